Background: an optimization exercise with open tools, aiming at small area, a short achievable clock period and few clock cycles per item. Do not read the settings as production practice.
Function was checked by simulation only, so behaviour that the tests miss may differ from the original.
Order is by start time. A run may have started before the one above it ended, and the first run may already hold edits.
Not every run is shown, and edits may drop behaviour that the tests do not exercise.
Power is estimated from default activity; no workload was simulated.

File: flow/design.v
package mulmod_pkg;
  typedef enum logic [1:0] {
    MODE_MUL = 2'd0,
    MODE_ADD = 2'd1,
    MODE_SUB = 2'd2,
    MODE_RSV = 2'd3
  } mode_e;
  localparam int MULMOD_LAT = 4;
  localparam int BARRETT_Q_EXTRA = 1;
  localparam int BARRETT_R_EXTRA = 2;
endpackage
module barrett_lane
#(
  parameter int W = 14
) (
  input  logic         clk,
  input  logic         rst,
  input  logic         en,
  input  logic [W-1:0] p_i,
  input  logic [W:0]   mu_i,
  input  logic [W-1:0] a_i,
  input  logic [W-1:0] b_i,
  input  mulmod_pkg::mode_e        mode_s1_i,
  input  mulmod_pkg::mode_e        mode_s3_i,
  output logic [W-1:0] res_o,
  output logic         err_o
);
  localparam int QW = W + mulmod_pkg::BARRETT_Q_EXTRA;
  localparam int RW = W + mulmod_pkg::BARRETT_R_EXTRA;
  logic [W-1:0]   a1_q, b1_q;
  logic [3:0]     err_q;
  logic [2*W-1:0] prod2_q, prod2_d;
  logic [RW-1:0]  prod3_q;
  logic [QW-1:0]  q3_q, q3_d;
  logic [W-1:0]   res4_q, res4_d;
  logic           err1_d;
  logic [RW-1:0]  pext, r0, r1, r2, ras;
  assign err1_d = (a_i >= p_i) || (b_i >= p_i);
  always_comb begin
    prod2_d = '0;
    case (mode_s1_i)
      mulmod_pkg::MODE_ADD: prod2_d = {{(W-1){1'b0}}, {1'b0, a1_q} + {1'b0, b1_q}};
      mulmod_pkg::MODE_SUB: prod2_d = {{(W-1){1'b0}}, {1'b0, a1_q} + {1'b0, p_i} - {1'b0, b1_q}};
      default:  prod2_d = {{W{1'b0}}, a1_q} * {{W{1'b0}}, b1_q};
    endcase
  end
  assign q3_d = QW'(({{QW{1'b0}}, prod2_q[2*W-1:W-1]} * {{QW{1'b0}}, mu_i}) >> (W + 1));
  assign pext = {2'b00, p_i};
  assign r0   = prod3_q - ({1'b0, q3_q} * pext);
  always_comb begin
    r1     = (r0 >= pext) ? (r0 - pext) : r0;
    r2     = (r1 >= pext) ? (r1 - pext) : r1;
    ras    = (prod3_q >= pext) ? (prod3_q - pext) : prod3_q;
    res4_d = r2[W-1:0];
    if (mode_s3_i == mulmod_pkg::MODE_ADD || mode_s3_i == mulmod_pkg::MODE_SUB) begin
      res4_d = ras[W-1:0];
    end
  end
  always_ff @(posedge clk) begin
    if (rst) begin
      a1_q    <= '0;
      b1_q    <= '0;
      err_q   <= '0;
      prod2_q <= '0;
      prod3_q <= '0;
      q3_q    <= '0;
      res4_q  <= '0;
    end else if (en) begin
      a1_q    <= a_i;
      b1_q    <= b_i;
      err_q   <= {err_q[2:0], err1_d};
      prod2_q <= prod2_d;
      prod3_q <= prod2_q[RW-1:0];
      q3_q    <= q3_d;
      res4_q  <= res4_d;
    end
  end
  assign res_o = res4_q;
  assign err_o = err_q[3];
endmodule
module mulmod_lanes_pipe
#(
  parameter int DATA_WIDTH = 14,
  parameter int LANES      = 4,
  parameter int TAG_WIDTH  = 8
) (
  input  logic                        clk,
  input  logic                        rst,
  input  logic                        cfg_we,
  input  logic [DATA_WIDTH-1:0]       cfg_p,
  input  logic [DATA_WIDTH:0]         cfg_mu,
  output logic                        cfg_ready,
  input  logic                        in_valid,
  output logic                        in_ready,
  input  logic [1:0]                  in_mode,
  input  logic [LANES*DATA_WIDTH-1:0] in_a,
  input  logic [LANES*DATA_WIDTH-1:0] in_b,
  input  logic [TAG_WIDTH-1:0]        in_tag,
  output logic                        out_valid,
  input  logic                        out_ready,
  output logic [LANES*DATA_WIDTH-1:0] out_res,
  output logic [TAG_WIDTH-1:0]        out_tag,
  output logic [LANES-1:0]            out_err
);
  localparam int L = mulmod_pkg::MULMOD_LAT;
  logic [L-1:0]          vld_q, vld_d;
  mulmod_pkg::mode_e                 mode_q [L];
  logic [TAG_WIDTH-1:0]  tag_q  [L];
  logic [DATA_WIDTH-1:0] p_q, p_d;
  logic [DATA_WIDTH:0]   mu_q, mu_d;
  logic [LANES-1:0]      lane_err;
  logic                  en;
  assign en        = !vld_q[L-1] || out_ready;
  assign in_ready  = en;
  assign out_valid = vld_q[L-1];
  assign cfg_ready = !(|vld_q) && !in_valid;
  always_comb begin
    vld_d = vld_q;
    p_d   = p_q;
    mu_d  = mu_q;
    if (en) begin
      vld_d = {vld_q[L-2:0], in_valid};
    end
    if (cfg_we && cfg_ready) begin
      p_d  = cfg_p;
      mu_d = cfg_mu;
    end
  end
  always_ff @(posedge clk) begin
    if (rst) begin
      vld_q <= '0;
      p_q   <= '0;
      mu_q  <= '0;
      for (int i = 0; i < L; i++) begin
        mode_q[i] <= mulmod_pkg::MODE_MUL;
        tag_q[i]  <= '0;
      end
    end else begin
      vld_q <= vld_d;
      p_q   <= p_d;
      mu_q  <= mu_d;
      if (en) begin
        mode_q[0] <= mulmod_pkg::mode_e'(in_mode);
        tag_q[0]  <= in_tag;
        for (int i = 1; i < L; i++) begin
          mode_q[i] <= mode_q[i-1];
          tag_q[i]  <= tag_q[i-1];
        end
      end
    end
  end
  for (genvar g = 0; g < LANES; g++) begin : g_lane
    barrett_lane #(.W(DATA_WIDTH)) u_lane (
      .clk       (clk),
      .rst       (rst),
      .en        (en),
      .p_i       (p_q),
      .mu_i      (mu_q),
      .a_i       (in_a[g*DATA_WIDTH +: DATA_WIDTH]),
      .b_i       (in_b[g*DATA_WIDTH +: DATA_WIDTH]),
      .mode_s1_i (mode_q[0]),
      .mode_s3_i (mode_q[2]),
      .res_o     (out_res[g*DATA_WIDTH +: DATA_WIDTH]),
      .err_o     (lane_err[g])
    );
  end
  assign out_tag = tag_q[L-1];
  assign out_err = lane_err | {LANES{mode_q[L-1] == mulmod_pkg::MODE_RSV}};
endmodule
File: flow/run.sh
#!/bin/bash
# synth_recipe.tcl (not shown) runs the flow's synth.tcl, then flattens the netlist and writes it again
# the make line also repeats each setting of config.mk as NAME=value (left out here)
make -C /OpenROAD-flow-scripts/flow DESIGN_CONFIG=/design/flow/config.mk WORK_HOME=/design/flow/orfs CLKGATE_MAP_FILE= SYNTH_SCRIPT=/design/flow/synth_recipe.tcl finish
File: flow/config.mk
export PLATFORM = sky130hd
export DESIGN_NAME = mulmod_lanes_pipe
export DESIGN_NICKNAME = mulmod_lanes_pipe
export VERILOG_FILES = /design/flow/design.v
export SDC_FILE = /design/flow/constraint.sdc
export NUM_CORES = 4
export LEC_CHECK = 0
export CAP_MARGIN = 20
export CORE_MARGIN = 2
export CORE_UTILIZATION = 40
export SLEW_MARGIN = 20
File: flow/constraint.sdc
create_clock -name core_clock -period 11.0 [get_ports {clk}]
set_input_delay 2.2000 -clock core_clock [delete_from_list [all_inputs] [get_ports {clk}]]
set_output_delay 2.2000 -clock core_clock [all_outputs]
set_load 0.01 [all_outputs]
==> summary.txt, run 1 <==
CTS
  – CTS Buffer Depth: 3
  – Worst-Skew Late Latency: between 0.7 and 0.8 ns
  – TritonCTS buffer count: 69
  – H-tree lvl count: 3
  – CTS tree: built
  – CTS root buf: clkbuf_16
  – Clock sink count: 493
  – Clock-pin slew on the worst setup and hold paths: 0.06 ns

Setup path
  – Req. time, crit path: 11.57 ns
  – Most Frequent Cell on Critical Path: ha_1
  – Slowest stage cell on the critical path: a221o_1
  – Timing endpoint of the critical path: g_lane[2].u_lane.res4_q[4]$_SDFFE_PP0P_
  – RR Endpoint: g_lane[2].u_lane.res4_q[4]$_SDFFE_PP0P_
  – CP max FO: 19
  – Setup crit start kind: register
  – Critical Path AT: about 11 ns
  – Setup CP Type: reg2reg
  – Reg-to-reg startpoint: p_q[0]$_SDFFE_PP0P_
  – Worst-case reg-to-reg path depth: 39
  – Critical Path Sink Type: register
  – Max incr delay on CP: roughly 0.66 ns
  – Worst setup startpoint: p_q[0]$_SDFFE_PP0P_
  – R2R Setup Slk: about 0.67 ns

Yosys
  – Post-synth cell types: 93
  – Async SR Flop Fraction: 0
  – Synth top area share: 0.323
  – Mean Syn Cell Area: about 8.5 um2
  – Synthesized area: between 0.1 and 0.15 mm2
  – Synth area leaders: fa_1 32%, ha_1 16%, dfxtp_1 9.4%
  – Register area share after synthesis: 0.0943
  – Post-synth EDFFs: 0
  – Yosys top cell by area: fa_1
  – Top FF cell, synth: dfxtp_1
  – Mapped Cells: roughly 12,000
  – Yosys warns: 6
  – Synth Net Count: approximately 16,000
  – Yosys reg bits: 493

Placement
  – Port bufs: about 230
  – Detail Placement HPWL: 255,000 um
  – Gp weighted congestion: a little over 0.9
  – # placed instances: 15,700

Hold path
  – Hold Path Class: reg2reg

Global route
  – Initial antenna violation count: 7
  – Largest net degree at the start of global routing: roughly 160
  – Total GRT Usage: 0.252
  – Global route overflow: 0
  – Vias in the first global route: between 80,000 and 90,000
  – Global-route wire length before repair: approximately 520,000 um

Timing
  – Final Skew: approximately 0.047 ns
  – Hold Fails Final Rpt: 0
  – Measured slew at the worst slew-check pin: about 1.2 ns
  – Setup_tns: 0 ns
  – RSZ-0062 raised after global routing: false
  – Max Freq: between 0.09 and 0.1 GHz
  – Final Setup Violations: 0
  – Slew margin rel.: 0.220
  – Final Max Slew Viols: 0
  – Final worst-path cycle share: 0.939
  – Minimum clock period: 10.33 ns

Finish
  – Area Overhead vs Synth: 8.29%
  – Nets: 15,400
  – Fillcell total: ~26,000
  – Non-filler cells, final: roughly 16,000
  – Ratio of cells with drive above 1 in the final layout: 0.0366
  – Multi-input gate area: 0.0851 mm2
  – Register Area: slightly below 0.01 mm2
  – Commonest non-fill, non-tap cell in the layout: nand2_1
  – Most frequent cells in the layout: 2,077 x nand2_1, 2,027 x inv_1, 1,688 x fa_1, 1,320 x ha_1, 957 x and2_1

Detailed routing
  – Final ANT Viol Nets: 0
  – DR WL/cell: between 20 and 25 um
  – Vias per inst: 5.27
  – Final wirelength: about 330,000 um
  – Vias after detailed routing: approximately 83,000
  – # DRC: 0
  – First DRT Iteration DRCs: approximately 5,500
  – DRT Pass-1 Iters: 6

Floorplan
  – DIE WIDTH: between 500 and 600 um
  – Area of the core: roughly 0.26 mm2
  – Boundary Pins: 227
  – Rows: 187
  – Die footprint: roughly 0.27 mm2
  – Initial core utilization: 0.403
  – Die span in y: between 500 and 600 um

Power
  – Max IR drop VDD: between 0.3 and 0.4 mV
  – Lkg Pwr: 53.9 nW
  – Pwr dens: between 150 and 200 mW/mm2

Flow run
  – Max_cap viols: 0

Status
  – Status: complete, no violations
==> power breakdown <==
group / total (mW) / switching, mW / internal [mW] / leakage, nW
logic: 15.6 / 8.78 / 6.77 / 48.7
registers: 2.60 / 0.529 / 2.07 / 4.07
clock network: 2.52 / 1.03 / 1.49 / 1.20
==> registers in the layout, summed over array words and instances, names as in the netlist <==
register	cells
g_lane.u_lane.a1_q	56
vld_q	4
g_lane.u_lane.b1_q	56
g_lane.u_lane.err_q	16
mu_q	15
g_lane.u_lane.prod3_q	64
g_lane.u_lane.res4_q	56
mode_q	8
g_lane.u_lane.q3_q	60
p_q	14
g_lane.u_lane.prod2_q	112
tag_q	32
==> Yosys cell counts, drive strengths merged (15+ instances only) <==
library cell and count:
a211o 15, clkbuf 534, o21a 98, nor2b 56, a31oi 22, a21o 131
o21ai 344, o31ai 18, or2 18, o41ai 15, o21bai 54, a221o 28
dfxtp 493, and3 18, nor3 102, mux2 46, fa 1688, nand3 64
xor2 180, mux2i 51, nor4 16, a221oi 27, a211oi 65, a21boi 22
o211ai 46, and2 957, or3 40, o221ai 18, a21oi 726, inv 2042
nand2b 64, xnor2 348, ha 1322, nand4 57, nor2 304, a22oi 31
buf 31, nand2 2078, a2111oi 17
==> final cells by class <==
| cell class | count | area share |
|---|---|---|
| flip-flops and latches | 493 | 0.0875 |
| multi-input cells | 9234 | 0.751 |
| well taps | 3496 | 0.0386 |
| repair buffers | 426 | 0.0338 |
| clock buffers | 91 | 0.0171 |
| diodes | 4 | 0.0000883 |
| clock inverters | 33 | 0.00457 |
| inverters | 2042 | 0.0677 |
==> stage by stage <==
stage / hold slack [ns] / instance area (um2) / setup slack (ns) / util / power, mW
final: 0.440 / 113000 / 0.667 / 0.436 / 20.7
after global routing: 0.458 / 113000 / 0.0846 / 0.436 / 22.5
after floorplan: 0.425 / 105000 / 0.899 / - / 14.1
after detailed placement: 0.440 / 111000 / 0.373 / 0.426 / 17.8
after global placement: 0.433 / 111000 / 0.517 / 0.426 / 17.9
after CTS: 0.428 / 113000 / 0.248 / 0.436 / 20.5
==> metal layers <==
| metal | track usage | part of all wire |
|---|---|---|
| met5 | 0 | 0.000039 |
| met4 | 0.0889 | 0.041 |
| met3 | 0.0381 | 0.066 |
| met2 | 0.404 | 0.45 |
| met1 | 0.345 | 0.45 |
==> kinds of logic (layout without fill, tap and decap cells) <==
family | Yosys count | in the layout | share of synthesized area
muxes | 97 | 97 | 0.00986
and+or+nand+nor | 3803 | 3803 | 0.169
xor gates and xnor gates | 531 | 531 | 0.0451
buffers and inverters | 2607 | 2592 | 0.0940
other | 0 | 4 | 0
AOI/OAI and AO/OA | 1793 | 1793 | 0.106
DFF | 493 | 493 | 0.0943
adders and majority gates | 3010 | 3010 | 0.481
==> what timing repair did <==
| action | CTS | global route |
|---|---|---|
| hold endpoints to repair | 0 | 0 |
| setup buffers | 0 | 1 |
| hold buffers | 0 | 0 |
| endpoints found under the setup margin | 0 | 43 |
| resized for setup | 0 | 10 |
==> worst max-delay path: cells and delay by family, from the launching register on <==
kind	cells	cell delay, ns
xor+xnor	1	0.26
compound gates	18	4.10
flops	1	0.58
buf+inv	2	0.11
simple gates	6	0.90
fa+ha+maj	10	3.43
mux	2	0.75
==> how the worst min path moves through the flow <==
stage                                         startpoint  cells past startpoint                                   endpoint  slack, ns
5_1_grt           g_lane[1].u_lane.err_q[3]$_SDFFE_PP0P_                      2     g_lane[1].u_lane.err_q[3]$_SDFFE_PP0P_       0.46
3_3_place_gp      g_lane[1].u_lane.err_q[3]$_SDFFE_PP0P_                      2     g_lane[1].u_lane.err_q[3]$_SDFFE_PP0P_       0.43
4_1_cts         g_lane[2].u_lane.prod2_q[3]$_SDFFE_PP0P_                      2   g_lane[2].u_lane.prod3_q[3]$_SDFFE_PP0P_       0.43
6_report        g_lane[2].u_lane.prod2_q[3]$_SDFFE_PP0P_                      2   g_lane[2].u_lane.prod3_q[3]$_SDFFE_PP0P_       0.44
3_5_place_dp      g_lane[1].u_lane.err_q[3]$_SDFFE_PP0P_                      2     g_lane[1].u_lane.err_q[3]$_SDFFE_PP0P_       0.44
2_1_floorplan  g_lane[1].u_lane.prod2_q[10]$_SDFFE_PP0P_                      2  g_lane[1].u_lane.prod2_q[10]$_SDFFE_PP0P_       0.42
Testbench counts, summed over its fixed seeds: cycles 16,032, items 16,000.
--- run 2: outline of the changes from run 1 ---
flow/design.v: 169 -> 2385 lines; modules unchanged: 0
  barrett_lane: edited, 69 -> 2295 lines, shown in part
  mulmod_lanes_pipe: edited, 89 -> 83 lines
  code outside the modules changed too, not shown
==> module barrett_lane, changes in run 2, first 53 of 2359 lines <==
@@ -1,69 +1,2295 @@
-module barrett_lane
-#(
-  parameter int W = 14
-) (
-  input  logic         clk,
-  input  logic         rst,
-  input  logic         en,
-  input  logic [W-1:0] p_i,
-  input  logic [W:0]   mu_i,
-  input  logic [W-1:0] a_i,
-  input  logic [W-1:0] b_i,
-  input  mulmod_pkg::mode_e        mode_s1_i,
-  input  mulmod_pkg::mode_e        mode_s3_i,
-  output logic [W-1:0] res_o,
-  output logic         err_o
+module barrett_lane (
+  input  logic        clk,
+  input  logic        en,
+  input  logic [13:0] p_i,       
+  input  logic [12:0] c_i,       
+  input  logic [13:0] mu_i,      
+  input  logic        mul_i,     
+  input  logic        add_i,
+  input  logic        sub_i,
+  input  logic        rsv_i,
+  input  logic [13:0] a_i,       
+  input  logic [13:0] b_i,
+  output logic [13:0] res_o,
+  output logic        err_o
 );
-  localparam int QW = W + mulmod_pkg::BARRETT_Q_EXTRA;
-  localparam int RW = W + mulmod_pkg::BARRETT_R_EXTRA;
-  logic [W-1:0]   a1_q, b1_q;
-  logic [3:0]     err_q;
-  logic [2*W-1:0] prod2_q, prod2_d;
-  logic [RW-1:0]  prod3_q;
-  logic [QW-1:0]  q3_q, q3_d;
-  logic [W-1:0]   res4_q, res4_d;
-  logic           err1_d;
-  logic [RW-1:0]  pext, r0, r1, r2, ras;
-  assign err1_d = (a_i >= p_i) || (b_i >= p_i);
-  always_comb begin
-    prod2_d = '0;
-    case (mode_s1_i)
-      mulmod_pkg::MODE_ADD: prod2_d = {{(W-1){1'b0}}, {1'b0, a1_q} + {1'b0, b1_q}};
-      mulmod_pkg::MODE_SUB: prod2_d = {{(W-1){1'b0}}, {1'b0, a1_q} + {1'b0, p_i} - {1'b0, b1_q}};
-      default:  prod2_d = {{W{1'b0}}, a1_q} * {{W{1'b0}}, b1_q};
-    endcase
-  end
-  assign q3_d = QW'(({{QW{1'b0}}, prod2_q[2*W-1:W-1]} * {{QW{1'b0}}, mu_i}) >> (W + 1));
-  assign pext = {2'b00, p_i};
-  assign r0   = prod3_q - ({1'b0, q3_q} * pext);
==> module mulmod_lanes_pipe as of run 2 <==
module mulmod_lanes_pipe
#(
  parameter int DATA_WIDTH = 14,
  parameter int LANES      = 4,
  parameter int TAG_WIDTH  = 8
) (
  input  logic                        clk,
  input  logic                        rst,
  input  logic                        cfg_we,
  input  logic [DATA_WIDTH-1:0]       cfg_p,
  input  logic [DATA_WIDTH:0]         cfg_mu,
  output logic                        cfg_ready,
  input  logic                        in_valid,
  output logic                        in_ready,
  input  logic [1:0]                  in_mode,
  input  logic [LANES*DATA_WIDTH-1:0] in_a,
  input  logic [LANES*DATA_WIDTH-1:0] in_b,
  input  logic [TAG_WIDTH-1:0]        in_tag,
  output logic                        out_valid,
  input  logic                        out_ready,
  output logic [LANES*DATA_WIDTH-1:0] out_res,
  output logic [TAG_WIDTH-1:0]        out_tag,
  output logic [LANES-1:0]            out_err
);
  localparam int L = mulmod_pkg::MULMOD_LAT;
  logic [L-1:0]          vld_q;
  logic [TAG_WIDTH-1:0]  tag_q [L];
  logic [1:0]            mode0_q;
  logic [DATA_WIDTH-1:0] p_q;
  logic [DATA_WIDTH-1:0] mu_q;      
  logic [12:0]           c;
  logic                  en;
  logic                  mul0, add0, sub0, rsv0;
  assign en        = !vld_q[L-1] || out_ready;
  assign in_ready  = en;
  assign out_valid = vld_q[L-1];
  assign cfg_ready = !(|vld_q) && !in_valid;
  always_ff @(posedge clk) begin
    if (rst) begin
      vld_q <= '0;
    end else if (en) begin
      vld_q <= {vld_q[L-2:0], in_valid};
    end
  end
  always_ff @(posedge clk) begin
    if (cfg_we && cfg_ready) begin
      p_q  <= cfg_p;
      mu_q <= cfg_mu[DATA_WIDTH-1:0];
    end
  end
  always_ff @(posedge clk) begin
    if (en) begin
      mode0_q  <= in_mode;
      tag_q[0] <= in_tag;
      for (int i = 1; i < L; i++) begin
        tag_q[i] <= tag_q[i-1];
      end
    end
  end
  assign c    = 13'(~p_q + 14'd1);    
  assign mul0 = (mode0_q == mulmod_pkg::MODE_MUL);
  assign add0 = (mode0_q == mulmod_pkg::MODE_ADD);
  assign sub0 = (mode0_q == mulmod_pkg::MODE_SUB);
  assign rsv0 = (mode0_q == mulmod_pkg::MODE_RSV);
  for (genvar g = 0; g < LANES; g++) begin : g_lane
    barrett_lane u_lane (
      .clk   (clk),
      .en    (en),
      .p_i   (p_q),
      .c_i   (c),
      .mu_i  (mu_q),
      .mul_i (mul0),
      .add_i (add0),
      .sub_i (sub0),
      .rsv_i (rsv0),
      .a_i   (in_a[g*DATA_WIDTH +: DATA_WIDTH]),
      .b_i   (in_b[g*DATA_WIDTH +: DATA_WIDTH]),
      .res_o (out_res[g*DATA_WIDTH +: DATA_WIDTH]),
      .err_o (out_err[g])
    );
  end
  assign out_tag = tag_q[L-1];
endmodule
==> run 2 against run 1 <==
Synthesized cell count is 28% lower. Cell area is 16% lower. Utilization is 0.14 points higher. Worst hold slack worse by 0.027 ns. Highest routed layer unchanged.
==> summary.txt, run 2 <==
Status
  – Status: complete, no violations

Timing
  – Slew margin rel.: 0.307
  – Final WS setup: roughly 2.7 ns
  – Setup_tns: 0 ns
  – Measured slew at the worst slew-check pin: about 1.0 ns
  – RSZ-0062 raised after global routing: false
  – Hold Fails Final Rpt: 0
  – Final Skew: around 0.037 ns
  – Max Freq: 0.121 GHz
  – Final Setup Violations: 0
  – Final worst-path cycle share: 0.753
  – Final Max Slew Viols: 0
  – Minimum clock period: 8.28 ns

CTS
  – CTS tree: built
  – H-tree lvl count: 3
  – # Post-CTS Setup Buffers: 0
  – CTS Buffer Depth: 3
  – Post_cts resized: 0
  – Cts hold-fix bufs: 0
  – TritonCTS buffer count: 75
  – Clock-pin slew on the worst setup and hold paths: about 0.060 ns
  – CTS root buf: clkbuf_16
  – Clock sink count: approximately 560
  – Worst-Skew Late Latency: approximately 0.73 ns

Yosys
  – Synth area leaders: fa_1 35%, edfxtp_1 19%, ha_1 9.1%
  – Top FF cell, synth: edfxtp_1
  – Yosys warns: 3
  – Register area share after synthesis: 0.190
  – Synthesized-area fraction occupied by and/or/nand/nor cells: 0.165
  – Mean Syn Cell Area: approximately 9.9 um2
  – Post-synth EDFFs: 550
  – Multiplexer share of the synthesized area: 0.00773
  – Post-synthesis adder-cell area fraction: 0.446
  – Post-synth cell types: 80
  – Async SR Flop Fraction: 0
  – XOR/XNOR share of the synthesized area: 0.0439
  – Yosys reg bits: 555
  – Synthesized area: 0.0876 mm2
  – Synth top area share: 0.354
  – Compound-Gate Fraction of Synth Area: 0.0561
  – Top cells by count, synth: 1,738 x inv_1, 1,548 x fa_1, 835 x and2_1
  – Yosys top cell by area: fa_1
  – Largest family of logic cells by synthesized area: adder cells
  – Top-count cell post-synth: inv_1
  – Mapped Cells: between 8,000 and 9,000
  – Synth Net Count: approximately 11,000

Finish
  – Commonest non-fill, non-tap cell in the layout: inv_1
  – Most frequent cells in the layout: 1,734 x inv_1, 1,548 x fa_1, 834 x and2_1, 806 x nand2_1, 638 x ha_1
  – Ratio of cells with drive above 1 in the final layout: 0.0281
  – Biggest regs: g_lane.u_lane.x1_q (112), g_lane.u_lane.r3_q (64), g_lane.u_lane.xl2_q (64)
  – Final instance area: 0.0951 mm2
  – Multi-input gate area: roughly 0.063 mm2
  – Register Area: 0.0166 mm2
  – Area Overhead vs Synth: 8.58%
  – Fillcell total: 20,800
  – Nets: about 11,000
  – Max reg flops: roughly 110
  – Largest Register: g_lane.u_lane.x1_q

Setup path
  – Setup crit start kind: register
  – CP max FO: approximately 220
  – Max incr delay on CP: about 0.57 ns
  – Slowest stage cell on the critical path: fa_1
  – Most Frequent Cell on Critical Path: fa_1
  – Setup CP Type: reg2reg
  – Crit-path cells: inv_1, ha_4, buf_12, buf_4, and2_1, nand2_1, fa_1, fa_1, fa_1, fa_1, fa_1, inv_1, ha_1, ha_1, ha_1, and3_1, a22o_1, a41o_1, a2111oi_2, o21bai_1, and2_1, o311ai_1
  – Req. time, crit path: ~12 ns
  – Critical Path AT: just under 9 ns
  – Critical Path Sink Type: register

Floorplan
  – Initial core utilization: 0.403
  – Boundary Pins: around 230
  – DIE WIDTH: between 400 and 500 um
  – Die footprint: 0.223 mm2
  – Rows: between 150 and 200
  – Area of the core: roughly 0.22 mm2
  – Die span in y: around 470 um

Detailed routing
  – First DRT Iteration DRCs: 4,706
  – # DRC: 0
  – Vias per inst: approximately 5.3
  – Final wirelength: between 200,000 and 250,000 um
  – DR WL/cell: around 21 um
  – Vias after detailed routing: a little over 60,000
  – Final ANT Viol Nets: 0
  – DRT Pass-1 Iters: 6

Global route
  – Total GRT Usage: 0.224
  – Global route overflow: 0
  – Global-route wire length before repair: a little under 400,000 um
  – Vias in the first global route: approximately 67,000
  – Largest net degree at the start of global routing: about 220
  – Initial antenna violation count: 11

Placement
  – Gp weighted congestion: 0.905
  – Port bufs: ~230
  – DP Area: roughly 0.093 mm2
  – Setup WS pre-CTS: between 2 and 3 ns
  – Detail Placement HPWL: ~180,000 um

Flow run
  – Max_cap viols: 0

Hold path
  – Hold Path Class: reg2reg
## run 2: changes by cell type in the layout (fill, tap and decap cells not counted), moves of 123 or more
cell      previous run  this run
fa_1              1688      1548
a21oi_1            724       225
o21ai_0            315       146
edfxtp_1             0       550
nand2_1           2077       806
and3_1              18       493
ha_1              1320       638
and2_1             957       834
inv_1             2027      1734
buf_4              195        66
dfxtp_1            470         5
## run 2: area by class of cell
class                   count  area share
flip-flops and latches    555       0.175
clock inverters            49     0.00551
multi-input cells        6172       0.663
inverters                1738      0.0687
repair buffers            295      0.0297
clock buffers              88      0.0209
diodes                      4    0.000105
well taps                2854      0.0376
## run 2: kinds of logic (layout without fill, tap and decap cells)
family | Yosys count | count (layout)
DFF | 555 | 555
and+or+nand+nor | 2726 | 2726
xor gates and xnor gates | 430 | 430
muxes | 67 | 67
AOI/OAI and AO/OA | 759 | 759
other | 0 | 4
buffers and inverters | 2132 | 2170
adders and majority gates | 2190 | 2190
## run 2: per-layer routing
layer,global-route usage,vias up,share of wire
li1,-,27800,-
met1,0.306,31400,0.43
met2,0.356,2316,0.45
met3,0.0411,446,0.077
met4,0.0823,2,0.039
met5,0,-,0.000053
## run 2: path summary, 6_finish.rpt
path,from,end,slack [ns],depth (start not counted)
worst min register to register,g_lane[2].u_lane.x1_q[11]$_DFFE_PP_,g_lane[2].u_lane.xl2_q[11]$_DFFE_PP_,0.41,0
worst min-delay path,g_lane[2].u_lane.x1_q[11]$_DFFE_PP_,g_lane[2].u_lane.xl2_q[11]$_DFFE_PP_,0.41,0
worst max register to register,mode0_q[0]$_DFFE_PP_,g_lane[2].u_lane.x1_q[26]$_DFFE_PP_,2.72,22
worst max-delay path,mode0_q[0]$_DFFE_PP_,g_lane[2].u_lane.x1_q[26]$_DFFE_PP_,2.72,22
## run 2: metrics by stage
stage           util  hold slack, ns  cells
6_report       0.437           0.414  11800
5_1_grt        0.437           0.421  11800
4_1_cts        0.437           0.414  11800
2_1_floorplan      -           0.400   8859
3_5_place_dp   0.426           0.405  11600
3_3_place_gp   0.426           0.404  11600
## run 2: critical path, delay by kind of cell, from the launching register on
family / cells / cell delay (ns)
adders and majority gates: 9 / 3.96
buffers and inverters: 4 / 1.34
AOI/OAI and AO/OA: 5 / 1.32
and+or+nand+nor: 4 / 0.81
DFF: 1 / 0.40
Testbench counts for the RTL of run 2, summed over its fixed seeds: cycles 16,040, items 16,000.
Power of run 2 is not shown: default switching activity piles up to over one toggle a cycle in this logic, so the estimate is an artifact.
==> run 3: too many edits to list; what changed since run 2 <==
flow/design.v: 2385 -> 1429 lines; modules unchanged: 0
  barrett_lane: edited, 2295 -> 1337 lines, shown in part
  mulmod_lanes_pipe: edited, 83 -> 85 lines
==> module barrett_lane, changes in run 3, first 45 of 3126 lines <==
@@ -3,9 +3,10 @@
   input  logic        en,
   input  logic [13:0] p_i,       
   input  logic [12:0] c_i,       
+  input  logic [15:0] np3_i,     
   input  logic [13:0] mu_i,      
+  input  logic [16:0] mu3_i,     
   input  logic        mul_i,     
-  input  logic        add_i,
   input  logic        sub_i,
   input  logic        rsv_i,
   input  logic [13:0] a_i,       
@@ -13,2262 +14,1300 @@
   output logic [13:0] res_o,
   output logic        err_o
 );
-  logic [13:0] a0_q, b0_q;
+  logic [13:0] a0_q, bb0_q;
+  logic        mul0_q, sub0_q;
+  logic        e0_q, e1_q, e2_q, e3_q, e4_q;
   logic [27:0] x1_q;
-  logic        e1_q, e2_q, e3_q, e4_q;
   logic [13:0] q2_q;
   logic [15:0] xl2_q;
   logic [15:0] r3_q;
   logic [13:0] res4_q;
-  logic [13:0] bm, ev, fv;
-  logic        err_a;
-  assign bm = {b0_q[13:1] & {13{mul_i}}, b0_q[0] | ~mul_i};
-  assign ev = (b0_q ^ {14{sub_i}}) & {14{add_i | sub_i}};
-  assign fv = {p_i[12:0], 1'b1} & {14{sub_i}};
-  assign err_a = (a0_q >= p_i) || (b0_q >= p_i) || rsv_i;
-  logic ta_pp0_0; assign ta_pp0_0 = a0_q[0] & bm[0];
-  logic ta_pp0_1; assign ta_pp0_1 = a0_q[0] & bm[1];
-  logic ta_pp0_2; assign ta_pp0_2 = a0_q[0] & bm[2];
-  logic ta_pp0_3; assign ta_pp0_3 = a0_q[0] & bm[3];
-  logic ta_pp0_4; assign ta_pp0_4 = a0_q[0] & bm[4];
-  logic ta_pp0_5; assign ta_pp0_5 = a0_q[0] & bm[5];
-  logic ta_pp0_6; assign ta_pp0_6 = a0_q[0] & bm[6];
-  logic ta_pp0_7; assign ta_pp0_7 = a0_q[0] & bm[7];
-  logic ta_pp0_8; assign ta_pp0_8 = a0_q[0] & bm[8];
-  logic ta_pp0_9; assign ta_pp0_9 = a0_q[0] & bm[9];
-  logic ta_pp0_10; assign ta_pp0_10 = a0_q[0] & bm[10];
-  logic ta_pp0_11; assign ta_pp0_11 = a0_q[0] & bm[11];
-  logic ta_pp0_12; assign ta_pp0_12 = a0_q[0] & bm[12];
==> module mulmod_lanes_pipe as of run 3 <==
module mulmod_lanes_pipe
#(
  parameter int DATA_WIDTH = 14,
  parameter int LANES      = 4,
  parameter int TAG_WIDTH  = 8
) (
  input  logic                        clk,
  input  logic                        rst,
  input  logic                        cfg_we,
  input  logic [DATA_WIDTH-1:0]       cfg_p,
  input  logic [DATA_WIDTH:0]         cfg_mu,
  output logic                        cfg_ready,
  input  logic                        in_valid,
  output logic                        in_ready,
  input  logic [1:0]                  in_mode,
  input  logic [LANES*DATA_WIDTH-1:0] in_a,
  input  logic [LANES*DATA_WIDTH-1:0] in_b,
  input  logic [TAG_WIDTH-1:0]        in_tag,
  output logic                        out_valid,
  input  logic                        out_ready,
  output logic [LANES*DATA_WIDTH-1:0] out_res,
  output logic [TAG_WIDTH-1:0]        out_tag,
  output logic [LANES-1:0]            out_err
);
  localparam int L = mulmod_pkg::MULMOD_LAT;
  logic [L-1:0]          vld_q;
  logic [TAG_WIDTH-1:0]  tag_q [L];
  logic [13:0]           p_q;       
  logic [12:0]           c_q;       
  logic [15:0]           np3_q;     
  logic [13:0]           mu_q;      
  logic [16:0]           mu3_q;     
  logic                  en;
  logic                  in_mul, in_sub, in_rsv;
  assign en        = !vld_q[L-1] || out_ready;
  assign in_ready  = en;
  assign out_valid = vld_q[L-1];
  assign cfg_ready = !(|vld_q) && !in_valid;
  always_ff @(posedge clk) begin
    if (rst) begin
      vld_q <= '0;
    end else if (en) begin
      vld_q <= {vld_q[L-2:0], in_valid};
    end
  end
  always_ff @(posedge clk) begin
    if (cfg_we && cfg_ready) begin
      p_q   <= cfg_p;
      c_q   <= 13'(14'd0 - cfg_p);
      np3_q <= 16'(17'd0 - 17'(cfg_p) * 17'd3);
      mu_q  <= cfg_mu[13:0];
      mu3_q <= 17'(cfg_mu) * 17'd3;
    end
  end
  always_ff @(posedge clk) begin
    if (en) begin
      tag_q[0] <= in_tag;
      for (int i = 1; i < L; i++) begin
        tag_q[i] <= tag_q[i-1];
      end
    end
  end
  assign in_mul = (in_mode == mulmod_pkg::MODE_MUL);
  assign in_sub = (in_mode == mulmod_pkg::MODE_SUB);
  assign in_rsv = (in_mode == mulmod_pkg::MODE_RSV);
  for (genvar g = 0; g < LANES; g++) begin : g_lane
    barrett_lane u_lane (
      .clk   (clk),
      .en    (en),
      .p_i   (p_q),
      .c_i   (c_q),
      .np3_i (np3_q),
      .mu_i  (mu_q),
      .mu3_i (mu3_q),
      .mul_i (in_mul),
      .sub_i (in_sub),
      .rsv_i (in_rsv),
      .a_i   (in_a[g*DATA_WIDTH +: DATA_WIDTH]),
      .b_i   (in_b[g*DATA_WIDTH +: DATA_WIDTH]),
      .res_o (out_res[g*DATA_WIDTH +: DATA_WIDTH]),
      .err_o (out_err[g])
    );
  end
  assign out_tag = tag_q[L-1];
endmodule
==> run 3 against run 2 <==
Still clean on timing, DRC and antenna. Worst hold slack got worse by 0.0090 ns. Synthesized area fell by 2.5%. Register-to-register slack improved by 0.98 ns. Cell area fell by 2.8%. Sequential share of layout area rose by 2.0 points. Global-route usage rose by 3.8 points. Wire length rose by 19%. Utilization fell by 0.17 points. Setup slack improved by 0.98 ns.
==> summary.txt, run 3 <==
Global route
  – Initial antenna violation count: 10
  – Global-route wire length before repair: about 440,000 um
  – Global route overflow: 0
  – Vias in the first global route: about 70,000
  – Total GRT Usage: 0.262
  – Largest net degree at the start of global routing: between 150 and 200

Finish
  – Fillcell total: 20,500
  – Nets: 10,600
  – Area Overhead vs Synth: 8.18%
  – Max reg flops: 112
  – Ratio of cells with drive above 1 in the final layout: 0.0873
  – Largest Register: g_lane.u_lane.x1_q
  – Biggest regs: g_lane.u_lane.x1_q (112), g_lane.u_lane.r3_q (64), g_lane.u_lane.xl2_q (64)
  – Most frequent cells in the layout: 1,091 x inv_1, 763 x fa_1, 612 x ha_1, 597 x edfxtp_1, 527 x o21ai_0
  – Commonest non-fill, non-tap cell in the layout: inv_1

Yosys
  – Synthesized area: ~0.085 mm2
  – Mapped Cells: a little over 9,000
  – Async SR Flop Fraction: 0
  – Yosys warns: 3
  – Top cells by count, synth: 1,094 x inv_1, 763 x fa_1, 710 x clkbuf_1
  – Synth Net Count: between 10,000 and 15,000
  – Mean Syn Cell Area: 9.17 um2
  – Top-count cell post-synth: inv_1
  – Post-synth cell types: 95
  – Synth top area share: 0.210
  – Yosys reg bits: ~600
  – Register area share after synthesis: 0.211
  – Top FF cell, synth: edfxtp_1
  – Post-synth EDFFs: 597
  – Yosys top cell by area: edfxtp_1
  – Synth area leaders: edfxtp_1 21%, fa_1 18%, ha_1 9.0%

Timing
  – Max Freq: 0.137 GHz
  – Final Max Slew Viols: 0
  – Minimum clock period: roughly 7.3 ns
  – Final Setup Violations: 0
  – Slew margin rel.: 0.216
  – Final worst-path cycle share: 0.664
  – Measured slew at the worst slew-check pin: roughly 1.2 ns
  – Final Skew: between 0.06 and 0.07 ns
  – RSZ-0062 raised after global routing: false
  – Setup_tns: 0 ns
  – Hold Fails Final Rpt: 0

Placement
  – Detail Placement HPWL: approximately 220,000 um
  – Gp weighted congestion: 0.952
  – Port bufs: 226

CTS
  – Cts hold-fix bufs: 0
  – Clock-pin slew on the worst setup and hold paths: about 0.06 ns
  – CTS tree: built
  – H-tree lvl count: 3
  – Worst-Skew Late Latency: approximately 0.76 ns
  – CTS root buf: clkbuf_16
  – # Post-CTS Setup Buffers: 0
  – TritonCTS buffer count: a little over 80
  – CTS Buffer Depth: 3
  – Clock sink count: 602
  – Post_cts resized: 0

Detailed routing
  – Vias per inst: between 6 and 7
  – First DRT Iteration DRCs: between 9,000 and 10,000
  – DRT Pass-1 Iters: 12
  – DR WL/cell: 24.6 um
  – Vias after detailed routing: 71,800
  – Final ANT Viol Nets: 0
  – Final wirelength: ~300,000 um
  – # DRC: 0

Status
  – Status: complete, no violations

Setup path
  – Critical Path Sink Type: register
  – Delay-heaviest family, CP: adder cells
  – Setup CP Type: reg2reg
  – Crit-path cells: inv_1, nor2_1, a221oi_1, o221ai_1, o21ai_0, fa_1, inv_1, fa_1, inv_1, fa_1, ha_1, ha_1, and3_1, a221oi_2, nand2b_1, o21ba_2, o211ai_1, nand2_1, a21o_1, mux2i_1, a2111oi_0
  – Critical Path AT: around 7.8 ns
  – Req. time, crit path: 11.45 ns
  – Slowest stage cell on the critical path: edfxtp_1
  – Setup crit start kind: register
  – CP max FO: 28
  – Max incr delay on CP: approximately 0.88 ns
  – Buf/Inv on CP: 3

Floorplan
  – Boundary Pins: 227
  – DIE WIDTH: approximately 470 um
  – Area of the core: between 0.2 and 0.25 mm2
  – Die span in y: about 470 um
  – Rows: approximately 170
  – Die footprint: between 0.2 and 0.25 mm2
  – Initial core utilization: 0.403

Hold path
  – Hold Path Class: reg2reg

Flow run
  – Max_cap viols: 0
==> run 3: worst paths after layout <==
| kind | start | end | slack, ns | cells after the start |
|---|---|---|---|---|
| setup / recovery | g_lane[3].u_lane.bb0_q[2]$_DFFE_PP_ | g_lane[3].u_lane.x1_q[27]$_DFFE_PP_ | 3.70 | 21 |
| hold / removal | g_lane[2].u_lane.x1_q[0]$_DFFE_PP_ | g_lane[2].u_lane.xl2_q[0]$_DFFE_PP_ | 0.40 | 0 |
| setup reg to reg | g_lane[3].u_lane.bb0_q[2]$_DFFE_PP_ | g_lane[3].u_lane.x1_q[27]$_DFFE_PP_ | 3.70 | 21 |
| hold reg to reg | g_lane[2].u_lane.x1_q[0]$_DFFE_PP_ | g_lane[2].u_lane.xl2_q[0]$_DFFE_PP_ | 0.40 | 0 |
==> run 3: logic make-up after synthesis <==
group,Yosys count,share of synthesized area
simple gates,1719,0.0941
xor+xnor,522,0.0535
fa+ha+maj,1428,0.275
flops,602,0.211
mux,587,0.0746
compound gates,2564,0.208
buf+inv,1898,0.0842
==> run 3: final cells by class <==
| class | instances | area [um2] | share of cell area |
|---|---|---|---|
| Antenna cell | 6 | 15.0 | 0.000162 |
| Sequential cell | 602 | 18000 | 0.195 |
| Inverter | 1104 | 4150 | 0.0449 |
| Clock inverter | 57 | 686 | 0.00742 |
| Multi-Input combinational cell | 6820 | 60200 | 0.652 |
| Clock buffer | 94 | 2080 | 0.0225 |
| Timing Repair Buffer | 411 | 3680 | 0.0399 |
| Tap cell | 2821 | 3530 | 0.0382 |
==> run 3: per-layer routing <==
metal / GRT usage / share of wire / up-vias
li1: - / - / 32300
met1: 0.355 / 0.42 / 35100
met2: 0.408 / 0.44 / 3680
met3: 0.0497 / 0.092 / 704
met4: 0.114 / 0.049 / 6
met5: 0 / 0.00016 / -
==> run 3: metrics by stage <==
step                      area (um2)  hold slack, ns  instances  setup WS [ns]   util
after global placement         89600           0.401      11800           3.73  0.422
final                          92400           0.405      11900           3.70  0.436
after CTS                      92400           0.405      11900           3.55  0.436
after detailed placement       89600           0.405      11800           3.64  0.422
after floorplan                85400           0.400       9320          0.147      -
after global routing           92400           0.424      11900           3.31  0.436
Testbench counts for the RTL of run 3, summed over its fixed seeds: cycles 16,040, items 16,000.
Power of run 3 is left out for the same reason.
## Run 4: large edit since run 3, in outline
flow/design.v: 1429 -> 1392 lines; modules unchanged: 0
  barrett_lane: edited, 1337 -> 1240 lines, shown in part
  mm_add: new, 29 lines
  mm_ge: new, 26 lines
  mulmod_lanes_pipe: edited, 85 -> 90 lines
==> module barrett_lane as of run 4, first 57 of 1240 lines <==
module barrett_lane (
  input  logic        clk,
  input  logic        en,
  input  logic [13:0] p_i,       
  input  logic [12:0] c_i,       
  input  logic [15:0] np3_i,     
  input  logic [13:0] mu_i,      
  input  logic [16:0] mu3_i,     
  input  logic        mul_i,     
  input  logic        sub_i,
  input  logic        rsv_i,
  input  logic [13:0] a_i,       
  input  logic [13:0] b_i,
  output logic [13:0] res_o,
  output logic        err_o
);
  logic [13:0] a0_q;
  logic [15:0] m3_0_q;
  logic [20:0] sel0_q;
  logic        e0_q, e1_q, e2_q, e3_q, e4_q;
  logic [27:0] x1_q;
  logic [13:0] q2_q;
  logic [15:0] xl2_q;
  logic [15:0] r3_q;
  logic [13:0] res4_q;
  logic        err_in;
  logic [15:0] opb, opc, m3_in;
  logic [20:0] sel_in;
  logic        a_ge, b_ge;
  mm_ge #(.W(14)) u_age (.a(a_i), .b(p_i), .ge(a_ge));
  mm_ge #(.W(14)) u_bge (.a(b_i), .b(p_i), .ge(b_ge));
  assign err_in = a_ge | b_ge | rsv_i;
  assign opb    = mul_i ? {1'b0, a_i, 1'b0} : {2'b00, b_i ^ {14{sub_i}}};
  assign opc    = {2'b00, {p_i[12:0], 1'b1} & {14{sub_i}}};
  logic ti_w1;
  logic ti_w2;
  assign ti_w1 = a_i[0] ^ opb[0];
  assign ti_w2 = a_i[0] & opb[0];
  logic ti_w3;
  logic ti_w4;
  assign ti_w3 = a_i[1] ^ opb[1] ^ opc[1];
  assign ti_w4 = a_i[1] ? (opb[1] | opc[1]) : (opb[1] & opc[1]);
  logic ti_w5;
  logic ti_w6;
  assign ti_w5 = a_i[2] ^ opb[2] ^ opc[2];
  assign ti_w6 = a_i[2] ? (opb[2] | opc[2]) : (opb[2] & opc[2]);
  logic ti_w7;
  logic ti_w8;
  assign ti_w7 = a_i[3] ^ opb[3] ^ opc[3];
  assign ti_w8 = a_i[3] ? (opb[3] | opc[3]) : (opb[3] & opc[3]);
  logic ti_w9;
  logic ti_w10;
  assign ti_w9 = a_i[4] ^ opb[4] ^ opc[4];
  assign ti_w10 = a_i[4] ? (opb[4] | opc[4]) : (opb[4] & opc[4]);
  logic ti_w11;
  logic ti_w12;
  assign ti_w11 = a_i[5] ^ opb[5] ^ opc[5];
==> module mm_add as of run 4 <==
module mm_add #(
  parameter int W = 16
) (
  input  logic [W-1:0] a,
  input  logic [W-1:0] b,
  input  logic         ci,
  output logic [W-1:0] s,
  output logic         co
);
  localparam int LV = (W + 1 > 32) ? 6 : (W + 1 > 16) ? 5 : (W + 1 > 8) ? 4 : (W + 1 > 4) ? 3 : (W + 1 > 2) ? 2 : 1;
  logic [W:0] g [LV+1];
  logic [W:0] p [LV+1];
  assign g[0] = {a & b, ci};
  assign p[0] = {a ^ b, 1'b0};
  for (genvar l = 0; l < LV; l++) begin : g_lvl
    for (genvar i = 0; i <= W; i++) begin : g_bit
      if ((i >> l) & 1) begin : g_node
        localparam int K = ((i >> l) << l) - 1;
        assign g[l+1][i] = g[l][i] | (p[l][i] & g[l][K]);
        assign p[l+1][i] = p[l][i] & p[l][K];
      end else begin : g_pass
        assign g[l+1][i] = g[l][i];
        assign p[l+1][i] = p[l][i];
      end
    end
  end
  assign s  = p[0][W:1] ^ g[LV][W-1:0];
  assign co = g[LV][W];
endmodule
==> module mm_ge as of run 4 <==
module mm_ge #(
  parameter int W = 16
) (
  input  logic [W-1:0] a,
  input  logic [W-1:0] b,
  output logic         ge
);
  localparam int LV = (W + 1 > 32) ? 6 : (W + 1 > 16) ? 5 : (W + 1 > 8) ? 4 : (W + 1 > 4) ? 3 : (W + 1 > 2) ? 2 : 1;
  logic [W:0] g [LV+1];
  logic [W:0] p [LV+1];
  assign g[0] = {a & ~b, 1'b1};
  assign p[0] = {a ^ ~b, 1'b0};
  for (genvar l = 0; l < LV; l++) begin : g_lvl
    for (genvar i = 0; i <= W; i++) begin : g_bit
      if ((i >> l) & 1) begin : g_node
        localparam int K = ((i >> l) << l) - 1;
        assign g[l+1][i] = g[l][i] | (p[l][i] & g[l][K]);
        assign p[l+1][i] = p[l][i] & p[l][K];
      end else begin : g_pass
        assign g[l+1][i] = g[l][i];
        assign p[l+1][i] = p[l][i];
      end
    end
  end
  assign ge = g[LV][W];
endmodule
==> module mulmod_lanes_pipe, changes in run 4 <==
@@ -43,13 +43,18 @@
       vld_q <= {vld_q[L-2:0], in_valid};
     end
   end
+  logic [15:0] cfg_np, cfg_np3;
+  logic [16:0] cfg_mu3;
+  mm_add #(.W(16)) u_np  (.a(~{2'b00, cfg_p}), .b(16'd0), .ci(1'b1), .s(cfg_np), .co());
+  mm_add #(.W(16)) u_np3 (.a(cfg_np), .b({cfg_np[14:0], 1'b0}), .ci(1'b0), .s(cfg_np3), .co());
+  mm_add #(.W(17)) u_mu3 (.a({2'b00, cfg_mu}), .b({1'b0, cfg_mu, 1'b0}), .ci(1'b0), .s(cfg_mu3), .co());
   always_ff @(posedge clk) begin
     if (cfg_we && cfg_ready) begin
       p_q   <= cfg_p;
-      c_q   <= 13'(14'd0 - cfg_p);
-      np3_q <= 16'(17'd0 - 17'(cfg_p) * 17'd3);
+      c_q   <= cfg_np[12:0];
+      np3_q <= cfg_np3;
       mu_q  <= cfg_mu[13:0];
-      mu3_q <= 17'(cfg_mu) * 17'd3;
+      mu3_q <= cfg_mu3;
     end
   end
   always_ff @(posedge clk) begin
--- a/flow/config.mk
+++ b/flow/config.mk
@@ -7,5 +7,6 @@
 export LEC_CHECK = 0
 export CAP_MARGIN = 20
 export CORE_MARGIN = 2
-export CORE_UTILIZATION = 40
+export CORE_UTILIZATION = 50
+export SETUP_SLACK_MARGIN = 5
 export SLEW_MARGIN = 20
==> run 4 against run 3 <==
Still clean. Worst hold slack lost 0.015 ns. First-iteration DRC count grew 0.51%. Sequential share of layout area grew 4.1 points. Cell area shrank 4.9%. Synthesized cell count shrank 7.2%. Utilization grew 11 points. Count of clock-buffer cells in the layout grew 4. Flip-flop and latch count grew 90. Register-to-register slack gained 1.3 ns. Maximum frequency grew 22%. Critical endpoint is now g_lane[1].u_lane.res4_q[13]$_DFFE_PP_. Largest cell class unchanged.
==> summary.txt, run 4 <==
Setup path
  – Setup CP Type: reg2reg
  – Delay-heaviest family, CP: compound AO/OA/AOI/OAI gates
  – Buf/Inv on CP: 4
  – Worst-case reg-to-reg path depth: 27
  – R2R Setup Slk: approximately 5.0 ns
  – Critical Path Sink Type: register
  – Critical Path AT: roughly 6.4 ns
  – Slowest stage cell on the critical path: or4_4
  – CP max FO: 6
  – Setup crit start kind: register
  – Reg-to-reg startpoint: p_q[0]$_DFFE_PP_
  – RR Endpoint: g_lane[1].u_lane.res4_q[13]$_DFFE_PP_
  – Most Frequent Cell on Critical Path: o21a_1
  – Req. time, crit path: between 10 and 15 ns
  – Max incr delay on CP: 0.58 ns

Detailed routing
  – Final wirelength: roughly 280,000 um
  – First DRT Iteration DRCs: between 9,000 and 10,000
  – # DRC: 0
  – DR WL/cell: ~26 um
  – Final ANT Viol Nets: 0
  – Vias per inst: 6.45
  – DRT Pass-1 Iters: 17
  – Vias after detailed routing: about 69,000

Yosys
  – Register area share after synthesis: 0.258
  – Mean Syn Cell Area: 9.29 um2
  – Post-synth cell types: around 80
  – Synth area leaders: edfxtp_1 26%, xnor2_1 11%, ha_1 11%
  – Post-synth EDFFs: 687
  – Async SR Flop Fraction: 0
  – Yosys reg bits: ~690
  – Mapped Cells: just under 9,000
  – Synth Net Count: about 9,600
  – Top FF cell, synth: edfxtp_1
  – Synthesized area: between 0.08 and 0.09 mm2
  – Top cells by count, synth: 1,030 x xnor2_1, 690 x ha_1, 687 x edfxtp_1
  – Synth top area share: 0.257
  – Yosys warns: 24
  – Top-count cell post-synth: xnor2_1
  – Yosys top cell by area: edfxtp_1

CTS
  – Clock sink count: just under 700
  – CTS root buf: clkbuf_16
  – H-tree lvl count: 3
  – TritonCTS buffer count: 84
  – CTS Buffer Depth: 3
  – CTS tree: built
  – Cts hold-fix bufs: 0
  – Clock-pin slew on the worst setup and hold paths: about 0.06 ns
  – Worst-Skew Late Latency: around 0.73 ns

Finish
  – Max reg flops: 112
  – Ratio of cells with drive above 1 in the final layout: 0.0922
  – Register Area: a little over 0.02 mm2
  – Biggest regs: g_lane.u_lane.x1_q (112), g_lane.u_lane.sel0_q (84)
  – Fillcell total: about 14,000
  – Area Overhead vs Synth: 9.44%
  – Commonest non-fill, non-tap cell in the layout: xnor2_1
  – Nets: approximately 9,500
  – Multi-input gate area: roughly 0.056 mm2
  – Largest Register: g_lane.u_lane.x1_q
  – Most frequent cells in the layout: 1,023 x xnor2_1, 689 x ha_1, 687 x edfxtp_1, 620 x nand2_1, 521 x nor2_1

Placement
  – Setup WS pre-CTS: 3.68 ns
  – Port bufs: 226
  – Gp weighted congestion: ~0.95
  – Detail Placement HPWL: 200,000 um

Flow run
  – Max_cap viols: 0

Timing
  – Final WS setup: about 5.0 ns
  – Hold Fails Final Rpt: 0
  – RSZ-0062 raised after global routing: true
  – Final Setup Violations: 0
  – Minimum clock period: between 5 and 6 ns
  – Final worst-path cycle share: 0.544
  – Max Freq: roughly 0.17 GHz
  – Slew margin rel.: 0.198
  – Measured slew at the worst slew-check pin: 1.20 ns
  – Final Skew: between 0.06 and 0.07 ns
  – Final Max Slew Viols: 0

Hold path
  – Hold Startpoint: g_lane[3].u_lane.x1_q[6]$_DFFE_PP_
  – Hold Path Class: reg2reg
  – Hold Path Sink: g_lane[3].u_lane.xl2_q[6]$_DFFE_PP_
  – Hold depth: 0

Floorplan
  – Boundary Pins: approximately 230
  – Initial core utilization: 0.502
  – DIE WIDTH: about 400 um
  – Rows: ~150
  – Area of the core: roughly 0.16 mm2
  – Die footprint: approximately 0.16 mm2
  – Die span in y: 405 um

Global route
  – Largest net degree at the start of global routing: ~170
  – Initial antenna violation count: 18
  – Global route overflow: 0
  – Vias in the first global route: between 60,000 and 70,000
  – Global-route wire length before repair: just over 400,000 um
  – Total GRT Usage: 0.325

Status
  – Status: complete, no violations
-- run 4: cell types whose count changed after synthesis, sizes merged, moves of 202 or more --
cell and change:
fa -705, clkbuf -250, maj3 +426, a222oi +230
o21ai -202, inv -713, xnor2 +613, xor2 +396
-- run 4: worst max path at each step --
stage / start / end / slack, ns / cells past startpoint
after global placement: p_q[0]$_DFFE_PP_ / g_lane[1].u_lane.res4_q[13]$_DFFE_PP_ / 3.82 / 26
after CTS: p_q[1]$_DFFE_PP_ / g_lane[1].u_lane.res4_q[13]$_DFFE_PP_ / 4.86 / 27
after detailed placement: p_q[0]$_DFFE_PP_ / g_lane[1].u_lane.res4_q[13]$_DFFE_PP_ / 3.68 / 26
after floorplan: out_ready / g_lane[0].u_lane.a0_q[0]$_DFFE_PP_ / -1.17 / 3
final: p_q[0]$_DFFE_PP_ / g_lane[1].u_lane.res4_q[13]$_DFFE_PP_ / 5.02 / 27
after global routing: p_q[2]$_DFFE_PP_ / g_lane[0].u_lane.res4_q[13]$_DFFE_PP_ / 4.78 / 26
-- run 4: per-layer routing --
| metal | up-vias | part of all wire | wire, um | track usage |
|---|---|---|---|---|
| met2 | 3555 | 0.44 | 123000 | 0.515 |
| li1 | 31900 | - | - | - |
| met3 | 628 | 0.096 | 26400 | 0.0562 |
| met4 | 10 | 0.047 | 13100 | 0.141 |
| met5 | - | 0.00024 | 67 | 0 |
| met1 | 33300 | 0.41 | 114000 | 0.436 |
-- run 4: layout make-up --
cell class	count	share of cell area
multi-input combinational	7003	0.639
sequential	692	0.236
timing repair buffer	425	0.0455
tap	2086	0.0297
clock buffer	98	0.0246
inverter	386	0.0167
clock inverter	59	0.00857
antenna	7	0.000199
timing repair inverter	1	0.0000569
-- run 4: kinds of logic after synthesis --
| family | share of synthesized area |
|---|---|
| mux | 0.0578 |
| buf+inv | 0.0460 |
| compound gates | 0.190 |
| simple gates | 0.0926 |
| xor+xnor | 0.173 |
| fa+ha+maj | 0.182 |
| flops | 0.258 |
-- run 4: what timing repair did --
item,CTS,global route
setup endpoints to repair,54,51
gates resized for setup,30,63
cloned,1,3
setup buffers,7,74
pin swaps,0,26
-- run 4: stage by stage --
step | hold WS, ns | utilization | area (um2) | TNS [ns] | instances
after global placement | 0.401 | 0.524 | 83900 | 0 | 10500
after CTS | 0.376 | 0.544 | 87000 | 0 | 10700
after floorplan | 0.400 | - | 80400 | -718.64 | 8649
after detailed placement | 0.405 | 0.524 | 83900 | 0 | 10500
final | 0.390 | 0.549 | 87900 | 0 | 10800
after global routing | 0.401 | 0.549 | 87900 | 0 | 10800
-- run 4: worst reg2reg max path, cell delays in order, from the launching register on --
cell	delay, ns
edfxtp_1	0.40
clkinvlp_4	0.15
buf_12	0.15
buf_12	0.13
ha_4	0.22
o21a_1	0.17
o21a_1	0.17
o21a_1	0.17
o21a_1	0.17
o21a_1	0.17
o21ai_1	0.14
a21oi_1	0.08
or4_4	0.58
a31oi_4	0.23
a22o_1	0.18
inv_1	0.05
ha_1	0.27
nor2b_1	0.12
o21ai_1	0.16
a21boi_1	0.09
o21a_1	0.20
o21a_1	0.21
o21a_1	0.22
o31a_1	0.34
o41a_1	0.39
a21o_1	0.20
a21oi_2	0.14
xnor3_1	0.22
Testbench counts for the RTL of run 4, summed over its fixed seeds: cycles 16,040, items 16,000.
Power of run 4 is not shown: the default activity estimate is doubtful for this run.
==> run 5, diff against run 4 <==
--- a/flow/design.v
+++ b/flow/design.v
@@ -46,55 +46,55 @@
   logic ti_w3;
   logic ti_w4;
   assign ti_w3 = a_i[1] ^ opb[1] ^ opc[1];
-  assign ti_w4 = a_i[1] ? (opb[1] | opc[1]) : (opb[1] & opc[1]);
+  assign ti_w4 = (a_i[1] & opb[1]) | (opc[1] & (a_i[1] | opb[1]));
   logic ti_w5;
   logic ti_w6;
   assign ti_w5 = a_i[2] ^ opb[2] ^ opc[2];
-  assign ti_w6 = a_i[2] ? (opb[2] | opc[2]) : (opb[2] & opc[2]);
+  assign ti_w6 = (a_i[2] & opb[2]) | (opc[2] & (a_i[2] | opb[2]));
   logic ti_w7;
   logic ti_w8;
   assign ti_w7 = a_i[3] ^ opb[3] ^ opc[3];
-  assign ti_w8 = a_i[3] ? (opb[3] | opc[3]) : (opb[3] & opc[3]);
+  assign ti_w8 = (a_i[3] & opb[3]) | (opc[3] & (a_i[3] | opb[3]));
   logic ti_w9;
   logic ti_w10;
   assign ti_w9 = a_i[4] ^ opb[4] ^ opc[4];
-  assign ti_w10 = a_i[4] ? (opb[4] | opc[4]) : (opb[4] & opc[4]);
+  assign ti_w10 = (a_i[4] & opb[4]) | (opc[4] & (a_i[4] | opb[4]));
   logic ti_w11;
   logic ti_w12;
   assign ti_w11 = a_i[5] ^ opb[5] ^ opc[5];
-  assign ti_w12 = a_i[5] ? (opb[5] | opc[5]) : (opb[5] & opc[5]);
+  assign ti_w12 = (a_i[5] & opb[5]) | (opc[5] & (a_i[5] | opb[5]));
   logic ti_w13;
   logic ti_w14;
   assign ti_w13 = a_i[6] ^ opb[6] ^ opc[6];
-  assign ti_w14 = a_i[6] ? (opb[6] | opc[6]) : (opb[6] & opc[6]);
+  assign ti_w14 = (a_i[6] & opb[6]) | (opc[6] & (a_i[6] | opb[6]));
   logic ti_w15;
   logic ti_w16;
   assign ti_w15 = a_i[7] ^ opb[7] ^ opc[7];
-  assign ti_w16 = a_i[7] ? (opb[7] | opc[7]) : (opb[7] & opc[7]);
+  assign ti_w16 = (a_i[7] & opb[7]) | (opc[7] & (a_i[7] | opb[7]));
   logic ti_w17;
   logic ti_w18;
   assign ti_w17 = a_i[8] ^ opb[8] ^ opc[8];
-  assign ti_w18 = a_i[8] ? (opb[8] | opc[8]) : (opb[8] & opc[8]);
+  assign ti_w18 = (a_i[8] & opb[8]) | (opc[8] & (a_i[8] | opb[8]));
   logic ti_w19;
   logic ti_w20;
   assign ti_w19 = a_i[9] ^ opb[9] ^ opc[9];
-  assign ti_w20 = a_i[9] ? (opb[9] | opc[9]) : (opb[9] & opc[9]);
+  assign ti_w20 = (a_i[9] & opb[9]) | (opc[9] & (a_i[9] | opb[9]));
   logic ti_w21;
   logic ti_w22;
   assign ti_w21 = a_i[10] ^ opb[10] ^ opc[10];
-  assign ti_w22 = a_i[10] ? (opb[10] | opc[10]) : (opb[10] & opc[10]);
+  assign ti_w22 = (a_i[10] & opb[10]) | (opc[10] & (a_i[10] | opb[10]));
   logic ti_w23;
   logic ti_w24;
   assign ti_w23 = a_i[11] ^ opb[11] ^ opc[11];
-  assign ti_w24 = a_i[11] ? (opb[11] | opc[11]) : (opb[11] & opc[11]);
+  assign ti_w24 = (a_i[11] & opb[11]) | (opc[11] & (a_i[11] | opb[11]));
   logic ti_w25;
   logic ti_w26;
   assign ti_w25 = a_i[12] ^ opb[12] ^ opc[12];
-  assign ti_w26 = a_i[12] ? (opb[12] | opc[12]) : (opb[12] & opc[12]);
+  assign ti_w26 = (a_i[12] & opb[12]) | (opc[12] & (a_i[12] | opb[12]));
   logic ti_w27;
   logic ti_w28;
   assign ti_w27 = a_i[13] ^ opb[13] ^ opc[13];
-  assign ti_w28 = a_i[13] ? (opb[13] | opc[13]) : (opb[13] & opc[13]);
+  assign ti_w28 = (a_i[13] & opb[13]) | (opc[13] & (a_i[13] | opb[13]));
   logic [15:0] mi_s, mi_c;
   assign mi_s = {opb[15], opb[14], ti_w26, ti_w24, ti_w22, ti_w20, ti_w18, ti_w16, ti_w14, ti_w12, ti_w10, ti_w8, ti_w6, ti_w4, ti_w2, opc[0]};
   assign mi_c = {1'b0, ti_w28, ti_w27, ti_w25, ti_w23, ti_w21, ti_w19, ti_w17, ti_w15, ti_w13, ti_w11, ti_w9, ti_w7, ti_w5, ti_w3, ti_w1};
@@ -227,11 +227,11 @@
   logic ta_w3;
   logic ta_w4;
   assign ta_w3 = ta_r0_5 ^ ta_r1_3 ^ ta_r2_1;
-  assign ta_w4 = ta_r0_5 ? (ta_r1_3 | ta_r2_1) : (ta_r1_3 & ta_r2_1);
+  assign ta_w4 = (ta_r0_5 & ta_r1_3) | (ta_r2_1 & (ta_r0_5 | ta_r1_3));
   logic ta_w5;
   logic ta_w6;
   assign ta_w5 = ta_r0_6 ^ ta_r1_4 ^ ta_r2_2;
-  assign ta_w6 = ta_r0_6 ? (ta_r1_4 | ta_r2_2) : (ta_r1_4 & ta_r2_2);
+  assign ta_w6 = (ta_r0_6 & ta_r1_4) | (ta_r2_2 & (ta_r0_6 | ta_r1_4));
   logic ta_w7;
   logic ta_w8;
   assign ta_w7 = ta_r3_0 ^ ta_w4;
@@ -239,19 +239,19 @@
   logic ta_w9;
   logic ta_w10;
   assign ta_w9 = ta_r0_7 ^ ta_r1_5 ^ ta_r2_3;
-  assign ta_w10 = ta_r0_7 ? (ta_r1_5 | ta_r2_3) : (ta_r1_5 & ta_r2_3);
+  assign ta_w10 = (ta_r0_7 & ta_r1_5) | (ta_r2_3 & (ta_r0_7 | ta_r1_5));
   logic ta_w11;
   logic ta_w12;
   assign ta_w11 = ta_r3_1 ^ ta_w6 ^ ta_w9;
-  assign ta_w12 = ta_r3_1 ? (ta_w6 | ta_w9) : (ta_w6 & ta_w9);
+  assign ta_w12 = (ta_r3_1 & ta_w6) | (ta_w9 & (ta_r3_1 | ta_w6));
   logic ta_w13;
   logic ta_w14;
   assign ta_w13 = ta_r0_8 ^ ta_r1_6 ^ ta_r2_4;
-  assign ta_w14 = ta_r0_8 ? (ta_r1_6 | ta_r2_4) : (ta_r1_6 & ta_r2_4);
+  assign ta_w14 = (ta_r0_8 & ta_r1_6) | (ta_r2_4 & (ta_r0_8 | ta_r1_6));
   logic ta_w15;
   logic ta_w16;
   assign ta_w15 = ta_r3_2 ^ ta_r4_0 ^ ta_w10;
-  assign ta_w16 = ta_r3_2 ? (ta_r4_0 | ta_w10) : (ta_r4_0 & ta_w10);
+  assign ta_w16 = (ta_r3_2 & ta_r4_0) | (ta_w10 & (ta_r3_2 | ta_r4_0));
   logic ta_w17;
   logic ta_w18;
   assign ta_w17 = ta_w13 ^ ta_w12;
@@ -259,27 +259,27 @@
   logic ta_w19;
   logic ta_w20;
   assign ta_w19 = ta_r0_9 ^ ta_r1_7 ^ ta_r2_5;
-  assign ta_w20 = ta_r0_9 ? (ta_r1_7 | ta_r2_5) : (ta_r1_7 & ta_r2_5);
+  assign ta_w20 = (ta_r0_9 & ta_r1_7) | (ta_r2_5 & (ta_r0_9 | ta_r1_7));
   logic ta_w21;
   logic ta_w22;
   assign ta_w21 = ta_r3_3 ^ ta_r4_1 ^ ta_w14;
-  assign ta_w22 = ta_r3_3 ? (ta_r4_1 | ta_w14) : (ta_r4_1 & ta_w14);
+  assign ta_w22 = (ta_r3_3 & ta_r4_1) | (ta_w14 & (ta_r3_3 | ta_r4_1));
   logic ta_w23;
   logic ta_w24;
   assign ta_w23 = ta_w19 ^ ta_w16 ^ ta_w21;
-  assign ta_w24 = ta_w19 ? (ta_w16 | ta_w21) : (ta_w16 & ta_w21);
+  assign ta_w24 = (ta_w19 & ta_w16) | (ta_w21 & (ta_w19 | ta_w16));
   logic ta_w25;
   logic ta_w26;
   assign ta_w25 = ta_r0_10 ^ ta_r1_8 ^ ta_r2_6;
-  assign ta_w26 = ta_r0_10 ? (ta_r1_8 | ta_r2_6) : (ta_r1_8 & ta_r2_6);
+  assign ta_w26 = (ta_r0_10 & ta_r1_8) | (ta_r2_6 & (ta_r0_10 | ta_r1_8));
   logic ta_w27;
   logic ta_w28;
   assign ta_w27 = ta_r3_4 ^ ta_r4_2 ^ ta_r5_0;
-  assign ta_w28 = ta_r3_4 ? (ta_r4_2 | ta_r5_0) : (ta_r4_2 & ta_r5_0);
+  assign ta_w28 = (ta_r3_4 & ta_r4_2) | (ta_r5_0 & (ta_r3_4 | ta_r4_2));
   logic ta_w29;
   logic ta_w30;
   assign ta_w29 = ta_w20 ^ ta_w25 ^ ta_w27;
-  assign ta_w30 = ta_w20 ? (ta_w25 | ta_w27) : (ta_w25 & ta_w27);
+  assign ta_w30 = (ta_w20 & ta_w25) | (ta_w27 & (ta_w20 | ta_w25));
   logic ta_w31;
   logic ta_w32;
   assign ta_w31 = ta_w22 ^ ta_w29;
@@ -287,35 +287,35 @@
   logic ta_w33;
   logic ta_w34;
   assign ta_w33 = ta_r0_11 ^ ta_r1_9 ^ ta_r2_7;
-  assign ta_w34 = ta_r0_11 ? (ta_r1_9 | ta_r2_7) : (ta_r1_9 & ta_r2_7);
+  assign ta_w34 = (ta_r0_11 & ta_r1_9) | (ta_r2_7 & (ta_r0_11 | ta_r1_9));
   logic ta_w35;
   logic ta_w36;
   assign ta_w35 = ta_r3_5 ^ ta_r4_3 ^ ta_r5_1;
-  assign ta_w36 = ta_r3_5 ? (ta_r4_3 | ta_r5_1) : (ta_r4_3 & ta_r5_1);
+  assign ta_w36 = (ta_r3_5 & ta_r4_3) | (ta_r5_1 & (ta_r3_5 | ta_r4_3));
   logic ta_w37;
   logic ta_w38;
   assign ta_w37 = ta_w26 ^ ta_w28 ^ ta_w33;
-  assign ta_w38 = ta_w26 ? (ta_w28 | ta_w33) : (ta_w28 & ta_w33);
+  assign ta_w38 = (ta_w26 & ta_w28) | (ta_w33 & (ta_w26 | ta_w28));
   logic ta_w39;
   logic ta_w40;
   assign ta_w39 = ta_w35 ^ ta_w30 ^ ta_w37;
-  assign ta_w40 = ta_w35 ? (ta_w30 | ta_w37) : (ta_w30 & ta_w37);
+  assign ta_w40 = (ta_w35 & ta_w30) | (ta_w37 & (ta_w35 | ta_w30));
   logic ta_w41;
   logic ta_w42;
   assign ta_w41 = ta_r0_12 ^ ta_r1_10 ^ ta_r2_8;
-  assign ta_w42 = ta_r0_12 ? (ta_r1_10 | ta_r2_8) : (ta_r1_10 & ta_r2_8);
+  assign ta_w42 = (ta_r0_12 & ta_r1_10) | (ta_r2_8 & (ta_r0_12 | ta_r1_10));
   logic ta_w43;
   logic ta_w44;
   assign ta_w43 = ta_r3_6 ^ ta_r4_4 ^ ta_r5_2;
-  assign ta_w44 = ta_r3_6 ? (ta_r4_4 | ta_r5_2) : (ta_r4_4 & ta_r5_2);
+  assign ta_w44 = (ta_r3_6 & ta_r4_4) | (ta_r5_2 & (ta_r3_6 | ta_r4_4));
   logic ta_w45;
   logic ta_w46;
   assign ta_w45 = ta_r6_0 ^ ta_w34 ^ ta_w36;
-  assign ta_w46 = ta_r6_0 ? (ta_w34 | ta_w36) : (ta_w34 & ta_w36);
+  assign ta_w46 = (ta_r6_0 & ta_w34) | (ta_w36 & (ta_r6_0 | ta_w34));
   logic ta_w47;
   logic ta_w48;
   assign ta_w47 = ta_w41 ^ ta_w43 ^ ta_w38;
-  assign ta_w48 = ta_w41 ? (ta_w43 | ta_w38) : (ta_w43 & ta_w38);
+  assign ta_w48 = (ta_w41 & ta_w43) | (ta_w38 & (ta_w41 | ta_w43));
   logic ta_w49;
   logic ta_w50;
   assign ta_w49 = ta_w45 ^ ta_w40;
@@ -323,79 +323,79 @@
   logic ta_w51;
   logic ta_w52;
   assign ta_w51 = ta_r0_13 ^ ta_r1_11 ^ ta_r2_9;
-  assign ta_w52 = ta_r0_13 ? (ta_r1_11 | ta_r2_9) : (ta_r1_11 & ta_r2_9);
+  assign ta_w52 = (ta_r0_13 & ta_r1_11) | (ta_r2_9 & (ta_r0_13 | ta_r1_11));
   logic ta_w53;
   logic ta_w54;
   assign ta_w53 = ta_r3_7 ^ ta_r4_5 ^ ta_r5_3;
-  assign ta_w54 = ta_r3_7 ? (ta_r4_5 | ta_r5_3) : (ta_r4_5 & ta_r5_3);
+  assign ta_w54 = (ta_r3_7 & ta_r4_5) | (ta_r5_3 & (ta_r3_7 | ta_r4_5));
   logic ta_w55;
   logic ta_w56;
   assign ta_w55 = ta_r6_1 ^ ta_w42 ^ ta_w44;
-  assign ta_w56 = ta_r6_1 ? (ta_w42 | ta_w44) : (ta_w42 & ta_w44);
+  assign ta_w56 = (ta_r6_1 & ta_w42) | (ta_w44 & (ta_r6_1 | ta_w42));
   logic ta_w57;
   logic ta_w58;
   assign ta_w57 = ta_w51 ^ ta_w53 ^ ta_w46;
-  assign ta_w58 = ta_w51 ? (ta_w53 | ta_w46) : (ta_w53 & ta_w46);
+  assign ta_w58 = (ta_w51 & ta_w53) | (ta_w46 & (ta_w51 | ta_w53));
   logic ta_w59;
   logic ta_w60;
   assign ta_w59 = ta_w55 ^ ta_w48 ^ ta_w57;
-  assign ta_w60 = ta_w55 ? (ta_w48 | ta_w57) : (ta_w48 & ta_w57);
+  assign ta_w60 = (ta_w55 & ta_w48) | (ta_w57 & (ta_w55 | ta_w48));
   logic ta_w61;
   logic ta_w62;
   assign ta_w61 = ta_r0_14 ^ ta_r1_12 ^ ta_r2_10;
-  assign ta_w62 = ta_r0_14 ? (ta_r1_12 | ta_r2_10) : (ta_r1_12 & ta_r2_10);
+  assign ta_w62 = (ta_r0_14 & ta_r1_12) | (ta_r2_10 & (ta_r0_14 | ta_r1_12));
   logic ta_w63;
   logic ta_w64;
   assign ta_w63 = ta_r3_8 ^ ta_r4_6 ^ ta_r5_4;
-  assign ta_w64 = ta_r3_8 ? (ta_r4_6 | ta_r5_4) : (ta_r4_6 & ta_r5_4);
+  assign ta_w64 = (ta_r3_8 & ta_r4_6) | (ta_r5_4 & (ta_r3_8 | ta_r4_6));
   logic ta_w65;
   logic ta_w66;
   assign ta_w65 = ta_r6_2 ^ ta_w52 ^ ta_w54;
-  assign ta_w66 = ta_r6_2 ? (ta_w52 | ta_w54) : (ta_w52 & ta_w54);
+  assign ta_w66 = (ta_r6_2 & ta_w52) | (ta_w54 & (ta_r6_2 | ta_w52));
   logic ta_w67;
   logic ta_w68;
   assign ta_w67 = ta_w61 ^ ta_w63 ^ ta_w56;
-  assign ta_w68 = ta_w61 ? (ta_w63 | ta_w56) : (ta_w63 & ta_w56);
+  assign ta_w68 = (ta_w61 & ta_w63) | (ta_w56 & (ta_w61 | ta_w63));
   logic ta_w69;
   logic ta_w70;
   assign ta_w69 = ta_w65 ^ ta_w58 ^ ta_w67;
-  assign ta_w70 = ta_w65 ? (ta_w58 | ta_w67) : (ta_w58 & ta_w67);
+  assign ta_w70 = (ta_w65 & ta_w58) | (ta_w67 & (ta_w65 | ta_w58));
   logic ta_w71;
   logic ta_w72;
   assign ta_w71 = ta_r0_15 ^ ta_r1_13 ^ ta_r2_11;
-  assign ta_w72 = ta_r0_15 ? (ta_r1_13 | ta_r2_11) : (ta_r1_13 & ta_r2_11);
+  assign ta_w72 = (ta_r0_15 & ta_r1_13) | (ta_r2_11 & (ta_r0_15 | ta_r1_13));
   logic ta_w73;
   logic ta_w74;
   assign ta_w73 = ta_r3_9 ^ ta_r4_7 ^ ta_r5_5;
-  assign ta_w74 = ta_r3_9 ? (ta_r4_7 | ta_r5_5) : (ta_r4_7 & ta_r5_5);
+  assign ta_w74 = (ta_r3_9 & ta_r4_7) | (ta_r5_5 & (ta_r3_9 | ta_r4_7));
   logic ta_w75;
   logic ta_w76;
   assign ta_w75 = ta_r6_3 ^ ta_w62 ^ ta_w64;
-  assign ta_w76 = ta_r6_3 ? (ta_w62 | ta_w64) : (ta_w62 & ta_w64);
+  assign ta_w76 = (ta_r6_3 & ta_w62) | (ta_w64 & (ta_r6_3 | ta_w62));
   logic ta_w77;
   logic ta_w78;
   assign ta_w77 = ta_w71 ^ ta_w73 ^ ta_w66;
-  assign ta_w78 = ta_w71 ? (ta_w73 | ta_w66) : (ta_w73 & ta_w66);
+  assign ta_w78 = (ta_w71 & ta_w73) | (ta_w66 & (ta_w71 | ta_w73));
   logic ta_w79;
   logic ta_w80;
   assign ta_w79 = ta_w75 ^ ta_w68 ^ ta_w77;
-  assign ta_w80 = ta_w75 ? (ta_w68 | ta_w77) : (ta_w68 & ta_w77);
+  assign ta_w80 = (ta_w75 & ta_w68) | (ta_w77 & (ta_w75 | ta_w68));
   logic ta_w81;
   logic ta_w82;
   assign ta_w81 = ta_r1_14 ^ ta_r2_12 ^ ta_r3_10;
-  assign ta_w82 = ta_r1_14 ? (ta_r2_12 | ta_r3_10) : (ta_r2_12 & ta_r3_10);
+  assign ta_w82 = (ta_r1_14 & ta_r2_12) | (ta_r3_10 & (ta_r1_14 | ta_r2_12));
   logic ta_w83;
   logic ta_w84;
   assign ta_w83 = ta_r4_8 ^ ta_r5_6 ^ ta_r6_4;
-  assign ta_w84 = ta_r4_8 ? (ta_r5_6 | ta_r6_4) : (ta_r5_6 & ta_r6_4);
+  assign ta_w84 = (ta_r4_8 & ta_r5_6) | (ta_r6_4 & (ta_r4_8 | ta_r5_6));
   logic ta_w85;
   logic ta_w86;
   assign ta_w85 = ta_w72 ^ ta_w74 ^ ta_w81;
-  assign ta_w86 = ta_w72 ? (ta_w74 | ta_w81) : (ta_w74 & ta_w81);
+  assign ta_w86 = (ta_w72 & ta_w74) | (ta_w81 & (ta_w72 | ta_w74));
   logic ta_w87;
   logic ta_w88;
   assign ta_w87 = ta_w83 ^ ta_w76 ^ ta_w85;
-  assign ta_w88 = ta_w83 ? (ta_w76 | ta_w85) : (ta_w76 & ta_w85);
+  assign ta_w88 = (ta_w83 & ta_w76) | (ta_w85 & (ta_w83 | ta_w76));
   logic ta_w89;
   logic ta_w90;
   assign ta_w89 = ta_w78 ^ ta_w87;
@@ -403,19 +403,19 @@
   logic ta_w91;
   logic ta_w92;
   assign ta_w91 = ta_r1_15 ^ ta_r2_13 ^ ta_r3_11;
-  assign ta_w92 = ta_r1_15 ? (ta_r2_13 | ta_r3_11) : (ta_r2_13 & ta_r3_11);
+  assign ta_w92 = (ta_r1_15 & ta_r2_13) | (ta_r3_11 & (ta_r1_15 | ta_r2_13));
   logic ta_w93;
   logic ta_w94;
   assign ta_w93 = ta_r4_9 ^ ta_r5_7 ^ ta_r6_5;
-  assign ta_w94 = ta_r4_9 ? (ta_r5_7 | ta_r6_5) : (ta_r5_7 & ta_r6_5);
+  assign ta_w94 = (ta_r4_9 & ta_r5_7) | (ta_r6_5 & (ta_r4_9 | ta_r5_7));
   logic ta_w95;
   logic ta_w96;
   assign ta_w95 = ta_w82 ^ ta_w84 ^ ta_w91;
-  assign ta_w96 = ta_w82 ? (ta_w84 | ta_w91) : (ta_w84 & ta_w91);
+  assign ta_w96 = (ta_w82 & ta_w84) | (ta_w91 & (ta_w82 | ta_w84));
   logic ta_w97;
   logic ta_w98;
   assign ta_w97 = ta_w93 ^ ta_w86 ^ ta_w95;
-  assign ta_w98 = ta_w93 ? (ta_w86 | ta_w95) : (ta_w86 & ta_w95);
+  assign ta_w98 = (ta_w93 & ta_w86) | (ta_w95 & (ta_w93 | ta_w86));
   logic ta_w99;
   logic ta_w100;
   assign ta_w99 = ta_w88 ^ ta_w97;
@@ -423,31 +423,31 @@
   logic ta_w101;
   logic ta_w102;
   assign ta_w101 = ta_r2_14 ^ ta_r3_12 ^ ta_r4_10;
-  assign ta_w102 = ta_r2_14 ? (ta_r3_12 | ta_r4_10) : (ta_r3_12 & ta_r4_10);
+  assign ta_w102 = (ta_r2_14 & ta_r3_12) | (ta_r4_10 & (ta_r2_14 | ta_r3_12));
   logic ta_w103;
   logic ta_w104;
   assign ta_w103 = ta_r5_8 ^ ta_r6_6 ^ ta_w92;
-  assign ta_w104 = ta_r5_8 ? (ta_r6_6 | ta_w92) : (ta_r6_6 & ta_w92);
+  assign ta_w104 = (ta_r5_8 & ta_r6_6) | (ta_w92 & (ta_r5_8 | ta_r6_6));
   logic ta_w105;
   logic ta_w106;
   assign ta_w105 = ta_w94 ^ ta_w101 ^ ta_w96;
-  assign ta_w106 = ta_w94 ? (ta_w101 | ta_w96) : (ta_w101 & ta_w96);
+  assign ta_w106 = (ta_w94 & ta_w101) | (ta_w96 & (ta_w94 | ta_w101));
   logic ta_w107;
   logic ta_w108;
   assign ta_w107 = ta_w103 ^ ta_w98 ^ ta_w105;
-  assign ta_w108 = ta_w103 ? (ta_w98 | ta_w105) : (ta_w98 & ta_w105);
+  assign ta_w108 = (ta_w103 & ta_w98) | (ta_w105 & (ta_w103 | ta_w98));
   logic ta_w109;
   logic ta_w110;
   assign ta_w109 = ta_r2_15 ^ ta_r3_13 ^ ta_r4_11;
-  assign ta_w110 = ta_r2_15 ? (ta_r3_13 | ta_r4_11) : (ta_r3_13 & ta_r4_11);
+  assign ta_w110 = (ta_r2_15 & ta_r3_13) | (ta_r4_11 & (ta_r2_15 | ta_r3_13));
   logic ta_w111;
   logic ta_w112;
   assign ta_w111 = ta_r5_9 ^ ta_r6_7 ^ ta_w102;
-  assign ta_w112 = ta_r5_9 ? (ta_r6_7 | ta_w102) : (ta_r6_7 & ta_w102);
+  assign ta_w112 = (ta_r5_9 & ta_r6_7) | (ta_w102 & (ta_r5_9 | ta_r6_7));
   logic ta_w113;
   logic ta_w114;
   assign ta_w113 = ta_w109 ^ ta_w104 ^ ta_w111;
-  assign ta_w114 = ta_w109 ? (ta_w104 | ta_w111) : (ta_w104 & ta_w111);
+  assign ta_w114 = (ta_w109 & ta_w104) | (ta_w111 & (ta_w109 | ta_w104));
   logic ta_w115;
   logic ta_w116;
   assign ta_w115 = ta_w106 ^ ta_w113;
@@ -455,23 +455,23 @@
   logic ta_w117;
   logic ta_w118;
   assign ta_w117 = ta_r3_14 ^ ta_r4_12 ^ ta_r5_10;
-  assign ta_w118 = ta_r3_14 ? (ta_r4_12 | ta_r5_10) : (ta_r4_12 & ta_r5_10);
+  assign ta_w118 = (ta_r3_14 & ta_r4_12) | (ta_r5_10 & (ta_r3_14 | ta_r4_12));
   logic ta_w119;
   logic ta_w120;
   assign ta_w119 = ta_r6_8 ^ ta_w110 ^ ta_w117;
-  assign ta_w120 = ta_r6_8 ? (ta_w110 | ta_w117) : (ta_w110 & ta_w117);
+  assign ta_w120 = (ta_r6_8 & ta_w110) | (ta_w117 & (ta_r6_8 | ta_w110));
   logic ta_w121;
   logic ta_w122;
   assign ta_w121 = ta_w112 ^ ta_w119 ^ ta_w114;
-  assign ta_w122 = ta_w112 ? (ta_w119 | ta_w114) : (ta_w119 & ta_w114);
+  assign ta_w122 = (ta_w112 & ta_w119) | (ta_w114 & (ta_w112 | ta_w119));
   logic ta_w123;
   logic ta_w124;
   assign ta_w123 = ta_r3_15 ^ ta_r4_13 ^ ta_r5_11;
-  assign ta_w124 = ta_r3_15 ? (ta_r4_13 | ta_r5_11) : (ta_r4_13 & ta_r5_11);
+  assign ta_w124 = (ta_r3_15 & ta_r4_13) | (ta_r5_11 & (ta_r3_15 | ta_r4_13));
   logic ta_w125;
   logic ta_w126;
   assign ta_w125 = ta_r6_9 ^ ta_w118 ^ ta_w123;
-  assign ta_w126 = ta_r6_9 ? (ta_w118 | ta_w123) : (ta_w118 & ta_w123);
+  assign ta_w126 = (ta_r6_9 & ta_w118) | (ta_w123 & (ta_r6_9 | ta_w118));
   logic ta_w127;
   logic ta_w128;
   assign ta_w127 = ta_w120 ^ ta_w125;
@@ -479,15 +479,15 @@
   logic ta_w129;
   logic ta_w130;
   assign ta_w129 = ta_r4_14 ^ ta_r5_12 ^ ta_r6_10;
-  assign ta_w130 = ta_r4_14 ? (ta_r5_12 | ta_r6_10) : (ta_r5_12 & ta_r6_10);
+  assign ta_w130 = (ta_r4_14 & ta_r5_12) | (ta_r6_10 & (ta_r4_14 | ta_r5_12));
   logic ta_w131;
   logic ta_w132;
   assign ta_w131 = ta_w124 ^ ta_w129 ^ ta_w126;
-  assign ta_w132 = ta_w124 ? (ta_w129 | ta_w126) : (ta_w129 & ta_w126);
+  assign ta_w132 = (ta_w124 & ta_w129) | (ta_w126 & (ta_w124 | ta_w129));
   logic ta_w133;
   logic ta_w134;
   assign ta_w133 = ta_r4_15 ^ ta_r5_13 ^ ta_r6_11;
-  assign ta_w134 = ta_r4_15 ? (ta_r5_13 | ta_r6_11) : (ta_r5_13 & ta_r6_11);
+  assign ta_w134 = (ta_r4_15 & ta_r5_13) | (ta_r6_11 & (ta_r4_15 | ta_r5_13));
   logic ta_w135;
   logic ta_w136;
   assign ta_w135 = ta_w130 ^ ta_w133;
@@ -495,7 +495,7 @@
   logic ta_w137;
   logic ta_w138;
   assign ta_w137 = ta_r5_14 ^ ta_r6_12 ^ ta_w134;
-  assign ta_w138 = ta_r5_14 ? (ta_r6_12 | ta_w134) : (ta_r6_12 & ta_w134);
+  assign ta_w138 = (ta_r5_14 & ta_r6_12) | (ta_w134 & (ta_r5_14 | ta_r6_12));
   logic ta_w139;
   logic ta_w140;
   assign ta_w139 = ta_r5_15 ^ ta_r6_13;
@@ -632,75 +632,75 @@
   logic tb_w1;
   logic tb_w2;
   assign tb_w1 = tb_r2_7 ^ tb_r3_5 ^ tb_r4_3;
-  assign tb_w2 = tb_r2_7 ? (tb_r3_5 | tb_r4_3) : (tb_r3_5 & tb_r4_3);
+  assign tb_w2 = (tb_r2_7 & tb_r3_5) | (tb_r4_3 & (tb_r2_7 | tb_r3_5));
   logic tb_w3;
   logic tb_w4;
   assign tb_w3 = tb_r0_12 ^ tb_r1_10 ^ tb_r2_8;
-  assign tb_w4 = tb_r0_12 ? (tb_r1_10 | tb_r2_8) : (tb_r1_10 & tb_r2_8);
+  assign tb_w4 = (tb_r0_12 & tb_r1_10) | (tb_r2_8 & (tb_r0_12 | tb_r1_10));
   logic tb_w5;
   logic tb_w6;
   assign tb_w5 = tb_r3_6 ^ tb_r4_4 ^ tb_r5_2;
-  assign tb_w6 = tb_r3_6 ? (tb_r4_4 | tb_r5_2) : (tb_r4_4 & tb_r5_2);
+  assign tb_w6 = (tb_r3_6 & tb_r4_4) | (tb_r5_2 & (tb_r3_6 | tb_r4_4));
   logic tb_w7;
   logic tb_w8;
   assign tb_w7 = tb_r6_0 ^ tb_w2 ^ tb_w3;
-  assign tb_w8 = tb_r6_0 ? (tb_w2 | tb_w3) : (tb_w2 & tb_w3);
+  assign tb_w8 = (tb_r6_0 & tb_w2) | (tb_w3 & (tb_r6_0 | tb_w2));
   logic tb_w9;
   logic tb_w10;
   assign tb_w9 = tb_r0_13 ^ tb_r1_11 ^ tb_r2_9;
-  assign tb_w10 = tb_r0_13 ? (tb_r1_11 | tb_r2_9) : (tb_r1_11 & tb_r2_9);
+  assign tb_w10 = (tb_r0_13 & tb_r1_11) | (tb_r2_9 & (tb_r0_13 | tb_r1_11));
   logic tb_w11;
   logic tb_w12;
   assign tb_w11 = tb_r3_7 ^ tb_r4_5 ^ tb_r5_3;
-  assign tb_w12 = tb_r3_7 ? (tb_r4_5 | tb_r5_3) : (tb_r4_5 & tb_r5_3);
+  assign tb_w12 = (tb_r3_7 & tb_r4_5) | (tb_r5_3 & (tb_r3_7 | tb_r4_5));
   logic tb_w13;
   logic tb_w14;
   assign tb_w13 = tb_r6_1 ^ tb_w4 ^ tb_w6;
-  assign tb_w14 = tb_r6_1 ? (tb_w4 | tb_w6) : (tb_w4 & tb_w6);
+  assign tb_w14 = (tb_r6_1 & tb_w4) | (tb_w6 & (tb_r6_1 | tb_w4));
   logic tb_w15;
   logic tb_w16;
   assign tb_w15 = tb_w9 ^ tb_w11 ^ tb_w8;
-  assign tb_w16 = tb_w9 ? (tb_w11 | tb_w8) : (tb_w11 & tb_w8);
+  assign tb_w16 = (tb_w9 & tb_w11) | (tb_w8 & (tb_w9 | tb_w11));
   logic tb_w17;
   logic tb_w18;
   assign tb_w17 = tb_r7_0 ^ tb_r0_14 ^ tb_r1_12;
-  assign tb_w18 = tb_r7_0 ? (tb_r0_14 | tb_r1_12) : (tb_r0_14 & tb_r1_12);
+  assign tb_w18 = (tb_r7_0 & tb_r0_14) | (tb_r1_12 & (tb_r7_0 | tb_r0_14));
   logic tb_w19;
   logic tb_w20;
   assign tb_w19 = tb_r2_10 ^ tb_r3_8 ^ tb_r4_6;
-  assign tb_w20 = tb_r2_10 ? (tb_r3_8 | tb_r4_6) : (tb_r3_8 & tb_r4_6);
+  assign tb_w20 = (tb_r2_10 & tb_r3_8) | (tb_r4_6 & (tb_r2_10 | tb_r3_8));
   logic tb_w21;
   logic tb_w22;
   assign tb_w21 = tb_r5_4 ^ tb_r6_2 ^ tb_w10;
-  assign tb_w22 = tb_r5_4 ? (tb_r6_2 | tb_w10) : (tb_r6_2 & tb_w10);
+  assign tb_w22 = (tb_r5_4 & tb_r6_2) | (tb_w10 & (tb_r5_4 | tb_r6_2));
   logic tb_w23;
   logic tb_w24;
   assign tb_w23 = tb_w12 ^ tb_w17 ^ tb_w19;
-  assign tb_w24 = tb_w12 ? (tb_w17 | tb_w19) : (tb_w17 & tb_w19);
+  assign tb_w24 = (tb_w12 & tb_w17) | (tb_w19 & (tb_w12 | tb_w17));
   logic tb_w25;
   logic tb_w26;
   assign tb_w25 = tb_w14 ^ tb_w21 ^ tb_w23;
-  assign tb_w26 = tb_w14 ? (tb_w21 | tb_w23) : (tb_w21 & tb_w23);
+  assign tb_w26 = (tb_w14 & tb_w21) | (tb_w23 & (tb_w14 | tb_w21));
   logic tb_w27;
   logic tb_w28;
   assign tb_w27 = tb_r7_1 ^ tb_r0_15 ^ tb_r1_13;
-  assign tb_w28 = tb_r7_1 ? (tb_r0_15 | tb_r1_13) : (tb_r0_15 & tb_r1_13);
+  assign tb_w28 = (tb_r7_1 & tb_r0_15) | (tb_r1_13 & (tb_r7_1 | tb_r0_15));
   logic tb_w29;
   logic tb_w30;
   assign tb_w29 = tb_r2_11 ^ tb_r3_9 ^ tb_r4_7;
-  assign tb_w30 = tb_r2_11 ? (tb_r3_9 | tb_r4_7) : (tb_r3_9 & tb_r4_7);
+  assign tb_w30 = (tb_r2_11 & tb_r3_9) | (tb_r4_7 & (tb_r2_11 | tb_r3_9));
   logic tb_w31;
   logic tb_w32;
   assign tb_w31 = tb_r5_5 ^ tb_r6_3 ^ tb_w18;
-  assign tb_w32 = tb_r5_5 ? (tb_r6_3 | tb_w18) : (tb_r6_3 & tb_w18);
+  assign tb_w32 = (tb_r5_5 & tb_r6_3) | (tb_w18 & (tb_r5_5 | tb_r6_3));
   logic tb_w33;
   logic tb_w34;
   assign tb_w33 = tb_w20 ^ tb_w27 ^ tb_w29;
-  assign tb_w34 = tb_w20 ? (tb_w27 | tb_w29) : (tb_w27 & tb_w29);
+  assign tb_w34 = (tb_w20 & tb_w27) | (tb_w29 & (tb_w20 | tb_w27));
   logic tb_w35;
   logic tb_w36;
   assign tb_w35 = tb_w22 ^ tb_w24 ^ tb_w31;
-  assign tb_w36 = tb_w22 ? (tb_w24 | tb_w31) : (tb_w24 & tb_w31);
+  assign tb_w36 = (tb_w22 & tb_w24) | (tb_w31 & (tb_w22 | tb_w24));
   logic tb_w37;
   logic tb_w38;
   assign tb_w37 = tb_w33 ^ tb_w26;
@@ -708,47 +708,47 @@
   logic tb_w39;
   logic tb_w40;
   assign tb_w39 = tb_r7_2 ^ tb_r0_16 ^ tb_r1_14;
-  assign tb_w40 = tb_r7_2 ? (tb_r0_16 | tb_r1_14) : (tb_r0_16 & tb_r1_14);
+  assign tb_w40 = (tb_r7_2 & tb_r0_16) | (tb_r1_14 & (tb_r7_2 | tb_r0_16));
   logic tb_w41;
   logic tb_w42;
   assign tb_w41 = tb_r2_12 ^ tb_r3_10 ^ tb_r4_8;
-  assign tb_w42 = tb_r2_12 ? (tb_r3_10 | tb_r4_8) : (tb_r3_10 & tb_r4_8);
+  assign tb_w42 = (tb_r2_12 & tb_r3_10) | (tb_r4_8 & (tb_r2_12 | tb_r3_10));
   logic tb_w43;
   logic tb_w44;
   assign tb_w43 = tb_r5_6 ^ tb_r6_4 ^ tb_w28;
-  assign tb_w44 = tb_r5_6 ? (tb_r6_4 | tb_w28) : (tb_r6_4 & tb_w28);
+  assign tb_w44 = (tb_r5_6 & tb_r6_4) | (tb_w28 & (tb_r5_6 | tb_r6_4));
   logic tb_w45;
   logic tb_w46;
   assign tb_w45 = tb_w30 ^ tb_w39 ^ tb_w41;
-  assign tb_w46 = tb_w30 ? (tb_w39 | tb_w41) : (tb_w39 & tb_w41);
+  assign tb_w46 = (tb_w30 & tb_w39) | (tb_w41 & (tb_w30 | tb_w39));
   logic tb_w47;
   logic tb_w48;
   assign tb_w47 = tb_w32 ^ tb_w34 ^ tb_w43;
-  assign tb_w48 = tb_w32 ? (tb_w34 | tb_w43) : (tb_w34 & tb_w43);
+  assign tb_w48 = (tb_w32 & tb_w34) | (tb_w43 & (tb_w32 | tb_w34));
   logic tb_w49;
   logic tb_w50;
   assign tb_w49 = tb_w45 ^ tb_w36 ^ tb_w47;
-  assign tb_w50 = tb_w45 ? (tb_w36 | tb_w47) : (tb_w36 & tb_w47);
+  assign tb_w50 = (tb_w45 & tb_w36) | (tb_w47 & (tb_w45 | tb_w36));
   logic tb_w51;
   logic tb_w52;
   assign tb_w51 = tb_r7_3 ^ tb_r1_15 ^ tb_r2_13;
-  assign tb_w52 = tb_r7_3 ? (tb_r1_15 | tb_r2_13) : (tb_r1_15 & tb_r2_13);
+  assign tb_w52 = (tb_r7_3 & tb_r1_15) | (tb_r2_13 & (tb_r7_3 | tb_r1_15));
   logic tb_w53;
   logic tb_w54;
   assign tb_w53 = tb_r3_11 ^ tb_r4_9 ^ tb_r5_7;
-  assign tb_w54 = tb_r3_11 ? (tb_r4_9 | tb_r5_7) : (tb_r4_9 & tb_r5_7);
+  assign tb_w54 = (tb_r3_11 & tb_r4_9) | (tb_r5_7 & (tb_r3_11 | tb_r4_9));
   logic tb_w55;
   logic tb_w56;
   assign tb_w55 = tb_r6_5 ^ tb_w40 ^ tb_w42;
-  assign tb_w56 = tb_r6_5 ? (tb_w40 | tb_w42) : (tb_w40 & tb_w42);
+  assign tb_w56 = (tb_r6_5 & tb_w40) | (tb_w42 & (tb_r6_5 | tb_w40));
   logic tb_w57;
   logic tb_w58;
   assign tb_w57 = tb_w51 ^ tb_w53 ^ tb_w44;
-  assign tb_w58 = tb_w51 ? (tb_w53 | tb_w44) : (tb_w53 & tb_w44);
+  assign tb_w58 = (tb_w51 & tb_w53) | (tb_w44 & (tb_w51 | tb_w53));
   logic tb_w59;
   logic tb_w60;
   assign tb_w59 = tb_w46 ^ tb_w55 ^ tb_w48;
-  assign tb_w60 = tb_w46 ? (tb_w55 | tb_w48) : (tb_w55 & tb_w48);
+  assign tb_w60 = (tb_w46 & tb_w55) | (tb_w48 & (tb_w46 | tb_w55));
   logic tb_w61;
   logic tb_w62;
   assign tb_w61 = tb_w57 ^ tb_w59;
@@ -756,23 +756,23 @@
   logic tb_w63;
   logic tb_w64;
   assign tb_w63 = tb_r7_4 ^ tb_r1_16 ^ tb_r2_14;
-  assign tb_w64 = tb_r7_4 ? (tb_r1_16 | tb_r2_14) : (tb_r1_16 & tb_r2_14);
+  assign tb_w64 = (tb_r7_4 & tb_r1_16) | (tb_r2_14 & (tb_r7_4 | tb_r1_16));
   logic tb_w65;
   logic tb_w66;
   assign tb_w65 = tb_r3_12 ^ tb_r4_10 ^ tb_r5_8;
-  assign tb_w66 = tb_r3_12 ? (tb_r4_10 | tb_r5_8) : (tb_r4_10 & tb_r5_8);
+  assign tb_w66 = (tb_r3_12 & tb_r4_10) | (tb_r5_8 & (tb_r3_12 | tb_r4_10));
   logic tb_w67;
   logic tb_w68;
   assign tb_w67 = tb_r6_6 ^ tb_w52 ^ tb_w54;
-  assign tb_w68 = tb_r6_6 ? (tb_w52 | tb_w54) : (tb_w52 & tb_w54);
+  assign tb_w68 = (tb_r6_6 & tb_w52) | (tb_w54 & (tb_r6_6 | tb_w52));
   logic tb_w69;
   logic tb_w70;
   assign tb_w69 = tb_w63 ^ tb_w65 ^ tb_w56;
-  assign tb_w70 = tb_w63 ? (tb_w65 | tb_w56) : (tb_w65 & tb_w56);
+  assign tb_w70 = (tb_w63 & tb_w65) | (tb_w56 & (tb_w63 | tb_w65));
   logic tb_w71;
   logic tb_w72;
   assign tb_w71 = tb_w67 ^ tb_w58 ^ tb_w69;
-  assign tb_w72 = tb_w67 ? (tb_w58 | tb_w69) : (tb_w58 & tb_w69);
+  assign tb_w72 = (tb_w67 & tb_w58) | (tb_w69 & (tb_w67 | tb_w58));
   logic tb_w73;
   logic tb_w74;
   assign tb_w73 = tb_w60 ^ tb_w71;
@@ -780,39 +780,39 @@
   logic tb_w75;
   logic tb_w76;
   assign tb_w75 = tb_r7_5 ^ tb_r2_15 ^ tb_r3_13;
-  assign tb_w76 = tb_r7_5 ? (tb_r2_15 | tb_r3_13) : (tb_r2_15 & tb_r3_13);
+  assign tb_w76 = (tb_r7_5 & tb_r2_15) | (tb_r3_13 & (tb_r7_5 | tb_r2_15));
   logic tb_w77;
   logic tb_w78;
   assign tb_w77 = tb_r4_11 ^ tb_r5_9 ^ tb_r6_7;
-  assign tb_w78 = tb_r4_11 ? (tb_r5_9 | tb_r6_7) : (tb_r5_9 & tb_r6_7);
+  assign tb_w78 = (tb_r4_11 & tb_r5_9) | (tb_r6_7 & (tb_r4_11 | tb_r5_9));
   logic tb_w79;
   logic tb_w80;
   assign tb_w79 = tb_w64 ^ tb_w66 ^ tb_w75;
-  assign tb_w80 = tb_w64 ? (tb_w66 | tb_w75) : (tb_w66 & tb_w75);
+  assign tb_w80 = (tb_w64 & tb_w66) | (tb_w75 & (tb_w64 | tb_w66));
   logic tb_w81;
   logic tb_w82;
   assign tb_w81 = tb_w77 ^ tb_w68 ^ tb_w79;
-  assign tb_w82 = tb_w77 ? (tb_w68 | tb_w79) : (tb_w68 & tb_w79);
+  assign tb_w82 = (tb_w77 & tb_w68) | (tb_w79 & (tb_w77 | tb_w68));
   logic tb_w83;
   logic tb_w84;
   assign tb_w83 = tb_w70 ^ tb_w81 ^ tb_w72;
-  assign tb_w84 = tb_w70 ? (tb_w81 | tb_w72) : (tb_w81 & tb_w72);
+  assign tb_w84 = (tb_w70 & tb_w81) | (tb_w72 & (tb_w70 | tb_w81));
   logic tb_w85;
   logic tb_w86;
   assign tb_w85 = tb_r7_6 ^ tb_r2_16 ^ tb_r3_14;
-  assign tb_w86 = tb_r7_6 ? (tb_r2_16 | tb_r3_14) : (tb_r2_16 & tb_r3_14);
+  assign tb_w86 = (tb_r7_6 & tb_r2_16) | (tb_r3_14 & (tb_r7_6 | tb_r2_16));
   logic tb_w87;
   logic tb_w88;
   assign tb_w87 = tb_r4_12 ^ tb_r5_10 ^ tb_r6_8;
-  assign tb_w88 = tb_r4_12 ? (tb_r5_10 | tb_r6_8) : (tb_r5_10 & tb_r6_8);
+  assign tb_w88 = (tb_r4_12 & tb_r5_10) | (tb_r6_8 & (tb_r4_12 | tb_r5_10));
   logic tb_w89;
   logic tb_w90;
   assign tb_w89 = tb_w76 ^ tb_w78 ^ tb_w85;
-  assign tb_w90 = tb_w76 ? (tb_w78 | tb_w85) : (tb_w78 & tb_w85);
+  assign tb_w90 = (tb_w76 & tb_w78) | (tb_w85 & (tb_w76 | tb_w78));
   logic tb_w91;
   logic tb_w92;
   assign tb_w91 = tb_w87 ^ tb_w80 ^ tb_w89;
-  assign tb_w92 = tb_w87 ? (tb_w80 | tb_w89) : (tb_w80 & tb_w89);
+  assign tb_w92 = (tb_w87 & tb_w80) | (tb_w89 & (tb_w87 | tb_w80));
   logic tb_w93;
   logic tb_w94;
   assign tb_w93 = tb_w82 ^ tb_w91;
@@ -820,31 +820,31 @@
   logic tb_w95;
   logic tb_w96;
   assign tb_w95 = tb_r7_7 ^ tb_r3_15 ^ tb_r4_13;
-  assign tb_w96 = tb_r7_7 ? (tb_r3_15 | tb_r4_13) : (tb_r3_15 & tb_r4_13);
+  assign tb_w96 = (tb_r7_7 & tb_r3_15) | (tb_r4_13 & (tb_r7_7 | tb_r3_15));
   logic tb_w97;
   logic tb_w98;
   assign tb_w97 = tb_r5_11 ^ tb_r6_9 ^ tb_w86;
-  assign tb_w98 = tb_r5_11 ? (tb_r6_9 | tb_w86) : (tb_r6_9 & tb_w86);
+  assign tb_w98 = (tb_r5_11 & tb_r6_9) | (tb_w86 & (tb_r5_11 | tb_r6_9));
   logic tb_w99;
   logic tb_w100;
   assign tb_w99 = tb_w88 ^ tb_w95 ^ tb_w90;
-  assign tb_w100 = tb_w88 ? (tb_w95 | tb_w90) : (tb_w95 & tb_w90);
+  assign tb_w100 = (tb_w88 & tb_w95) | (tb_w90 & (tb_w88 | tb_w95));
   logic tb_w101;
   logic tb_w102;
   assign tb_w101 = tb_w97 ^ tb_w92 ^ tb_w99;
-  assign tb_w102 = tb_w97 ? (tb_w92 | tb_w99) : (tb_w92 & tb_w99);
+  assign tb_w102 = (tb_w97 & tb_w92) | (tb_w99 & (tb_w97 | tb_w92));
   logic tb_w103;
   logic tb_w104;
   assign tb_w103 = tb_r7_8 ^ tb_r3_16 ^ tb_r4_14;
-  assign tb_w104 = tb_r7_8 ? (tb_r3_16 | tb_r4_14) : (tb_r3_16 & tb_r4_14);
+  assign tb_w104 = (tb_r7_8 & tb_r3_16) | (tb_r4_14 & (tb_r7_8 | tb_r3_16));
   logic tb_w105;
   logic tb_w106;
   assign tb_w105 = tb_r5_12 ^ tb_r6_10 ^ tb_w96;
-  assign tb_w106 = tb_r5_12 ? (tb_r6_10 | tb_w96) : (tb_r6_10 & tb_w96);
+  assign tb_w106 = (tb_r5_12 & tb_r6_10) | (tb_w96 & (tb_r5_12 | tb_r6_10));
   logic tb_w107;
   logic tb_w108;
   assign tb_w107 = tb_w103 ^ tb_w98 ^ tb_w105;
-  assign tb_w108 = tb_w103 ? (tb_w98 | tb_w105) : (tb_w98 & tb_w105);
+  assign tb_w108 = (tb_w103 & tb_w98) | (tb_w105 & (tb_w103 | tb_w98));
   logic tb_w109;
   logic tb_w110;
   assign tb_w109 = tb_w100 ^ tb_w107;
@@ -852,23 +852,23 @@
   logic tb_w111;
   logic tb_w112;
   assign tb_w111 = tb_r7_9 ^ tb_r4_15 ^ tb_r5_13;
-  assign tb_w112 = tb_r7_9 ? (tb_r4_15 | tb_r5_13) : (tb_r4_15 & tb_r5_13);
+  assign tb_w112 = (tb_r7_9 & tb_r4_15) | (tb_r5_13 & (tb_r7_9 | tb_r4_15));
   logic tb_w113;
   logic tb_w114;
   assign tb_w113 = tb_r6_11 ^ tb_w104 ^ tb_w111;
-  assign tb_w114 = tb_r6_11 ? (tb_w104 | tb_w111) : (tb_w104 & tb_w111);
+  assign tb_w114 = (tb_r6_11 & tb_w104) | (tb_w111 & (tb_r6_11 | tb_w104));
   logic tb_w115;
   logic tb_w116;
   assign tb_w115 = tb_w106 ^ tb_w113 ^ tb_w108;
-  assign tb_w116 = tb_w106 ? (tb_w113 | tb_w108) : (tb_w113 & tb_w108);
+  assign tb_w116 = (tb_w106 & tb_w113) | (tb_w108 & (tb_w106 | tb_w113));
   logic tb_w117;
   logic tb_w118;
   assign tb_w117 = tb_r7_10 ^ tb_r4_16 ^ tb_r5_14;
-  assign tb_w118 = tb_r7_10 ? (tb_r4_16 | tb_r5_14) : (tb_r4_16 & tb_r5_14);
+  assign tb_w118 = (tb_r7_10 & tb_r4_16) | (tb_r5_14 & (tb_r7_10 | tb_r4_16));
   logic tb_w119;
   logic tb_w120;
   assign tb_w119 = tb_r6_12 ^ tb_w112 ^ tb_w117;
-  assign tb_w120 = tb_r6_12 ? (tb_w112 | tb_w117) : (tb_w112 & tb_w117);
+  assign tb_w120 = (tb_r6_12 & tb_w112) | (tb_w117 & (tb_r6_12 | tb_w112));
   logic tb_w121;
   logic tb_w122;
   assign tb_w121 = tb_w114 ^ tb_w119;
@@ -876,15 +876,15 @@
   logic tb_w123;
   logic tb_w124;
   assign tb_w123 = tb_r7_11 ^ tb_r5_15 ^ tb_r6_13;
-  assign tb_w124 = tb_r7_11 ? (tb_r5_15 | tb_r6_13) : (tb_r5_15 & tb_r6_13);
+  assign tb_w124 = (tb_r7_11 & tb_r5_15) | (tb_r6_13 & (tb_r7_11 | tb_r5_15));
   logic tb_w125;
   logic tb_w126;
   assign tb_w125 = tb_w118 ^ tb_w123 ^ tb_w120;
-  assign tb_w126 = tb_w118 ? (tb_w123 | tb_w120) : (tb_w123 & tb_w120);
+  assign tb_w126 = (tb_w118 & tb_w123) | (tb_w120 & (tb_w118 | tb_w123));
   logic tb_w127;
   logic tb_w128;
   assign tb_w127 = tb_r7_12 ^ tb_r5_16 ^ tb_r6_14;
-  assign tb_w128 = tb_r7_12 ? (tb_r5_16 | tb_r6_14) : (tb_r5_16 & tb_r6_14);
+  assign tb_w128 = (tb_r7_12 & tb_r5_16) | (tb_r6_14 & (tb_r7_12 | tb_r5_16));
   logic tb_w129;
   logic tb_w130;
   assign tb_w129 = tb_w124 ^ tb_w127;
@@ -892,7 +892,7 @@
   logic tb_w131;
   logic tb_w132;
   assign tb_w131 = tb_r7_13 ^ tb_r6_15 ^ tb_w128;
-  assign tb_w132 = tb_r7_13 ? (tb_r6_15 | tb_w128) : (tb_r6_15 & tb_w128);
+  assign tb_w132 = (tb_r7_13 & tb_r6_15) | (tb_w128 & (tb_r7_13 | tb_r6_15));
   logic tb_w133;
   logic tb_w134;
   assign tb_w133 = yv[14] ^ tb_r6_16;
@@ -1006,11 +1006,11 @@
   logic tc_w3;
   logic tc_w4;
   assign tc_w3 = xl2_q[3] ^ tc_r0_3 ^ tc_r1_1;
-  assign tc_w4 = xl2_q[3] ? (tc_r0_3 | tc_r1_1) : (tc_r0_3 & tc_r1_1);
+  assign tc_w4 = (xl2_q[3] & tc_r0_3) | (tc_r1_1 & (xl2_q[3] | tc_r0_3));
   logic tc_w5;
   logic tc_w6;
   assign tc_w5 = xl2_q[4] ^ tc_r0_4 ^ tc_r1_2;
-  assign tc_w6 = xl2_q[4] ? (tc_r0_4 | tc_r1_2) : (tc_r0_4 & tc_r1_2);
+  assign tc_w6 = (xl2_q[4] & tc_r0_4) | (tc_r1_2 & (xl2_q[4] | tc_r0_4));
   logic tc_w7;
   logic tc_w8;
   assign tc_w7 = tc_r2_0 ^ tc_w4;
@@ -1018,19 +1018,19 @@
   logic tc_w9;
   logic tc_w10;
   assign tc_w9 = xl2_q[5] ^ tc_r0_5 ^ tc_r1_3;
-  assign tc_w10 = xl2_q[5] ? (tc_r0_5 | tc_r1_3) : (tc_r0_5 & tc_r1_3);
+  assign tc_w10 = (xl2_q[5] & tc_r0_5) | (tc_r1_3 & (xl2_q[5] | tc_r0_5));
   logic tc_w11;
   logic tc_w12;
   assign tc_w11 = tc_r2_1 ^ tc_w6 ^ tc_w9;
-  assign tc_w12 = tc_r2_1 ? (tc_w6 | tc_w9) : (tc_w6 & tc_w9);
+  assign tc_w12 = (tc_r2_1 & tc_w6) | (tc_w9 & (tc_r2_1 | tc_w6));
   logic tc_w13;
   logic tc_w14;
   assign tc_w13 = xl2_q[6] ^ tc_r0_6 ^ tc_r1_4;
-  assign tc_w14 = xl2_q[6] ? (tc_r0_6 | tc_r1_4) : (tc_r0_6 & tc_r1_4);
+  assign tc_w14 = (xl2_q[6] & tc_r0_6) | (tc_r1_4 & (xl2_q[6] | tc_r0_6));
   logic tc_w15;
   logic tc_w16;
   assign tc_w15 = tc_r2_2 ^ tc_r3_0 ^ tc_w10;
-  assign tc_w16 = tc_r2_2 ? (tc_r3_0 | tc_w10) : (tc_r3_0 & tc_w10);
+  assign tc_w16 = (tc_r2_2 & tc_r3_0) | (tc_w10 & (tc_r2_2 | tc_r3_0));
   logic tc_w17;
   logic tc_w18;
   assign tc_w17 = tc_w13 ^ tc_w12;
@@ -1038,27 +1038,27 @@
   logic tc_w19;
   logic tc_w20;
   assign tc_w19 = xl2_q[7] ^ tc_r0_7 ^ tc_r1_5;
-  assign tc_w20 = xl2_q[7] ? (tc_r0_7 | tc_r1_5) : (tc_r0_7 & tc_r1_5);
+  assign tc_w20 = (xl2_q[7] & tc_r0_7) | (tc_r1_5 & (xl2_q[7] | tc_r0_7));
   logic tc_w21;
   logic tc_w22;
   assign tc_w21 = tc_r2_3 ^ tc_r3_1 ^ tc_w14;
-  assign tc_w22 = tc_r2_3 ? (tc_r3_1 | tc_w14) : (tc_r3_1 & tc_w14);
+  assign tc_w22 = (tc_r2_3 & tc_r3_1) | (tc_w14 & (tc_r2_3 | tc_r3_1));
   logic tc_w23;
   logic tc_w24;
   assign tc_w23 = tc_w19 ^ tc_w16 ^ tc_w21;
-  assign tc_w24 = tc_w19 ? (tc_w16 | tc_w21) : (tc_w16 & tc_w21);
+  assign tc_w24 = (tc_w19 & tc_w16) | (tc_w21 & (tc_w19 | tc_w16));
   logic tc_w25;
   logic tc_w26;
   assign tc_w25 = xl2_q[8] ^ tc_r0_8 ^ tc_r1_6;
-  assign tc_w26 = xl2_q[8] ? (tc_r0_8 | tc_r1_6) : (tc_r0_8 & tc_r1_6);
+  assign tc_w26 = (xl2_q[8] & tc_r0_8) | (tc_r1_6 & (xl2_q[8] | tc_r0_8));
   logic tc_w27;
   logic tc_w28;
   assign tc_w27 = tc_r2_4 ^ tc_r3_2 ^ tc_r4_0;
-  assign tc_w28 = tc_r2_4 ? (tc_r3_2 | tc_r4_0) : (tc_r3_2 & tc_r4_0);
+  assign tc_w28 = (tc_r2_4 & tc_r3_2) | (tc_r4_0 & (tc_r2_4 | tc_r3_2));
   logic tc_w29;
   logic tc_w30;
   assign tc_w29 = tc_w20 ^ tc_w25 ^ tc_w27;
-  assign tc_w30 = tc_w20 ? (tc_w25 | tc_w27) : (tc_w25 & tc_w27);
+  assign tc_w30 = (tc_w20 & tc_w25) | (tc_w27 & (tc_w20 | tc_w25));
   logic tc_w31;
   logic tc_w32;
   assign tc_w31 = tc_w22 ^ tc_w29;
@@ -1066,35 +1066,35 @@
   logic tc_w33;
   logic tc_w34;
   assign tc_w33 = xl2_q[9] ^ tc_r0_9 ^ tc_r1_7;
-  assign tc_w34 = xl2_q[9] ? (tc_r0_9 | tc_r1_7) : (tc_r0_9 & tc_r1_7);
+  assign tc_w34 = (xl2_q[9] & tc_r0_9) | (tc_r1_7 & (xl2_q[9] | tc_r0_9));
   logic tc_w35;
   logic tc_w36;
   assign tc_w35 = tc_r2_5 ^ tc_r3_3 ^ tc_r4_1;
-  assign tc_w36 = tc_r2_5 ? (tc_r3_3 | tc_r4_1) : (tc_r3_3 & tc_r4_1);
+  assign tc_w36 = (tc_r2_5 & tc_r3_3) | (tc_r4_1 & (tc_r2_5 | tc_r3_3));
   logic tc_w37;
   logic tc_w38;
   assign tc_w37 = tc_w26 ^ tc_w28 ^ tc_w33;
-  assign tc_w38 = tc_w26 ? (tc_w28 | tc_w33) : (tc_w28 & tc_w33);
+  assign tc_w38 = (tc_w26 & tc_w28) | (tc_w33 & (tc_w26 | tc_w28));
   logic tc_w39;
   logic tc_w40;
   assign tc_w39 = tc_w35 ^ tc_w30 ^ tc_w37;
-  assign tc_w40 = tc_w35 ? (tc_w30 | tc_w37) : (tc_w30 & tc_w37);
+  assign tc_w40 = (tc_w35 & tc_w30) | (tc_w37 & (tc_w35 | tc_w30));
   logic tc_w41;
   logic tc_w42;
   assign tc_w41 = xl2_q[10] ^ tc_r0_10 ^ tc_r1_8;
-  assign tc_w42 = xl2_q[10] ? (tc_r0_10 | tc_r1_8) : (tc_r0_10 & tc_r1_8);
+  assign tc_w42 = (xl2_q[10] & tc_r0_10) | (tc_r1_8 & (xl2_q[10] | tc_r0_10));
   logic tc_w43;
   logic tc_w44;
   assign tc_w43 = tc_r2_6 ^ tc_r3_4 ^ tc_r4_2;
-  assign tc_w44 = tc_r2_6 ? (tc_r3_4 | tc_r4_2) : (tc_r3_4 & tc_r4_2);
+  assign tc_w44 = (tc_r2_6 & tc_r3_4) | (tc_r4_2 & (tc_r2_6 | tc_r3_4));
   logic tc_w45;
   logic tc_w46;
   assign tc_w45 = tc_r5_0 ^ tc_w34 ^ tc_w36;
-  assign tc_w46 = tc_r5_0 ? (tc_w34 | tc_w36) : (tc_w34 & tc_w36);
+  assign tc_w46 = (tc_r5_0 & tc_w34) | (tc_w36 & (tc_r5_0 | tc_w34));
   logic tc_w47;
   logic tc_w48;
   assign tc_w47 = tc_w41 ^ tc_w43 ^ tc_w38;
-  assign tc_w48 = tc_w41 ? (tc_w43 | tc_w38) : (tc_w43 & tc_w38);
+  assign tc_w48 = (tc_w41 & tc_w43) | (tc_w38 & (tc_w41 | tc_w43));
   logic tc_w49;
   logic tc_w50;
   assign tc_w49 = tc_w45 ^ tc_w40;
@@ -1102,43 +1102,43 @@
   logic tc_w51;
   logic tc_w52;
   assign tc_w51 = xl2_q[11] ^ tc_r0_11 ^ tc_r1_9;
-  assign tc_w52 = xl2_q[11] ? (tc_r0_11 | tc_r1_9) : (tc_r0_11 & tc_r1_9);
+  assign tc_w52 = (xl2_q[11] & tc_r0_11) | (tc_r1_9 & (xl2_q[11] | tc_r0_11));
   logic tc_w53;
   logic tc_w54;
   assign tc_w53 = tc_r2_7 ^ tc_r3_5 ^ tc_r4_3;
-  assign tc_w54 = tc_r2_7 ? (tc_r3_5 | tc_r4_3) : (tc_r3_5 & tc_r4_3);
+  assign tc_w54 = (tc_r2_7 & tc_r3_5) | (tc_r4_3 & (tc_r2_7 | tc_r3_5));
   logic tc_w55;
   logic tc_w56;
   assign tc_w55 = tc_r5_1 ^ tc_w42 ^ tc_w44;
-  assign tc_w56 = tc_r5_1 ? (tc_w42 | tc_w44) : (tc_w42 & tc_w44);
+  assign tc_w56 = (tc_r5_1 & tc_w42) | (tc_w44 & (tc_r5_1 | tc_w42));
   logic tc_w57;
   logic tc_w58;
   assign tc_w57 = tc_w51 ^ tc_w53 ^ tc_w46;
-  assign tc_w58 = tc_w51 ? (tc_w53 | tc_w46) : (tc_w53 & tc_w46);
+  assign tc_w58 = (tc_w51 & tc_w53) | (tc_w46 & (tc_w51 | tc_w53));
   logic tc_w59;
   logic tc_w60;
   assign tc_w59 = tc_w55 ^ tc_w48 ^ tc_w57;
-  assign tc_w60 = tc_w55 ? (tc_w48 | tc_w57) : (tc_w48 & tc_w57);
+  assign tc_w60 = (tc_w55 & tc_w48) | (tc_w57 & (tc_w55 | tc_w48));
   logic tc_w61;
   logic tc_w62;
   assign tc_w61 = xl2_q[12] ^ tc_r0_12 ^ tc_r1_10;
-  assign tc_w62 = xl2_q[12] ? (tc_r0_12 | tc_r1_10) : (tc_r0_12 & tc_r1_10);
+  assign tc_w62 = (xl2_q[12] & tc_r0_12) | (tc_r1_10 & (xl2_q[12] | tc_r0_12));
   logic tc_w63;
   logic tc_w64;
   assign tc_w63 = tc_r2_8 ^ tc_r3_6 ^ tc_r4_4;
-  assign tc_w64 = tc_r2_8 ? (tc_r3_6 | tc_r4_4) : (tc_r3_6 & tc_r4_4);
+  assign tc_w64 = (tc_r2_8 & tc_r3_6) | (tc_r4_4 & (tc_r2_8 | tc_r3_6));
   logic tc_w65;
   logic tc_w66;
   assign tc_w65 = tc_r5_2 ^ tc_r6_0 ^ tc_w52;
-  assign tc_w66 = tc_r5_2 ? (tc_r6_0 | tc_w52) : (tc_r6_0 & tc_w52);
+  assign tc_w66 = (tc_r5_2 & tc_r6_0) | (tc_w52 & (tc_r5_2 | tc_r6_0));
   logic tc_w67;
   logic tc_w68;
   assign tc_w67 = tc_w54 ^ tc_w61 ^ tc_w63;
-  assign tc_w68 = tc_w54 ? (tc_w61 | tc_w63) : (tc_w61 & tc_w63);
+  assign tc_w68 = (tc_w54 & tc_w61) | (tc_w63 & (tc_w54 | tc_w61));
   logic tc_w69;
   logic tc_w70;
   assign tc_w69 = tc_w56 ^ tc_w65 ^ tc_w67;
-  assign tc_w70 = tc_w56 ? (tc_w65 | tc_w67) : (tc_w65 & tc_w67);
+  assign tc_w70 = (tc_w56 & tc_w65) | (tc_w67 & (tc_w56 | tc_w65));
   logic tc_w71;
   logic tc_w72;
   assign tc_w71 = tc_w58 ^ tc_w69;
@@ -1146,85 +1146,85 @@
   logic tc_w73;
   logic tc_w74;
   assign tc_w73 = xl2_q[13] ^ tc_r0_13 ^ tc_r1_11;
-  assign tc_w74 = xl2_q[13] ? (tc_r0_13 | tc_r1_11) : (tc_r0_13 & tc_r1_11);
+  assign tc_w74 = (xl2_q[13] & tc_r0_13) | (tc_r1_11 & (xl2_q[13] | tc_r0_13));
   logic tc_w75;
   logic tc_w76;
   assign tc_w75 = tc_r2_9 ^ tc_r3_7 ^ tc_r4_5;
-  assign tc_w76 = tc_r2_9 ? (tc_r3_7 | tc_r4_5) : (tc_r3_7 & tc_r4_5);
+  assign tc_w76 = (tc_r2_9 & tc_r3_7) | (tc_r4_5 & (tc_r2_9 | tc_r3_7));
   logic tc_w77;
   logic tc_w78;
   assign tc_w77 = tc_r5_3 ^ tc_r6_1 ^ tc_w62;
-  assign tc_w78 = tc_r5_3 ? (tc_r6_1 | tc_w62) : (tc_r6_1 & tc_w62);
+  assign tc_w78 = (tc_r5_3 & tc_r6_1) | (tc_w62 & (tc_r5_3 | tc_r6_1));
   logic tc_w79;
   logic tc_w80;
   assign tc_w79 = tc_w64 ^ tc_w73 ^ tc_w75;
-  assign tc_w80 = tc_w64 ? (tc_w73 | tc_w75) : (tc_w73 & tc_w75);
+  assign tc_w80 = (tc_w64 & tc_w73) | (tc_w75 & (tc_w64 | tc_w73));
   logic tc_w81;
   logic tc_w82;
   assign tc_w81 = tc_w66 ^ tc_w68 ^ tc_w77;
-  assign tc_w82 = tc_w66 ? (tc_w68 | tc_w77) : (tc_w68 & tc_w77);
+  assign tc_w82 = (tc_w66 & tc_w68) | (tc_w77 & (tc_w66 | tc_w68));
   logic tc_w83;
   logic tc_w84;
   assign tc_w83 = tc_w79 ^ tc_w70 ^ tc_w81;
-  assign tc_w84 = tc_w79 ? (tc_w70 | tc_w81) : (tc_w70 & tc_w81);
+  assign tc_w84 = (tc_w79 & tc_w70) | (tc_w81 & (tc_w79 | tc_w70));
   logic tc_w85;
   logic tc_w86;
   assign tc_w85 = xl2_q[14] ^ tc_r0_14 ^ tc_r1_12;
-  assign tc_w86 = xl2_q[14] ? (tc_r0_14 | tc_r1_12) : (tc_r0_14 & tc_r1_12);
+  assign tc_w86 = (xl2_q[14] & tc_r0_14) | (tc_r1_12 & (xl2_q[14] | tc_r0_14));
   logic tc_w87;
   logic tc_w88;
   assign tc_w87 = tc_r2_10 ^ tc_r3_8 ^ tc_r4_6;
-  assign tc_w88 = tc_r2_10 ? (tc_r3_8 | tc_r4_6) : (tc_r3_8 & tc_r4_6);
+  assign tc_w88 = (tc_r2_10 & tc_r3_8) | (tc_r4_6 & (tc_r2_10 | tc_r3_8));
   logic tc_w89;
   logic tc_w90;
   assign tc_w89 = tc_r5_4 ^ tc_r6_2 ^ tc_w74;
-  assign tc_w90 = tc_r5_4 ? (tc_r6_2 | tc_w74) : (tc_r6_2 & tc_w74);
+  assign tc_w90 = (tc_r5_4 & tc_r6_2) | (tc_w74 & (tc_r5_4 | tc_r6_2));
   logic tc_w91;
   logic tc_w92;
   assign tc_w91 = tc_w76 ^ tc_w85 ^ tc_w87;
-  assign tc_w92 = tc_w76 ? (tc_w85 | tc_w87) : (tc_w85 & tc_w87);
+  assign tc_w92 = (tc_w76 & tc_w85) | (tc_w87 & (tc_w76 | tc_w85));
   logic tc_w93;
   logic tc_w94;
   assign tc_w93 = tc_w78 ^ tc_w80 ^ tc_w89;
-  assign tc_w94 = tc_w78 ? (tc_w80 | tc_w89) : (tc_w80 & tc_w89);
+  assign tc_w94 = (tc_w78 & tc_w80) | (tc_w89 & (tc_w78 | tc_w80));
   logic tc_w95;
   logic tc_w96;
   assign tc_w95 = tc_w91 ^ tc_w82 ^ tc_w93;
-  assign tc_w96 = tc_w91 ? (tc_w82 | tc_w93) : (tc_w82 & tc_w93);
+  assign tc_w96 = (tc_w91 & tc_w82) | (tc_w93 & (tc_w91 | tc_w82));
   logic tc_w97;
   logic tc_w98;
   assign tc_w97 = xl2_q[15] ^ tc_r0_15 ^ tc_r1_13;
-  assign tc_w98 = xl2_q[15] ? (tc_r0_15 | tc_r1_13) : (tc_r0_15 & tc_r1_13);
+  assign tc_w98 = (xl2_q[15] & tc_r0_15) | (tc_r1_13 & (xl2_q[15] | tc_r0_15));
   logic tc_w99;
   logic tc_w100;
   assign tc_w99 = tc_r2_11 ^ tc_r3_9 ^ tc_r4_7;
-  assign tc_w100 = tc_r2_11 ? (tc_r3_9 | tc_r4_7) : (tc_r3_9 & tc_r4_7);
+  assign tc_w100 = (tc_r2_11 & tc_r3_9) | (tc_r4_7 & (tc_r2_11 | tc_r3_9));
   logic tc_w101;
   logic tc_w102;
   assign tc_w101 = tc_r5_5 ^ tc_r6_3 ^ tc_w86;
-  assign tc_w102 = tc_r5_5 ? (tc_r6_3 | tc_w86) : (tc_r6_3 & tc_w86);
+  assign tc_w102 = (tc_r5_5 & tc_r6_3) | (tc_w86 & (tc_r5_5 | tc_r6_3));
   logic tc_w103;
   logic tc_w104;
   assign tc_w103 = tc_w88 ^ tc_w97 ^ tc_w99;
-  assign tc_w104 = tc_w88 ? (tc_w97 | tc_w99) : (tc_w97 & tc_w99);
+  assign tc_w104 = (tc_w88 & tc_w97) | (tc_w99 & (tc_w88 | tc_w97));
   logic tc_w105;
   logic tc_w106;
   assign tc_w105 = tc_w90 ^ tc_w92 ^ tc_w101;
-  assign tc_w106 = tc_w90 ? (tc_w92 | tc_w101) : (tc_w92 & tc_w101);
+  assign tc_w106 = (tc_w90 & tc_w92) | (tc_w101 & (tc_w90 | tc_w92));
   logic tc_w107;
   logic tc_w108;
   assign tc_w107 = tc_w103 ^ tc_w94 ^ tc_w105;
-  assign tc_w108 = tc_w103 ? (tc_w94 | tc_w105) : (tc_w94 & tc_w105);
+  assign tc_w108 = (tc_w103 & tc_w94) | (tc_w105 & (tc_w103 | tc_w94));
   logic [15:0] rc_s, rc_c, rc;
   assign rc_s = {tc_w96, tc_w84, tc_w72, tc_w71, tc_w50, tc_w47, tc_w32, tc_w31, tc_w18, tc_w15, tc_w8, tc_w5, tc_w2, tc_r1_0, xl2_q[1], xl2_q[0]};
   assign rc_c = {tc_w107, tc_w95, tc_w83, tc_w60, tc_w59, tc_w49, tc_w39, tc_w24, tc_w23, tc_w17, tc_w11, tc_w7, tc_w3, tc_w1, tc_r0_1, tc_r0_0};
   mm_add #(.W(16)) u_cpa_c (.a(rc_s), .b(rc_c), .ci(1'b0), .s(rc), .co());
   logic        ge1, ge2;
-  logic [13:0] pk, rd;
-  mm_ge #(.W(16)) u_ge1 (.a(r3_q), .b({2'b00, p_i}), .ge(ge1));
-  mm_ge #(.W(16)) u_ge2 (.a(r3_q), .b({1'b0, p_i, 1'b0}), .ge(ge2));
-  assign pk  = ge2 ? {p_i[12:0], 1'b0} : (ge1 ? p_i : 14'd0);
-  mm_add #(.W(14)) u_sub_d (.a(r3_q[13:0]), .b(~pk), .ci(1'b1), .s(rd), .co());
+  logic [15:0] t1, t2;
+  logic [13:0] rd;
+  mm_add #(.W(16)) u_sub1 (.a(r3_q), .b(~{2'b00, p_i}), .ci(1'b1), .s(t1), .co(ge1));
+  mm_add #(.W(16)) u_sub2 (.a(r3_q), .b(~{1'b0, p_i, 1'b0}), .ci(1'b1), .s(t2), .co(ge2));
+  assign rd = ge2 ? t2[13:0] : (ge1 ? t1[13:0] : r3_q[13:0]);
   always_ff @(posedge clk) begin
     if (en) begin
       a0_q   <= a_i;
==> run 5 against run 4 <==
Wire length shrank 12%. Die area shrank 4.2%. Via count shrank 14%. Flip-flop and latch count is the same. Synthesized cell count shrank 15%. Clock skew shrank 0.028 ns. Critical path depth shrank 9. Critical endpoint is now g_lane[3].u_lane.q2_q[13]$_DFFE_PP_. Synthesized area shrank 4.2%. Still clean.
==> summary.txt, run 5 <==
CTS
  – H-tree lvl count: 3
  – CTS root buf: clkbuf_16
  – Cts hold-fix bufs: 0
  – Clock sink count: between 600 and 700
  – CTS tree: built
  – CTS Buffer Depth: 3
  – Clock-pin slew on the worst setup and hold paths: around 0.06 ns
  – TritonCTS buffer count: between 80 and 90
  – Worst-Skew Late Latency: roughly 0.73 ns

Yosys
  – Synth area leaders: edfxtp_1 27%, fa_1 20%, ha_1 11%
  – Post-synth cell types: between 70 and 80
  – Register area share after synthesis: 0.269
  – Synthesized-area fraction occupied by and/or/nand/nor cells: 0.0650
  – Synth top area share: 0.268
  – XOR/XNOR share of the synthesized area: 0.0388
  – Async SR Flop Fraction: 0
  – Largest family of logic cells by synthesized area: adder cells
  – Multiplexer share of the synthesized area: 0.0716
  – Post-synthesis adder-cell area fraction: 0.302
  – Mean Syn Cell Area: approximately 10 um2
  – Top FF cell, synth: edfxtp_1
  – Top cells by count, synth: 1,147 x inv_1, 758 x fa_1, 687 x edfxtp_1
  – Yosys top cell by area: edfxtp_1
  – Yosys reg bits: ~690
  – Synthesized area: between 0.07 and 0.08 mm2
  – Compound-Gate Fraction of Synth Area: 0.172
  – Post-synth EDFFs: approximately 690
  – Top-count cell post-synth: inv_1
  – Synth Net Count: a little under 9,000
  – Mapped Cells: roughly 7,300
  – Yosys warns: 18

Finish
  – Ratio of cells with drive above 1 in the final layout: 0.105
  – Fillcell total: between 10,000 and 15,000
  – Non-filler cells, final: between 9,000 and 10,000
  – Area Overhead vs Synth: 9.32%
  – Final instance area: around 0.084 mm2
  – Nets: 8,875
  – Largest Register: g_lane.u_lane.x1_q
  – Most frequent cells in the layout: 1,145 x inv_1, 758 x fa_1, 687 x edfxtp_1, 646 x ha_1, 412 x a222oi_1
  – Biggest regs: g_lane.u_lane.x1_q (112), g_lane.u_lane.sel0_q (84)
  – Max reg flops: roughly 110
  – Commonest non-fill, non-tap cell in the layout: inv_1

Timing
  – Max Freq: approximately 0.17 GHz
  – Min Hold Slack: between 0.4 and 0.5 ns
  – Final worst-path cycle share: 0.532
  – Final Setup Violations: 0
  – Slew margin rel.: 0.317
  – Final Skew: approximately 0.041 ns
  – Measured slew at the worst slew-check pin: between 1 and 1.5 ns
  – Hold Fails Final Rpt: 0
  – RSZ-0062 raised after global routing: true
  – Minimum clock period: 5.86 ns
  – Final Max Slew Viols: 0

Detailed routing
  – DR WL/cell: between 20 and 30 um
  – DRT Pass-1 Iters: 19
  – Vias after detailed routing: between 50,000 and 60,000
  – Final ANT Viol Nets: 0
  – First DRT Iteration DRCs: about 8,800
  – # DRC: 0
  – Final wirelength: about 240,000 um
  – Vias per inst: between 6 and 7

Global route
  – Global route overflow: 0
  – Initial antenna violation count: 10
  – Vias in the first global route: a little under 60,000
  – Total GRT Usage: 0.306
  – Largest net degree at the start of global routing: between 150 and 200
  – Global-route wire length before repair: about 370,000 um

Setup path
  – Setup crit start kind: register
  – Req. time, crit path: roughly 11 ns
  – Critical Path Sink Type: register
  – Critical Path AT: ~6.3 ns
  – Slowest stage cell on the critical path: fa_1
  – Setup CP Type: reg2reg
  – Crit-path cells: buf_4, mux2_2, a22o_1, fa_1, inv_1, fa_1, fa_1, inv_1, fa_1, ha_1, and3_1, a221oi_1, a31oi_1, nand4_1, a311oi_2, a311oi_1, o21bai_1, xnor2_1
  – Most Frequent Cell on Critical Path: fa_1
  – CP max FO: 48
  – Max incr delay on CP: 0.56 ns

Status
  – Status: complete, no violations

Placement
  – DP Area: 0.0807 mm2
  – Detail Placement HPWL: between 150,000 and 200,000 um
  – # placed instances: around 9,200
  – Gp weighted congestion: between 0.9 and 1
  – Port bufs: between 200 and 250

Hold path
  – Hold Path Class: reg2reg

Floorplan
  – Die span in y: a little under 400 um
  – Initial core utilization: 0.505
  – Boundary Pins: around 230
  – Rows: approximately 140
  – DIE WIDTH: between 300 and 400 um
  – Die footprint: 0.157 mm2
  – Area of the core: between 0.15 and 0.2 mm2

Flow run
  – Max_cap viols: 0
==> run 5: cell count changes in the layout (fill, tap and decap cells not counted), moves of 168 or more <==
cell | before | now
o21ai_0 | 324 | 156
inv_1 | 381 | 1145
xnor2_1 | 1023 | 237
a22oi_1 | 433 | 253
maj3_1 | 479 | 0
fa_1 | 58 | 758
nor2_1 | 521 | 305
nand2_1 | 620 | 257
xor2_1 | 500 | 104
==> run 5: critical path: cells and delay by family, from the launching register on <==
family / cells / cell delay (ns)
fa+ha+maj: 5 / 2.09
compound gates: 6 / 1.55
buf+inv: 3 / 0.46
simple gates: 2 / 0.42
flops: 1 / 0.37
xor+xnor: 1 / 0.37
mux: 1 / 0.35
==> run 5: timing repair <==
item,4_1_cts,5_1_grt
setup buffers,15,28
setup endpoints to repair,32,22
gates resized for setup,16,25
pin swaps,0,0
cloned,1,0
==> run 5: path summary, 6_finish.rpt <==
check,start,cells after the start,end,slack [ns]
hold reg to reg,tag_q[2][0]$_DFFE_PP_,0,tag_q[3][0]$_DFFE_PP_,0.41
hold / removal,tag_q[2][0]$_DFFE_PP_,0,tag_q[3][0]$_DFFE_PP_,0.41
setup / recovery,mu_q[9]$_DFFE_PP_,18,g_lane[3].u_lane.q2_q[13]$_DFFE_PP_,5.14
setup reg to reg,mu_q[9]$_DFFE_PP_,18,g_lane[3].u_lane.q2_q[13]$_DFFE_PP_,5.14
==> run 5: cells by family after synthesis <==
logic type,count (synthesis)
DFF,692
and+or+nand+nor,1043
AOI/OAI and AO/OA,1716
muxes,498
adders and majority gates,1404
buffers and inverters,1652
xor gates and xnor gates,341
==> run 5: metal layers <==
metal,GRT usage,part of all wire
met2,0.478,0.45
met5,0,0
met3,0.0486,0.094
met1,0.422,0.41
met4,0.129,0.046
==> run 5: stage by stage <==
stage | util | setup slack [ns] | setup TNS [ns]
2_1_floorplan | - | -1.17 | -718.64
3_3_place_gp | 0.530 | 3.79 | 0
3_5_place_dp | 0.530 | 3.70 | 0
4_1_cts | 0.550 | 5.01 | 0
5_1_grt | 0.552 | 4.88 | 0
6_report | 0.552 | 5.14 | 0
==> run 5: final cells by class <==
| class | count | area [um2] | share of cell area |
|---|---|---|---|
| clock inverter | 63 | 664 | 0.00790 |
| timing repair inverter | 1 | 5.00 | 0.0000595 |
| clock buffer | 93 | 2180 | 0.0259 |
| antenna | 1 | 2.50 | 0.0000298 |
| timing repair buffer | 384 | 3590 | 0.0427 |
| tap | 2030 | 2540 | 0.0302 |
| sequential | 692 | 20700 | 0.247 |
| inverter | 1148 | 4320 | 0.0513 |
| multi-input combinational | 5002 | 50100 | 0.595 |
Testbench counts for the RTL of run 5, summed over its fixed seeds: cycles 16,040, items 16,000.
Power of run 5 is not shown: the default activity estimate is doubtful for this run.
==> run 6, diff against run 5 <==
==> flow/flow/run.sh (new file) <==
#!/bin/bash
set -euo pipefail
bash standard.sh SETUP_SLACK_MARGIN=5.6 finish > layout_make.log 2>&1
==> flow/standard.sh (new file) <==
#!/bin/bash
# synth_recipe.tcl (not shown) runs the flow's synth.tcl, then flattens the netlist and writes it again
# the make line also repeats each setting of config.mk as NAME=value (left out here)
make -C /OpenROAD-flow-scripts/flow DESIGN_CONFIG=/design/flow/config.mk WORK_HOME=/design/flow/orfs CLKGATE_MAP_FILE= SYNTH_SCRIPT=/design/flow/synth_recipe.tcl "${@:-finish}"
--- a/flow/config.mk
+++ b/flow/config.mk
@@ -8,5 +8,4 @@
 export CAP_MARGIN = 20
 export CORE_MARGIN = 2
 export CORE_UTILIZATION = 50
-export SETUP_SLACK_MARGIN = 5
 export SLEW_MARGIN = 20
removed: flow/run.sh
==> run 6 against run 5 <==
Final cell count up 3.6%. Cell area increased by 4.2%. Maximum frequency is 8.4% higher. Clock skew decreased by 0.018 ns. Setup slack improved by 0.45 ns. Flip-flop and latch count did not move. Via count increased by 2.7%. Critical path depth down 2. Highest routed layer is now met5.
==> summary.txt, run 6 <==
Placement
  – Gp weighted congestion: 0.950
  – Detail Placement HPWL: about 180,000 um
  – # placed instances: between 9,000 and 10,000
  – Port bufs: 226

Yosys
  – Multiplexer share of the synthesized area: 0.0716
  – Mapped Cells: about 7,300
  – Largest family of logic cells by synthesized area: adder cells
  – Register area share after synthesis: 0.269
  – Post-synth cell types: 73
  – Yosys top cell by area: edfxtp_1
  – Synth top area share: 0.268
  – Post-synth EDFFs: approximately 690
  – Synth area leaders: edfxtp_1 27%, fa_1 20%, ha_1 11%
  – Mean Syn Cell Area: 10.5 um2
  – Yosys warns: 18
  – Post-synthesis adder-cell area fraction: 0.302
  – Async SR Flop Fraction: 0
  – Synthesized area: around 0.077 mm2
  – Top cells by count, synth: 1,147 x inv_1, 758 x fa_1, 687 x edfxtp_1
  – Synthesized-area fraction occupied by and/or/nand/nor cells: 0.0650
  – Top-count cell post-synth: inv_1
  – Synth Net Count: 8,906
  – XOR/XNOR share of the synthesized area: 0.0388
  – Compound-Gate Fraction of Synth Area: 0.172
  – Top FF cell, synth: edfxtp_1
  – Yosys reg bits: 692

Finish
  – Fillcell total: 13,200
  – Nets: slightly above 9,000
  – Largest Register: g_lane.u_lane.x1_q
  – Max reg flops: between 100 and 150
  – Ratio of cells with drive above 1 in the final layout: 0.156
  – Fin util: 0.575
  – Area Overhead vs Synth: 13.9%
  – Register Area: between 0.02 and 0.025 mm2
  – Commonest non-fill, non-tap cell in the layout: inv_1
  – Most frequent cells in the layout: 1,140 x inv_1, 749 x fa_1, 687 x edfxtp_1, 638 x ha_1, 445 x buf_4
  – Multi-input gate area: approximately 0.051 mm2
  – Biggest regs: g_lane.u_lane.x1_q (112), g_lane.u_lane.sel0_q (84)
  – Non-filler cells, final: 9,753

Global route
  – Global route overflow: 0
  – Initial antenna violation count: 6
  – Global-route wire length before repair: ~370,000 um
  – Vias in the first global route: between 60,000 and 70,000
  – Largest net degree at the start of global routing: between 70 and 80
  – Total GRT Usage: 0.309

CTS
  – H-tree lvl count: 3
  – CTS Buffer Depth: 3
  – Worst-Skew Late Latency: 0.71 ns
  – Clock-pin slew on the worst setup and hold paths: 0.06 ns
  – Cts hold-fix bufs: 0
  – CTS root buf: clkbuf_16
  – CTS tree: built
  – TritonCTS buffer count: slightly below 90
  – Clock sink count: slightly below 700

Status
  – Status: complete, no violations

Setup path
  – Reg-to-reg startpoint: g_lane[0].u_lane.x1_q[14]$_DFFE_PP_
  – Worst setup startpoint: g_lane[0].u_lane.x1_q[14]$_DFFE_PP_
  – Critical Path AT: 5.87 ns
  – Setup CP Type: reg2reg
  – Setup crit start kind: register
  – Worst-case reg-to-reg path depth: 16
  – Critical Path Sink Type: register
  – Req. time, crit path: 11.46 ns
  – CP max FO: 8
  – R2R Setup Slk: 5.60 ns
  – RR Endpoint: g_lane[0].u_lane.q2_q[12]$_DFFE_PP_

Timing
  – Min Hold Slack: slightly above 0.4 ns
  – RSZ-0062 raised after global routing: true
  – Final Skew: about 0.023 ns
  – Minimum clock period: approximately 5.4 ns
  – Hold Fails Final Rpt: 0
  – Final worst-path cycle share: 0.491
  – Slew margin rel.: 0.336
  – Max Freq: between 0.15 and 0.2 GHz
  – Final Max Slew Viols: 0
  – Final Setup Violations: 0
  – Setup_tns: 0 ns
  – Measured slew at the worst slew-check pin: between 0.9 and 1 ns

Floorplan
  – Die span in y: around 400 um
  – DIE WIDTH: a little under 400 um
  – Boundary Pins: between 200 and 250
  – Rows: roughly 140
  – Initial core utilization: 0.505
  – Area of the core: approximately 0.15 mm2
  – Die footprint: about 0.16 mm2

Hold path
  – Hold Startpoint: g_lane[1].u_lane.x1_q[11]$_DFFE_PP_
  – Hold depth: 0
  – Hold Path Class: reg2reg
  – Hold Path Sink: g_lane[1].u_lane.xl2_q[11]$_DFFE_PP_

Detailed routing
  – First DRT Iteration DRCs: between 9,000 and 10,000
  – Final wirelength: about 250,000 um
  – Vias after detailed routing: ~61,000
  – Vias per inst: roughly 6.3
  – DRT Pass-1 Iters: 14
  – DR WL/cell: 25.6 um
  – Final ANT Viol Nets: 0
  – # DRC: 0

Flow run
  – Max_cap viols: 0
run 6: how the worst max path moves through the flow:
stage	to	slack (ns)	cells past startpoint
floorplan	g_lane[0].u_lane.a0_q[0]$_DFFE_PP_	-1.17	3
global placement	in_ready	4.08	4
detailed placement	in_ready	4.07	4
CTS	g_lane[3].u_lane.x1_q[27]$_DFFE_PP_	5.60	15
global route	g_lane[2].u_lane.q2_q[13]$_DFFE_PP_	5.43	19
finish	g_lane[0].u_lane.q2_q[12]$_DFFE_PP_	5.60	16
run 6: what timing repair did:
item                                   in CTS  in global routing
gates resized for setup                    93                103
pin swaps                                   5                 46
endpoints found under the hold margin       0                  0
gates cloned                                3                  3
setup endpoints to repair                 145                118
setup buffers                             112                280
run 6: stage by stage:
stage               area [um2]  setup WS, ns
finish                   87600          5.60
detailed placement       80700          4.07
floorplan                77100         -1.17
CTS                      84900          5.60
global route             87600          5.43
global placement         80700          4.08
run 6: cells by family (layout without fill, tap and decap cells):
group                    count (synthesis)  after routing
XOR/XNOR                               341            341
other                                    0              2
multiplexers                           498            498
adder cells (fa/ha/maj)               1404           1404
AO/OA/AOI/OAI                         1716           1716
AND/OR/NAND/NOR                       1043           1043
buffers and inverters                 1652           2027
flip-flops                             692            692
run 6: critical path, cell delays in order (launching register included):
cell and delay [ns]:
edfxtp_1 0.77, nand3_1 0.20, fa_1 0.49, fa_2 0.40, fa_1 0.46, fa_2 0.36
fa_1 0.50, inv_1 0.04, ha_2 0.16, a21o_1 0.17, a21o_1 0.19, a21o_1 0.17
a21o_1 0.17, a22o_1 0.23, or4_4 0.54, and2_4 0.16, xor2_1 0.13
run 6: layer usage:
layer	vias up	track usage	part of all wire
li1	27100	-	-
met1	30000	0.417	0.40
met2	3521	0.484	0.45
met3	693	0.0574	0.098
met4	2	0.138	0.051
met5	-	0	0.00014
run 6: area by class of cell:
cell class | instances | area share
clock buffers | 96 | 0.0252
inverters | 1148 | 0.0493
multi-input cells | 5002 | 0.579
repair inverters | 1 | 0.0000571
diodes | 2 | 0.0000571
repair buffers | 719 | 0.0732
flip-flops and latches | 692 | 0.237
well taps | 2030 | 0.0290
clock inverters | 63 | 0.00787
Power of run 6 is not shown: the default activity estimate is doubtful for this run.
==> run 7, diff against run 6 <==
--- a/flow/design.v
+++ b/flow/design.v
@@ -25,7 +25,8 @@
   logic [15:0] m3_0_q;
   logic [20:0] sel0_q;
   logic        e0_q, e1_q, e2_q, e3_q, e4_q;
-  logic [27:0] x1_q;
+  logic [15:0] x1_q;
+  logic [21:0] ysel1_q;
   logic [13:0] q2_q;
   logic [15:0] xl2_q;
   logic [15:0] r3_q;
@@ -504,131 +505,108 @@
   assign xa_s = {ta_r6_15, ta_r6_14, ta_w139, ta_w136, ta_w135, ta_w128, ta_w127, ta_w116, ta_w115, ta_w100, ta_w90, ta_w80, ta_w70, ta_w60, ta_w50, ta_w47, ta_w32, ta_w31, ta_w18, ta_w15, ta_w8, ta_w5, ta_w2, ta_r2_0, ta_r0_3, ta_r0_2, ta_r0_1, ta_r0_0};
   assign xa_c = {1'b0, ta_w140, ta_w138, ta_w137, ta_w132, ta_w131, ta_w122, ta_w121, ta_w108, ta_w107, ta_w99, ta_w89, ta_w79, ta_w69, ta_w59, ta_w49, ta_w39, ta_w24, ta_w23, ta_w17, ta_w11, ta_w7, ta_w3, ta_w1, ta_r1_1, ta_r1_0, 1'b0, 1'b0};
   mm_add #(.W(28)) u_cpa_a (.a(xa_s), .b(xa_c), .ci(1'b0), .s(xa), .co());
-  logic [14:0] yv;
-  assign yv = x1_q[27:13];
-  logic tb_s1_0, tb_s2_0, tb_s3_0;
-  assign tb_s1_0 = yv[0] & ~yv[1];
-  assign tb_s2_0 = ~yv[0] & yv[1];
-  assign tb_s3_0 = yv[0] & yv[1];
-  logic tb_r0_12; assign tb_r0_12 = (tb_s1_0 & mu_i[12]) | (tb_s2_0 & mu_i[11]) | (tb_s3_0 & mu3_i[12]);
-  logic tb_r0_13; assign tb_r0_13 = (tb_s1_0 & mu_i[13]) | (tb_s2_0 & mu_i[12]) | (tb_s3_0 & mu3_i[13]);
-  logic tb_r0_14; assign tb_r0_14 = tb_s1_0 | (tb_s2_0 & mu_i[13]) | (tb_s3_0 & mu3_i[14]);
-  logic tb_r0_15; assign tb_r0_15 = tb_s2_0 | (tb_s3_0 & mu3_i[15]);
-  logic tb_r0_16; assign tb_r0_16 = (tb_s3_0 & mu3_i[16]);
-  logic tb_s1_1, tb_s2_1, tb_s3_1;
-  assign tb_s1_1 = yv[2] & ~yv[3];
-  assign tb_s2_1 = ~yv[2] & yv[3];
-  assign tb_s3_1 = yv[2] & yv[3];
-  logic tb_r1_10; assign tb_r1_10 = (tb_s1_1 & mu_i[10]) | (tb_s2_1 & mu_i[9]) | (tb_s3_1 & mu3_i[10]);
-  logic tb_r1_11; assign tb_r1_11 = (tb_s1_1 & mu_i[11]) | (tb_s2_1 & mu_i[10]) | (tb_s3_1 & mu3_i[11]);
-  logic tb_r1_12; assign tb_r1_12 = (tb_s1_1 & mu_i[12]) | (tb_s2_1 & mu_i[11]) | (tb_s3_1 & mu3_i[12]);
-  logic tb_r1_13; assign tb_r1_13 = (tb_s1_1 & mu_i[13]) | (tb_s2_1 & mu_i[12]) | (tb_s3_1 & mu3_i[13]);
-  logic tb_r1_14; assign tb_r1_14 = tb_s1_1 | (tb_s2_1 & mu_i[13]) | (tb_s3_1 & mu3_i[14]);
-  logic tb_r1_15; assign tb_r1_15 = tb_s2_1 | (tb_s3_1 & mu3_i[15]);
-  logic tb_r1_16; assign tb_r1_16 = (tb_s3_1 & mu3_i[16]);
-  logic tb_s1_2, tb_s2_2, tb_s3_2;
-  assign tb_s1_2 = yv[4] & ~yv[5];
-  assign tb_s2_2 = ~yv[4] & yv[5];
-  assign tb_s3_2 = yv[4] & yv[5];
-  logic tb_r2_7; assign tb_r2_7 = (tb_s1_2 & mu_i[7]) | (tb_s2_2 & mu_i[6]) | (tb_s3_2 & mu3_i[7]);
-  logic tb_r2_8; assign tb_r2_8 = (tb_s1_2 & mu_i[8]) | (tb_s2_2 & mu_i[7]) | (tb_s3_2 & mu3_i[8]);
-  logic tb_r2_9; assign tb_r2_9 = (tb_s1_2 & mu_i[9]) | (tb_s2_2 & mu_i[8]) | (tb_s3_2 & mu3_i[9]);
-  logic tb_r2_10; assign tb_r2_10 = (tb_s1_2 & mu_i[10]) | (tb_s2_2 & mu_i[9]) | (tb_s3_2 & mu3_i[10]);
-  logic tb_r2_11; assign tb_r2_11 = (tb_s1_2 & mu_i[11]) | (tb_s2_2 & mu_i[10]) | (tb_s3_2 & mu3_i[11]);
-  logic tb_r2_12; assign tb_r2_12 = (tb_s1_2 & mu_i[12]) | (tb_s2_2 & mu_i[11]) | (tb_s3_2 & mu3_i[12]);
-  logic tb_r2_13; assign tb_r2_13 = (tb_s1_2 & mu_i[13]) | (tb_s2_2 & mu_i[12]) | (tb_s3_2 & mu3_i[13]);
-  logic tb_r2_14; assign tb_r2_14 = tb_s1_2 | (tb_s2_2 & mu_i[13]) | (tb_s3_2 & mu3_i[14]);
-  logic tb_r2_15; assign tb_r2_15 = tb_s2_2 | (tb_s3_2 & mu3_i[15]);
-  logic tb_r2_16; assign tb_r2_16 = (tb_s3_2 & mu3_i[16]);
-  logic tb_s1_3, tb_s2_3, tb_s3_3;
-  assign tb_s1_3 = yv[6] & ~yv[7];
-  assign tb_s2_3 = ~yv[6] & yv[7];
-  assign tb_s3_3 = yv[6] & yv[7];
-  logic tb_r3_5; assign tb_r3_5 = (tb_s1_3 & mu_i[5]) | (tb_s2_3 & mu_i[4]) | (tb_s3_3 & mu3_i[5]);
-  logic tb_r3_6; assign tb_r3_6 = (tb_s1_3 & mu_i[6]) | (tb_s2_3 & mu_i[5]) | (tb_s3_3 & mu3_i[6]);
-  logic tb_r3_7; assign tb_r3_7 = (tb_s1_3 & mu_i[7]) | (tb_s2_3 & mu_i[6]) | (tb_s3_3 & mu3_i[7]);
-  logic tb_r3_8; assign tb_r3_8 = (tb_s1_3 & mu_i[8]) | (tb_s2_3 & mu_i[7]) | (tb_s3_3 & mu3_i[8]);
-  logic tb_r3_9; assign tb_r3_9 = (tb_s1_3 & mu_i[9]) | (tb_s2_3 & mu_i[8]) | (tb_s3_3 & mu3_i[9]);
-  logic tb_r3_10; assign tb_r3_10 = (tb_s1_3 & mu_i[10]) | (tb_s2_3 & mu_i[9]) | (tb_s3_3 & mu3_i[10]);
-  logic tb_r3_11; assign tb_r3_11 = (tb_s1_3 & mu_i[11]) | (tb_s2_3 & mu_i[10]) | (tb_s3_3 & mu3_i[11]);
-  logic tb_r3_12; assign tb_r3_12 = (tb_s1_3 & mu_i[12]) | (tb_s2_3 & mu_i[11]) | (tb_s3_3 & mu3_i[12]);
-  logic tb_r3_13; assign tb_r3_13 = (tb_s1_3 & mu_i[13]) | (tb_s2_3 & mu_i[12]) | (tb_s3_3 & mu3_i[13]);
-  logic tb_r3_14; assign tb_r3_14 = tb_s1_3 | (tb_s2_3 & mu_i[13]) | (tb_s3_3 & mu3_i[14]);
-  logic tb_r3_15; assign tb_r3_15 = tb_s2_3 | (tb_s3_3 & mu3_i[15]);
-  logic tb_r3_16; assign tb_r3_16 = (tb_s3_3 & mu3_i[16]);
-  logic tb_s1_4, tb_s2_4, tb_s3_4;
-  assign tb_s1_4 = yv[8] & ~yv[9];
-  assign tb_s2_4 = ~yv[8] & yv[9];
-  assign tb_s3_4 = yv[8] & yv[9];
-  logic tb_r4_3; assign tb_r4_3 = (tb_s1_4 & mu_i[3]) | (tb_s2_4 & mu_i[2]) | (tb_s3_4 & mu3_i[3]);
-  logic tb_r4_4; assign tb_r4_4 = (tb_s1_4 & mu_i[4]) | (tb_s2_4 & mu_i[3]) | (tb_s3_4 & mu3_i[4]);
-  logic tb_r4_5; assign tb_r4_5 = (tb_s1_4 & mu_i[5]) | (tb_s2_4 & mu_i[4]) | (tb_s3_4 & mu3_i[5]);
-  logic tb_r4_6; assign tb_r4_6 = (tb_s1_4 & mu_i[6]) | (tb_s2_4 & mu_i[5]) | (tb_s3_4 & mu3_i[6]);
-  logic tb_r4_7; assign tb_r4_7 = (tb_s1_4 & mu_i[7]) | (tb_s2_4 & mu_i[6]) | (tb_s3_4 & mu3_i[7]);
-  logic tb_r4_8; assign tb_r4_8 = (tb_s1_4 & mu_i[8]) | (tb_s2_4 & mu_i[7]) | (tb_s3_4 & mu3_i[8]);
-  logic tb_r4_9; assign tb_r4_9 = (tb_s1_4 & mu_i[9]) | (tb_s2_4 & mu_i[8]) | (tb_s3_4 & mu3_i[9]);
-  logic tb_r4_10; assign tb_r4_10 = (tb_s1_4 & mu_i[10]) | (tb_s2_4 & mu_i[9]) | (tb_s3_4 & mu3_i[10]);
-  logic tb_r4_11; assign tb_r4_11 = (tb_s1_4 & mu_i[11]) | (tb_s2_4 & mu_i[10]) | (tb_s3_4 & mu3_i[11]);
-  logic tb_r4_12; assign tb_r4_12 = (tb_s1_4 & mu_i[12]) | (tb_s2_4 & mu_i[11]) | (tb_s3_4 & mu3_i[12]);
-  logic tb_r4_13; assign tb_r4_13 = (tb_s1_4 & mu_i[13]) | (tb_s2_4 & mu_i[12]) | (tb_s3_4 & mu3_i[13]);
-  logic tb_r4_14; assign tb_r4_14 = tb_s1_4 | (tb_s2_4 & mu_i[13]) | (tb_s3_4 & mu3_i[14]);
-  logic tb_r4_15; assign tb_r4_15 = tb_s2_4 | (tb_s3_4 & mu3_i[15]);
-  logic tb_r4_16; assign tb_r4_16 = (tb_s3_4 & mu3_i[16]);
-  logic tb_s1_5, tb_s2_5, tb_s3_5;
-  assign tb_s1_5 = yv[10] & ~yv[11];
-  assign tb_s2_5 = ~yv[10] & yv[11];
-  assign tb_s3_5 = yv[10] & yv[11];
-  logic tb_r5_1; assign tb_r5_1 = (tb_s1_5 & mu_i[1]) | (tb_s2_5 & mu_i[0]) | (tb_s3_5 & mu3_i[1]);
-  logic tb_r5_2; assign tb_r5_2 = (tb_s1_5 & mu_i[2]) | (tb_s2_5 & mu_i[1]) | (tb_s3_5 & mu3_i[2]);
-  logic tb_r5_3; assign tb_r5_3 = (tb_s1_5 & mu_i[3]) | (tb_s2_5 & mu_i[2]) | (tb_s3_5 & mu3_i[3]);
-  logic tb_r5_4; assign tb_r5_4 = (tb_s1_5 & mu_i[4]) | (tb_s2_5 & mu_i[3]) | (tb_s3_5 & mu3_i[4]);
-  logic tb_r5_5; assign tb_r5_5 = (tb_s1_5 & mu_i[5]) | (tb_s2_5 & mu_i[4]) | (tb_s3_5 & mu3_i[5]);
-  logic tb_r5_6; assign tb_r5_6 = (tb_s1_5 & mu_i[6]) | (tb_s2_5 & mu_i[5]) | (tb_s3_5 & mu3_i[6]);
-  logic tb_r5_7; assign tb_r5_7 = (tb_s1_5 & mu_i[7]) | (tb_s2_5 & mu_i[6]) | (tb_s3_5 & mu3_i[7]);
-  logic tb_r5_8; assign tb_r5_8 = (tb_s1_5 & mu_i[8]) | (tb_s2_5 & mu_i[7]) | (tb_s3_5 & mu3_i[8]);
-  logic tb_r5_9; assign tb_r5_9 = (tb_s1_5 & mu_i[9]) | (tb_s2_5 & mu_i[8]) | (tb_s3_5 & mu3_i[9]);
-  logic tb_r5_10; assign tb_r5_10 = (tb_s1_5 & mu_i[10]) | (tb_s2_5 & mu_i[9]) | (tb_s3_5 & mu3_i[10]);
-  logic tb_r5_11; assign tb_r5_11 = (tb_s1_5 & mu_i[11]) | (tb_s2_5 & mu_i[10]) | (tb_s3_5 & mu3_i[11]);
-  logic tb_r5_12; assign tb_r5_12 = (tb_s1_5 & mu_i[12]) | (tb_s2_5 & mu_i[11]) | (tb_s3_5 & mu3_i[12]);
-  logic tb_r5_13; assign tb_r5_13 = (tb_s1_5 & mu_i[13]) | (tb_s2_5 & mu_i[12]) | (tb_s3_5 & mu3_i[13]);
-  logic tb_r5_14; assign tb_r5_14 = tb_s1_5 | (tb_s2_5 & mu_i[13]) | (tb_s3_5 & mu3_i[14]);
-  logic tb_r5_15; assign tb_r5_15 = tb_s2_5 | (tb_s3_5 & mu3_i[15]);
-  logic tb_r5_16; assign tb_r5_16 = (tb_s3_5 & mu3_i[16]);
-  logic tb_s1_6, tb_s2_6, tb_s3_6;
-  assign tb_s1_6 = yv[12] & ~yv[13];
-  assign tb_s2_6 = ~yv[12] & yv[13];
-  assign tb_s3_6 = yv[12] & yv[13];
-  logic tb_r6_0; assign tb_r6_0 = (tb_s1_6 & mu_i[0]) | (tb_s3_6 & mu3_i[0]);
-  logic tb_r6_1; assign tb_r6_1 = (tb_s1_6 & mu_i[1]) | (tb_s2_6 & mu_i[0]) | (tb_s3_6 & mu3_i[1]);
-  logic tb_r6_2; assign tb_r6_2 = (tb_s1_6 & mu_i[2]) | (tb_s2_6 & mu_i[1]) | (tb_s3_6 & mu3_i[2]);
-  logic tb_r6_3; assign tb_r6_3 = (tb_s1_6 & mu_i[3]) | (tb_s2_6 & mu_i[2]) | (tb_s3_6 & mu3_i[3]);
-  logic tb_r6_4; assign tb_r6_4 = (tb_s1_6 & mu_i[4]) | (tb_s2_6 & mu_i[3]) | (tb_s3_6 & mu3_i[4]);
-  logic tb_r6_5; assign tb_r6_5 = (tb_s1_6 & mu_i[5]) | (tb_s2_6 & mu_i[4]) | (tb_s3_6 & mu3_i[5]);
-  logic tb_r6_6; assign tb_r6_6 = (tb_s1_6 & mu_i[6]) | (tb_s2_6 & mu_i[5]) | (tb_s3_6 & mu3_i[6]);
-  logic tb_r6_7; assign tb_r6_7 = (tb_s1_6 & mu_i[7]) | (tb_s2_6 & mu_i[6]) | (tb_s3_6 & mu3_i[7]);
-  logic tb_r6_8; assign tb_r6_8 = (tb_s1_6 & mu_i[8]) | (tb_s2_6 & mu_i[7]) | (tb_s3_6 & mu3_i[8]);
-  logic tb_r6_9; assign tb_r6_9 = (tb_s1_6 & mu_i[9]) | (tb_s2_6 & mu_i[8]) | (tb_s3_6 & mu3_i[9]);
-  logic tb_r6_10; assign tb_r6_10 = (tb_s1_6 & mu_i[10]) | (tb_s2_6 & mu_i[9]) | (tb_s3_6 & mu3_i[10]);
-  logic tb_r6_11; assign tb_r6_11 = (tb_s1_6 & mu_i[11]) | (tb_s2_6 & mu_i[10]) | (tb_s3_6 & mu3_i[11]);
-  logic tb_r6_12; assign tb_r6_12 = (tb_s1_6 & mu_i[12]) | (tb_s2_6 & mu_i[11]) | (tb_s3_6 & mu3_i[12]);
-  logic tb_r6_13; assign tb_r6_13 = (tb_s1_6 & mu_i[13]) | (tb_s2_6 & mu_i[12]) | (tb_s3_6 & mu3_i[13]);
-  logic tb_r6_14; assign tb_r6_14 = tb_s1_6 | (tb_s2_6 & mu_i[13]) | (tb_s3_6 & mu3_i[14]);
-  logic tb_r6_15; assign tb_r6_15 = tb_s2_6 | (tb_s3_6 & mu3_i[15]);
-  logic tb_r6_16; assign tb_r6_16 = (tb_s3_6 & mu3_i[16]);
-  logic tb_r7_0; assign tb_r7_0 = yv[14] & mu_i[0];
-  logic tb_r7_1; assign tb_r7_1 = yv[14] & mu_i[1];
-  logic tb_r7_2; assign tb_r7_2 = yv[14] & mu_i[2];
-  logic tb_r7_3; assign tb_r7_3 = yv[14] & mu_i[3];
-  logic tb_r7_4; assign tb_r7_4 = yv[14] & mu_i[4];
-  logic tb_r7_5; assign tb_r7_5 = yv[14] & mu_i[5];
-  logic tb_r7_6; assign tb_r7_6 = yv[14] & mu_i[6];
-  logic tb_r7_7; assign tb_r7_7 = yv[14] & mu_i[7];
-  logic tb_r7_8; assign tb_r7_8 = yv[14] & mu_i[8];
-  logic tb_r7_9; assign tb_r7_9 = yv[14] & mu_i[9];
-  logic tb_r7_10; assign tb_r7_10 = yv[14] & mu_i[10];
-  logic tb_r7_11; assign tb_r7_11 = yv[14] & mu_i[11];
-  logic tb_r7_12; assign tb_r7_12 = yv[14] & mu_i[12];
-  logic tb_r7_13; assign tb_r7_13 = yv[14] & mu_i[13];
+  logic [21:0] ysel_d;    
+  for (genvar k = 0; k < 7; k++) begin : g_ysel
+    assign ysel_d[3*k]   = xa[13+2*k] & ~xa[14+2*k];
+    assign ysel_d[3*k+1] = ~xa[13+2*k] & xa[14+2*k];
+    assign ysel_d[3*k+2] = xa[13+2*k] & xa[14+2*k];
+  end
+  assign ysel_d[21] = xa[27];
+  logic tb_r0_12; assign tb_r0_12 = (ysel1_q[0] & mu_i[12]) | (ysel1_q[1] & mu_i[11]) | (ysel1_q[2] & mu3_i[12]);
+  logic tb_r0_13; assign tb_r0_13 = (ysel1_q[0] & mu_i[13]) | (ysel1_q[1] & mu_i[12]) | (ysel1_q[2] & mu3_i[13]);
+  logic tb_r0_14; assign tb_r0_14 = ysel1_q[0] | (ysel1_q[1] & mu_i[13]) | (ysel1_q[2] & mu3_i[14]);
+  logic tb_r0_15; assign tb_r0_15 = ysel1_q[1] | (ysel1_q[2] & mu3_i[15]);
+  logic tb_r0_16; assign tb_r0_16 = (ysel1_q[2] & mu3_i[16]);
+  logic tb_r1_10; assign tb_r1_10 = (ysel1_q[3] & mu_i[10]) | (ysel1_q[4] & mu_i[9]) | (ysel1_q[5] & mu3_i[10]);
+  logic tb_r1_11; assign tb_r1_11 = (ysel1_q[3] & mu_i[11]) | (ysel1_q[4] & mu_i[10]) | (ysel1_q[5] & mu3_i[11]);
+  logic tb_r1_12; assign tb_r1_12 = (ysel1_q[3] & mu_i[12]) | (ysel1_q[4] & mu_i[11]) | (ysel1_q[5] & mu3_i[12]);
+  logic tb_r1_13; assign tb_r1_13 = (ysel1_q[3] & mu_i[13]) | (ysel1_q[4] & mu_i[12]) | (ysel1_q[5] & mu3_i[13]);
+  logic tb_r1_14; assign tb_r1_14 = ysel1_q[3] | (ysel1_q[4] & mu_i[13]) | (ysel1_q[5] & mu3_i[14]);
+  logic tb_r1_15; assign tb_r1_15 = ysel1_q[4] | (ysel1_q[5] & mu3_i[15]);
+  logic tb_r1_16; assign tb_r1_16 = (ysel1_q[5] & mu3_i[16]);
+  logic tb_r2_7; assign tb_r2_7 = (ysel1_q[6] & mu_i[7]) | (ysel1_q[7] & mu_i[6]) | (ysel1_q[8] & mu3_i[7]);
+  logic tb_r2_8; assign tb_r2_8 = (ysel1_q[6] & mu_i[8]) | (ysel1_q[7] & mu_i[7]) | (ysel1_q[8] & mu3_i[8]);
+  logic tb_r2_9; assign tb_r2_9 = (ysel1_q[6] & mu_i[9]) | (ysel1_q[7] & mu_i[8]) | (ysel1_q[8] & mu3_i[9]);
+  logic tb_r2_10; assign tb_r2_10 = (ysel1_q[6] & mu_i[10]) | (ysel1_q[7] & mu_i[9]) | (ysel1_q[8] & mu3_i[10]);
+  logic tb_r2_11; assign tb_r2_11 = (ysel1_q[6] & mu_i[11]) | (ysel1_q[7] & mu_i[10]) | (ysel1_q[8] & mu3_i[11]);
+  logic tb_r2_12; assign tb_r2_12 = (ysel1_q[6] & mu_i[12]) | (ysel1_q[7] & mu_i[11]) | (ysel1_q[8] & mu3_i[12]);
+  logic tb_r2_13; assign tb_r2_13 = (ysel1_q[6] & mu_i[13]) | (ysel1_q[7] & mu_i[12]) | (ysel1_q[8] & mu3_i[13]);
+  logic tb_r2_14; assign tb_r2_14 = ysel1_q[6] | (ysel1_q[7] & mu_i[13]) | (ysel1_q[8] & mu3_i[14]);
+  logic tb_r2_15; assign tb_r2_15 = ysel1_q[7] | (ysel1_q[8] & mu3_i[15]);
+  logic tb_r2_16; assign tb_r2_16 = (ysel1_q[8] & mu3_i[16]);
+  logic tb_r3_5; assign tb_r3_5 = (ysel1_q[9] & mu_i[5]) | (ysel1_q[10] & mu_i[4]) | (ysel1_q[11] & mu3_i[5]);
+  logic tb_r3_6; assign tb_r3_6 = (ysel1_q[9] & mu_i[6]) | (ysel1_q[10] & mu_i[5]) | (ysel1_q[11] & mu3_i[6]);
+  logic tb_r3_7; assign tb_r3_7 = (ysel1_q[9] & mu_i[7]) | (ysel1_q[10] & mu_i[6]) | (ysel1_q[11] & mu3_i[7]);
+  logic tb_r3_8; assign tb_r3_8 = (ysel1_q[9] & mu_i[8]) | (ysel1_q[10] & mu_i[7]) | (ysel1_q[11] & mu3_i[8]);
+  logic tb_r3_9; assign tb_r3_9 = (ysel1_q[9] & mu_i[9]) | (ysel1_q[10] & mu_i[8]) | (ysel1_q[11] & mu3_i[9]);
+  logic tb_r3_10; assign tb_r3_10 = (ysel1_q[9] & mu_i[10]) | (ysel1_q[10] & mu_i[9]) | (ysel1_q[11] & mu3_i[10]);
+  logic tb_r3_11; assign tb_r3_11 = (ysel1_q[9] & mu_i[11]) | (ysel1_q[10] & mu_i[10]) | (ysel1_q[11] & mu3_i[11]);
+  logic tb_r3_12; assign tb_r3_12 = (ysel1_q[9] & mu_i[12]) | (ysel1_q[10] & mu_i[11]) | (ysel1_q[11] & mu3_i[12]);
+  logic tb_r3_13; assign tb_r3_13 = (ysel1_q[9] & mu_i[13]) | (ysel1_q[10] & mu_i[12]) | (ysel1_q[11] & mu3_i[13]);
+  logic tb_r3_14; assign tb_r3_14 = ysel1_q[9] | (ysel1_q[10] & mu_i[13]) | (ysel1_q[11] & mu3_i[14]);
+  logic tb_r3_15; assign tb_r3_15 = ysel1_q[10] | (ysel1_q[11] & mu3_i[15]);
+  logic tb_r3_16; assign tb_r3_16 = (ysel1_q[11] & mu3_i[16]);
+  logic tb_r4_3; assign tb_r4_3 = (ysel1_q[12] & mu_i[3]) | (ysel1_q[13] & mu_i[2]) | (ysel1_q[14] & mu3_i[3]);
+  logic tb_r4_4; assign tb_r4_4 = (ysel1_q[12] & mu_i[4]) | (ysel1_q[13] & mu_i[3]) | (ysel1_q[14] & mu3_i[4]);
+  logic tb_r4_5; assign tb_r4_5 = (ysel1_q[12] & mu_i[5]) | (ysel1_q[13] & mu_i[4]) | (ysel1_q[14] & mu3_i[5]);
+  logic tb_r4_6; assign tb_r4_6 = (ysel1_q[12] & mu_i[6]) | (ysel1_q[13] & mu_i[5]) | (ysel1_q[14] & mu3_i[6]);
+  logic tb_r4_7; assign tb_r4_7 = (ysel1_q[12] & mu_i[7]) | (ysel1_q[13] & mu_i[6]) | (ysel1_q[14] & mu3_i[7]);
+  logic tb_r4_8; assign tb_r4_8 = (ysel1_q[12] & mu_i[8]) | (ysel1_q[13] & mu_i[7]) | (ysel1_q[14] & mu3_i[8]);
+  logic tb_r4_9; assign tb_r4_9 = (ysel1_q[12] & mu_i[9]) | (ysel1_q[13] & mu_i[8]) | (ysel1_q[14] & mu3_i[9]);
+  logic tb_r4_10; assign tb_r4_10 = (ysel1_q[12] & mu_i[10]) | (ysel1_q[13] & mu_i[9]) | (ysel1_q[14] & mu3_i[10]);
+  logic tb_r4_11; assign tb_r4_11 = (ysel1_q[12] & mu_i[11]) | (ysel1_q[13] & mu_i[10]) | (ysel1_q[14] & mu3_i[11]);
+  logic tb_r4_12; assign tb_r4_12 = (ysel1_q[12] & mu_i[12]) | (ysel1_q[13] & mu_i[11]) | (ysel1_q[14] & mu3_i[12]);
+  logic tb_r4_13; assign tb_r4_13 = (ysel1_q[12] & mu_i[13]) | (ysel1_q[13] & mu_i[12]) | (ysel1_q[14] & mu3_i[13]);
+  logic tb_r4_14; assign tb_r4_14 = ysel1_q[12] | (ysel1_q[13] & mu_i[13]) | (ysel1_q[14] & mu3_i[14]);
+  logic tb_r4_15; assign tb_r4_15 = ysel1_q[13] | (ysel1_q[14] & mu3_i[15]);
+  logic tb_r4_16; assign tb_r4_16 = (ysel1_q[14] & mu3_i[16]);
+  logic tb_r5_1; assign tb_r5_1 = (ysel1_q[15] & mu_i[1]) | (ysel1_q[16] & mu_i[0]) | (ysel1_q[17] & mu3_i[1]);
+  logic tb_r5_2; assign tb_r5_2 = (ysel1_q[15] & mu_i[2]) | (ysel1_q[16] & mu_i[1]) | (ysel1_q[17] & mu3_i[2]);
+  logic tb_r5_3; assign tb_r5_3 = (ysel1_q[15] & mu_i[3]) | (ysel1_q[16] & mu_i[2]) | (ysel1_q[17] & mu3_i[3]);
+  logic tb_r5_4; assign tb_r5_4 = (ysel1_q[15] & mu_i[4]) | (ysel1_q[16] & mu_i[3]) | (ysel1_q[17] & mu3_i[4]);
+  logic tb_r5_5; assign tb_r5_5 = (ysel1_q[15] & mu_i[5]) | (ysel1_q[16] & mu_i[4]) | (ysel1_q[17] & mu3_i[5]);
+  logic tb_r5_6; assign tb_r5_6 = (ysel1_q[15] & mu_i[6]) | (ysel1_q[16] & mu_i[5]) | (ysel1_q[17] & mu3_i[6]);
+  logic tb_r5_7; assign tb_r5_7 = (ysel1_q[15] & mu_i[7]) | (ysel1_q[16] & mu_i[6]) | (ysel1_q[17] & mu3_i[7]);
+  logic tb_r5_8; assign tb_r5_8 = (ysel1_q[15] & mu_i[8]) | (ysel1_q[16] & mu_i[7]) | (ysel1_q[17] & mu3_i[8]);
+  logic tb_r5_9; assign tb_r5_9 = (ysel1_q[15] & mu_i[9]) | (ysel1_q[16] & mu_i[8]) | (ysel1_q[17] & mu3_i[9]);
+  logic tb_r5_10; assign tb_r5_10 = (ysel1_q[15] & mu_i[10]) | (ysel1_q[16] & mu_i[9]) | (ysel1_q[17] & mu3_i[10]);
+  logic tb_r5_11; assign tb_r5_11 = (ysel1_q[15] & mu_i[11]) | (ysel1_q[16] & mu_i[10]) | (ysel1_q[17] & mu3_i[11]);
+  logic tb_r5_12; assign tb_r5_12 = (ysel1_q[15] & mu_i[12]) | (ysel1_q[16] & mu_i[11]) | (ysel1_q[17] & mu3_i[12]);
+  logic tb_r5_13; assign tb_r5_13 = (ysel1_q[15] & mu_i[13]) | (ysel1_q[16] & mu_i[12]) | (ysel1_q[17] & mu3_i[13]);
+  logic tb_r5_14; assign tb_r5_14 = ysel1_q[15] | (ysel1_q[16] & mu_i[13]) | (ysel1_q[17] & mu3_i[14]);
+  logic tb_r5_15; assign tb_r5_15 = ysel1_q[16] | (ysel1_q[17] & mu3_i[15]);
+  logic tb_r5_16; assign tb_r5_16 = (ysel1_q[17] & mu3_i[16]);
+  logic tb_r6_0; assign tb_r6_0 = (ysel1_q[18] & mu_i[0]) | (ysel1_q[20] & mu3_i[0]);
+  logic tb_r6_1; assign tb_r6_1 = (ysel1_q[18] & mu_i[1]) | (ysel1_q[19] & mu_i[0]) | (ysel1_q[20] & mu3_i[1]);
+  logic tb_r6_2; assign tb_r6_2 = (ysel1_q[18] & mu_i[2]) | (ysel1_q[19] & mu_i[1]) | (ysel1_q[20] & mu3_i[2]);
+  logic tb_r6_3; assign tb_r6_3 = (ysel1_q[18] & mu_i[3]) | (ysel1_q[19] & mu_i[2]) | (ysel1_q[20] & mu3_i[3]);
+  logic tb_r6_4; assign tb_r6_4 = (ysel1_q[18] & mu_i[4]) | (ysel1_q[19] & mu_i[3]) | (ysel1_q[20] & mu3_i[4]);
+  logic tb_r6_5; assign tb_r6_5 = (ysel1_q[18] & mu_i[5]) | (ysel1_q[19] & mu_i[4]) | (ysel1_q[20] & mu3_i[5]);
+  logic tb_r6_6; assign tb_r6_6 = (ysel1_q[18] & mu_i[6]) | (ysel1_q[19] & mu_i[5]) | (ysel1_q[20] & mu3_i[6]);
+  logic tb_r6_7; assign tb_r6_7 = (ysel1_q[18] & mu_i[7]) | (ysel1_q[19] & mu_i[6]) | (ysel1_q[20] & mu3_i[7]);
+  logic tb_r6_8; assign tb_r6_8 = (ysel1_q[18] & mu_i[8]) | (ysel1_q[19] & mu_i[7]) | (ysel1_q[20] & mu3_i[8]);
+  logic tb_r6_9; assign tb_r6_9 = (ysel1_q[18] & mu_i[9]) | (ysel1_q[19] & mu_i[8]) | (ysel1_q[20] & mu3_i[9]);
+  logic tb_r6_10; assign tb_r6_10 = (ysel1_q[18] & mu_i[10]) | (ysel1_q[19] & mu_i[9]) | (ysel1_q[20] & mu3_i[10]);
+  logic tb_r6_11; assign tb_r6_11 = (ysel1_q[18] & mu_i[11]) | (ysel1_q[19] & mu_i[10]) | (ysel1_q[20] & mu3_i[11]);
+  logic tb_r6_12; assign tb_r6_12 = (ysel1_q[18] & mu_i[12]) | (ysel1_q[19] & mu_i[11]) | (ysel1_q[20] & mu3_i[12]);
+  logic tb_r6_13; assign tb_r6_13 = (ysel1_q[18] & mu_i[13]) | (ysel1_q[19] & mu_i[12]) | (ysel1_q[20] & mu3_i[13]);
+  logic tb_r6_14; assign tb_r6_14 = ysel1_q[18] | (ysel1_q[19] & mu_i[13]) | (ysel1_q[20] & mu3_i[14]);
+  logic tb_r6_15; assign tb_r6_15 = ysel1_q[19] | (ysel1_q[20] & mu3_i[15]);
+  logic tb_r6_16; assign tb_r6_16 = (ysel1_q[20] & mu3_i[16]);
+  logic tb_r7_0; assign tb_r7_0 = ysel1_q[21] & mu_i[0];
+  logic tb_r7_1; assign tb_r7_1 = ysel1_q[21] & mu_i[1];
+  logic tb_r7_2; assign tb_r7_2 = ysel1_q[21] & mu_i[2];
+  logic tb_r7_3; assign tb_r7_3 = ysel1_q[21] & mu_i[3];
+  logic tb_r7_4; assign tb_r7_4 = ysel1_q[21] & mu_i[4];
+  logic tb_r7_5; assign tb_r7_5 = ysel1_q[21] & mu_i[5];
+  logic tb_r7_6; assign tb_r7_6 = ysel1_q[21] & mu_i[6];
+  logic tb_r7_7; assign tb_r7_7 = ysel1_q[21] & mu_i[7];
+  logic tb_r7_8; assign tb_r7_8 = ysel1_q[21] & mu_i[8];
+  logic tb_r7_9; assign tb_r7_9 = ysel1_q[21] & mu_i[9];
+  logic tb_r7_10; assign tb_r7_10 = ysel1_q[21] & mu_i[10];
+  logic tb_r7_11; assign tb_r7_11 = ysel1_q[21] & mu_i[11];
+  logic tb_r7_12; assign tb_r7_12 = ysel1_q[21] & mu_i[12];
+  logic tb_r7_13; assign tb_r7_13 = ysel1_q[21] & mu_i[13];
   logic tb_w1;
   logic tb_w2;
   assign tb_w1 = tb_r2_7 ^ tb_r3_5 ^ tb_r4_3;
@@ -895,8 +873,8 @@
   assign tb_w132 = (tb_r7_13 & tb_r6_15) | (tb_w128 & (tb_r7_13 | tb_r6_15));
   logic tb_w133;
   logic tb_w134;
-  assign tb_w133 = yv[14] ^ tb_r6_16;
-  assign tb_w134 = yv[14] & tb_r6_16;
+  assign tb_w133 = ysel1_q[21] ^ tb_r6_16;
+  assign tb_w134 = ysel1_q[21] & tb_r6_16;
   logic [29:0] qb_s, qb_c, qb;
   assign qb_s = {tb_w134, tb_w133, tb_w130, tb_w129, tb_w122, tb_w121, tb_w110, tb_w109, tb_w94, tb_w93, tb_w74, tb_w62, tb_w50, tb_w38, tb_w35, tb_w16, tb_w13, tb_w5, tb_r5_1, 1'b0, 1'b0, 1'b0, 1'b0, 1'b0, 1'b0, 1'b0, 1'b0, 1'b0, 1'b0, 1'b0};
   assign qb_c = {1'b0, tb_w132, tb_w131, tb_w126, tb_w125, tb_w116, tb_w115, tb_w102, tb_w101, tb_w84, tb_w83, tb_w73, tb_w61, tb_w49, tb_w37, tb_w25, tb_w15, tb_w7, tb_w1, 1'b0, 1'b0, 1'b0, 1'b0, 1'b0, 1'b0, 1'b0, 1'b0, 1'b0, 1'b0, 1'b0};
@@ -1231,7 +1209,8 @@
       m3_0_q <= m3_in;
       sel0_q <= sel_in;
       e0_q   <= err_in;
-      x1_q   <= xa;
+      x1_q   <= xa[15:0];
+      ysel1_q <= ysel_d;
       e1_q   <= e0_q;
       q2_q   <= qb[28:15];
       xl2_q  <= x1_q[15:0];
==> flow/run.sh (new file) <==
#!/bin/bash
# synth_recipe.tcl (not shown) runs the flow's synth.tcl, then flattens the netlist and writes it again
# the make line also repeats each setting of config.mk as NAME=value (left out here)
make -C /OpenROAD-flow-scripts/flow DESIGN_CONFIG=/design/flow/config.mk WORK_HOME=/design/flow/orfs CLKGATE_MAP_FILE= SYNTH_SCRIPT=/design/flow/synth_recipe.tcl finish
--- a/flow/config.mk
+++ b/flow/config.mk
@@ -5,7 +5,10 @@
 export SDC_FILE = /design/flow/constraint.sdc
 export NUM_CORES = 4
 export LEC_CHECK = 0
-export CAP_MARGIN = 20
+export CAP_MARGIN = 10
 export CORE_MARGIN = 2
 export CORE_UTILIZATION = 50
-export SLEW_MARGIN = 20
+export CTS_BUF_LIST = sky130_fd_sc_hd__clkbuf_4
+export CTS_CLUSTER_SIZE = 20
+export SETUP_SLACK_MARGIN = 5
+export SLEW_MARGIN = 10
removed: flow/flow/run.sh
removed: flow/standard.sh
==> run 7 against run 6 <==
First-iteration DRC count increased by 21%. Critical endpoint is now g_lane[0].u_lane.ysel1_q[10]$_DFFE_PP_. Utilization decreased by 2.8 points. Highest routed layer unchanged. Setup slack worse by 0.52 ns. Worst hold slack worse by 0.022 ns. Critical path type unchanged. Maximum frequency fell by 8.8%. Synthesized area shrank 0.78%. Final cell count down 3.7%. Die area is 0.78% lower.
==> summary.txt, run 7 <==
Finish
  – Commonest non-fill, non-tap cell in the layout: inv_1
  – Nets: 8,753
  – Non-filler cells, final: 9,390
  – Biggest regs: g_lane.u_lane.ysel1_q (88), g_lane.u_lane.sel0_q (84)
  – Area Overhead vs Synth: 8.78%
  – Max reg flops: between 80 and 90
  – Largest Register: g_lane.u_lane.ysel1_q
  – Ratio of cells with drive above 1 in the final layout: 0.0962
  – Most frequent cells in the layout: 1,136 x inv_1, 758 x fa_1, 727 x edfxtp_1, 646 x ha_1, 644 x a222oi_1

Yosys
  – XOR/XNOR share of the synthesized area: 0.0388
  – Multiplexer share of the synthesized area: 0.0442
  – Mean Syn Cell Area: around 11 um2
  – Top cells by count, synth: 1,139 x inv_1, 758 x fa_1, 727 x edfxtp_1
  – Largest family of logic cells by synthesized area: adder cells
  – Post-synth cell types: 85
  – Register area share after synthesis: 0.287
  – Yosys warns: 18
  – Yosys reg bits: between 700 and 800
  – Yosys top cell by area: edfxtp_1
  – Post-synthesis adder-cell area fraction: 0.305
  – Synth Net Count: 8,692
  – Top FF cell, synth: edfxtp_1
  – Synth area leaders: edfxtp_1 29%, fa_1 20%, ha_1 11%
  – Post-synth EDFFs: between 700 and 800
  – Mapped Cells: 7,132
  – Top-count cell post-synth: inv_1
  – Synthesized-area fraction occupied by and/or/nand/nor cells: 0.0675
  – Compound-Gate Fraction of Synth Area: 0.176
  – Async SR Flop Fraction: 0
  – Synthesized area: 0.0763 mm2
  – Synth top area share: 0.286

Timing
  – RSZ-0062 raised after global routing: false
  – Final Setup Violations: 0
  – Max Freq: 0.169 GHz
  – Measured slew at the worst slew-check pin: between 1 and 1.5 ns
  – Slew margin rel.: 0.175
  – Hold Fails Final Rpt: 0
  – Minimum clock period: approximately 6 ns
  – Setup_tns: 0 ns
  – Final Skew: approximately 0.17 ns
  – Final Max Slew Viols: 0
  – Final worst-path cycle share: 0.539

Floorplan
  – DIE WIDTH: 395 um
  – Initial core utilization: 0.503
  – Die footprint: about 0.16 mm2
  – Rows: roughly 140
  – Die span in y: roughly 390 um
  – Area of the core: ~0.15 mm2
  – Boundary Pins: 227

Placement
  – Gp weighted congestion: just over 0.9
  – Port bufs: between 200 and 250
  – Detail Placement HPWL: ~180,000 um
  – # placed instances: around 9,000

Setup path
  – Critical Path AT: ~6.7 ns
  – CP max FO: 5
  – Setup crit start kind: register
  – Setup CP Type: reg2reg
  – Req. time, crit path: about 12 ns
  – Critical Path Sink Type: register

CTS
  – TritonCTS buffer count: around 200
  – Cts hold-fix bufs: 0
  – CTS Buffer Depth: 3
  – Worst-Skew Late Latency: around 1.2 ns
  – CTS root buf: clkbuf_4
  – Clock sink count: approximately 730
  – H-tree lvl count: 4
  – Clock-pin slew on the worst setup and hold paths: 0.07 ns
  – CTS tree: built

Detailed routing
  – First DRT Iteration DRCs: approximately 11,000
  – # DRC: 0
  – DRT Pass-1 Iters: 19
  – DR WL/cell: 26.3 um
  – Vias per inst: 6.41
  – Vias after detailed routing: about 60,000
  – Final wirelength: roughly 250,000 um
  – Final ANT Viol Nets: 0

Hold path
  – Hold Path Class: reg2reg

Global route
  – Global-route wire length before repair: between 300,000 and 400,000 um
  – Vias in the first global route: a little over 60,000
  – Global route overflow: 0
  – Largest net degree at the start of global routing: approximately 180
  – Total GRT Usage: 0.313
  – Initial antenna violation count: 12

Flow run
  – Max_cap viols: 0

Status
  – Status: complete, no violations
[run 7: changes by cell type after synthesis, moves of 25 or more]
cell,delta
a21oi_1,-63
a222oi_1,+232
a22o_1,-116
a22oi_1,-111
a31oi_1,-39
edfxtp_1,+40
mux2_2,-227
mux2i_1,+45
nand2_1,+34
nand2b_1,-32
nand3_1,-27
nor2_1,-36
o21ai_0,-25
[run 7: per-layer routing]
metal  up-vias  global-route usage  routed length, um
met3       754              0.0791              28000
met4         8               0.141              12200
li1      26300                   -                  -
met2      3823               0.487             110000
met5         -                   0                 71
met1     29300               0.412              97400
[run 7: kinds of logic (layout without fill, tap and decap cells)]
kind of cell	after synthesis	in the layout
adders and majority gates	1404	1404
and+or+nand+nor	1063	1063
muxes	314	314
buffers and inverters	1638	1856
other	0	10
xor gates and xnor gates	338	338
AOI/OAI and AO/OA	1643	1643
DFF	732	732
[run 7: final timing paths]
kind,startpoint,to,slack [ns],cells past startpoint
max,g_lane[0].u_lane.a0_q[10]$_DFFE_PP_,g_lane[0].u_lane.ysel1_q[10]$_DFFE_PP_,5.07,17
min,g_lane[0].u_lane.x1_q[12]$_DFFE_PP_,g_lane[0].u_lane.xl2_q[12]$_DFFE_PP_,0.39,0
max reg2reg,g_lane[0].u_lane.a0_q[10]$_DFFE_PP_,g_lane[0].u_lane.ysel1_q[10]$_DFFE_PP_,5.07,17
min reg2reg,g_lane[0].u_lane.x1_q[12]$_DFFE_PP_,g_lane[0].u_lane.xl2_q[12]$_DFFE_PP_,0.39,0
[run 7: cell type report]
class                           count  area, um2
Antenna cell                       10       25.0
Clock buffer                      280       2100
Clock inverter                     81        588
Fill cell                       13500      68700
Inverter                         1140       4290
Multi-Input combinational cell   4762      48300
Sequential cell                   732      21900
Tap cell                         2030       2540
Timing Repair Buffer              354       3270
Timing Repair inverter              1       5.00
[run 7: worst max-delay path, cell delays in order (launching register included)]
cell,delay [ns]
edfxtp_1,0.56
buf_4,0.22
buf_4,0.12
a222oi_1,0.37
fa_1,0.51
fa_1,0.44
fa_1,0.47
inv_1,0.08
ha_1,0.22
ha_1,0.33
a21o_1,0.18
a221oi_2,0.30
a2bb2oi_1,0.19
o31ai_1,0.12
nand2_1,0.11
and3b_1,0.23
a21oi_1,0.08
o21ai_0,0.92
[run 7: per-stage QoR]
| stage | util | cell area, um2 | hold slack (ns) | setup slack (ns) |
|---|---|---|---|---|
| after floorplan | - | 76400 | 0.400 | -1.77 |
| after global placement | 0.526 | 79900 | 0.400 | 4.11 |
| after detailed placement | 0.526 | 79900 | 0.405 | 3.98 |
| after CTS | 0.545 | 82600 | 0.380 | 4.95 |
| after global routing | 0.547 | 83000 | 0.401 | 5.00 |
| final | 0.547 | 83000 | 0.388 | 5.07 |
[run 7: timing repair]
| item | CTS | global route |
|---|---|---|
| setup buffers | 7 | 40 |
| gates cloned | 1 | 0 |
| resized for setup | 2 | 15 |
| pin swaps | 1 | 1 |
| endpoints found under the setup margin | 6 | 24 |
Testbench counts for the RTL of run 7, summed over its fixed seeds: cycles 16,040, items 16,000.
Power of run 7 is left out: the tool's default activity adds up to more than one toggle a clock period on the data nets, which glitch-free logic cannot reach.
==> run 8, diff against run 7 <==
==> flow/flow/run.sh (new file) <==
#!/bin/bash
set -euo pipefail
bash standard.sh SETUP_SLACK_MARGIN=5.6 finish > layout_make.log 2>&1
==> flow/standard.sh (new file) <==
#!/bin/bash
# synth_recipe.tcl (not shown) runs the flow's synth.tcl, then flattens the netlist and writes it again
# the make line also repeats each setting of config.mk as NAME=value (left out here)
make -C /OpenROAD-flow-scripts/flow DESIGN_CONFIG=/design/flow/config.mk WORK_HOME=/design/flow/orfs CLKGATE_MAP_FILE= SYNTH_SCRIPT=/design/flow/synth_recipe.tcl "${@:-finish}"
--- a/flow/config.mk
+++ b/flow/config.mk
@@ -10,5 +10,4 @@
 export CORE_UTILIZATION = 50
 export CTS_BUF_LIST = sky130_fd_sc_hd__clkbuf_4
 export CTS_CLUSTER_SIZE = 20
-export SETUP_SLACK_MARGIN = 5
 export SLEW_MARGIN = 10
removed: flow/run.sh
==> run 8 against run 7 <==
Still clean. Setup slack gained 0.50 ns. Via count grew 3.7%. Critical path depth is the same. Die area is the same. Largest cell class unchanged.
==> summary.txt, run 8 <==
Setup path
  – Setup crit start kind: register
  – Slowest stage cell on the critical path: edfxtp_1
  – Most Frequent Cell on Critical Path: fa_1
  – Critical Path Sink Type: register
  – Setup CP Type: reg2reg
  – CP max FO: 7
  – Worst-case reg-to-reg path depth: 17
  – Critical path depth: 17
  – Max incr delay on CP: around 0.62 ns
  – Crit-path cells: a222oi_1, fa_1, fa_1, fa_1, inv_2, fa_2, ha_4, and3_4, a221oi_4, a2bb2oi_2, o31ai_4, a41oi_2, nor2b_1, nor2_1, o21bai_2, xnor2_1, and3b_2
  – Req. time, crit path: approximately 12 ns
  – Critical Path AT: approximately 6.4 ns
  – Delay-heaviest family, CP: adder cells
  – Buf/Inv on CP: 1

Placement
  – Gp weighted congestion: approximately 0.94
  – DP Area: ~0.08 mm2
  – Detail Placement HPWL: approximately 180,000 um
  – Setup WS pre-CTS: between 4 and 5 ns
  – Port bufs: between 200 and 250

CTS
  – CTS root buf: clkbuf_4
  – CTS tree: built
  – CTS Buffer Depth: 3
  – Clock sink count: 732
  – TritonCTS buffer count: between 200 and 250
  – H-tree lvl count: 4
  – Worst-Skew Late Latency: roughly 1.3 ns
  – Clock-pin slew on the worst setup and hold paths: 0.07 ns

Yosys
  – Post-synth EDFFs: 727
  – Yosys top cell by area: edfxtp_1
  – Register area share after synthesis: 0.287
  – Yosys reg bits: approximately 730
  – Synth area leaders: edfxtp_1 29%, fa_1 20%, ha_1 11%
  – Synthesized area: roughly 0.076 mm2
  – Top cells by count, synth: 1,139 x inv_1, 758 x fa_1, 727 x edfxtp_1
  – Post-synth cell types: 85
  – Async SR Flop Fraction: 0
  – Mapped Cells: between 7,000 and 8,000
  – Synth Net Count: 8,692
  – Top-count cell post-synth: inv_1
  – Mean Syn Cell Area: 10.7 um2
  – Top FF cell, synth: edfxtp_1
  – Yosys warns: 18
  – Synth top area share: 0.286

Floorplan
  – Rows: 143
  – Die footprint: between 0.15 and 0.2 mm2
  – Area of the core: between 0.15 and 0.2 mm2
  – Boundary Pins: around 230
  – Die span in y: 395 um
  – Initial core utilization: 0.503
  – DIE WIDTH: roughly 400 um

Timing
  – Final Skew: 0.0870 ns
  – Final WS setup: between 5 and 6 ns
  – Slew margin rel.: 0.223
  – Minimum clock period: between 5 and 6 ns
  – Measured slew at the worst slew-check pin: roughly 1.2 ns
  – Hold Fails Final Rpt: 0
  – Final Setup Violations: 0
  – Final worst-path cycle share: 0.493
  – Final Max Slew Viols: 0
  – Max Freq: 0.184 GHz
  – RSZ-0062 raised after global routing: true
  – Min Hold Slack: around 0.40 ns

Status
  – Status: complete, no violations

Detailed routing
  – First DRT Iteration DRCs: between 10,000 and 15,000
  – # DRC: 0
  – DRT Pass-1 Iters: 22
  – Final ANT Viol Nets: 0
  – Vias per inst: about 6.4
  – Final wirelength: approximately 260,000 um
  – DR WL/cell: 26.3 um
  – Vias after detailed routing: 62,400

Hold path
  – Hold depth: 0
  – Hold Path Class: reg2reg

Finish
  – Largest Register: g_lane.u_lane.ysel1_q
  – Max reg flops: about 90
  – Most frequent cells in the layout: 1,132 x inv_1, 740 x fa_1, 727 x edfxtp_1, 644 x a222oi_1, 627 x ha_1
  – Area Overhead vs Synth: 13.9%
  – Biggest regs: g_lane.u_lane.ysel1_q (88), g_lane.u_lane.sel0_q (84)
  – Final instance area: about 0.087 mm2
  – Ratio of cells with drive above 1 in the final layout: 0.154
  – Nets: between 9,000 and 10,000
  – Commonest non-fill, non-tap cell in the layout: inv_1

Global route
  – Initial antenna violation count: 18
  – Global route overflow: 0
  – Largest net degree at the start of global routing: roughly 180
  – Vias in the first global route: 61,700
  – Global-route wire length before repair: approximately 380,000 um
  – Total GRT Usage: 0.316

Flow run
  – Max_cap viols: 0
-- run 8: per-stage QoR --
step,TNS (ns),util,cells
finish,0,0.573,9759
global route,0,0.573,9756
CTS,0,0.553,9472
detailed placement,0,0.528,8973
global placement,0,0.528,8973
floorplan,-1161.69,-,7132
-- run 8: worst paths after layout --
check                                           endpoint  slack [ns]                            startpoint
hold / removal           g_lane[3].u_lane.e2_q$_DFFE_PP_        0.40       g_lane[3].u_lane.e1_q$_DFFE_PP_
setup reg to reg  g_lane[0].u_lane.ysel1_q[15]$_DFFE_PP_        5.57  g_lane[0].u_lane.m3_0_q[8]$_DFFE_PP_
hold reg to reg          g_lane[3].u_lane.e2_q$_DFFE_PP_        0.40       g_lane[3].u_lane.e1_q$_DFFE_PP_
setup / recovery  g_lane[0].u_lane.ysel1_q[15]$_DFFE_PP_        5.57  g_lane[0].u_lane.m3_0_q[8]$_DFFE_PP_
-- run 8: routing by layer --
layer	part of all wire	GRT usage	routed length [um]
met1	0.38	0.405	97900
met2	0.45	0.493	114000
met3	0.12	0.0949	30700
met4	0.053	0.141	13500
met5	0.00054	0	139
-- run 8: repair_timing --
action                                  in CTS  in global routing
cloned                                       1                 12
resized for setup                           51                127
hold buffers                                 0                  0
setup buffers                              140                267
endpoints found under the hold margin        0                  0
pin swaps                                   25                 66
endpoints found under the setup margin      39                101
-- run 8: final cells by class --
| cell class | instances | area [um2] |
|---|---|---|
| timing repair buffer | 729 | 6560 |
| inverter | 1140 | 4280 |
| multi-input combinational | 4762 | 49000 |
| tap | 2030 | 2540 |
| antenna | 8 | 20.0 |
| clock buffer | 281 | 2110 |
| clock inverter | 77 | 468 |
| sequential | 732 | 21900 |
| fill | 13300 | 64800 |
-- run 8: cells by family (layout without fill, tap and decap cells) --
group	Yosys count	count (layout)	share of synthesized area
AOI/OAI and AO/OA	1643	1643	0.176
xor gates and xnor gates	338	338	0.0388
buffers and inverters	1638	2227	0.0814
muxes	314	314	0.0442
and+or+nand+nor	1063	1063	0.0675
other	0	8	0
adders and majority gates	1404	1404	0.305
DFF	732	732	0.287
-- run 8: worst reg2reg max path: cells and delay by family, from the launching register on --
kind	cells	cell delay (ns)
compound gates	6	1.23
flops	1	0.62
fa+ha+maj	5	2.26
simple gates	4	0.72
buf+inv	1	0.04
xor+xnor	1	0.25
Power of run 8 is not shown: the default activity estimate is doubtful for this run.
==> run 9, diff against run 8 <==
==> flow/flow/run.sh (replaced) <==
#!/bin/bash
set -euo pipefail
bash standard.sh SETUP_SLACK_MARGIN=5.8 finish > layout_make.log 2>&1
==> run 9 against run 8 <==
Synthesized cell count stayed put. Utilization is 1.1 points higher. Maximum frequency increased by 3.3%. Synthesized area did not move. Global-route usage increased by 0.93 points. Largest cell class unchanged. Critical path depth decreased by 1. Clock skew grew 0.025 ns. Critical endpoint is now g_lane[1].u_lane.q2_q[13]$_DFFE_PP_. Worst hold slack improved by 0.0036 ns. Sequential share of layout area shrank 0.48 points. Count of clock-buffer cells in the layout fell by 10. Die area did not move. Flip-flop and latch count unchanged.
==> summary.txt, run 9 <==
Floorplan
  – DIE WIDTH: slightly below 400 um
  – Rows: around 140
  – Die footprint: ~0.16 mm2
  – Initial core utilization: 0.503
  – Die span in y: roughly 390 um
  – Boundary Pins: roughly 230
  – Area of the core: 0.152 mm2

Yosys
  – Yosys reg bits: 732
  – Async SR Flop Fraction: 0
  – Post-synth cell types: 85
  – Yosys warns: 18
  – Synthesized area: ~0.076 mm2
  – Mapped Cells: 7,132
  – Register area share after synthesis: 0.287
  – Synth top area share: 0.286
  – Post-synth EDFFs: 727
  – Top cells by count, synth: 1,139 x inv_1, 758 x fa_1, 727 x edfxtp_1
  – Mean Syn Cell Area: about 11 um2
  – Yosys top cell by area: edfxtp_1
  – Synth area leaders: edfxtp_1 29%, fa_1 20%, ha_1 11%
  – Top FF cell, synth: edfxtp_1
  – Top-count cell post-synth: inv_1
  – Synth Net Count: between 8,000 and 9,000

Placement
  – Port bufs: 226
  – Gp weighted congestion: between 0.9 and 1
  – DP Area: ~0.08 mm2
  – Detail Placement HPWL: between 150,000 and 200,000 um
  – # placed instances: ~9,000

Timing
  – RSZ-0062 raised after global routing: true
  – Measured slew at the worst slew-check pin: 1.10 ns
  – Final Skew: 0.112 ns
  – Slew margin rel.: 0.267
  – Hold Fails Final Rpt: 0
  – Final worst-path cycle share: 0.478
  – Max Freq: about 0.19 GHz
  – Minimum clock period: about 5.3 ns
  – Final Setup Violations: 0
  – Final Max Slew Viols: 0

CTS
  – CTS Buffer Depth: 3
  – Clock sink count: around 730
  – H-tree lvl count: 4
  – CTS root buf: clkbuf_4
  – CTS tree: built
  – Clock-pin slew on the worst setup and hold paths: ~0.070 ns
  – Cts hold-fix bufs: 0
  – Worst-Skew Late Latency: 1.25 ns
  – TritonCTS buffer count: between 200 and 250

Detailed routing
  – Vias per inst: between 6 and 7
  – First DRT Iteration DRCs: between 10,000 and 15,000
  – DR WL/cell: approximately 26 um
  – DRT Pass-1 Iters: 17
  – # DRC: 0
  – Final wirelength: about 260,000 um
  – Vias after detailed routing: 62,900
  – Final ANT Viol Nets: 0

Finish
  – Max reg flops: around 90
  – Register Area: 0.0219 mm2
  – Most frequent cells in the layout: 1,110 x inv_1, 727 x edfxtp_1, 701 x fa_1, 644 x a222oi_1, 588 x ha_1
  – Biggest regs: g_lane.u_lane.ysel1_q (88), g_lane.u_lane.sel0_q (84)
  – Non-filler cells, final: roughly 9,800
  – Area Overhead vs Synth: 16.0%
  – Commonest non-fill, non-tap cell in the layout: inv_1
  – Multi-input gate area: between 0.04 and 0.05 mm2
  – Nets: between 9,000 and 10,000
  – Fillcell total: 13,000
  – Largest Register: g_lane.u_lane.ysel1_q
  – Ratio of cells with drive above 1 in the final layout: 0.181
  – Final instance area: 0.0886 mm2

Setup path
  – Req. time, crit path: between 10 and 15 ns
  – Critical Path AT: 6.15 ns
  – Worst-case reg-to-reg path depth: 16
  – Setup crit start kind: register
  – CP max FO: 16
  – Critical Path Sink Type: register
  – Setup CP Type: reg2reg

Hold path
  – Hold Path Class: reg2reg
  – Hold depth: 0

Global route
  – Total GRT Usage: 0.325
  – Largest net degree at the start of global routing: roughly 170
  – Vias in the first global route: 63,200
  – Global route overflow: 0
  – Initial antenna violation count: 16
  – Global-route wire length before repair: about 390,000 um

Status
  – Status: complete, no violations

Flow run
  – Max_cap viols: 0
==> run 9: cell counts after synthesis <==
No cell type changed its count.
==> run 9: path summary, 6_finish.rpt <==
path                            slack, ns                            start                                  end
worst max register to register       5.75               mu3_q[5]$_DFFE_PP_  g_lane[1].u_lane.q2_q[13]$_DFFE_PP_
worst min register to register       0.41  g_lane[3].u_lane.e3_q$_DFFE_PP_      g_lane[3].u_lane.e4_q$_DFFE_PP_
worst max-delay path                 5.75               mu3_q[5]$_DFFE_PP_  g_lane[1].u_lane.q2_q[13]$_DFFE_PP_
worst min-delay path                 0.41  g_lane[3].u_lane.e3_q$_DFFE_PP_      g_lane[3].u_lane.e4_q$_DFFE_PP_
==> run 9: cell type report <==
cell class,count,share of cell area
Multi-Input combinational cell,4762,0.562
Sequential cell,732,0.248
Timing Repair Buffer,821,0.0839
Inverter,1140,0.0484
Tap cell,2030,0.0287
Clock buffer,271,0.0230
Clock inverter,72,0.00653
Antenna cell,8,0.000226
Timing Repair inverter,2,0.000113
==> run 9: per-layer routing <==
layer / part of all wire / track usage
met1: 0.37 / 0.410
met2: 0.44 / 0.509
met3: 0.12 / 0.0962
met4: 0.059 / 0.163
met5: 0.00035 / 0
==> run 9: repair_timing <==
item                       4_1_cts  5_1_grt
setup buffers                  388      101
gates cloned                    15        4
gates resized for setup        158      220
setup endpoints to repair      222      103
pin swaps                       89      173
==> run 9: kinds of logic after synthesis <==
| logic type | after synthesis | share of synthesized area |
|---|---|---|
| adders and majority gates | 1404 | 0.305 |
| and+or+nand+nor | 1063 | 0.0675 |
| DFF | 732 | 0.287 |
| xor gates and xnor gates | 338 | 0.0388 |
| muxes | 314 | 0.0442 |
| AOI/OAI and AO/OA | 1643 | 0.176 |
| buffers and inverters | 1638 | 0.0814 |
==> run 9: worst max-delay path, stage by stage, from the launching register on <==
cell and delay, ns:
edfxtp_1 1.01, a222oi_1 0.27, fa_1 0.50, fa_1 0.47, fa_1 0.41, inv_1 0.10
fa_1 0.43, ha_1 0.36, nand3_1 0.12, nor3_2 0.06, a211o_4 0.35, a31oi_4 0.17
o21ai_2 0.09, o21a_1 0.21, o21a_1 0.19, nor2_1 0.12, xnor2_1 0.10
==> run 9: stage by stage <==
step | TNS (ns) | setup slack (ns) | util | hold slack (ns)
floorplan | -1161.69 | -1.77 | - | 0.400
global placement | 0 | 3.80 | 0.528 | 0.401
detailed placement | 0 | 3.73 | 0.528 | 0.405
CTS | 0 | 5.65 | 0.572 | 0.411
global route | 0 | 5.62 | 0.584 | 0.418
finish | 0 | 5.75 | 0.584 | 0.409
Power of run 9 is not shown: the default activity estimate is doubtful for this run.

==> re-timing with driven ports <==
No port has a modelled driver above. Below, the same layouts with a new extraction and two added sets of constraints.
Step 1 assumes that a clkbuf_16 drives the clock port and a buf_2 every other input.
Step 2 also shifts input and output timing later by t, the mid clock arrival at the registers, as if the neighbouring blocks saw the same clock.
Slacks: ideal ports / drivers / drivers and shift; pairs: ideal ports / drivers.
run | t, ns | setup WS [ns] | worst setup path after step 2 | cell pins on the clock port's net
run 1 | 0.797 | 0.667 / 0.667 / 0.667 | register to register | 1
run 2 | 0.806 | 2.721 / 2.721 / 2.721 | register to register | 1
run 3 | 0.819 | 3.696 / 3.696 / 3.696 | register to register | 1
run 4 | 0.786 | 5.021 / 5.021 / 4.585 | input to register | 1
run 5 | 0.791 | 5.143 / 5.143 / 4.434 | input to register | 1
run 6 | 0.786 | 5.595 / 5.595 / 5.040 | input to register | 1
run 7 | 1.238 | 5.073 / 5.073 / 4.021 | input to register | 1
run 8 | 1.316 | 5.572 / 5.572 / 4.497 | input to register | 1
run 9 | 1.268 | 5.747 / 5.747 / 4.678 | input to register | 1
After both steps every run listed still meets setup and hold. For run 8, which loses most, drivers alone change the setup slack by 0.000 ns; drivers and shift together by -1.075 ns.
